Background: an optimization exercise with open tools, aiming at small area, a short achievable clock period and few clock cycles per item. Do not read the settings as production practice.
RTL that was checked went through simulation tests only; none was proved equivalent to the original.
Runs are listed by start time; runs that overlapped did not see each other's results, and the first one shown may already differ from the original design.
Not every run is shown, and edits may drop behaviour that the tests do not exercise.
Only the layout flow was run in runs 1 to 4, 7, 8, 15 and 16; the RTL was not checked for function there.
Power figures rest on the tool's default switching activity, not on a simulated workload.

==> flow/design.v <==
`default_nettype none
module conv_accumulator #(
   parameter int IN_W   = 8,
   parameter int ACC_W  = 32,
   parameter int OUT_CH = 16,
   parameter int LEN_W  = 16
) (
   input  wire logic                    clk,
   input  wire logic                    rst,
   input  wire logic                    start,
   input  wire logic [LEN_W-1:0]        len,
   input  wire logic [OUT_CH*ACC_W-1:0] bias,
   input  wire logic [IN_W-1:0]         act_in,
   input  wire logic [OUT_CH*IN_W-1:0]  wgt_in,
   input  wire logic                    in_valid,
   output wire logic                    in_ready,
   output wire logic [OUT_CH*ACC_W-1:0] acc_out,
   output wire logic                    acc_valid,
   output wire logic                    busy,
   output wire logic                    sat_flag
);
   localparam int ND = IN_W / 2;       
   logic             accum_q;          
   logic [LEN_W-1:0] rem_q;            
   logic             in_ready_q, busy_q, acc_valid_q, last1_q, last2_q, sat_q;
   wire accept = start & ~busy_q;
   wire take   = in_valid & in_ready_q;
   wire last   = (rem_q == {{(LEN_W-1){1'b0}}, 1'b1});
   wire accum_d = accept ? (len != '0) : (accum_q & ~(take & last));
   always_ff @(posedge clk or posedge rst) begin
      if (rst) begin
         accum_q     <= 1'b0;
         in_ready_q  <= 1'b0;
         busy_q      <= 1'b0;
         acc_valid_q <= 1'b0;
         last1_q     <= 1'b0;
         last2_q     <= 1'b0;
      end else begin
         accum_q     <= accum_d;
         in_ready_q  <= accum_d;
         busy_q      <= accum_d | (take & last) | last1_q;
         last1_q     <= take & last;
         last2_q     <= last1_q;
         acc_valid_q <= last2_q | (accept & (len == '0));
      end
   end
   always_ff @(posedge clk) begin
      if (accept)    rem_q <= len;
      else if (take) rem_q <= rem_q - 1'b1;
   end
   logic [ND-1:0] one_d, two_d, neg_d;
   logic [ND-1:0] one_q, two_q, neg_q;
   logic [OUT_CH*IN_W-1:0] wgt_q;
   for (genvar j = 0; j < ND; j++) begin : g_rec
      wire b2 = act_in[2*j+1];
      wire b1 = act_in[2*j];
      wire b0 = (j == 0) ? 1'b0 : act_in[(j == 0) ? 0 : 2*j-1];
      assign one_d[j] = take & (b1 ^ b0);
      assign two_d[j] = take & ((b2 & ~b1 & ~b0) | (~b2 & b1 & b0));
      assign neg_d[j] = take & b2 & ~(b1 & b0);
   end
   always_ff @(posedge clk or posedge rst) begin
      if (rst) begin
         one_q <= '0;
         two_q <= '0;
         neg_q <= '0;
      end else begin
         one_q <= one_d;
         two_q <= two_d;
         neg_q <= neg_d;
      end
   end
   always_ff @(posedge clk) wgt_q <= wgt_in;
   logic [OUT_CH*ACC_W-1:0] acc_q;
   logic [OUT_CH-1:0]       ch_sat;
   for (genvar c = 0; c < OUT_CH; c++) begin : g_ch
      logic [17:0] ra_d, rb_d, ra_q, rb_q;    
      logic [31:0] res;
      cm_tree u_tree (
         .w(wgt_q[c*IN_W +: IN_W]), .one(one_q), .two(two_q), .neg(neg_q),
         .ra(ra_d), .rb(rb_d)
      );
      always_ff @(posedge clk) begin
         ra_q <= ra_d;
         rb_q <= rb_d;
      end
      cm_acc u_acc (
         .acc(acc_q[c*ACC_W +: ACC_W]), .ra(ra_q), .rb(rb_q),
         .bias(bias[c*ACC_W +: ACC_W]), .load(accept),
         .acc_d(res), .sat(ch_sat[c])
      );
      always_ff @(posedge clk) begin
         acc_q[c*ACC_W +: ACC_W] <= res;
      end
   end
   always_ff @(posedge clk or posedge rst) begin
      if (rst)         sat_q <= 1'b0;
      else if (accept) sat_q <= 1'b0;
      else             sat_q <= sat_q | (|ch_sat);
   end
   assign acc_out   = acc_q;
   assign acc_valid = acc_valid_q;
   assign sat_flag  = sat_q;
   assign in_ready  = in_ready_q;
   assign busy      = busy_q;
endmodule
`default_nettype wire
module cm_tree (
   input  wire logic [7:0]  w,
   input  wire logic [3:0]  one,
   input  wire logic [3:0]  two,
   input  wire logic [3:0]  neg,
   output wire logic [17:0] ra,
   output wire logic [17:0] rb
);
   wire [8:0] m0;
   assign m0[0] = ((one[0] & w[0]) | (two[0] & 1'b0)) ^ neg[0];
   assign m0[1] = ((one[0] & w[1]) | (two[0] & w[0])) ^ neg[0];
   assign m0[2] = ((one[0] & w[2]) | (two[0] & w[1])) ^ neg[0];
   assign m0[3] = ((one[0] & w[3]) | (two[0] & w[2])) ^ neg[0];
   assign m0[4] = ((one[0] & w[4]) | (two[0] & w[3])) ^ neg[0];
   assign m0[5] = ((one[0] & w[5]) | (two[0] & w[4])) ^ neg[0];
   assign m0[6] = ((one[0] & w[6]) | (two[0] & w[5])) ^ neg[0];
   assign m0[7] = ((one[0] & w[7]) | (two[0] & w[6])) ^ neg[0];
   assign m0[8] = ((one[0] & w[7]) | (two[0] & w[7])) ^ neg[0];
   wire [8:0] m1;
   assign m1[0] = ((one[1] & w[0]) | (two[1] & 1'b0)) ^ neg[1];
   assign m1[1] = ((one[1] & w[1]) | (two[1] & w[0])) ^ neg[1];
   assign m1[2] = ((one[1] & w[2]) | (two[1] & w[1])) ^ neg[1];
   assign m1[3] = ((one[1] & w[3]) | (two[1] & w[2])) ^ neg[1];
   assign m1[4] = ((one[1] & w[4]) | (two[1] & w[3])) ^ neg[1];
   assign m1[5] = ((one[1] & w[5]) | (two[1] & w[4])) ^ neg[1];
   assign m1[6] = ((one[1] & w[6]) | (two[1] & w[5])) ^ neg[1];
   assign m1[7] = ((one[1] & w[7]) | (two[1] & w[6])) ^ neg[1];
   assign m1[8] = ((one[1] & w[7]) | (two[1] & w[7])) ^ neg[1];
   wire [8:0] m2;
   assign m2[0] = ((one[2] & w[0]) | (two[2] & 1'b0)) ^ neg[2];
   assign m2[1] = ((one[2] & w[1]) | (two[2] & w[0])) ^ neg[2];
   assign m2[2] = ((one[2] & w[2]) | (two[2] & w[1])) ^ neg[2];
   assign m2[3] = ((one[2] & w[3]) | (two[2] & w[2])) ^ neg[2];
   assign m2[4] = ((one[2] & w[4]) | (two[2] & w[3])) ^ neg[2];
   assign m2[5] = ((one[2] & w[5]) | (two[2] & w[4])) ^ neg[2];
   assign m2[6] = ((one[2] & w[6]) | (two[2] & w[5])) ^ neg[2];
   assign m2[7] = ((one[2] & w[7]) | (two[2] & w[6])) ^ neg[2];
   assign m2[8] = ((one[2] & w[7]) | (two[2] & w[7])) ^ neg[2];
   wire [8:0] m3;
   assign m3[0] = ((one[3] & w[0]) | (two[3] & 1'b0)) ^ neg[3];
   assign m3[1] = ((one[3] & w[1]) | (two[3] & w[0])) ^ neg[3];
   assign m3[2] = ((one[3] & w[2]) | (two[3] & w[1])) ^ neg[3];
   assign m3[3] = ((one[3] & w[3]) | (two[3] & w[2])) ^ neg[3];
   assign m3[4] = ((one[3] & w[4]) | (two[3] & w[3])) ^ neg[3];
   assign m3[5] = ((one[3] & w[5]) | (two[3] & w[4])) ^ neg[3];
   assign m3[6] = ((one[3] & w[6]) | (two[3] & w[5])) ^ neg[3];
   assign m3[7] = ((one[3] & w[7]) | (two[3] & w[6])) ^ neg[3];
   assign m3[8] = ((one[3] & w[7]) | (two[3] & w[7])) ^ neg[3];
   wire m_k1 = m3[2];
   wire m_k2 = m_k1;
   wire m_k3 = m3[5];
   wire m_k4 = m3[7];
   wire m_s5 = m0[6] ^ m1[4];
   wire m_c6 = m0[6] & m1[4];
   wire m_s7 = m0[7] ^ m1[5];
   wire m_c8 = m0[7] & m1[5];
   wire m_s9 = ~m0[8] ^ m1[6];
   wire m_c10 = ~m0[8] & m1[6];
   wire m_s11 = m1[7] ^ m2[5];
   wire m_c12 = m1[7] & m2[5];
   wire m_s13 = ~m1[8] ^ m2[6];
   wire m_c14 = ~m1[8] & m2[6];
   wire m_s15 = m0[4] ^ m1[2];
   wire m_c16 = m0[4] & m1[2];
   wire m_s17 = m0[5] ^ m1[3];
   wire m_c18 = m0[5] & m1[3];
   wire m_s19 = m2[2] ^ m3[0] ^ neg[3];
   wire m_c20 = (m2[2] & m3[0]) | (m2[2] & neg[3]) | (m3[0] & neg[3]);
   wire m_s21 = m2[3] ^ m3[1] ^ m_c6;
   wire m_c22 = (m2[3] & m3[1]) | (m2[3] & m_c6) | (m3[1] & m_c6);
   wire m_s23 = m2[4] ^ ~m_k1 ^ m_c8;
   wire m_c24 = (m2[4] & ~m_k1) | (m2[4] & m_c8) | (~m_k1 & m_c8);
   wire m_s25 = m3[3] ^ ~m_k2 ^ m_c10;
   wire m_c26 = (m3[3] & ~m_k2) | (m3[3] & m_c10) | (~m_k2 & m_c10);
   wire m_s27 = m3[4] ^ m_k2 ^ m_c12;
   wire m_c28 = (m3[4] & m_k2) | (m3[4] & m_c12) | (m_k2 & m_c12);
   wire m_s29 = m2[7] ^ ~m_k3;
   wire m_c30 = m2[7] & ~m_k3;
   wire m_s31 = ~m2[8] ^ m3[6];
   wire m_c32 = ~m2[8] & m3[6];
   wire m_s33 = m0[2] ^ m1[0];
   wire m_c34 = m0[2] & m1[0];
   wire m_s35 = m0[3] ^ m1[1];
   wire m_c36 = m0[3] & m1[1];
   wire m_s37 = m2[0] ^ neg[2] ^ m_s15;
   wire m_c38 = (m2[0] & neg[2]) | (m2[0] & m_s15) | (neg[2] & m_s15);
   wire m_s39 = m2[1] ^ m_c16 ^ m_s17;
   wire m_c40 = (m2[1] & m_c16) | (m2[1] & m_s17) | (m_c16 & m_s17);
   wire m_s41 = m_s5 ^ m_c18 ^ m_s19;
   wire m_c42 = (m_s5 & m_c18) | (m_s5 & m_s19) | (m_c18 & m_s19);
   wire m_s43 = m_s7 ^ m_c20 ^ m_s21;
   wire m_c44 = (m_s7 & m_c20) | (m_s7 & m_s21) | (m_c20 & m_s21);
   wire m_s45 = m_s9 ^ m_c22 ^ m_s23;
   wire m_c46 = (m_s9 & m_c22) | (m_s9 & m_s23) | (m_c22 & m_s23);
   wire m_s47 = m_s11 ^ m_c24 ^ m_s25;
   wire m_c48 = (m_s11 & m_c24) | (m_s11 & m_s25) | (m_c24 & m_s25);
   wire m_s49 = m_s13 ^ m_c26 ^ m_s27;
   wire m_c50 = (m_s13 & m_c26) | (m_s13 & m_s27) | (m_c26 & m_s27);
   wire m_s51 = m_c14 ^ m_c28 ^ m_s29;
   wire m_c52 = (m_c14 & m_c28) | (m_c14 & m_s29) | (m_c28 & m_s29);
   wire m_s53 = m_k3 ^ m_c30 ^ m_s31;
   wire m_c54 = (m_k3 & m_c30) | (m_k3 & m_s31) | (m_c30 & m_s31);
   wire m_s55 = ~m_k4 ^ m_c32;
   wire m_c56 = ~m_k4 & m_c32;
   wire m_s57 = ~m3[8] ^ m_k4;
   wire m_c58 = ~m3[8] & m_k4;
   assign ra = {1'b1, 1'b1, 1'b1, m_c56, m_c54, m_c52, m_c50, m_c48, m_c46, m_c44, m_c42, m_c40, m_c38, m_c36, m_c34, neg[1], m0[1], m0[0]};
   assign rb = {1'b0, 1'b0, m_c58, m_s57, m_s55, m_s53, m_s51, m_s49, m_s47, m_s45, m_s43, m_s41, m_s39, m_s37, m_s35, m_s33, 1'b0, neg[0]};
endmodule
module cm_acc (
   input  wire logic [31:0] acc,
   input  wire logic [17:0] ra,
   input  wire logic [17:0] rb,
   input  wire logic [31:0] bias,
   input  wire logic        load,
   output wire logic [31:0] acc_d,
   output wire logic        sat
);
   wire a_s1 = acc[0] ^ ra[0];
   wire a_c2 = acc[0] & ra[0];
   wire a_s3 = acc[1] ^ ra[1] ^ rb[1];
   wire a_c4 = (acc[1] & ra[1]) | (acc[1] & rb[1]) | (ra[1] & rb[1]);
   wire a_s5 = acc[2] ^ ra[2] ^ rb[2];
   wire a_c6 = (acc[2] & ra[2]) | (acc[2] & rb[2]) | (ra[2] & rb[2]);
   wire a_s7 = acc[3] ^ ra[3] ^ rb[3];
   wire a_c8 = (acc[3] & ra[3]) | (acc[3] & rb[3]) | (ra[3] & rb[3]);
   wire a_s9 = acc[4] ^ ra[4] ^ rb[4];
   wire a_c10 = (acc[4] & ra[4]) | (acc[4] & rb[4]) | (ra[4] & rb[4]);
   wire a_s11 = acc[5] ^ ra[5] ^ rb[5];
   wire a_c12 = (acc[5] & ra[5]) | (acc[5] & rb[5]) | (ra[5] & rb[5]);
   wire a_s13 = acc[6] ^ ra[6] ^ rb[6];
   wire a_c14 = (acc[6] & ra[6]) | (acc[6] & rb[6]) | (ra[6] & rb[6]);
   wire a_s15 = acc[7] ^ ra[7] ^ rb[7];
   wire a_c16 = (acc[7] & ra[7]) | (acc[7] & rb[7]) | (ra[7] & rb[7]);
   wire a_s17 = acc[8] ^ ra[8] ^ rb[8];
   wire a_c18 = (acc[8] & ra[8]) | (acc[8] & rb[8]) | (ra[8] & rb[8]);
   wire a_s19 = acc[9] ^ ra[9] ^ rb[9];
   wire a_c20 = (acc[9] & ra[9]) | (acc[9] & rb[9]) | (ra[9] & rb[9]);
   wire a_s21 = acc[10] ^ ra[10] ^ rb[10];
   wire a_c22 = (acc[10] & ra[10]) | (acc[10] & rb[10]) | (ra[10] & rb[10]);
   wire a_s23 = acc[11] ^ ra[11] ^ rb[11];
   wire a_c24 = (acc[11] & ra[11]) | (acc[11] & rb[11]) | (ra[11] & rb[11]);
   wire a_s25 = acc[12] ^ ra[12] ^ rb[12];
   wire a_c26 = (acc[12] & ra[12]) | (acc[12] & rb[12]) | (ra[12] & rb[12]);
   wire a_s27 = acc[13] ^ ra[13] ^ rb[13];
   wire a_c28 = (acc[13] & ra[13]) | (acc[13] & rb[13]) | (ra[13] & rb[13]);
   wire a_s29 = acc[14] ^ ra[14] ^ rb[14];
   wire a_c30 = (acc[14] & ra[14]) | (acc[14] & rb[14]) | (ra[14] & rb[14]);
   wire a_s31 = acc[15] ^ ra[15] ^ rb[15];
   wire a_c32 = (acc[15] & ra[15]) | (acc[15] & rb[15]) | (ra[15] & rb[15]);
   wire a_s33 = ra[16] ^ rb[16];
   wire a_c34 = ra[16] & rb[16];
   wire a_s35 = ra[17] ^ rb[17];
   wire a_c36 = ra[17] & rb[17];
   wire a_g37 = rb[0] & a_s1;
   wire a_p38 = rb[0] ^ a_s1;
   wire a_g39 = a_c2 & a_s3;
   wire a_p40 = a_c2 ^ a_s3;
   wire a_g41 = a_c4 & a_s5;
   wire a_p42 = a_c4 ^ a_s5;
   wire a_g43 = a_c6 & a_s7;
   wire a_p44 = a_c6 ^ a_s7;
   wire a_g45 = a_c8 & a_s9;
   wire a_p46 = a_c8 ^ a_s9;
   wire a_g47 = a_c10 & a_s11;
   wire a_p48 = a_c10 ^ a_s11;
   wire a_g49 = a_c12 & a_s13;
   wire a_p50 = a_c12 ^ a_s13;
   wire a_g51 = a_c14 & a_s15;
   wire a_p52 = a_c14 ^ a_s15;
   wire a_g53 = a_c16 & a_s17;
   wire a_p54 = a_c16 ^ a_s17;
   wire a_g55 = a_c18 & a_s19;
   wire a_p56 = a_c18 ^ a_s19;
   wire a_g57 = a_c20 & a_s21;
   wire a_p58 = a_c20 ^ a_s21;
   wire a_g59 = a_c22 & a_s23;
   wire a_p60 = a_c22 ^ a_s23;
   wire a_g61 = a_c24 & a_s25;
   wire a_p62 = a_c24 ^ a_s25;
   wire a_g63 = a_c26 & a_s27;
   wire a_p64 = a_c26 ^ a_s27;
   wire a_g65 = a_c28 & a_s29;
   wire a_p66 = a_c28 ^ a_s29;
   wire a_g67 = a_c30 & a_s31;
   wire a_p68 = a_c30 ^ a_s31;
   wire a_g69 = a_c32 & a_s33;
   wire a_p70 = a_c32 ^ a_s33;
   wire a_g71 = a_c34 & a_s35;
   wire a_p72 = a_c34 ^ a_s35;
   wire a_g73 = a_g39 | (a_p40 & a_g37);
   wire a_p74 = a_p40 & a_p38;
   wire a_g75 = a_g43 | (a_p44 & a_g41);
   wire a_p76 = a_p44 & a_p42;
   wire a_g77 = a_g47 | (a_p48 & a_g45);
   wire a_p78 = a_p48 & a_p46;
   wire a_g79 = a_g51 | (a_p52 & a_g49);
   wire a_p80 = a_p52 & a_p50;
   wire a_g81 = a_g55 | (a_p56 & a_g53);
   wire a_p82 = a_p56 & a_p54;
   wire a_g83 = a_g59 | (a_p60 & a_g57);
   wire a_p84 = a_p60 & a_p58;
   wire a_g85 = a_g63 | (a_p64 & a_g61);
   wire a_p86 = a_p64 & a_p62;
   wire a_g87 = a_g67 | (a_p68 & a_g65);
   wire a_p88 = a_p68 & a_p66;
   wire a_g89 = a_g71 | (a_p72 & a_g69);
   wire a_p90 = a_p72 & a_p70;
   wire a_g91 = a_g41 | (a_p42 & a_g73);
   wire a_p92 = a_p42 & a_p74;
   wire a_g93 = a_g75 | (a_p76 & a_g73);
   wire a_p94 = a_p76 & a_p74;
   wire a_g95 = a_g49 | (a_p50 & a_g77);
   wire a_p96 = a_p50 & a_p78;
   wire a_g97 = a_g79 | (a_p80 & a_g77);
   wire a_p98 = a_p80 & a_p78;
   wire a_g99 = a_g57 | (a_p58 & a_g81);
   wire a_p100 = a_p58 & a_p82;
   wire a_g101 = a_g83 | (a_p84 & a_g81);
   wire a_p102 = a_p84 & a_p82;
   wire a_g103 = a_g65 | (a_p66 & a_g85);
   wire a_p104 = a_p66 & a_p86;
   wire a_g105 = a_g87 | (a_p88 & a_g85);
   wire a_p106 = a_p88 & a_p86;
   wire a_g107 = a_g45 | (a_p46 & a_g93);
   wire a_p108 = a_p46 & a_p94;
   wire a_g109 = a_g77 | (a_p78 & a_g93);
   wire a_p110 = a_p78 & a_p94;
   wire a_g111 = a_g95 | (a_p96 & a_g93);
   wire a_p112 = a_p96 & a_p94;
   wire a_g113 = a_g97 | (a_p98 & a_g93);
   wire a_p114 = a_p98 & a_p94;
   wire a_g115 = a_g61 | (a_p62 & a_g101);
   wire a_p116 = a_p62 & a_p102;
   wire a_g117 = a_g85 | (a_p86 & a_g101);
   wire a_p118 = a_p86 & a_p102;
   wire a_g119 = a_g103 | (a_p104 & a_g101);
   wire a_p120 = a_p104 & a_p102;
   wire a_g121 = a_g105 | (a_p106 & a_g101);
   wire a_p122 = a_p106 & a_p102;
   wire a_g123 = a_g53 | (a_p54 & a_g113);
   wire a_p124 = a_p54 & a_p114;
   wire a_g125 = a_g81 | (a_p82 & a_g113);
   wire a_p126 = a_p82 & a_p114;
   wire a_g127 = a_g99 | (a_p100 & a_g113);
   wire a_p128 = a_p100 & a_p114;
   wire a_g129 = a_g101 | (a_p102 & a_g113);
   wire a_p130 = a_p102 & a_p114;
   wire a_g131 = a_g115 | (a_p116 & a_g113);
   wire a_p132 = a_p116 & a_p114;
   wire a_g133 = a_g117 | (a_p118 & a_g113);
   wire a_p134 = a_p118 & a_p114;
   wire a_g135 = a_g119 | (a_p120 & a_g113);
   wire a_p136 = a_p120 & a_p114;
   wire a_g137 = a_g121 | (a_p122 & a_g113);
   wire a_p138 = a_p122 & a_p114;
   wire a_g139 = a_g69 | (a_p70 & a_g137);
   wire a_p140 = a_p70 & a_p138;
   wire a_g141 = a_g89 | (a_p90 & a_g137);
   wire a_p142 = a_p90 & a_p138;
   wire [17:0] t = {a_p72 ^ a_g139, a_p70 ^ a_g137, a_p68 ^ a_g135, a_p66 ^ a_g133, a_p64 ^ a_g131, a_p62 ^ a_g129, a_p60 ^ a_g127, a_p58 ^ a_g125, a_p56 ^ a_g123, a_p54 ^ a_g113, a_p52 ^ a_g111, a_p50 ^ a_g109, a_p48 ^ a_g107, a_p46 ^ a_g93, a_p44 ^ a_g91, a_p42 ^ a_g73, a_p40 ^ a_g37, a_p38};
   wire [15:0] hi = acc[31:16];
   wire [15:0] all1, all0;       
   assign all1[0] = 1'b1;
   assign all0[0] = 1'b1;
   for (genvar i = 1; i < 16; i++) begin : g_pre
      assign all1[i] = all1[i-1] & hi[i-1];
      assign all0[i] = all0[i-1] & ~hi[i-1];
   end
   wire        up     = ~t[17] & t[16];
   wire        dn     = t[17];
   wire        ovf_p  = up & ~hi[15] & all1[15];
   wire        ovf_n  = dn & hi[15] & all0[15];
   wire [15:0] hi_nx  = hi ^ ({16{up}} & all1) ^ ({16{dn}} & all0);
   wire [31:0] res    = ovf_p ? 32'h7fffffff : (ovf_n ? 32'h80000000 : {hi_nx, t[15:0]});
   assign sat   = ovf_p | ovf_n;
   assign acc_d = load ? bias : res;
endmodule
==> flow/run.sh <==
#!/bin/bash
# synth_recipe.tcl (not shown) runs the flow's synth.tcl, then flattens the netlist and writes it again
# the make line also repeats each setting of config.mk as NAME=value (left out here)
make -C /OpenROAD-flow-scripts/flow DESIGN_CONFIG=/design/flow/config.mk WORK_HOME=/design/flow/orfs CLKGATE_MAP_FILE= SYNTH_SCRIPT=/design/flow/synth_recipe.tcl finish
==> flow/config.mk <==
export PLATFORM = sky130hd
export DESIGN_NAME = conv_accumulator
export DESIGN_NICKNAME = conv_accumulator
export VERILOG_FILES = /design/flow/design.v
export SDC_FILE = /design/flow/constraint.sdc
export NUM_CORES = 4
export LEC_CHECK = 0
export CAP_MARGIN = 20
export CORE_MARGIN = 2
export CORE_UTILIZATION = 55
export SETUP_SLACK_MARGIN = 5
export SLEW_MARGIN = 20
==> flow/constraint.sdc <==
create_clock -name core_clock -period 9.0 [get_ports {clk}]
set_input_delay 1.8000 -clock core_clock [delete_from_list [all_inputs] [get_ports {clk}]]
set_output_delay 1.8000 -clock core_clock [all_outputs]
set_load 0.01 [all_outputs]
==> metrics.md, run 1 <==
| Metric | Value |
|---|---|
| Status | `complete, no violations` |
| First-pass GRT wire length | `slightly below 400 mm` |
| Worst Skew | `0.0275 ns` |
| CTS root buf | `clkbuf_16` |
| Least-Margin Pin Slew | `1.15 ns` |
| Final Max Tran Viols | `0` |
| Overall power | `38400 µW` |
| Clock buffers created by TritonCTS | `134` |
| Drt first pass iters | `8` |
| Reg2reg setup slack | `4.90 ns` |
| Leading register cell type out of synthesis | `dfxtp_1` |
| FF-to-FF Start | `g_ch[0].rb_q[0]` |
| Comb pwr share | `0.609` |
| Fin. Hold Viols | `0` |
| P_int | `21600 µW` |
| LEAKAGE | `0.0371 µW` |
| Share of cells above drive strength 1 | `0.0499` |
| Fin nets | `10400` |
| IO Count | `1184` |
| CTS tree | `done` |
| Placer congestion estimate | `roughly 0.97` |
| Post-synth EDFFs | `16` |
| Fraction of registers with async set/reset | `0.0160` |
| Antenna viol nets, final | `0` |
| Post-synthesis cell count | `7928` |
| Post-Route Utilization | `0.686` |
| Worst EP arrival | `4.72 ns` |
| Tcrit/Tclk final | `0.456` |
| Worst R2R Path Depth | `13` |
| H-tree level count | `4` |
| Worst Setup End Kind | `register` |
| Worst setup endpoint | `sat_q` |
| Core Region | `131000 µm²` |
| # hold bufs at CTS | `0` |
| Peak VDD IR | `between 0.2 and 0.3 mV` |
| Reg clk slew, reported paths | `0.06 ns` |
| RSZ-0062 raised after global routing | `yes` |
| CP Launch Type | `register` |
| Initial antenna violation count | `between 60 and 70` |
| R2R Path End | `sat_q` |
| Area of the multi-input gates | `between 40000 and 50000 µm²` |
| Max-cap check violation count | `0` |
| DRT iter0 DRCs | `roughly 5900` |
| Net Sw Frac | `0.439` |
| Setup-failing EPs final | `0` |
| Clock tree buffer depth | `3` |
| Reg power frac | `0.248` |
| Vias in the first global route | `62000` |
| FMAX | `about 240 MHz` |
| Clock share of power | `0.143` |
| Die Span Y | `about 370 µm` |
| Switch Pwr | `16900 µW` |
| Rows | `around 130` |
| Largest net degree at the start of global routing | `~160` |
| Required time of the critical path | `9.62 ns` |
| DRC Markers | `0` |
| Post-synthesis sequential area ratio | `0.314` |
| Pwr/cell area | `427 nW/µm²` |
| Worst setup path startpoint | `g_ch[0].rb_q[0]` |
| Worst min-delay path class | `reg -> reg` |
| Fin Setup TNS | `0 ns` |
| Starting Density | `0.552` |
| Die area | `135000 µm²` |
| Clock Sinks | `about 1100` |
| Vias | `63900` |
| Fill cells | `10600` |
| Hold Worst Slack | `around 0.38 ns` |
| Die W | `367 µm` |
| Commonest non-fill, non-tap cells in the layout | `1183 x clkdlybuf4s50_1, 1087 x dfxtp_1, 691 x xnor2_1, 664 x nand2_1, 641 x nor2_1` |
| Cell Area, Synth | `72400 µm²` |
| Clk Latency, worst-skew pair | `0.77 ns` |
| Hpwl dp | `a little under 200 mm` |
| Most common cell after layout, fill and taps aside | `clkdlybuf4s50_1` |
| Synth cell types | `87` |
| Setup CP Type | `reg -> reg` |
| Syn_area_per_cell | `9.13 µm²` |
| Worst-path fanout max | `9` |
| Seq cells post-synth | `1124` |
| Layout area overhead | `24.2%` |
| Port-buffer cells | `roughly 1200` |
| Reg area | `22800 µm²` |
| Synth Warn # | `1` |
| Gr usage total | `0.376` |
| WL final | `260 mm` |
| Max_slew headroom | `0.234` |
| Routed WL per cell | `between 20 and 25 µm` |
| Vias/cell | `around 6.0` |
| Final Critical Period | `4.10 ns` |
| Grt total ovfl | `0` |
| Syn nets | `9577` |
-- how the worst min path moves through the flow --
stage / from / depth (start not counted) / slack, ns / to
floorplan: neg_q[1] / 0 / 0.35 / g_ch[0].ra_q[2]
global placement: last1_q / 0 / 0.37 / last2_q
detailed placement: last1_q / 0 / 0.36 / last2_q
CTS: last1_q / 0 / 0.38 / last2_q
global route: last1_q / 0 / 0.38 / last2_q
finish: last1_q / 0 / 0.38 / last2_q
-- stage by stage --
step / cells / setup WS [ns] / area, µm²
2_1_floorplan: 7928 / 5.18 / 72400
3_3_place_gp: 10400 / 3.60 / 84900
3_5_place_dp: 10400 / 3.50 / 84900
4_1_cts: 10600 / 4.69 / 89600
5_1_grt: 10700 / 4.76 / 90000
6_report: 10700 / 4.90 / 90000
-- cell usage after synthesis, drive strengths merged (33+ instances only) --
cell type     n  share of area
nor4         54         0.0047
xor2        263          0.032
a21o         97          0.010
mux2         34         0.0053
a22oi       459          0.048
nor3        116         0.0080
clkbuf      472          0.026
nand3       122         0.0084
a31oi       209          0.018
a21oi       480          0.033
dfxtp      1090           0.30
xnor2       691          0.084
fa          448           0.12
nand2       665          0.034
o21ai       195          0.013
a211oi       50         0.0052
buf          76         0.0040
nand2b       55         0.0048
o21a         50         0.0052
nor2        646          0.033
or2          33         0.0029
and3         59         0.0051
ha          533          0.092
or3          60         0.0052
inv         401          0.021
o211ai       49         0.0051
nand4        51         0.0044
-- what timing repair did --
action	CTS	global route
setup buffers	17	10
setup endpoints to repair	368	229
resized for setup	36	50
cloned	1	1
pin swaps	6	6
-- cell type report --
class / instances / share of cell area
Tap cell: 1755 / 0.0244
Clock inverter: 40 / 0.00531
Antenna cell: 33 / 0.000918
Clock buffer: 190 / 0.0433
Timing Repair Buffer: 1270 / 0.141
Inverter: 402 / 0.0168
Sequential cell: 1124 / 0.254
Multi-Input combinational cell: 5855 / 0.515
-- flip-flops by register name, summed over array words and instances, names as in the netlist, 4 cells and up --
name       flops
rem_q         16
wgt_q        128
acc_q        512
two_q          4
g_ch.rb_q    225
neg_q          4
g_ch.ra_q    225
one_q          4
-- per-layer routing --
metal | track usage | share of wire | vias to the layer above
met2 | 0.586 | 0.45 | 2949
met4 | 0.202 | 0.057 | 60
met1 | 0.477 | 0.40 | 31000
li1 | - | - | 29200
met3 | 0.0968 | 0.093 | 613
met5 | 0 | 0.0015 | -
-- power by group through the flow --
stage | combinational (µW) | sequential, µW | clock, µW
CTS | 23100 | 9460 | 5530
global route | 25900 | 9740 | 5750
detailed placement | 22700 | 9540 | 0
global placement | 22300 | 9540 | 0
finish | 23400 | 9530 | 5490
floorplan | 15600 | 9050 | 0
-- cells by family after synthesis --
logic type,Yosys count,synth area share
and+or+nand+nor,2046,0.131
AOI/OAI and AO/OA,1817,0.165
DFF,1124,0.314
adders and majority gates,981,0.216
xor gates and xnor gates,954,0.115
buffers and inverters,950,0.0509
muxes,56,0.00833
-- worst max-delay path: stages (launching register included) --
cell and delay (ns):
dfxtp_4 0.46, buf_8 0.27, ha_1 0.19, inv_1 0.05
fa_1 0.46, nand2b_1 0.18, a21o_1 0.19, a211o_1 0.37
a31oi_2 0.30, o21ai_0 0.20, nor4bb_4 0.61, nand4_1 0.23
nor4_4 0.25, a31oi_2 0.13
==> run 2: changes to the inputs <==
--- a/flow/design.v
+++ b/flow/design.v
@@ -24,6 +24,9 @@
    logic [LEN_W-1:0] rem_q;            
-   logic             in_ready_q, busy_q, acc_valid_q, last1_q, last2_q, sat_q;
-   wire accept = start & ~busy_q;
-   wire take   = in_valid & in_ready_q;
-   wire last   = (rem_q == {{(LEN_W-1){1'b0}}, 1'b1});
+   logic             in_ready_q, busy_q, acc_valid_q, sat_q;
+   logic             last1_q, last2_q, last3_q;    
+   logic             slow1_q, slow2_q;             
+   logic             near_any;         
+   wire accept  = start & ~busy_q;
+   wire take    = in_valid & in_ready_q;
+   wire last    = (rem_q == {{(LEN_W-1){1'b0}}, 1'b1});
    wire accum_d = accept ? (len != '0) : (accum_q & ~(take & last));
@@ -37,9 +40,15 @@
          last2_q     <= 1'b0;
+         last3_q     <= 1'b0;
+         slow1_q     <= 1'b0;
+         slow2_q     <= 1'b0;
       end else begin
          accum_q     <= accum_d;
-         in_ready_q  <= accum_d;
-         busy_q      <= accum_d | (take & last) | last1_q;
+         in_ready_q  <= accum_d & ~(near_any & take);
+         busy_q      <= accum_d | (take & last) | last1_q | (last2_q & slow2_q);
          last1_q     <= take & last;
+         slow1_q     <= near_any;
          last2_q     <= last1_q;
-         acc_valid_q <= last2_q | (accept & (len == '0));
+         slow2_q     <= slow1_q;
+         last3_q     <= last2_q & slow2_q;
+         acc_valid_q <= (last2_q & ~slow2_q) | last3_q | (accept & (len == '0));
       end
@@ -74,6 +83,7 @@
    logic [OUT_CH*ACC_W-1:0] acc_q;
-   logic [OUT_CH-1:0]       ch_sat;
+   logic [OUT_CH-1:0]       ovp_q, ovn_q, near;
    for (genvar c = 0; c < OUT_CH; c++) begin : g_ch
       logic [17:0] ra_d, rb_d, ra_q, rb_q;    
-      logic [31:0] res;
+      logic [31:0] acc_d;
+      logic        ovp_d, ovn_d;
       cm_tree u_tree (
@@ -89,8 +99,12 @@
          .bias(bias[c*ACC_W +: ACC_W]), .load(accept),
-         .acc_d(res), .sat(ch_sat[c])
+         .ovp_q(ovp_q[c]), .ovn_q(ovn_q[c]),
+         .acc_d(acc_d), .ovp_d(ovp_d), .ovn_d(ovn_d), .near(near[c])
       );
       always_ff @(posedge clk) begin
-         acc_q[c*ACC_W +: ACC_W] <= res;
+         acc_q[c*ACC_W +: ACC_W] <= acc_d;
+         ovp_q[c] <= ovp_d;
+         ovn_q[c] <= ovn_d;
       end
    end
+   assign near_any = |near;
    always_ff @(posedge clk or posedge rst) begin
@@ -98,3 +112,3 @@
       else if (accept) sat_q <= 1'b0;
-      else             sat_q <= sat_q | (|ch_sat);
+      else             sat_q <= sat_q | (|ovp_q) | (|ovn_q);
    end
@@ -222,4 +236,8 @@
    input  wire logic        load,
+   input  wire logic        ovp_q,
+   input  wire logic        ovn_q,
    output wire logic [31:0] acc_d,
-   output wire logic        sat
+   output wire logic        ovp_d,
+   output wire logic        ovn_d,
+   output wire logic        near
 );
@@ -227,4 +245,4 @@
    wire a_c2 = acc[0] & ra[0];
-   wire a_s3 = acc[1] ^ ra[1] ^ rb[1];
-   wire a_c4 = (acc[1] & ra[1]) | (acc[1] & rb[1]) | (ra[1] & rb[1]);
+   wire a_s3 = acc[1] ^ ra[1];
+   wire a_c4 = acc[1] & ra[1];
    wire a_s5 = acc[2] ^ ra[2] ^ rb[2];
@@ -255,115 +273,103 @@
    wire a_c30 = (acc[14] & ra[14]) | (acc[14] & rb[14]) | (ra[14] & rb[14]);
-   wire a_s31 = acc[15] ^ ra[15] ^ rb[15];
-   wire a_c32 = (acc[15] & ra[15]) | (acc[15] & rb[15]) | (ra[15] & rb[15]);
-   wire a_s33 = ra[16] ^ rb[16];
-   wire a_c34 = ra[16] & rb[16];
-   wire a_s35 = ra[17] ^ rb[17];
-   wire a_c36 = ra[17] & rb[17];
-   wire a_g37 = rb[0] & a_s1;
-   wire a_p38 = rb[0] ^ a_s1;
-   wire a_g39 = a_c2 & a_s3;
-   wire a_p40 = a_c2 ^ a_s3;
-   wire a_g41 = a_c4 & a_s5;
-   wire a_p42 = a_c4 ^ a_s5;
-   wire a_g43 = a_c6 & a_s7;
-   wire a_p44 = a_c6 ^ a_s7;
-   wire a_g45 = a_c8 & a_s9;
-   wire a_p46 = a_c8 ^ a_s9;
-   wire a_g47 = a_c10 & a_s11;
-   wire a_p48 = a_c10 ^ a_s11;
-   wire a_g49 = a_c12 & a_s13;
-   wire a_p50 = a_c12 ^ a_s13;
-   wire a_g51 = a_c14 & a_s15;
-   wire a_p52 = a_c14 ^ a_s15;
-   wire a_g53 = a_c16 & a_s17;
-   wire a_p54 = a_c16 ^ a_s17;
-   wire a_g55 = a_c18 & a_s19;
-   wire a_p56 = a_c18 ^ a_s19;
-   wire a_g57 = a_c20 & a_s21;
-   wire a_p58 = a_c20 ^ a_s21;
-   wire a_g59 = a_c22 & a_s23;
-   wire a_p60 = a_c22 ^ a_s23;
-   wire a_g61 = a_c24 & a_s25;
-   wire a_p62 = a_c24 ^ a_s25;
-   wire a_g63 = a_c26 & a_s27;
-   wire a_p64 = a_c26 ^ a_s27;
-   wire a_g65 = a_c28 & a_s29;
-   wire a_p66 = a_c28 ^ a_s29;
-   wire a_g67 = a_c30 & a_s31;
-   wire a_p68 = a_c30 ^ a_s31;
-   wire a_g69 = a_c32 & a_s33;
-   wire a_p70 = a_c32 ^ a_s33;
-   wire a_g71 = a_c34 & a_s35;
-   wire a_p72 = a_c34 ^ a_s35;
-   wire a_g73 = a_g39 | (a_p40 & a_g37);
-   wire a_p74 = a_p40 & a_p38;
-   wire a_g75 = a_g43 | (a_p44 & a_g41);
-   wire a_p76 = a_p44 & a_p42;
-   wire a_g77 = a_g47 | (a_p48 & a_g45);
-   wire a_p78 = a_p48 & a_p46;
-   wire a_g79 = a_g51 | (a_p52 & a_g49);
-   wire a_p80 = a_p52 & a_p50;
-   wire a_g81 = a_g55 | (a_p56 & a_g53);
-   wire a_p82 = a_p56 & a_p54;
-   wire a_g83 = a_g59 | (a_p60 & a_g57);
-   wire a_p84 = a_p60 & a_p58;
-   wire a_g85 = a_g63 | (a_p64 & a_g61);
-   wire a_p86 = a_p64 & a_p62;
-   wire a_g87 = a_g67 | (a_p68 & a_g65);
-   wire a_p88 = a_p68 & a_p66;
-   wire a_g89 = a_g71 | (a_p72 & a_g69);
-   wire a_p90 = a_p72 & a_p70;
-   wire a_g91 = a_g41 | (a_p42 & a_g73);
-   wire a_p92 = a_p42 & a_p74;
-   wire a_g93 = a_g75 | (a_p76 & a_g73);
-   wire a_p94 = a_p76 & a_p74;
-   wire a_g95 = a_g49 | (a_p50 & a_g77);
-   wire a_p96 = a_p50 & a_p78;
-   wire a_g97 = a_g79 | (a_p80 & a_g77);
-   wire a_p98 = a_p80 & a_p78;
-   wire a_g99 = a_g57 | (a_p58 & a_g81);
-   wire a_p100 = a_p58 & a_p82;
-   wire a_g101 = a_g83 | (a_p84 & a_g81);
-   wire a_p102 = a_p84 & a_p82;
-   wire a_g103 = a_g65 | (a_p66 & a_g85);
-   wire a_p104 = a_p66 & a_p86;
-   wire a_g105 = a_g87 | (a_p88 & a_g85);
-   wire a_p106 = a_p88 & a_p86;
-   wire a_g107 = a_g45 | (a_p46 & a_g93);
-   wire a_p108 = a_p46 & a_p94;
-   wire a_g109 = a_g77 | (a_p78 & a_g93);
-   wire a_p110 = a_p78 & a_p94;
-   wire a_g111 = a_g95 | (a_p96 & a_g93);
-   wire a_p112 = a_p96 & a_p94;
-   wire a_g113 = a_g97 | (a_p98 & a_g93);
-   wire a_p114 = a_p98 & a_p94;
-   wire a_g115 = a_g61 | (a_p62 & a_g101);
-   wire a_p116 = a_p62 & a_p102;
-   wire a_g117 = a_g85 | (a_p86 & a_g101);
-   wire a_p118 = a_p86 & a_p102;
-   wire a_g119 = a_g103 | (a_p104 & a_g101);
-   wire a_p120 = a_p104 & a_p102;
-   wire a_g121 = a_g105 | (a_p106 & a_g101);
-   wire a_p122 = a_p106 & a_p102;
-   wire a_g123 = a_g53 | (a_p54 & a_g113);
-   wire a_p124 = a_p54 & a_p114;
-   wire a_g125 = a_g81 | (a_p82 & a_g113);
-   wire a_p126 = a_p82 & a_p114;
-   wire a_g127 = a_g99 | (a_p100 & a_g113);
-   wire a_p128 = a_p100 & a_p114;
-   wire a_g129 = a_g101 | (a_p102 & a_g113);
-   wire a_p130 = a_p102 & a_p114;
-   wire a_g131 = a_g115 | (a_p116 & a_g113);
-   wire a_p132 = a_p116 & a_p114;
-   wire a_g133 = a_g117 | (a_p118 & a_g113);
-   wire a_p134 = a_p118 & a_p114;
-   wire a_g135 = a_g119 | (a_p120 & a_g113);
-   wire a_p136 = a_p120 & a_p114;
-   wire a_g137 = a_g121 | (a_p122 & a_g113);
-   wire a_p138 = a_p122 & a_p114;
-   wire a_g139 = a_g69 | (a_p70 & a_g137);
-   wire a_p140 = a_p70 & a_p138;
-   wire a_g141 = a_g89 | (a_p90 & a_g137);
-   wire a_p142 = a_p90 & a_p138;
-   wire [17:0] t = {a_p72 ^ a_g139, a_p70 ^ a_g137, a_p68 ^ a_g135, a_p66 ^ a_g133, a_p64 ^ a_g131, a_p62 ^ a_g129, a_p60 ^ a_g127, a_p58 ^ a_g125, a_p56 ^ a_g123, a_p54 ^ a_g113, a_p52 ^ a_g111, a_p50 ^ a_g109, a_p48 ^ a_g107, a_p46 ^ a_g93, a_p44 ^ a_g91, a_p42 ^ a_g73, a_p40 ^ a_g37, a_p38};
+   wire a_s31 = acc[15] ^ 1'b1 ^ rb[15];
+   wire a_c32 = (acc[15] & 1'b1) | (acc[15] & rb[15]) | (1'b1 & rb[15]);
+   wire a_g33 = rb[0] & a_s1;
+   wire a_p34 = rb[0] ^ a_s1;
+   wire a_g35 = a_c2 & a_s3;
+   wire a_p36 = a_c2 ^ a_s3;
+   wire a_g37 = a_c4 & a_s5;
+   wire a_p38 = a_c4 ^ a_s5;
+   wire a_g39 = a_c6 & a_s7;
+   wire a_p40 = a_c6 ^ a_s7;
+   wire a_g41 = a_c8 & a_s9;
+   wire a_p42 = a_c8 ^ a_s9;
+   wire a_g43 = a_c10 & a_s11;
+   wire a_p44 = a_c10 ^ a_s11;
+   wire a_g45 = a_c12 & a_s13;
+   wire a_p46 = a_c12 ^ a_s13;
+   wire a_g47 = a_c14 & a_s15;
+   wire a_p48 = a_c14 ^ a_s15;
+   wire a_g49 = a_c16 & a_s17;
+   wire a_p50 = a_c16 ^ a_s17;
+   wire a_g51 = a_c18 & a_s19;
+   wire a_p52 = a_c18 ^ a_s19;
+   wire a_g53 = a_c20 & a_s21;
+   wire a_p54 = a_c20 ^ a_s21;
+   wire a_g55 = a_c22 & a_s23;
+   wire a_p56 = a_c22 ^ a_s23;
+   wire a_g57 = a_c24 & a_s25;
+   wire a_p58 = a_c24 ^ a_s25;
+   wire a_g59 = a_c26 & a_s27;
+   wire a_p60 = a_c26 ^ a_s27;
+   wire a_g61 = a_c28 & a_s29;
+   wire a_p62 = a_c28 ^ a_s29;
+   wire a_g63 = a_c30 & a_s31;
+   wire a_p64 = a_c30 ^ a_s31;
+   wire a_g65 = a_g35 | (a_p36 & a_g33);
+   wire a_p66 = a_p36 & a_p34;
+   wire a_g67 = a_g39 | (a_p40 & a_g37);
+   wire a_p68 = a_p40 & a_p38;
+   wire a_g69 = a_g43 | (a_p44 & a_g41);
+   wire a_p70 = a_p44 & a_p42;
+   wire a_g71 = a_g47 | (a_p48 & a_g45);
+   wire a_p72 = a_p48 & a_p46;
+   wire a_g73 = a_g51 | (a_p52 & a_g49);
+   wire a_p74 = a_p52 & a_p50;
+   wire a_g75 = a_g55 | (a_p56 & a_g53);
+   wire a_p76 = a_p56 & a_p54;
+   wire a_g77 = a_g59 | (a_p60 & a_g57);
+   wire a_p78 = a_p60 & a_p58;
+   wire a_g79 = a_g63 | (a_p64 & a_g61);
+   wire a_p80 = a_p64 & a_p62;
+   wire a_g81 = a_g37 | (a_p38 & a_g65);
+   wire a_p82 = a_p38 & a_p66;
+   wire a_g83 = a_g67 | (a_p68 & a_g65);
+   wire a_p84 = a_p68 & a_p66;
+   wire a_g85 = a_g45 | (a_p46 & a_g69);
+   wire a_p86 = a_p46 & a_p70;
+   wire a_g87 = a_g71 | (a_p72 & a_g69);
+   wire a_p88 = a_p72 & a_p70;
+   wire a_g89 = a_g53 | (a_p54 & a_g73);
+   wire a_p90 = a_p54 & a_p74;
+   wire a_g91 = a_g75 | (a_p76 & a_g73);
+   wire a_p92 = a_p76 & a_p74;
+   wire a_g93 = a_g61 | (a_p62 & a_g77);
+   wire a_p94 = a_p62 & a_p78;
+   wire a_g95 = a_g79 | (a_p80 & a_g77);
+   wire a_p96 = a_p80 & a_p78;
+   wire a_g97 = a_g41 | (a_p42 & a_g83);
+   wire a_p98 = a_p42 & a_p84;
+   wire a_g99 = a_g69 | (a_p70 & a_g83);
+   wire a_p100 = a_p70 & a_p84;
+   wire a_g101 = a_g85 | (a_p86 & a_g83);
+   wire a_p102 = a_p86 & a_p84;
+   wire a_g103 = a_g87 | (a_p88 & a_g83);
+   wire a_p104 = a_p88 & a_p84;
+   wire a_g105 = a_g57 | (a_p58 & a_g91);
+   wire a_p106 = a_p58 & a_p92;
+   wire a_g107 = a_g77 | (a_p78 & a_g91);
+   wire a_p108 = a_p78 & a_p92;
+   wire a_g109 = a_g93 | (a_p94 & a_g91);
+   wire a_p110 = a_p94 & a_p92;
+   wire a_g111 = a_g95 | (a_p96 & a_g91);
+   wire a_p112 = a_p96 & a_p92;
+   wire a_g113 = a_g49 | (a_p50 & a_g103);
+   wire a_p114 = a_p50 & a_p104;
+   wire a_g115 = a_g73 | (a_p74 & a_g103);
+   wire a_p116 = a_p74 & a_p104;
+   wire a_g117 = a_g89 | (a_p90 & a_g103);
+   wire a_p118 = a_p90 & a_p104;
+   wire a_g119 = a_g91 | (a_p92 & a_g103);
+   wire a_p120 = a_p92 & a_p104;
+   wire a_g121 = a_g105 | (a_p106 & a_g103);
+   wire a_p122 = a_p106 & a_p104;
+   wire a_g123 = a_g107 | (a_p108 & a_g103);
+   wire a_p124 = a_p108 & a_p104;
+   wire a_g125 = a_g109 | (a_p110 & a_g103);
+   wire a_p126 = a_p110 & a_p104;
+   wire a_g127 = a_g111 | (a_p112 & a_g103);
+   wire a_p128 = a_p112 & a_p104;
+   wire [15:0] t = {a_p64 ^ a_g125, a_p62 ^ a_g123, a_p60 ^ a_g121, a_p58 ^ a_g119, a_p56 ^ a_g117, a_p54 ^ a_g115, a_p52 ^ a_g113, a_p50 ^ a_g103, a_p48 ^ a_g101, a_p46 ^ a_g99, a_p44 ^ a_g97, a_p42 ^ a_g83, a_p40 ^ a_g81, a_p38 ^ a_g65, a_p36 ^ a_g33, a_p34};
+   wire cy = a_g127;            
+   wire c16 = a_c32;       
    wire [15:0] hi = acc[31:16];
@@ -376,10 +382,12 @@
    end
-   wire        up     = ~t[17] & t[16];
-   wire        dn     = t[17];
-   wire        ovf_p  = up & ~hi[15] & all1[15];
-   wire        ovf_n  = dn & hi[15] & all0[15];
-   wire [15:0] hi_nx  = hi ^ ({16{up}} & all1) ^ ({16{dn}} & all0);
-   wire [31:0] res    = ovf_p ? 32'h7fffffff : (ovf_n ? 32'h80000000 : {hi_nx, t[15:0]});
-   assign sat   = ovf_p | ovf_n;
-   assign acc_d = load ? bias : res;
+   wire [15:0] flip1  = c16 ? all1 : 16'd0;     
+   wire [15:0] flip0  = c16 ? 16'd0 : all0;     
+   wire        at_max = ~hi[15] & all1[15];
+   wire        at_min = hi[15] & all0[15];
+   assign ovp_d = cy & c16 & at_max;
+   assign ovn_d = ~cy & ~c16 & at_min;
+   assign near = (~hi[15] & (&hi[14:2])) | (hi[15] & ~(|hi[14:2]));
+   wire [31:0] fix  = load ? bias : (ovp_q ? 32'h7fffffff : 32'h80000000);
+   wire        keep = ~load & ~ovp_q & ~ovn_q;
+   assign acc_d = keep ? {hi ^ (cy ? flip1 : flip0), t} : fix;
 endmodule
==> run 2 against run 1 <==
  * Still clean on timing, DRC and antenna
  * First-iteration DRC count unchanged
  * Total power up 7.3%
  * Final cell count down 1.7%
  * Area after synthesis up 0.73%
  * Non-clock buffer count up 5
  * Global-route usage up 0.66 points
  * Largest cell class unchanged
==> metrics.md, run 2 <==
| Metric | Value |
|---|---|
| CTS root buf | `clkbuf_16 (unchanged)` |
| WL final | `267 mm (was 260 mm)` |
| Setup-failing EPs final | `0 (unchanged)` |
| Worst Skew | `0.0200 ns (was 0.0275 ns)` |
| Fin nets | `10200 (was 10400)` |
| Layout area overhead | `24.7% (was 24.2%)` |
| Syn nets | `9338 (was 9577)` |
| Max_slew headroom | `0.220 (was 0.234)` |
| Setup CP Type | `reg -> out (was reg -> reg)` |
| Yosys top cell area share | `0.308 (was 0.301)` |
| # hold bufs at CTS | `0 (unchanged)` |
| Worst-path fanout max | `8 (was 9)` |
| Drt first pass iters | `6 (was 8)` |
| P_int | `23200 µW (was 21600 µW)` |
| Clock buffers created by TritonCTS | `135 (was 134)` |
| Core Region | `132000 µm² (was 131000 µm²)` |
| RSZ-0062 raised after global routing | `yes (unchanged)` |
| Clock Sinks | `1160 (was 1124)` |
| Port-buffer cells | `1183 (unchanged)` |
| First-pass GRT wire length | `394 mm (was 388 mm)` |
| Required time of the critical path | `7.20 ns (was 9.62 ns)` |
| Clock tree buffer depth | `3 (unchanged)` |
| Placer congestion estimate | `0.972 (was 0.970)` |
| Vias/cell | `6.04 (was 5.99)` |
| Worst EP arrival | `2.19 ns (was 4.72 ns)` |
| Clock share of power | `0.144 (was 0.143)` |
| CP top delay family | `buffers and inverters (was simple AND/OR/NAND/NOR gates)` |
| Net Sw Frac | `0.437 (was 0.439)` |
| Place WS | `4.29 ns (was 3.50 ns)` |
| Share of cells above drive strength 1 | `0.0542 (was 0.0499)` |
| Reg power frac | `0.243 (was 0.248)` |
| Most frequent cell after synthesis | `dfxtp_1 (unchanged)` |
| Initial antenna violation count | `82 (was 67)` |
| Max reg flops | `512 (unchanged)` |
| CP Launch Type | `register (unchanged)` |
| LEAKAGE | `0.0374 µW (was 0.0371 µW)` |
| Syn_area_per_cell | `9.51 µm² (was 9.13 µm²)` |
| Hpwl dp | `205 mm (was 199 mm)` |
| Final Critical Period | `3.99 ns (was 4.10 ns)` |
| Synth top area cells | `dfxtp_1 31%, fa_1 12%, ha_1 9.4% (was dfxtp_1 30%, fa_1 12%, ha_1 9.2%)` |
| Reg clk slew, reported paths | `0.06 ns (about the same)` |
| Rows | `133 (unchanged)` |
| CP max stage delay | `0.72 ns (was 0.61 ns)` |
| CTS tree | `done (unchanged)` |
| Worst path slowest cell | `clkdlybuf4s50_1 (was nor4bb_4)` |
| Synth Warn # | `1 (unchanged)` |
| Largest regs | `acc_q: 512 flops, g_ch.ra_q: 225 flops, g_ch.rb_q: 225 flops (unchanged)` |
| Fin. Hold Viols | `0 (unchanged)` |
| Leading register cell type out of synthesis | `dfxtp_1 (unchanged)` |
| Least-Margin Pin Slew | `1.16 ns (was 1.15 ns)` |
| Most frequent cells after synthesis | `1122 x dfxtp_1, 722 x xnor2_1, 569 x nor2_1 (was 1090 x dfxtp_1, 691 x xnor2_1, 665 x nand2_1)` |
| Final Max Tran Viols | `0 (unchanged)` |
| Peak VDD IR | `0.367 mV (was 0.289 mV)` |
| Cell taking the most area after synthesis | `dfxtp_1 (unchanged)` |
| DRT iter0 DRCs | `5936 (unchanged)` |
| Seq cells post-synth | `1160 (was 1124)` |
| DRC Markers | `0 (unchanged)` |
| Status | `complete, no violations (unchanged)` |
| Fin Setup TNS | `0 ns (unchanged)` |
| Comb pwr share | `0.612 (was 0.609)` |
| Routed WL per cell | `25.5 µm (was 24.4 µm)` |
| Post-synthesis sequential area ratio | `0.322 (was 0.314)` |
| Reg2reg setup slack | `5.08 ns (was 4.90 ns)` |
| Die W | `368 µm (was 367 µm)` |
| Worst min-delay path class | `reg -> reg (unchanged)` |
| Gr usage total | `0.382 (was 0.376)` |
| Fraction of registers with async set/reset | `0.0190 (was 0.0160)` |
| Post-synth EDFFs | `16 (unchanged)` |
| Tcrit/Tclk final | `0.443 (was 0.456)` |
| Synth cell types | `78 (was 87)` |
| Die area | `136000 µm² (was 135000 µm²)` |
| Worst Setup End Kind | `output pin (was register)` |
| Max-cap check violation count | `0 (unchanged)` |
| Crit path cell chain | `clkdlybuf4s50_1 (was buf_8 -> ha_1 -> inv_1 -> fa_1 -> nand2b_1 -> a21o_1 -> a211o_1 -> a31oi_2 -> o21ai_0 -> nor4bb_4 -> nand4_1 -> nor4_4 -> a31oi_2)` |
| H-tree level count | `4 (unchanged)` |
| Grt total ovfl | `0 (unchanged)` |
| Post-synthesis cell count | `7673 (was 7928)` |
| Commonest non-fill, non-tap cells in the layout | `1183 x clkdlybuf4s50_1, 1120 x dfxtp_1, 722 x xnor2_1, 565 x nor2_1, 549 x ha_1 (was 1183 x clkdlybuf4s50_1, 1087 x dfxtp_1, 691 x xnor2_1, 664 x nand2_1, 641 x nor2_1)` |
| Vias in the first global route | `62300 (was 62000)` |
| Clk Latency, worst-skew pair | `0.79 ns (was 0.77 ns)` |
| Switch Pwr | `18000 µW (was 16900 µW)` |
| Most common cell after layout, fill and taps aside | `clkdlybuf4s50_1 (unchanged)` |
| Worst setup margin | `5.01 ns (was 4.90 ns)` |
| Vias | `63300 (was 63900)` |
| WP buf/inv | `1 (was 2)` |
| Cell Area, Synth | `72900 µm² (was 72400 µm²)` |
| FMAX | `251 MHz (was 244 MHz)` |
| Largest net degree at the start of global routing | `111 (was 157)` |
| IO Count | `1184 (unchanged)` |
| Antenna viol nets, final | `0 (unchanged)` |
| Most flops, register | `acc_q (unchanged)` |
| Die Span Y | `368 µm (was 367 µm)` |
| Starting Density | `0.554 (was 0.552)` |
| Pwr/cell area | `453 nW/µm² (was 427 nW/µm²)` |
-- run 2: cell count changes after synthesis, sizes merged, moves of 22 or more --
cell    change
nand2     -262
clkbuf     -36
and3       +47
nor2       -77
a31oi     -167
o211ai     -41
mux2i      +42
dfxtp      +32
o22a       +28
a21oi      -62
buf        +22
nor3       +51
a221o     +140
xnor2      +31
-- run 2: path summary, 6_finish.rpt --
path                            startpoint     endpoint  depth (start not counted)
min                                last1_q      last2_q                          0
max in group asynchronous              rst     neg_q[2]                          2
max                             in_ready_q     in_ready                          1
max reg2reg                g_ch[0].ra_q[2]   acc_q[345]                         13
min reg2reg                        last1_q      last2_q                          0
min in group asynchronous              rst  acc_valid_q                          2
-- run 2: per-stage QoR --
step	area, µm²	instances	total power [µW]	util	hold WS [ns]
finish	91000	10500	41200	0.691	0.382
global route	90900	10500	44200	0.691	0.394
CTS	90400	10400	40600	0.687	0.374
detailed placement	85400	10100	34300	0.649	0.360
global placement	85400	10100	33700	0.649	0.352
floorplan	72900	7673	25900	-	0.331
-- run 2: repair_timing --
| action | 4_1_cts | 5_1_grt |
|---|---|---|
| setup endpoints to repair | 218 | 136 |
| setup buffers | 6 | 24 |
| cloned | 0 | 4 |
| gates resized for setup | 21 | 48 |
| pin swaps | 1 | 15 |
-- run 2: metal layers --
layer,up-vias,share of wire,track usage,routed length [µm]
li1,28600,-,-,-
met1,30900,0.38,0.461,101000
met2,3055,0.47,0.619,125000
met3,684,0.091,0.0992,24400
met4,56,0.060,0.217,16100
met5,-,0.0014,0,363
-- run 2: area by class of cell --
type / instances / area [µm²]
fill: 10500 / 40600
sequential: 1160 / 23500
timing repair inverter: 1 / 7.51
tap: 1755 / 2200
multi-input combinational: 5557 / 46000
timing repair buffer: 1275 / 12600
clock buffer: 185 / 3930
antenna: 66 / 165
inverter: 423 / 1600
clock inverter: 65 / 876
-- run 2: kinds of logic after synthesis --
kind of cell / count (synthesis) / share of synthesized area
AOI/OAI and AO/OA: 1678 / 0.159
muxes: 98 / 0.0140
adders and majority gates: 997 / 0.217
buffers and inverters: 958 / 0.0510
and+or+nand+nor: 1810 / 0.120
xor gates and xnor gates: 972 / 0.117
DFF: 1160 / 0.322
-- run 2: power by group through the flow --
| stage | registers, µW | clock network [µW] | logic (µW) |
|---|---|---|---|
| 2_1_floorplan | 9410 | 0 | 16500 |
| 3_3_place_gp | 10000 | 0 | 23700 |
| 3_5_place_dp | 10000 | 0 | 24200 |
| 4_1_cts | 9950 | 6000 | 24600 |
| 5_1_grt | 10200 | 6220 | 27800 |
| 6_report | 10000 | 5960 | 25300 |
==> run 3: changes to the inputs <==
--- a/flow/design.v
+++ b/flow/design.v
@@ -98,3 +98,3 @@
          .acc(acc_q[c*ACC_W +: ACC_W]), .ra(ra_q), .rb(rb_q),
-         .bias(bias[c*ACC_W +: ACC_W]), .load(accept),
+         .bias(bias[c*ACC_W +: ACC_W]), .load(~busy_q),
          .ovp_q(ovp_q[c]), .ovn_q(ovn_q[c]),
@@ -375,11 +375,62 @@
    wire [15:0] hi = acc[31:16];
-   wire [15:0] all1, all0;       
-   assign all1[0] = 1'b1;
-   assign all0[0] = 1'b1;
-   for (genvar i = 1; i < 16; i++) begin : g_pre
-      assign all1[i] = all1[i-1] & hi[i-1];
-      assign all0[i] = all0[i-1] & ~hi[i-1];
-   end
-   wire [15:0] flip1  = c16 ? all1 : 16'd0;     
-   wire [15:0] flip0  = c16 ? 16'd0 : all0;     
+   wire a_all1129 = hi[1] & hi[0];
+   wire a_all1130 = hi[3] & hi[2];
+   wire a_all1131 = hi[5] & hi[4];
+   wire a_all1132 = hi[7] & hi[6];
+   wire a_all1133 = hi[9] & hi[8];
+   wire a_all1134 = hi[11] & hi[10];
+   wire a_all1135 = hi[13] & hi[12];
+   wire a_all1136 = hi[2] & a_all1129;
+   wire a_all1137 = a_all1130 & a_all1129;
+   wire a_all1138 = hi[6] & a_all1131;
+   wire a_all1139 = a_all1132 & a_all1131;
+   wire a_all1140 = hi[10] & a_all1133;
+   wire a_all1141 = a_all1134 & a_all1133;
+   wire a_all1142 = hi[14] & a_all1135;
+   wire a_all1143 = hi[4] & a_all1137;
+   wire a_all1144 = a_all1131 & a_all1137;
+   wire a_all1145 = a_all1138 & a_all1137;
+   wire a_all1146 = a_all1139 & a_all1137;
+   wire a_all1147 = hi[12] & a_all1141;
+   wire a_all1148 = a_all1135 & a_all1141;
+   wire a_all1149 = a_all1142 & a_all1141;
+   wire a_all1150 = hi[8] & a_all1146;
+   wire a_all1151 = a_all1133 & a_all1146;
+   wire a_all1152 = a_all1140 & a_all1146;
+   wire a_all1153 = a_all1141 & a_all1146;
+   wire a_all1154 = a_all1147 & a_all1146;
+   wire a_all1155 = a_all1148 & a_all1146;
+   wire a_all1156 = a_all1149 & a_all1146;
+   wire [15:0] all1 = {a_all1156, a_all1155, a_all1154, a_all1153, a_all1152, a_all1151, a_all1150, a_all1146, a_all1145, a_all1144, a_all1143, a_all1137, a_all1136, a_all1129, hi[0], 1'b1};
+   wire a_all0157 = ~hi[1] & ~hi[0];
+   wire a_all0158 = ~hi[3] & ~hi[2];
+   wire a_all0159 = ~hi[5] & ~hi[4];
+   wire a_all0160 = ~hi[7] & ~hi[6];
+   wire a_all0161 = ~hi[9] & ~hi[8];
+   wire a_all0162 = ~hi[11] & ~hi[10];
+   wire a_all0163 = ~hi[13] & ~hi[12];
+   wire a_all0164 = ~hi[2] & a_all0157;
+   wire a_all0165 = a_all0158 & a_all0157;
+   wire a_all0166 = ~hi[6] & a_all0159;
+   wire a_all0167 = a_all0160 & a_all0159;
+   wire a_all0168 = ~hi[10] & a_all0161;
+   wire a_all0169 = a_all0162 & a_all0161;
+   wire a_all0170 = ~hi[14] & a_all0163;
+   wire a_all0171 = ~hi[4] & a_all0165;
+   wire a_all0172 = a_all0159 & a_all0165;
+   wire a_all0173 = a_all0166 & a_all0165;
+   wire a_all0174 = a_all0167 & a_all0165;
+   wire a_all0175 = ~hi[12] & a_all0169;
+   wire a_all0176 = a_all0163 & a_all0169;
+   wire a_all0177 = a_all0170 & a_all0169;
+   wire a_all0178 = ~hi[8] & a_all0174;
+   wire a_all0179 = a_all0161 & a_all0174;
+   wire a_all0180 = a_all0168 & a_all0174;
+   wire a_all0181 = a_all0169 & a_all0174;
+   wire a_all0182 = a_all0175 & a_all0174;
+   wire a_all0183 = a_all0176 & a_all0174;
+   wire a_all0184 = a_all0177 & a_all0174;
+   wire [15:0] all0 = {a_all0184, a_all0183, a_all0182, a_all0181, a_all0180, a_all0179, a_all0178, a_all0174, a_all0173, a_all0172, a_all0171, a_all0165, a_all0164, a_all0157, ~hi[0], 1'b1};
+   wire [15:0] flip1 = c16 ? all1 : 16'd0;     
+   wire [15:0] flip0 = c16 ? 16'd0 : all0;     
    wire        at_max = ~hi[15] & all1[15];
@@ -391,3 +442,5 @@
    wire        keep = ~load & ~ovp_q & ~ovn_q;
-   assign acc_d = keep ? {hi ^ (cy ? flip1 : flip0), t} : fix;
+   wire [15:0] hi1  = keep ? hi ^ flip1 : fix[31:16];
+   wire [15:0] hi0  = keep ? hi ^ flip0 : fix[31:16];
+   assign acc_d = {cy ? hi1 : hi0, keep ? t : fix[15:0]};
 endmodule
==> flow/flow/run.sh (new file) <==
#!/bin/bash
# Layout flow: the standard flow (standard.sh: unchanged synthesis and
# steps) with one change to how the layout is made: ports are buffered with
# sky130_fd_sc_hd__buf_1 instead of the default pick, a delay buffer
# (clkdlybuf4s50_1) that is larger and slower; timing repair still resizes
# them where needed. Each tool's output is in orfs/logs/ (ORFS's own logs);
# what standard.sh prints goes to standard.log.
set -euo pipefail
here=$(pwd)
export BUFFER_PORTS_ARGS="-buffer_cell sky130_fd_sc_hd__buf_1"
bash standard.sh > "$here/standard.log" 2>&1
==> flow/standard.sh (new file) <==
#!/bin/bash
# synth_recipe.tcl (not shown) runs the flow's synth.tcl, then flattens the netlist and writes it again
# the make line also repeats each setting of config.mk as NAME=value (left out here)
make -C /OpenROAD-flow-scripts/flow DESIGN_CONFIG=/design/flow/config.mk WORK_HOME=/design/flow/orfs CLKGATE_MAP_FILE= SYNTH_SCRIPT=/design/flow/synth_recipe.tcl "${@:-finish}"
--- a/flow/config.mk
+++ b/flow/config.mk
@@ -7,2 +7,3 @@
 export LEC_CHECK = 0
+export ABC_AREA = 1
 export CAP_MARGIN = 20
removed: flow/run.sh
==> run 3 against run 2 <==
  * Critical endpoint is now g_ch[5].rb_q[10]
  * Via count grew 20%
  * Non-clock buffer count shrank 45
  * Sequential share of layout area grew 0.32 points
  * Critical path type is now reg -> reg
  * Global-route usage grew 2.7 points
  * Area after synthesis grew 8.3%
  * First-iteration DRC count grew 19%
==> metrics.md, run 3 <==
| Metric | Value |
|---|---|
| First-pass GRT wire length | `452 mm (was 394 mm)` |
| Most flops, register | `acc_q (unchanged)` |
| Reg area | `23500 µm² (about the same)` |
| Port-buffer cells | `1183 (unchanged)` |
| Final Max Tran Viols | `0 (unchanged)` |
| Seq cells post-synth | `1160 (unchanged)` |
| Required time of the critical path | `9.65 ns (was 7.20 ns)` |
| Worst-path fanout max | `64 (was 8)` |
| Peak VDD IR | `0.319 mV (was 0.367 mV)` |
| Cell Area, Synth | `79000 µm² (was 72900 µm²)` |
| Worst setup path startpoint | `one_q[2] (was in_ready_q)` |
| WP buf/inv | `4 (was 1)` |
| CP Depth | `9 (was 1)` |
| CP max stage delay | `0.76 ns (was 0.72 ns)` |
| Drt first pass iters | `7 (was 6)` |
| Vias | `76300 (was 63300)` |
| IO Count | `1184 (unchanged)` |
| CP top delay family | `buffers and inverters (unchanged)` |
| Fraction of registers with async set/reset | `0.0190 (unchanged)` |
| Routed WL per cell | `23.3 µm (was 25.5 µm)` |
| Antenna viol nets, final | `0 (unchanged)` |
| Cell taking the most area after synthesis | `dfxtp_1 (unchanged)` |
| Starting Density | `0.552 (was 0.554)` |
| Pwr/cell area | `506 nW/µm² (was 453 nW/µm²)` |
| Worst min-delay path class | `reg -> reg (unchanged)` |
| Area of the multi-input gates | `49200 µm² (was 46000 µm²)` |
| RSZ-0062 raised after global routing | `no (was yes)` |
| Vias in the first global route | `72000 (was 62300)` |
| Setup CP Type | `reg -> reg (was reg -> out)` |
| Commonest non-fill, non-tap cells in the layout | `2304 x nand2_1, 1210 x inv_1, 1183 x buf_1, 1120 x dfxtp_1, 807 x o21ai_0 (was 1183 x clkdlybuf4s50_1, 1120 x dfxtp_1, 722 x xnor2_1, 565 x nor2_1, 549 x ha_1)` |
| Max reg flops | `512 (unchanged)` |
| Placer congestion estimate | `1.02 (was 0.972)` |
| Hold_sp | `slow1_q (was last1_q)` |
| Clock tree buffer depth | `3 (unchanged)` |
| Fin nets | `12900 (was 10200)` |
| Core Region | `143000 µm² (was 132000 µm²)` |
| WL final | `309 mm (was 267 mm)` |
| DRT iter0 DRCs | `7075 (was 5936)` |
| Syn nets | `11900 (was 9338)` |
| Least-Margin Pin Slew | `1.20 ns (was 1.16 ns)` |
| Die area | `147000 µm² (was 136000 µm²)` |
| Die Span Y | `383 µm (was 368 µm)` |
| Worst R2R Path Depth | `9 (was 13)` |
| Most common cell after layout, fill and taps aside | `nand2_1 (was clkdlybuf4s50_1)` |
| Hold Worst Slack | `0.361 ns (was 0.382 ns)` |
| Post-synthesis cell count | `10200 (was 7673)` |
| Worst EP arrival | `4.60 ns (was 2.19 ns)` |
| Final Critical Period | `3.95 ns (was 3.99 ns)` |
| Largest net degree at the start of global routing | `152 (was 111)` |
| Worst hold path cell count | `0 (unchanged)` |
| Max_slew headroom | `0.192 (was 0.220)` |
| Clock buffers created by TritonCTS | `137 (was 135)` |
| Setup-failing EPs final | `0 (unchanged)` |
| Most frequent cell after synthesis | `nand2_1 (was dfxtp_1)` |
| FMAX | `253 MHz (was 251 MHz)` |
| Fin Setup TNS | `0 ns (unchanged)` |
| FF-to-FF Start | `one_q[2] (was g_ch[0].ra_q[2])` |
| H-tree level count | `4 (unchanged)` |
| Worst Skew | `0.0328 ns (was 0.0200 ns)` |
| M1 WL | `119 mm (was 101 mm)` |
| Grt total ovfl | `0 (unchanged)` |
| Syn_area_per_cell | `7.71 µm² (was 9.51 µm²)` |
| Most frequent cells after synthesis | `2312 x nand2_1, 1223 x inv_1, 1122 x dfxtp_1 (was 1122 x dfxtp_1, 722 x xnor2_1, 569 x nor2_1)` |
| Clk Latency, worst-skew pair | `0.80 ns (was 0.79 ns)` |
| Fill cells | `13200 (was 10500)` |
| Worst path slowest cell | `dfrtp_2 (was clkdlybuf4s50_1)` |
| Initial antenna violation count | `93 (was 82)` |
| WL met3 | `34.1 mm (was 24.4 mm)` |
| Status | `complete, no violations (unchanged)` |
| Met2 wire len | `134 mm (was 125 mm)` |
| Worst Setup End Kind | `register (was output pin)` |
| Reg clk slew, reported paths | `0.06 ns (about the same)` |
| Synth top area cells | `dfxtp_1 28%, fa_1 11%, nand2_1 11% (was dfxtp_1 31%, fa_1 12%, ha_1 9.4%)` |
| Vias/cell | `5.73 (was 6.04)` |
| Gr usage total | `0.410 (was 0.382)` |
| Max-cap check violation count | `0 (unchanged)` |
| Share of cells above drive strength 1 | `0.0376 (was 0.0542)` |
| CTS root buf | `clkbuf_16 (unchanged)` |
| Die W | `383 µm (was 368 µm)` |
| Layout area overhead | `13.6% (was 24.7%)` |
| CTS tree | `done (unchanged)` |
| Post-synthesis sequential area ratio | `0.297 (was 0.322)` |
| LEAKAGE | `0.0437 µW (was 0.0374 µW)` |
| Yosys top cell area share | `0.284 (was 0.308)` |
| Largest regs | `acc_q: 512 flops, g_ch.ra_q: 225 flops, g_ch.rb_q: 225 flops (unchanged)` |
| Rows | `139 (was 133)` |
| Uppermost layer routed | `met5 (unchanged)` |
| Tcrit/Tclk final | `0.439 (was 0.443)` |
| CP Launch Type | `register (unchanged)` |
| Hpwl dp | `239 mm (was 205 mm)` |
| Synth cell types | `45 (was 78)` |
| Post-synth EDFFs | `16 (unchanged)` |
| Crit path cell chain | `inv_6 -> buf_4 -> o22ai_1 -> xor2_1 -> ha_1 -> inv_1 -> fa_1 -> inv_1 -> fa_1 (was clkdlybuf4s50_1)` |
| Leading register cell type out of synthesis | `dfxtp_1 (unchanged)` |
| Clock Sinks | `1160 (unchanged)` |
| Synth Warn # | `1 (unchanged)` |
| DRC Markers | `0 (unchanged)` |
| Fin. Hold Viols | `0 (unchanged)` |
-- run 3: cell count changes after synthesis, moves of 150 or more --
cell	previous run	this run
o21ai_0	186	807
nand2_1	403	2312
xnor2_1	722	77
o22ai_1	19	448
inv_1	417	1223
xor2_1	250	668
nor2_1	569	720
a22oi_1	461	16
nand3_1	131	410
a221o_1	156	6
-- run 3: power by group --
part	total (µW)	internal, µW	switching [µW]
clock network	6150	3670	2480
logic	28800	10200	18600
registers	10500	7730	2780
-- run 3: path summary, 6_finish.rpt --
| path | endpoint | slack [ns] |
|---|---|---|
| max | g_ch[5].rb_q[10] | 5.05 |
| min | slow2_q | 0.36 |
| max reg2reg | g_ch[5].rb_q[10] | 5.05 |
| min reg2reg | slow2_q | 0.36 |
| max in group asynchronous | neg_q[0] | 7.32 |
| min in group asynchronous | in_ready_q | 1.11 |
-- run 3: timing repair --
item | 4_1_cts | 5_1_grt
endpoints found under the hold margin | 0 | 0
setup endpoints to repair | 0 | 161
resized for setup | 0 | 14
hold buffers | 0 | 0
setup buffers | 0 | 9
-- run 3: stage by stage --
stage	util	cell area (µm²)	worst slack, ns	power (µW)	cells
5_1_grt	0.627	89800	5.01	49500	13300
3_5_place_dp	0.591	84600	5.04	38500	13000
4_1_cts	0.625	89500	5.01	44900	13200
3_3_place_gp	0.591	84600	4.87	37600	13000
2_1_floorplan	-	79000	5.88	29900	10200
6_report	0.627	89800	5.05	45500	13300
-- run 3: cell families (layout without fill, tap and decap cells) --
group / after synthesis / after routing / synth area share
multiplexers: 11 / 11 / 0.00157
XOR/XNOR: 745 / 745 / 0.0826
adder cells (fa/ha/maj): 997 / 997 / 0.200
AO/OA/AOI/OAI: 1978 / 1978 / 0.146
flip-flops: 1160 / 1160 / 0.297
other: 0 / 63 / 0
buffers and inverters: 1629 / 2724 / 0.0801
AND/OR/NAND/NOR: 3724 / 3724 / 0.192
-- run 3: layer usage --
layer	global-route usage	vias to the layer above
li1	-	35400
met1	0.514	36100
met2	0.619	3901
met3	0.117	842
met4	0.258	48
met5	0	-
-- run 3: layout make-up --
| cell class | instances | share of cell area |
|---|---|---|
| Timing Repair Buffer | 1230 | 0.0539 |
| Inverter | 1241 | 0.0524 |
| Sequential cell | 1160 | 0.262 |
| Tap cell | 1903 | 0.0265 |
| Antenna cell | 63 | 0.00176 |
| Multi-Input combinational cell | 7455 | 0.548 |
| Clock buffer | 190 | 0.0451 |
| Timing Repair inverter | 1 | 0.0000836 |
| Clock inverter | 62 | 0.0100 |
==> run 4: changes to the inputs <==
==> flow/flow/run.sh (replaced) <==
#!/bin/bash
# Layout flow: the standard flow (standard.sh: same synthesis script and
# steps) with two changes to how the layout is made:
#  * ports are buffered with sky130_fd_sc_hd__buf_1 instead of the default
#    pick, a delay buffer (clkdlybuf4s50_1) that is larger and slower;
#  * synthesis leaves full adders to ABC (ADDER_MAP_FILE empty) instead of
#    extracting them as fa/ha cells, which ABC cannot time through.
# Registers are unchanged. Each tool's output is in orfs/logs/ (ORFS's own
# logs); what standard.sh prints goes to standard.log.
set -euo pipefail
here=$(pwd)
export BUFFER_PORTS_ARGS="-buffer_cell sky130_fd_sc_hd__buf_1"
bash standard.sh ADDER_MAP_FILE= finish > "$here/standard.log" 2>&1
==> run 4 against run 3 <==
  * Global-route usage rose by 1.8 points
  * Via count rose by 31%
  * Combinational power fell by 18%
  * Critical path type unchanged
  * Hold slack got worse by 0.019 ns
  * Still clean
  * Register-to-register slack improved by 0.08 ns
  * Largest cell class unchanged
==> metrics.md, run 4 <==
| Metric | Value |
|---|---|
| Status | `complete, no violations (unchanged)` |
| Die Span Y | `399 µm (was 383 µm)` |
| WL final | `357 mm (was 309 mm)` |
| Peak VDD IR | `0.282 mV (was 0.319 mV)` |
| Layout area overhead | `12.8% (was 13.6%)` |
| Pwr/cell area | `410 nW/µm² (was 506 nW/µm²)` |
| Reg power frac | `0.250 (was 0.231)` |
| Synth Warn # | `1 (unchanged)` |
| DRT iter0 DRCs | `11700 (was 7075)` |
| Core Region | `154000 µm² (was 143000 µm²)` |
| First-pass GRT wire length | `525 mm (was 452 mm)` |
| Crit path cell chain | `inv_6 -> nand2_1 -> nand3_1 -> nand3_1 -> nand2_1 -> nor2_1 -> nand2_1 -> nand2_1 -> nand2_1 -> nand2_2 -> nand3_1 -> nand2_2 -> o21ai_0 (was inv_6 -> buf_4 -> o22ai_1 -> xor2_1 -> ha_1 -> inv_1 -> fa_1 -> inv_1 -> fa_1)` |
| Antenna viol nets, final | `0 (unchanged)` |
| Clock tree buffer depth | `3 (unchanged)` |
| DRC Markers | `0 (unchanged)` |
| Vias in the first global route | `89700 (was 72000)` |
| Clock share of power | `0.153 (was 0.135)` |
| Post-synthesis sequential area ratio | `0.274 (was 0.297)` |
| Drt first pass iters | `7 (unchanged)` |
| CTS tree | `done (unchanged)` |
| Placer congestion estimate | `1.02 (about the same)` |
| Port-buffer cells | `1183 (unchanged)` |
| Most flops, register | `acc_q (unchanged)` |
| Least-Margin Pin Slew | `1.20 ns (about the same)` |
| Gr usage total | `0.428 (was 0.410)` |
| Comb pwr share | `0.597 (was 0.634)` |
| Setup CP Type | `reg -> reg (unchanged)` |
| Most frequent cells after synthesis | `5123 x nand2_1, 1836 x inv_1, 1122 x dfxtp_1 (was 2312 x nand2_1, 1223 x inv_1, 1122 x dfxtp_1)` |
| Worst min-delay path class | `reg -> reg (unchanged)` |
| Switch Pwr | `21200 µW (was 23800 µW)` |
| Syn_area_per_cell | `5.93 µm² (was 7.71 µm²)` |
| Final Critical Period | `3.87 ns (was 3.95 ns)` |
| Leading register cell type out of synthesis | `dfxtp_1 (unchanged)` |
| Post-synthesis cell count | `14400 (was 10200)` |
| Synth top area cells | `dfxtp_1 26%, nand2_1 22%, xor2_1 9.3% (was dfxtp_1 28%, fa_1 11%, nand2_1 11%)` |
| Fin Setup TNS | `0 ns (unchanged)` |
| Post-synth EDFFs | `16 (unchanged)` |
| Worst R2R Path Depth | `13 (was 9)` |
| Die area | `159000 µm² (was 147000 µm²)` |
| Commonest non-fill, non-tap cells in the layout | `5122 x nand2_1, 1824 x inv_1, 1183 x buf_1, 1120 x dfxtp_1, 1106 x nand3_1 (was 2304 x nand2_1, 1210 x inv_1, 1183 x buf_1, 1120 x dfxtp_1, 807 x o21ai_0)` |
| Vias | `100000 (was 76300)` |
| CTS root buf | `clkbuf_16 (unchanged)` |
| Starting Density | `0.555 (was 0.552)` |
| IO Count | `1184 (unchanged)` |
| Cell area after placement | `91400 µm² (was 84600 µm²)` |
| Most frequent cell after synthesis | `nand2_1 (unchanged)` |
| Grt total ovfl | `0 (unchanged)` |
| Clock buffers created by TritonCTS | `140 (was 137)` |
| Vias/cell | `5.66 (was 5.73)` |
| Reg clk slew, reported paths | `0.06 ns (about the same)` |
| Tcrit/Tclk final | `0.430 (was 0.439)` |
| Fin. Hold Viols | `0 (unchanged)` |
| Required time of the critical path | `9.64 ns (was 9.65 ns)` |
| Cell Area, Synth | `85700 µm² (was 79000 µm²)` |
| Max-cap check violation count | `0 (unchanged)` |
| Post-Layout Inst Area | `96600 µm² (was 89800 µm²)` |
| Seq cells post-synth | `1160 (unchanged)` |
| LEAKAGE | `0.0517 µW (was 0.0437 µW)` |
| Yosys top cell area share | `0.262 (was 0.284)` |
| Synth cell types | `46 (was 45)` |
| FMAX | `258 MHz (was 253 MHz)` |
| R2R Path End | `acc_q[476] (was g_ch[5].rb_q[10])` |
| Setup-failing EPs final | `0 (unchanged)` |
| Max reg flops | `512 (unchanged)` |
| Net Sw Frac | `0.536 (was 0.524)` |
| Worst setup endpoint | `acc_q[476] (was g_ch[5].rb_q[10])` |
| CP max stage delay | `0.79 ns (was 0.76 ns)` |
| Worst setup path startpoint | `g_ch[0].ra_q[2] (was one_q[2])` |
| Worst path slowest cell | `dfxtp_4 (was dfrtp_2)` |
| Share of cells above drive strength 1 | `0.0354 (was 0.0376)` |
| Initial antenna violation count | `108 (was 93)` |
| Syn nets | `15100 (was 11900)` |
| Worst Setup End Kind | `register (unchanged)` |
| H-tree level count | `4 (unchanged)` |
| P_int | `18400 µW (was 21600 µW)` |
| Rows | `144 (was 139)` |
| Worst Skew | `0.0394 ns (was 0.0328 ns)` |
| Fin nets | `16100 (was 12900)` |
| Clk Latency, worst-skew pair | `0.80 ns (about the same)` |
| Final Max Tran Viols | `0 (unchanged)` |
| Most common cell after layout, fill and taps aside | `nand2_1 (unchanged)` |
| Cell taking the most area after synthesis | `dfxtp_1 (unchanged)` |
| Fraction of registers with async set/reset | `0.0190 (unchanged)` |
| Place WS | `4.74 ns (was 5.04 ns)` |
| Worst setup margin | `5.13 ns (was 5.05 ns)` |
| Largest net degree at the start of global routing | `103 (was 152)` |
| Clock Sinks | `1160 (unchanged)` |
| Top cell by count, worst path | `nand2_1` |
| RSZ-0062 raised after global routing | `no (unchanged)` |
| Largest regs | `acc_q: 512 flops, g_ch.ra_q: 225 flops, g_ch.rb_q: 225 flops (unchanged)` |
| FF-to-FF Start | `g_ch[0].ra_q[2] (was one_q[2])` |
| Worst-path fanout max | `33 (was 64)` |
| CP Launch Type | `register (unchanged)` |
| Reg2reg setup slack | `5.13 ns (was 5.05 ns)` |
| Worst EP arrival | `4.51 ns (was 4.60 ns)` |
| Hpwl dp | `275 mm (was 239 mm)` |
| Die W | `399 µm (was 383 µm)` |
| Max_slew headroom | `0.200 (was 0.192)` |
| Routed WL per cell | `20.2 µm (was 23.3 µm)` |
==> run 4: changes by cell type after synthesis, sizes merged, moves of 42 or more <==
cell	change
a21oi	+56
fa	-448
ha	-549
inv	+603
nand2	+2856
nand3	+706
nor2	+326
nor3	+42
o211ai	-73
o21ai	+223
or2	+117
xor2	+240
==> run 4: layout make-up <==
class                   instances  area [µm²]
fillers                     15000       57800
multi-input cells           11000       53500
flip-flops and latches       1160       23500
inverters                    1852        7020
repair buffers               1245        4930
clock buffers                 201        4150
well taps                    2044        2560
clock inverters                54         706
diodes                         86         215
repair inverters                3        15.0
==> run 4: worst min-delay path by stage <==
stage / startpoint / endpoint / cells past startpoint
3_3_place_gp: slow1_q / slow2_q / 0
5_1_grt: slow1_q / slow2_q / 0
2_1_floorplan: slow1_q / slow2_q / 0
4_1_cts: slow1_q / slow2_q / 0
3_5_place_dp: slow1_q / slow2_q / 0
6_report: slow1_q / slow2_q / 0
==> run 4: per-stage QoR <==
step	util	hold slack [ns]	cells	power [µW]
after floorplan	-	0.331	14400	26200
after global placement	0.592	0.340	17300	32000
after detailed placement	0.592	0.337	17300	32800
after CTS	0.624	0.346	17600	38900
after global routing	0.625	0.348	17600	43100
final	0.626	0.342	17700	39600
==> run 4: logic make-up after synthesis <==
logic type / Yosys count / synth area share
buffers and inverters: 2259 / 0.103
XOR/XNOR: 1019 / 0.104
flip-flops: 1160 / 0.274
AND/OR/NAND/NOR: 7835 / 0.376
AO/OA/AOI/OAI: 2166 / 0.142
==> run 4: metal layers <==
layer | part of all wire | vias up | GRT usage
met2 | 0.42 | 5235 | 0.636
met3 | 0.11 | 1143 | 0.106
li1 | - | 47900 | -
met4 | 0.083 | 26 | 0.326
met5 | 0.00049 | - | 0.000908
met1 | 0.38 | 45700 | 0.532
==> run 4: power groups by stage <==
| stage | combinational (µW) | sequential, µW | clock (µW) |
|---|---|---|---|
| floorplan | 16800 | 9360 | 0 |
| global placement | 22200 | 9800 | 0 |
| detailed placement | 22900 | 9850 | 0 |
| CTS | 23100 | 9760 | 6070 |
| global route | 26800 | 10000 | 6270 |
| finish | 23700 | 9900 | 6060 |
==> run 4: repair_timing <==
item,CTS,global route
gates cloned,0,4
gates resized for setup,5,14
endpoints found under the setup margin,67,101
setup buffers,0,2
hold endpoints to repair,0,0
hold buffers,0,0
pin swaps,0,2
==> run 4: critical path, delay by kind of cell (launching register included) <==
family	cells	cell delay (ns)
DFF	1	0.79
and+or+nand+nor	11	2.35
AOI/OAI and AO/OA	1	0.19
buffers and inverters	1	0.33
==> run 5: changes to the inputs <==
--- a/flow/design.v
+++ b/flow/design.v
@@ -22,5 +22,8 @@
    localparam int ND = IN_W / 2;       
-   logic             accum_q;          
+   localparam int GRP_CH = 4;
+   localparam int NG     = OUT_CH / GRP_CH;
+   logic [NG-1:0]    accum_q;          
+   logic [NG-1:0]    in_ready_q, busy_q;
    logic [LEN_W-1:0] rem_q;            
-   logic             in_ready_q, busy_q, acc_valid_q, sat_q;
+   logic             acc_valid_q, sat_q;
    logic             last1_q, last2_q, last3_q;    
@@ -28,11 +31,24 @@
    logic             near_any;         
-   wire accept  = start & ~busy_q;
-   wire take    = in_valid & in_ready_q;
+   wire [NG-1:0] accept_g = {NG{start}} & ~busy_q;
+   wire [NG-1:0] take_g   = {NG{in_valid}} & in_ready_q;
+   wire accept  = accept_g[0];
+   wire take    = take_g[0];
    wire last    = (rem_q == {{(LEN_W-1){1'b0}}, 1'b1});
-   wire accum_d = accept ? (len != '0) : (accum_q & ~(take & last));
+   wire len_nz  = (len != '0);
+   for (genvar g = 0; g < NG; g++) begin : g_ctl
+      wire accum_d = accept_g[g] ? len_nz : (accum_q[g] & ~(take_g[g] & last));
+      always_ff @(posedge clk or posedge rst) begin
+         if (rst) begin
+            accum_q[g]    <= 1'b0;
+            in_ready_q[g] <= 1'b0;
+            busy_q[g]     <= 1'b0;
+         end else begin
+            accum_q[g]    <= accum_d;
+            in_ready_q[g] <= accum_d & ~(near_any & take_g[g]);
+            busy_q[g]     <= accum_d | (take_g[g] & last) | last1_q | (last2_q & slow2_q);
+         end
+      end
+   end
    always_ff @(posedge clk or posedge rst) begin
       if (rst) begin
-         accum_q     <= 1'b0;
-         in_ready_q  <= 1'b0;
-         busy_q      <= 1'b0;
          acc_valid_q <= 1'b0;
@@ -44,5 +60,2 @@
       end else begin
-         accum_q     <= accum_d;
-         in_ready_q  <= accum_d & ~(near_any & take);
-         busy_q      <= accum_d | (take & last) | last1_q | (last2_q & slow2_q);
          last1_q     <= take & last;
@@ -52,3 +65,3 @@
          last3_q     <= last2_q & slow2_q;
-         acc_valid_q <= (last2_q & ~slow2_q) | last3_q | (accept & (len == '0));
+         acc_valid_q <= (last2_q & ~slow2_q) | last3_q | (accept & ~len_nz);
       end
@@ -59,22 +72,24 @@
    end
-   logic [ND-1:0] one_d, two_d, neg_d;
-   logic [ND-1:0] one_q, two_q, neg_q;
+   logic [ND-1:0] one_q [NG], two_q [NG], neg_q [NG];
    logic [OUT_CH*IN_W-1:0] wgt_q;
-   for (genvar j = 0; j < ND; j++) begin : g_rec
-      wire b2 = act_in[2*j+1];
-      wire b1 = act_in[2*j];
-      wire b0 = (j == 0) ? 1'b0 : act_in[(j == 0) ? 0 : 2*j-1];
-      assign one_d[j] = take & (b1 ^ b0);
-      assign two_d[j] = take & ((b2 & ~b1 & ~b0) | (~b2 & b1 & b0));
-      assign neg_d[j] = take & b2 & ~(b1 & b0);
-   end
-   always_ff @(posedge clk or posedge rst) begin
-      if (rst) begin
-         one_q <= '0;
-         two_q <= '0;
-         neg_q <= '0;
-      end else begin
-         one_q <= one_d;
-         two_q <= two_d;
-         neg_q <= neg_d;
+   for (genvar g = 0; g < NG; g++) begin : g_dig
+      logic [ND-1:0] one_d, two_d, neg_d;
+      for (genvar j = 0; j < ND; j++) begin : g_rec
+         wire b2 = act_in[2*j+1];
+         wire b1 = act_in[2*j];
+         wire b0 = (j == 0) ? 1'b0 : act_in[(j == 0) ? 0 : 2*j-1];
+         assign one_d[j] = take_g[g] & (b1 ^ b0);
+         assign two_d[j] = take_g[g] & ((b2 & ~b1 & ~b0) | (~b2 & b1 & b0));
+         assign neg_d[j] = take_g[g] & b2 & ~(b1 & b0);
+      end
+      always_ff @(posedge clk or posedge rst) begin
+         if (rst) begin
+            one_q[g] <= '0;
+            two_q[g] <= '0;
+            neg_q[g] <= '0;
+         end else begin
+            one_q[g] <= one_d;
+            two_q[g] <= two_d;
+            neg_q[g] <= neg_d;
+         end
       end
@@ -89,3 +104,3 @@
       cm_tree u_tree (
-         .w(wgt_q[c*IN_W +: IN_W]), .one(one_q), .two(two_q), .neg(neg_q),
+         .w(wgt_q[c*IN_W +: IN_W]), .one(one_q[c/GRP_CH]), .two(two_q[c/GRP_CH]), .neg(neg_q[c/GRP_CH]),
          .ra(ra_d), .rb(rb_d)
@@ -98,3 +113,3 @@
          .acc(acc_q[c*ACC_W +: ACC_W]), .ra(ra_q), .rb(rb_q),
-         .bias(bias[c*ACC_W +: ACC_W]), .load(~busy_q),
+         .bias(bias[c*ACC_W +: ACC_W]), .load(~busy_q[c/GRP_CH]),
          .ovp_q(ovp_q[c]), .ovn_q(ovn_q[c]),
@@ -117,4 +132,4 @@
    assign sat_flag  = sat_q;
-   assign in_ready  = in_ready_q;
-   assign busy      = busy_q;
+   assign in_ready  = in_ready_q[0];
+   assign busy      = busy_q[0];
 endmodule
@@ -375,60 +390,32 @@
    wire [15:0] hi = acc[31:16];
-   wire a_all1129 = hi[1] & hi[0];
-   wire a_all1130 = hi[3] & hi[2];
-   wire a_all1131 = hi[5] & hi[4];
-   wire a_all1132 = hi[7] & hi[6];
-   wire a_all1133 = hi[9] & hi[8];
-   wire a_all1134 = hi[11] & hi[10];
-   wire a_all1135 = hi[13] & hi[12];
-   wire a_all1136 = hi[2] & a_all1129;
-   wire a_all1137 = a_all1130 & a_all1129;
-   wire a_all1138 = hi[6] & a_all1131;
-   wire a_all1139 = a_all1132 & a_all1131;
-   wire a_all1140 = hi[10] & a_all1133;
-   wire a_all1141 = a_all1134 & a_all1133;
-   wire a_all1142 = hi[14] & a_all1135;
-   wire a_all1143 = hi[4] & a_all1137;
-   wire a_all1144 = a_all1131 & a_all1137;
-   wire a_all1145 = a_all1138 & a_all1137;
-   wire a_all1146 = a_all1139 & a_all1137;
-   wire a_all1147 = hi[12] & a_all1141;
-   wire a_all1148 = a_all1135 & a_all1141;
-   wire a_all1149 = a_all1142 & a_all1141;
-   wire a_all1150 = hi[8] & a_all1146;
-   wire a_all1151 = a_all1133 & a_all1146;
-   wire a_all1152 = a_all1140 & a_all1146;
-   wire a_all1153 = a_all1141 & a_all1146;
-   wire a_all1154 = a_all1147 & a_all1146;
-   wire a_all1155 = a_all1148 & a_all1146;
-   wire a_all1156 = a_all1149 & a_all1146;
-   wire [15:0] all1 = {a_all1156, a_all1155, a_all1154, a_all1153, a_all1152, a_all1151, a_all1150, a_all1146, a_all1145, a_all1144, a_all1143, a_all1137, a_all1136, a_all1129, hi[0], 1'b1};
-   wire a_all0157 = ~hi[1] & ~hi[0];
-   wire a_all0158 = ~hi[3] & ~hi[2];
-   wire a_all0159 = ~hi[5] & ~hi[4];
-   wire a_all0160 = ~hi[7] & ~hi[6];
-   wire a_all0161 = ~hi[9] & ~hi[8];
-   wire a_all0162 = ~hi[11] & ~hi[10];
-   wire a_all0163 = ~hi[13] & ~hi[12];
-   wire a_all0164 = ~hi[2] & a_all0157;
-   wire a_all0165 = a_all0158 & a_all0157;
-   wire a_all0166 = ~hi[6] & a_all0159;
-   wire a_all0167 = a_all0160 & a_all0159;
-   wire a_all0168 = ~hi[10] & a_all0161;
-   wire a_all0169 = a_all0162 & a_all0161;
-   wire a_all0170 = ~hi[14] & a_all0163;
-   wire a_all0171 = ~hi[4] & a_all0165;
-   wire a_all0172 = a_all0159 & a_all0165;
-   wire a_all0173 = a_all0166 & a_all0165;
-   wire a_all0174 = a_all0167 & a_all0165;
-   wire a_all0175 = ~hi[12] & a_all0169;
-   wire a_all0176 = a_all0163 & a_all0169;
-   wire a_all0177 = a_all0170 & a_all0169;
-   wire a_all0178 = ~hi[8] & a_all0174;
-   wire a_all0179 = a_all0161 & a_all0174;
-   wire a_all0180 = a_all0168 & a_all0174;
-   wire a_all0181 = a_all0169 & a_all0174;
-   wire a_all0182 = a_all0175 & a_all0174;
-   wire a_all0183 = a_all0176 & a_all0174;
-   wire a_all0184 = a_all0177 & a_all0174;
-   wire [15:0] all0 = {a_all0184, a_all0183, a_all0182, a_all0181, a_all0180, a_all0179, a_all0178, a_all0174, a_all0173, a_all0172, a_all0171, a_all0165, a_all0164, a_all0157, ~hi[0], 1'b1};
+   wire a_all1129 = hi[0] & hi[1];
+   wire a_all1130 = a_all1129 & hi[2];
+   wire a_all1131 = a_all1130 & hi[3];
+   wire a_all1132 = a_all1131 & hi[4];
+   wire a_all1133 = a_all1132 & hi[5];
+   wire a_all1134 = a_all1133 & hi[6];
+   wire a_all1135 = a_all1134 & hi[7];
+   wire a_all1136 = a_all1135 & hi[8];
+   wire a_all1137 = a_all1136 & hi[9];
+   wire a_all1138 = a_all1137 & hi[10];
+   wire a_all1139 = a_all1138 & hi[11];
+   wire a_all1140 = a_all1139 & hi[12];
+   wire a_all1141 = a_all1140 & hi[13];
+   wire a_all1142 = a_all1141 & hi[14];
+   wire [15:0] all1 = {a_all1142, a_all1141, a_all1140, a_all1139, a_all1138, a_all1137, a_all1136, a_all1135, a_all1134, a_all1133, a_all1132, a_all1131, a_all1130, a_all1129, hi[0], 1'b1};
+   wire a_all0143 = ~hi[0] & ~hi[1];
+   wire a_all0144 = a_all0143 & ~hi[2];
+   wire a_all0145 = a_all0144 & ~hi[3];
+   wire a_all0146 = a_all0145 & ~hi[4];
+   wire a_all0147 = a_all0146 & ~hi[5];
+   wire a_all0148 = a_all0147 & ~hi[6];
+   wire a_all0149 = a_all0148 & ~hi[7];
+   wire a_all0150 = a_all0149 & ~hi[8];
+   wire a_all0151 = a_all0150 & ~hi[9];
+   wire a_all0152 = a_all0151 & ~hi[10];
+   wire a_all0153 = a_all0152 & ~hi[11];
+   wire a_all0154 = a_all0153 & ~hi[12];
+   wire a_all0155 = a_all0154 & ~hi[13];
+   wire a_all0156 = a_all0155 & ~hi[14];
+   wire [15:0] all0 = {a_all0156, a_all0155, a_all0154, a_all0153, a_all0152, a_all0151, a_all0150, a_all0149, a_all0148, a_all0147, a_all0146, a_all0145, a_all0144, a_all0143, ~hi[0], 1'b1};
    wire [15:0] flip1 = c16 ? all1 : 16'd0;     
==> flow/flow/run.sh (replaced) <==
#!/bin/bash
set -euo pipefail
here=$(pwd)
export BUFFER_PORTS_ARGS="-buffer_cell sky130_fd_sc_hd__buf_1"
bash standard.sh SETUP_SLACK_MARGIN=6 finish > "$here/standard.log" 2>&1
--- a/flow/config.mk
+++ b/flow/config.mk
@@ -11,3 +11,2 @@
 export CORE_UTILIZATION = 55
-export SETUP_SLACK_MARGIN = 5
 export SLEW_MARGIN = 20
==> run 5 against run 4 <==
  * Non-clock buffer count increased by 528
  * Sequential share of layout area rose by 2.5 points
  * Largest cell class unchanged
  * First-iteration DRC count decreased by 49%
  * Largest power group unchanged
  * Count of clock-buffer cells in the layout fell by 21
  * Die area decreased by 10%
  * Clock power is 2% lower
  * Hold slack better by 0.014 ns
==> metrics.md, run 5 <==
| Metric | Value |
|---|---|
| Status | `complete, no violations (unchanged)` |
| Setup-failing EPs final | `0 (unchanged)` |
| Switch Pwr | `21900 µW (was 21200 µW)` |
| Worst setup margin | `5.69 ns (was 5.13 ns)` |
| Place WS | `5.09 ns (was 4.74 ns)` |
| Fin. Hold Viols | `0 (unchanged)` |
| Port-buffer cells | `1183 (unchanged)` |
| Layout area overhead | `27.4% (was 12.8%)` |
| CP top delay family | `flip-flops (was simple AND/OR/NAND/NOR gates)` |
| Post-Layout Inst Area | `97700 µm² (was 96600 µm²)` |
| Worst EP arrival | `1.51 ns (was 4.51 ns)` |
| Clock share of power | `0.128 (was 0.153)` |
| Worst path slowest cell | `dfrtp_2 (was dfxtp_4)` |
| Rows | `137 (was 144)` |
| Clk Latency, worst-skew pair | `0.79 ns (was 0.80 ns)` |
| H-tree level count | `4 (unchanged)` |
| WL final | `305 mm (was 357 mm)` |
| Core Region | `139000 µm² (was 154000 µm²)` |
| Synth top area cells | `dfxtp_1 29%, fa_1 12%, ha_1 9.0% (was dfxtp_1 26%, nand2_1 22%, xor2_1 9.3%)` |
| Vias in the first global route | `72900 (was 89700)` |
| Grt total ovfl | `0 (unchanged)` |
| Synth Warn # | `7 (was 1)` |
| Max_slew headroom | `0.140 (was 0.200)` |
| Largest regs | `acc_q: 512 flops, g_ch.ra_q: 228 flops, g_ch.rb_q: 228 flops (was acc_q: 512 flops, g_ch.ra_q: 225 flops, g_ch.rb_q: 225 flops)` |
| Seq cells post-synth | `1211 (was 1160)` |
| Vias/cell | `5.72 (was 5.66)` |
| Final Critical Period | `3.31 ns (was 3.87 ns)` |
| Routed WL per cell | `23.4 µm (was 20.2 µm)` |
| Net Sw Frac | `0.474 (was 0.536)` |
| Gr usage total | `0.416 (was 0.428)` |
| Post-synthesis sequential area ratio | `0.322 (was 0.274)` |
| WP buf/inv | `1 (unchanged)` |
| LEAKAGE | `0.0474 µW (was 0.0517 µW)` |
| Post-synthesis cell count | `9369 (was 14400)` |
| Least-Margin Pin Slew | `1.28 ns (was 1.20 ns)` |
| Setup CP Type | `reg -> out (was reg -> reg)` |
| Tcrit/Tclk final | `0.368 (was 0.430)` |
| P_int | `24300 µW (was 18400 µW)` |
| Clock Sinks | `1211 (was 1160)` |
| FMAX | `302 MHz (was 258 MHz)` |
| Fin nets | `12700 (was 16100)` |
| Worst min-delay path class | `reg -> reg (unchanged)` |
| RSZ-0062 raised after global routing | `yes (was no)` |
| Cell taking the most area after synthesis | `dfxtp_1 (unchanged)` |
| Worst Skew | `0.0238 ns (was 0.0394 ns)` |
| Comb pwr share | `0.650 (was 0.597)` |
| Post-synth EDFFs | `16 (unchanged)` |
| Clock buffers created by TritonCTS | `140 (unchanged)` |
| CTS root buf | `clkbuf_16 (unchanged)` |
| Fraction of registers with async set/reset | `0.0553 (was 0.0190)` |
| Die W | `377 µm (was 399 µm)` |
| Most frequent cell after synthesis | `nand2_1 (unchanged)` |
| Worst Setup End Kind | `output pin (was register)` |
| Initial antenna violation count | `79 (was 108)` |
| Most frequent cells after synthesis | `1606 x nand2_1, 1139 x inv_1, 1128 x dfxtp_1 (was 5123 x nand2_1, 1836 x inv_1, 1122 x dfxtp_1)` |
| DRT iter0 DRCs | `5921 (was 11700)` |
| Leading register cell type out of synthesis | `dfxtp_1 (unchanged)` |
| Syn nets | `11000 (was 15100)` |
| Most flops, register | `acc_q (unchanged)` |
| IO Count | `1184 (unchanged)` |
| Vias | `74600 (was 100000)` |
| Worst-path fanout max | `2 (was 33)` |
| Largest net degree at the start of global routing | `74 (was 103)` |
| CP max stage delay | `0.56 ns (was 0.79 ns)` |
| Synth cell types | `54 (was 46)` |
| Cell area after placement | `82600 µm² (was 91400 µm²)` |
| Fin Setup TNS | `0 ns (unchanged)` |
| Post-Route Utilization | `0.703 (was 0.626)` |
| CP Launch Type | `register (unchanged)` |
| Peak VDD IR | `0.379 mV (was 0.282 mV)` |
| Reg clk slew, reported paths | `0.06 ns (about the same)` |
| Starting Density | `0.552 (was 0.555)` |
| Placed insts | `12200 (was 17300)` |
| First-pass GRT wire length | `445 mm (was 525 mm)` |
| Placer congestion estimate | `0.994 (was 1.02)` |
| Drt first pass iters | `10 (was 7)` |
| Hpwl dp | `232 mm (was 275 mm)` |
| Antenna viol nets, final | `0 (unchanged)` |
| Share of cells above drive strength 1 | `0.193 (was 0.0354)` |
| Post-route insts no fill | `13000 (was 17700)` |
| Die area | `142000 µm² (was 159000 µm²)` |
| CTS tree | `done (unchanged)` |
| Cell Area, Synth | `76700 µm² (was 85700 µm²)` |
| Final Max Tran Viols | `0 (unchanged)` |
| Commonest non-fill, non-tap cells in the layout | `1596 x nand2_1, 1125 x inv_1, 681 x xor2_1, 678 x a21oi_1, 667 x buf_1 (was 5122 x nand2_1, 1824 x inv_1, 1183 x buf_1, 1120 x dfxtp_1, 1106 x nand3_1)` |
| Die Span Y | `377 µm (was 399 µm)` |
| DRC Markers | `0 (unchanged)` |
| Most common cell after layout, fill and taps aside | `nand2_1 (unchanged)` |
| Max-cap check violation count | `0 (unchanged)` |
| Required time of the critical path | `7.20 ns (was 9.64 ns)` |
| Crit path cell chain | `buf_6 (was inv_6 -> nand2_1 -> nand3_1 -> nand3_1 -> nand2_1 -> nor2_1 -> nand2_1 -> nand2_1 -> nand2_1 -> nand2_2 -> nand3_1 -> nand2_2 -> o21ai_0)` |
| Pwr/cell area | `472 nW/µm² (was 410 nW/µm²)` |
| Syn_area_per_cell | `8.19 µm² (was 5.93 µm²)` |
| Clock tree buffer depth | `3 (unchanged)` |
| Yosys top cell area share | `0.294 (was 0.262)` |
| Max reg flops | `512 (unchanged)` |
| Reg power frac | `0.222 (was 0.250)` |
run 5: cell families (layout without fill, tap and decap cells):
logic type                 count (synthesis)  after routing  synth area share
AOI/OAI and AO/OA                       1741           1742             0.129
xor gates and xnor gates                 749            749            0.0855
adders and majority gates                997            997             0.206
buffers and inverters                   1494           3226            0.0741
DFF                                     1211           1211             0.322
muxes                                     12             12           0.00176
other                                      0             57                 0
and+or+nand+nor                         3165           3168             0.180
run 5: cell type report:
cell class              count  area (µm²)
clock buffers             180        3860
repair buffers           1773       12900
fillers                 11400       41300
inverters                1203        4620
well taps                1876        2350
multi-input cells        6668       46800
flip-flops and latches   1211       26200
clock inverters            68         823
repair inverters            2        12.5
diodes                     57         143
run 5: path summary, 6_finish.rpt:
path,cells past startpoint,slack (ns),endpoint,startpoint
max reg2reg,6,6.02,g_ch[14].rb_q[10],one_q[3][2]
max in group asynchronous,3,6.93,neg_q[1][0],rst
max,1,5.69,acc_valid,acc_valid_q
min reg2reg,0,0.36,slow2_q,slow1_q
min,0,0.36,slow2_q,slow1_q
min in group asynchronous,3,1.28,sat_q,rst
run 5: layer usage:
| layer | up-vias | track usage | routed length (µm) |
|---|---|---|---|
| met5 | - | 0 | 271 |
| li1 | 34400 | - | - |
| met2 | 3644 | 0.638 | 134000 |
| met3 | 1069 | 0.126 | 31200 |
| met1 | 35400 | 0.477 | 110000 |
| met4 | 42 | 0.347 | 29400 |
run 5: what timing repair did:
item / in CTS / in global routing
hold buffers: 0 / 0
setup buffers: 486 / 65
pin swaps: 2 / 12
setup endpoints to repair: 775 / 779
gates cloned: 2 / 5
resized for setup: 2149 / 121
endpoints found under the hold margin: 0 / 0
run 5: power groups by stage:
stage	clock [µW]	combinational, µW	sequential, µW
floorplan	0	17000	9960
global placement	0	23300	10300
detailed placement	0	23900	10300
CTS	5940	28400	10100
global route	6160	33300	10400
finish	5910	30000	10200
run 5: metrics by stage:
step,hold WS (ns),total power [µW]
after floorplan,0.331,26900
after global placement,0.332,33600
after detailed placement,0.335,34200
after CTS,0.357,44500
after global routing,0.364,49900
final,0.357,46100
Testbench counts for the RTL of run 5, summed over its fixed seeds: cycles 18,820, beats 17,372.
==> run 6: changes to the inputs <==
==> flow/flow/run.sh (replaced) <==
#!/bin/bash
# Layout flow: the standard flow (standard.sh: unchanged synthesis and
# steps) with these changes to how the layout is made:
#  * ports are buffered with sky130_fd_sc_hd__buf_1 instead of the default
#    pick, a delay buffer (clkdlybuf4s50_1) that is larger and slower;
#    timing repair still resizes them where needed;
#  * clock tree synthesis clusters up to 30 sinks per leaf buffer and adds no
#    dummy loads (fewer, fuller leaf buffers).
# Each tool's output is in orfs/logs/ (ORFS's own logs); what standard.sh
# prints goes to standard.log.
set -euo pipefail
here=$(pwd)
export BUFFER_PORTS_ARGS="-buffer_cell sky130_fd_sc_hd__buf_1"
export CTS_ARGS="-sink_clustering_enable -repair_clock_nets -dont_use_dummy_load -sink_clustering_size 30 -sink_clustering_max_diameter 100"
bash standard.sh SETUP_SLACK_MARGIN=6 finish > "$here/standard.log" 2>&1
--- a/flow/config.mk
+++ b/flow/config.mk
@@ -10,3 +10,3 @@
 export CORE_MARGIN = 2
-export CORE_UTILIZATION = 55
+export CORE_UTILIZATION = 65
 export SLEW_MARGIN = 20
==> run 6 against run 5 <==
  * Still clean
  * Clock skew up 0.057 ns
  * Critical path depth unchanged
  * Register-to-register slack about the same
  * Sequential power about the same
  * Core utilization grew 9.3 points
==> metrics.md, run 6 <==
| Metric | Value |
|---|---|
| Pwr/cell area | `464 nW/µm² (was 472 nW/µm²)` |
| Vias | `76500 (was 74600)` |
| Status | `complete, no violations (unchanged)` |
| Reg clk slew, reported paths | `0.12 ns (was 0.06 ns)` |
| CP top delay family | `flip-flops (unchanged)` |
| Cell taking the most area after synthesis | `dfxtp_1 (unchanged)` |
| Synth cell types | `54 (unchanged)` |
| Layout area overhead | `22.0% (was 27.4%)` |
| Drt first pass iters | `7 (was 10)` |
| Die W | `348 µm (was 377 µm)` |
| Final Critical Period | `3.22 ns (was 3.31 ns)` |
| Starting Density | `0.652 (was 0.552)` |
| Largest net degree at the start of global routing | `89 (was 74)` |
| Clock tree buffer depth | `3 (unchanged)` |
| Yosys top cell area share | `0.294 (unchanged)` |
| DRC Markers | `0 (unchanged)` |
| CP Launch Type | `register (unchanged)` |
| RSZ-0062 raised after global routing | `yes (unchanged)` |
| FMAX | `311 MHz (was 302 MHz)` |
| Worst Setup End Kind | `output pin (unchanged)` |
| WP buf/inv | `1 (unchanged)` |
| Port-buffer cells | `1183 (unchanged)` |
| Crit path cell chain | `buf_6 (unchanged)` |
| Post-Route Utilization | `0.796 (was 0.703)` |
| CTS tree | `done (unchanged)` |
| Most common cell after layout, fill and taps aside | `nand2_1 (unchanged)` |
| Routed WL per cell | `24.0 µm (was 23.4 µm)` |
| Peak VDD IR | `0.509 mV (was 0.379 mV)` |
| Post-synthesis sequential area ratio | `0.322 (unchanged)` |
| Syn_area_per_cell | `8.19 µm² (unchanged)` |
| Syn nets | `11000 (unchanged)` |
| Worst min-delay path class | `reg -> reg (unchanged)` |
| Most flops, register | `acc_q (unchanged)` |
| Worst EP arrival | `1.42 ns (was 1.51 ns)` |
| Overall power | `43400 µW (was 46100 µW)` |
| Least-Margin Pin Slew | `1.25 ns (was 1.28 ns)` |
| Clk Latency, worst-skew pair | `0.74 ns (was 0.79 ns)` |
| Die area | `121000 µm² (was 142000 µm²)` |
| Final Max Tran Viols | `0 (unchanged)` |
| Vias/cell | `6.12 (was 5.72)` |
| Max-cap check violation count | `0 (unchanged)` |
| IO Count | `1184 (unchanged)` |
| CTS root buf | `clkbuf_16 (unchanged)` |
| Fraction of registers with async set/reset | `0.0553 (unchanged)` |
| Placer congestion estimate | `1.05 (was 0.994)` |
| Post-synthesis cell count | `9369 (unchanged)` |
| Worst path slowest cell | `dfrtp_2 (unchanged)` |
| Setup CP Type | `reg -> out (unchanged)` |
| Required time of the critical path | `7.20 ns (about the same)` |
| WL final | `299 mm (was 305 mm)` |
| First-pass GRT wire length | `437 mm (was 445 mm)` |
| Most frequent cells after synthesis | `1606 x nand2_1, 1139 x inv_1, 1128 x dfxtp_1 (unchanged)` |
| Fin. Hold Viols | `0 (unchanged)` |
| Tcrit/Tclk final | `0.357 (was 0.368)` |
| CP max stage delay | `0.50 ns (was 0.56 ns)` |
| Leading register cell type out of synthesis | `dfxtp_1 (unchanged)` |
| Cell Area, Synth | `76700 µm² (unchanged)` |
| Most frequent cell after synthesis | `nand2_1 (unchanged)` |
| Worst-path fanout max | `1 (was 2)` |
| Gr usage total | `0.473 (was 0.416)` |
| Vias in the first global route | `73000 (was 72900)` |
| Worst Skew | `0.0803 ns (was 0.0238 ns)` |
| Synth top area cells | `dfxtp_1 29%, fa_1 12%, ha_1 9.0% (unchanged)` |
| Core Region | `118000 µm² (was 139000 µm²)` |
| Reg2reg setup slack | `6.02 ns (about the same)` |
| LEAKAGE | `0.0456 µW (was 0.0474 µW)` |
| Met1 Resource Use GR | `0.548 (was 0.477)` |
| Max_slew headroom | `0.156 (was 0.140)` |
| Initial antenna violation count | `72 (was 79)` |
| Seq cells post-synth | `1211 (unchanged)` |
| Antenna viol nets, final | `0 (unchanged)` |
| Fill cells | `8119 (was 11400)` |
| Met2 usage | `0.722 (was 0.638)` |
| H-tree level count | `2 (was 4)` |
| Post-synth EDFFs | `16 (unchanged)` |
| Cell area after placement | `82100 µm² (was 82600 µm²)` |
| Commonest non-fill, non-tap cells in the layout | `1595 x nand2_1, 1124 x inv_1, 681 x xor2_1, 674 x a21oi_1, 667 x buf_1 (was 1596 x nand2_1, 1125 x inv_1, 681 x xor2_1, 678 x a21oi_1, 667 x buf_1)` |
| Max reg flops | `512 (unchanged)` |
| Fin Setup TNS | `0 ns (unchanged)` |
| Share of cells above drive strength 1 | `0.180 (was 0.193)` |
| Most Crowded Layer GR | `met2 (unchanged)` |
| DRT iter0 DRCs | `8831 (was 5921)` |
| Synth Warn # | `7 (unchanged)` |
| Clock Sinks | `1211 (unchanged)` |
| Hpwl dp | `225 mm (was 232 mm)` |
| Largest regs | `acc_q: 512 flops, g_ch.ra_q: 228 flops, g_ch.rb_q: 228 flops (unchanged)` |
| Fin nets | `12600 (was 12700)` |
| Setup-failing EPs final | `0 (unchanged)` |
| Rows | `126 (was 137)` |
| Grt met3 use | `0.129 (was 0.126)` |
| Post-Layout Inst Area | `93600 µm² (was 97700 µm²)` |
| Grt total ovfl | `0 (unchanged)` |
| Clock buffers created by TritonCTS | `52 (was 140)` |
| Die Span Y | `348 µm (was 377 µm)` |
| # hold bufs at CTS | `0 (unchanged)` |
-- run 6: cell count changes in the layout (fill, tap and decap cells not counted), moves of 13 or more --
cell       previous run  this run
buf_2                 2        32
buf_6               494       463
bufinv_16            13         0
clkbuf_1             22         0
clkbuf_16           142        52
clkbuf_8             16         0
clkinv_2             26         0
dfxtp_2             206       241
dfxtp_4             313       277
-- run 6: cells by family (layout without fill, tap and decap cells) --
| kind of cell | after synthesis | count (layout) | synth area share |
|---|---|---|---|
| AO/OA/AOI/OAI | 1741 | 1742 | 0.129 |
| adder cells (fa/ha/maj) | 997 | 997 | 0.206 |
| other | 0 | 63 | 0 |
| flip-flops | 1211 | 1211 | 0.322 |
| XOR/XNOR | 749 | 749 | 0.0855 |
| multiplexers | 12 | 12 | 0.00176 |
| AND/OR/NAND/NOR | 3165 | 3167 | 0.180 |
| buffers and inverters | 1494 | 3023 | 0.0741 |
-- run 6: repair_timing --
| item | CTS | global route |
|---|---|---|
| endpoints found under the hold margin | 0 | 0 |
| gates cloned | 4 | 3 |
| setup endpoints to repair | 750 | 677 |
| setup buffers | 473 | 76 |
| resized for setup | 2056 | 127 |
| pin swaps | 3 | 17 |
-- run 6: power by group --
part	switching [µW]	internal (µW)
clock	1820	1040
sequential	1840	8300
combinational	17900	12500
-- run 6: worst paths after layout --
check                            start           to  cells after the start
max reg2reg                 acc_q[355]   acc_q[380]                     14
min in group asynchronous          rst        sat_q                      3
min reg2reg                    slow1_q      slow2_q                      0
max                        acc_valid_q    acc_valid                      1
min                            slow1_q      slow2_q                      0
max in group asynchronous          rst  neg_q[0][0]                      3
-- run 6: per-stage QoR --
stage	setup WS [ns]	hold slack, ns	cells
after global routing	5.76	0.373	12500
after global placement	5.04	0.333	11800
after CTS	5.78	0.364	12400
after detailed placement	5.02	0.339	11800
after floorplan	6.09	0.331	9369
final	5.78	0.364	12500
-- run 6: cell type report --
cell class / count / area (µm²) / share of cell area
Tap cell: 1536 / 1920 / 0.0205
Antenna cell: 63 / 158 / 0.00168
Sequential cell: 1211 / 26100 / 0.279
Inverter: 1203 / 4600 / 0.0492
Timing Repair Buffer: 1765 / 12800 / 0.136
Timing Repair inverter: 3 / 20.0 / 0.000214
Multi-Input combinational cell: 6667 / 46700 / 0.499
Clock buffer: 52 / 1300 / 0.0139
-- run 6: layer usage --
layer  share of wire  wire length [µm]
met5         0.00057               172
met1            0.34            103000
met4            0.11             32300
met2            0.43            129000
met3            0.12             34800
==> run 7: changes to the inputs <==
--- a/flow/design.v
+++ b/flow/design.v
@@ -69,4 +69,4 @@
    always_ff @(posedge clk) begin
-      if (accept)    rem_q <= len;
-      else if (take) rem_q <= rem_q - 1'b1;
+      if (!busy_q[0]) rem_q <= len;
+      else if (take)  rem_q <= rem_q - 1'b1;
    end
--- a/flow/flow/run.sh
+++ b/flow/flow/run.sh
@@ -6,3 +6,3 @@
 #    timing repair still resizes them where needed;
-#  * clock tree synthesis clusters up to 30 sinks per leaf buffer and adds no
+#  * clock tree synthesis clusters up to 22 sinks per leaf buffer and adds no
 #    dummy loads (fewer, fuller leaf buffers).
@@ -13,3 +13,3 @@
 export BUFFER_PORTS_ARGS="-buffer_cell sky130_fd_sc_hd__buf_1"
-export CTS_ARGS="-sink_clustering_enable -repair_clock_nets -dont_use_dummy_load -sink_clustering_size 30 -sink_clustering_max_diameter 100"
+export CTS_ARGS="-sink_clustering_enable -repair_clock_nets -dont_use_dummy_load -sink_clustering_size 22 -sink_clustering_max_diameter 80"
 bash standard.sh SETUP_SLACK_MARGIN=6 finish > "$here/standard.log" 2>&1
==> run 7 against run 6 <==
  * Via count down 1.4%
  * Total power down 1.8%
  * Core utilization down 1.7 points
  * Flip-flop and latch count unchanged
  * Largest power group unchanged
  * Die area up 0.93%
  * Cell area down 1.8%
  * Sequential share of layout area up 0.56 points
  * Maximum frequency up 0.33%
  * First-iteration DRC count down 9.8%
  * Critical path depth unchanged
  * Register-to-register slack about the same
==> metrics.md, run 7 <==
| Metric | Value |
|---|---|
| Initial antenna violation count | `85 (was 72)` |
| Die W | `349 µm (was 348 µm)` |
| Commonest non-fill, non-tap cells in the layout | `1598 x nand2_1, 1087 x inv_1, 674 x xor2_1, 671 x a21oi_1, 668 x buf_1 (was 1595 x nand2_1, 1124 x inv_1, 681 x xor2_1, 674 x a21oi_1, 667 x buf_1)` |
| Worst min-delay path class | `reg -> reg (unchanged)` |
| Place WS | `5.63 ns (was 5.02 ns)` |
| Clk Latency, worst-skew pair | `0.70 ns (was 0.74 ns)` |
| Largest net degree at the start of global routing | `89 (unchanged)` |
| Max-cap check violation count | `0 (unchanged)` |
| Die area | `122000 µm² (was 121000 µm²)` |
| Die Span Y | `349 µm (was 348 µm)` |
| Cell taking the most area after synthesis | `dfxtp_1 (unchanged)` |
| Port-buffer cells | `1183 (unchanged)` |
| Worst Setup End Kind | `output pin (unchanged)` |
| Setup CP Type | `reg -> out (unchanged)` |
| Final Max Tran Viols | `0 (unchanged)` |
| Peak VDD IR | `0.408 mV (was 0.509 mV)` |
| Post-route insts no fill | `12400 (was 12500)` |
| Starting Density | `0.656 (was 0.652)` |
| WL met3 | `34.6 mm (was 34.8 mm)` |
| Worst EP arrival | `1.41 ns (was 1.42 ns)` |
| Seq cells post-synth | `1211 (unchanged)` |
| FMAX | `312 MHz (was 311 MHz)` |
| Most frequent cells after synthesis | `1601 x nand2_1, 1128 x dfxtp_1, 1090 x inv_1 (was 1606 x nand2_1, 1139 x inv_1, 1128 x dfxtp_1)` |
| Synth cell types | `61 (was 54)` |
| Least-Margin Pin Slew | `1.14 ns (was 1.25 ns)` |
| Placed insts | `11900 (was 11800)` |
| M1 WL | `99.7 mm (was 103 mm)` |
| CTS tree | `done (unchanged)` |
| Max_slew headroom | `0.241 (was 0.156)` |
| Most common cell after layout, fill and taps aside | `nand2_1 (unchanged)` |
| Routed WL per cell | `23.4 µm (was 24.0 µm)` |
| Post-synthesis cell count | `9397 (was 9369)` |
| Worst hold path cell count | `0 (unchanged)` |
| IO Count | `1184 (unchanged)` |
| CTS root buf | `clkbuf_16 (unchanged)` |
| Overall power | `42600 µW (was 43400 µW)` |
| Most flops, register | `acc_q (unchanged)` |
| Vias/cell | `6.07 (was 6.12)` |
| Fraction of registers with async set/reset | `0.0553 (unchanged)` |
| Required time of the critical path | `7.20 ns (about the same)` |
| Tcrit/Tclk final | `0.356 (was 0.357)` |
| Drt first pass iters | `10 (was 7)` |
| Share of cells above drive strength 1 | `0.179 (was 0.180)` |
| Gr usage total | `0.458 (was 0.473)` |
| Hold_sp | `slow1_q (unchanged)` |
| Fin nets | `12500 (was 12600)` |
| Max reg flops | `512 (unchanged)` |
| Reg clk slew, reported paths | `0.09 ns (was 0.12 ns)` |
| Layout area overhead | `18.7% (was 22.0%)` |
| Pwr/cell area | `464 nW/µm² (about the same)` |
| Worst Skew | `0.0599 ns (was 0.0803 ns)` |
| Post-synth EDFFs | `16 (unchanged)` |
| Syn nets | `11100 (was 11000)` |
| Largest regs | `acc_q: 512 flops, g_ch.ra_q: 228 flops, g_ch.rb_q: 228 flops (unchanged)` |
| Worst-path fanout max | `2 (was 1)` |
| Fin. Hold Viols | `0 (unchanged)` |
| WL final | `290 mm (was 299 mm)` |
| Uppermost layer routed | `met5 (unchanged)` |
| CP max stage delay | `0.58 ns (was 0.50 ns)` |
| First-pass GRT wire length | `426 mm (was 437 mm)` |
| WP buf/inv | `1 (unchanged)` |
| Final Critical Period | `3.21 ns (was 3.22 ns)` |
| Vias in the first global route | `72500 (was 73000)` |
| Antenna viol nets, final | `0 (unchanged)` |
| CP top delay family | `flip-flops (unchanged)` |
| Clock buffers created by TritonCTS | `73 (was 52)` |
| Synth top area cells | `dfxtp_1 29%, fa_1 12%, ha_1 8.9% (was dfxtp_1 29%, fa_1 12%, ha_1 9.0%)` |
| Rows | `126 (unchanged)` |
| Status | `complete, no violations (unchanged)` |
| Worst setup margin | `5.79 ns (was 5.78 ns)` |
| FF-to-FF Start | `g_ch[12].ra_q[2] (was acc_q[355])` |
| Core Region | `118000 µm² (about the same)` |
| DRC Markers | `0 (unchanged)` |
| H-tree level count | `3 (was 2)` |
| Post-Layout Inst Area | `91900 µm² (was 93600 µm²)` |
| # hold bufs at CTS | `0 (unchanged)` |
| Syn_area_per_cell | `8.24 µm² (was 8.19 µm²)` |
| Synth Warn # | `7 (unchanged)` |
| Vias | `75400 (was 76500)` |
| Reg2reg setup slack | `6.03 ns (was 6.02 ns)` |
| Cell area after placement | `82800 µm² (was 82100 µm²)` |
| R2R Path End | `acc_q[424] (was acc_q[380])` |
| LEAKAGE | `0.0450 µW (was 0.0456 µW)` |
| Most frequent cell after synthesis | `nand2_1 (unchanged)` |
| RSZ-0062 raised after global routing | `yes (unchanged)` |
| Met2 wire len | `127 mm (was 129 mm)` |
| Yosys top cell area share | `0.292 (was 0.294)` |
| Clock Sinks | `1211 (unchanged)` |
| Crit path cell chain | `buf_6 (unchanged)` |
| Leading register cell type out of synthesis | `dfxtp_1 (unchanged)` |
| CP Launch Type | `register (unchanged)` |
| Cell Area, Synth | `77400 µm² (was 76700 µm²)` |
| Placer congestion estimate | `1.05 (about the same)` |
| Worst path slowest cell | `dfrtp_2 (unchanged)` |
| Hpwl dp | `220 mm (was 225 mm)` |
| Post-synthesis sequential area ratio | `0.319 (was 0.322)` |
| Grt total ovfl | `0 (unchanged)` |
| Clock tree buffer depth | `3 (unchanged)` |
| Hold Path Sink | `slow2_q (unchanged)` |
| Fill cells | `8464 (was 8119)` |
| Fin Setup TNS | `0 ns (unchanged)` |
| Worst R2R Path Depth | `8 (was 14)` |
| DRT iter0 DRCs | `7968 (was 8831)` |
| Setup-failing EPs final | `0 (unchanged)` |
-- run 7: cell types whose count changed after synthesis, sizes merged, moves of 6 or more --
cell,delta
nor4,-6
nand4,+28
buf,+18
o31ai,+9
clkbuf,-24
xor2,-7
nand3,-28
nor2,+26
nor3,-11
inv,+19
-- run 7: worst max path at each step --
stage                           start        end  slack [ns]  cells past startpoint
after detailed placement     in_valid  rem_q[13]        5.63                      3
after global placement        len[10]  busy_q[0]        5.61                      7
after global routing      acc_valid_q  acc_valid        5.78                      1
final                     acc_valid_q  acc_valid        5.79                      1
after floorplan              in_valid   rem_q[0]        6.08                      3
after CTS                 acc_valid_q  acc_valid        5.80                      1
-- run 7: cell families (layout without fill, tap and decap cells) --
logic type,Yosys count,count (layout),share of synthesized area
buf+inv,1510,2914,0.0748
compound gates,1747,1747,0.130
xor+xnor,738,738,0.0835
mux,12,12,0.00174
fa+ha+maj,997,997,0.204
flops,1211,1211,0.319
simple gates,3182,3183,0.186
other cells,0,81,0
-- run 7: final cells by class --
| cell class | count | area (µm²) | share of cell area |
|---|---|---|---|
| antenna | 81 | 203 | 0.00221 |
| clock buffer | 73 | 1830 | 0.0199 |
| inverter | 1225 | 4630 | 0.0504 |
| multi-input combinational | 6677 | 47100 | 0.512 |
| sequential | 1211 | 26200 | 0.285 |
| tap | 1536 | 1920 | 0.0209 |
| timing repair buffer | 1616 | 10100 | 0.110 |
-- run 7: metrics by stage --
| stage | util | hold slack, ns |
|---|---|---|
| floorplan | - | 0.331 |
| global placement | 0.701 | 0.331 |
| detailed placement | 0.701 | 0.335 |
| CTS | 0.768 | 0.354 |
| global route | 0.778 | 0.372 |
| finish | 0.778 | 0.354 |
-- run 7: metal layers --
metal	up-vias	track usage
met5	-	0
met4	20	0.382
met3	1248	0.145
met2	4681	0.700
met1	35500	0.523
li1	34000	-
-- run 7: where the power goes --
| group | switching (µW) | internal, µW | total, µW |
|---|---|---|---|
| Combinational | 17600 | 11400 | 29100 |
| Clock | 1890 | 1450 | 3340 |
| Sequential | 1860 | 8330 | 10200 |
| Total | 21400 | 21200 | 42600 |
-- run 7: what timing repair did --
action / CTS / global route
gates resized for setup: 1747 / 120
cloned: 1 / 1
endpoints found under the hold margin: 0 / 0
endpoints found under the setup margin: 674 / 340
setup buffers: 340 / 67
pin swaps: 0 / 10
==> run 8: changes to the inputs <==
--- a/flow/flow/run.sh
+++ b/flow/flow/run.sh
@@ -14,2 +14,2 @@
 export CTS_ARGS="-sink_clustering_enable -repair_clock_nets -dont_use_dummy_load -sink_clustering_size 22 -sink_clustering_max_diameter 80"
-bash standard.sh SETUP_SLACK_MARGIN=6 finish > "$here/standard.log" 2>&1
+bash standard.sh SETUP_SLACK_MARGIN=5.7 finish > "$here/standard.log" 2>&1
==> run 8 against run 7 <==
  * Largest power group unchanged
  * First-iteration DRC count fell by 11%
  * Still clean on timing, DRC and antenna
  * Critical endpoint is now acc_out[127]
  * Via count fell by 3.8%
  * Sequential share of layout area rose by 0.65 points
==> metrics.md, run 8 <==
| Metric | Value |
|---|---|
| Drt first pass iters | `8 (was 10)` |
| Pwr/cell area | `458 nW/µm² (was 464 nW/µm²)` |
| CTS root buf | `clkbuf_16 (unchanged)` |
| Largest regs | `acc_q: 512 flops, g_ch.ra_q: 228 flops, g_ch.rb_q: 228 flops (unchanged)` |
| Fin Setup TNS | `0 ns (unchanged)` |
| Clk Latency, worst-skew pair | `0.70 ns (about the same)` |
| FMAX | `302 MHz (was 312 MHz)` |
| Seq cells post-synth | `1211 (unchanged)` |
| Worst min-delay path class | `reg -> reg (unchanged)` |
| Initial antenna violation count | `81 (was 85)` |
| Most flops, register | `acc_q (unchanged)` |
| DRT iter0 DRCs | `7119 (was 7968)` |
| Port-buffer cells | `1183 (unchanged)` |
| Core Region | `118000 µm² (unchanged)` |
| LEAKAGE | `0.0410 µW (was 0.0450 µW)` |
| Crit path cell chain | `buf_1 (was buf_6)` |
| Fraction of registers with async set/reset | `0.0553 (unchanged)` |
| Post-synthesis cell count | `9397 (unchanged)` |
| Leading register cell type out of synthesis | `dfxtp_1 (unchanged)` |
| Final Max Tran Viols | `0 (unchanged)` |
| CP top delay family | `flip-flops (unchanged)` |
| CP Launch Type | `register (unchanged)` |
| Routed WL per cell | `23.2 µm (was 23.4 µm)` |
| Syn_area_per_cell | `8.24 µm² (unchanged)` |
| IO Count | `1184 (unchanged)` |
| Placer congestion estimate | `1.05 (unchanged)` |
| H-tree level count | `3 (unchanged)` |
| First-pass GRT wire length | `410 mm (was 426 mm)` |
| Cell Area, Synth | `77400 µm² (unchanged)` |
| Final Critical Period | `3.31 ns (was 3.21 ns)` |
| CTS tree | `done (unchanged)` |
| Most frequent cell after synthesis | `nand2_1 (unchanged)` |
| Layout area overhead | `9.85% (was 18.7%)` |
| Share of cells above drive strength 1 | `0.0550 (was 0.179)` |
| Worst Setup End Kind | `output pin (unchanged)` |
| DRC Markers | `0 (unchanged)` |
| Setup CP Type | `reg -> out (unchanged)` |
| Tcrit/Tclk final | `0.368 (was 0.356)` |
| Gr usage total | `0.441 (was 0.458)` |
| Post-synth EDFFs | `16 (unchanged)` |
| Rows | `126 (unchanged)` |
| Antenna viol nets, final | `0 (unchanged)` |
| Yosys top cell area share | `0.292 (unchanged)` |
| CP max stage delay | `0.51 ns (was 0.58 ns)` |
| WP buf/inv | `1 (unchanged)` |
| Clock tree buffer depth | `3 (unchanged)` |
| Synth Warn # | `7 (unchanged)` |
| Most common cell after layout, fill and taps aside | `nand2_1 (unchanged)` |
| Vias | `72600 (was 75400)` |
| Max_slew headroom | `0.257 (was 0.241)` |
| Synth top area cells | `dfxtp_1 29%, fa_1 12%, ha_1 8.9% (unchanged)` |
| Vias in the first global route | `69300 (was 72500)` |
| Fin nets | `12100 (was 12500)` |
| Setup-failing EPs final | `0 (unchanged)` |
| Required time of the critical path | `7.20 ns (about the same)` |
| Worst-path fanout max | `7 (was 2)` |
| Max-cap check violation count | `0 (unchanged)` |
| Die area | `122000 µm² (unchanged)` |
| Starting Density | `0.656 (unchanged)` |
| Grt total ovfl | `0 (unchanged)` |
| Reg clk slew, reported paths | `0.09 ns (about the same)` |
| WL final | `279 mm (was 290 mm)` |
| Vias/cell | `6.04 (was 6.07)` |
| Fin. Hold Viols | `0 (unchanged)` |
| # hold bufs at CTS | `0 (unchanged)` |
| Synth cell types | `61 (unchanged)` |
| Worst path slowest cell | `dfxtp_1 (was dfrtp_2)` |
| Die W | `349 µm (unchanged)` |
| Post-Route Utilization | `0.720 (was 0.778)` |
| Status | `complete, no violations (unchanged)` |
| Worst Skew | `0.0643 ns (was 0.0599 ns)` |
| Peak VDD IR | `0.406 mV (was 0.408 mV)` |
| Fill cells | `9475 (was 8464)` |
| Least-Margin Pin Slew | `1.11 ns (was 1.14 ns)` |
| Worst EP arrival | `1.51 ns (was 1.41 ns)` |
| Hpwl dp | `220 mm (unchanged)` |
| Syn nets | `11100 (unchanged)` |
| Clock buffers created by TritonCTS | `73 (unchanged)` |
| Commonest non-fill, non-tap cells in the layout | `1599 x nand2_1, 1124 x buf_1, 1118 x dfxtp_1, 1087 x inv_1, 674 x xor2_1 (was 1598 x nand2_1, 1087 x inv_1, 674 x xor2_1, 671 x a21oi_1, 668 x buf_1)` |
| Post-synthesis sequential area ratio | `0.319 (unchanged)` |
| Most frequent cells after synthesis | `1601 x nand2_1, 1128 x dfxtp_1, 1090 x inv_1 (unchanged)` |
| Largest net degree at the start of global routing | `89 (unchanged)` |
| Max reg flops | `512 (unchanged)` |
| Clock Sinks | `1211 (unchanged)` |
| RSZ-0062 raised after global routing | `no (was yes)` |
| Die Span Y | `349 µm (unchanged)` |
| Cell taking the most area after synthesis | `dfxtp_1 (unchanged)` |
[run 8: cell types whose count changed in the layout (fill, tap and decap cells not counted), sizes merged]
cell | previous run | this run
diode | 81 | 69
nor2 | 595 | 594
buf | 1614 | 1190
bufbuf | 1 | 0
clkbuf | 74 | 98
[run 8: area by class of cell]
type / count / area [µm²] / share of cell area
Multi-Input combinational cell: 6676 / 47000 / 0.552
Tap cell: 1536 / 1920 / 0.0226
Sequential cell: 1211 / 24800 / 0.291
Clock buffer: 73 / 1830 / 0.0215
Inverter: 1225 / 4610 / 0.0542
Antenna cell: 69 / 173 / 0.00203
Timing Repair Buffer: 1215 / 4820 / 0.0566
[run 8: repair_timing]
item                                    CTS  global route
endpoints found under the hold margin     0             0
cloned                                    0             1
resized for setup                        42            43
pin swaps                                 0             2
setup buffers                             0             7
endpoints found under the setup margin   41           116
[run 8: power breakdown]
group	leakage [µW]	internal [µW]	switching [µW]
Clock	0.000900	1450	1890
Combinational	0.0296	9130	16200
Sequential	0.0105	7810	2510
Total	0.0410	18400	20600
[run 8: path summary, 6_finish.rpt]
path | slack [ns] | cells past startpoint | start | to
worst max-delay path | 5.69 | 1 | acc_q[127] | acc_out[127]
worst min-delay path | 0.35 | 0 | slow1_q | slow2_q
worst max register to register | 5.89 | 11 | busy_q[2] | acc_q[373]
worst min register to register | 0.35 | 0 | slow1_q | slow2_q
max in group asynchronous | 6.92 | 3 | rst | neg_q[1][1]
min in group asynchronous | 1.42 | 3 | rst | two_q[0][1]
[run 8: logic make-up after synthesis]
family / count (synthesis) / share of synthesized area
simple gates: 3182 / 0.186
flops: 1211 / 0.319
buf+inv: 1510 / 0.0748
fa+ha+maj: 997 / 0.204
compound gates: 1747 / 0.130
mux: 12 / 0.00174
xor+xnor: 738 / 0.0835
[run 8: per-layer routing]
| metal | track usage | wire length, µm | up-vias |
|---|---|---|---|
| li1 | - | - | 33100 |
| met1 | 0.511 | 97500 | 34100 |
| met2 | 0.677 | 122000 | 4139 |
| met3 | 0.137 | 32500 | 1099 |
| met4 | 0.352 | 26900 | 36 |
| met5 | 0 | 239 | - |
[run 8: per-stage QoR]
stage / power (µW) / std cells / setup WS [ns] / cell area (µm²) / hold slack, ns
global route: 42300 / 12000 / 5.70 / 85000 / 0.372
finish: 38900 / 12000 / 5.69 / 85100 / 0.354
floorplan: 27400 / 9397 / 6.08 / 77500 / 0.331
global placement: 33700 / 11900 / 5.61 / 82800 / 0.331
CTS: 38200 / 11900 / 5.56 / 84700 / 0.354
detailed placement: 34700 / 11900 / 5.63 / 82800 / 0.335
==> run 9: changes to the inputs <==
--- a/flow/design.v
+++ b/flow/design.v
@@ -24,4 +24,4 @@
    localparam int NG     = OUT_CH / GRP_CH;
-   logic [NG-1:0]    accum_q;          
-   logic [NG-1:0]    in_ready_q, busy_q;
+   logic [NG:0]      accum_q;          
+   logic [NG:0]      in_ready_q, busy_q;
    logic [LEN_W-1:0] rem_q;            
@@ -31,4 +31,4 @@
    logic             near_any;         
-   wire [NG-1:0] accept_g = {NG{start}} & ~busy_q;
-   wire [NG-1:0] take_g   = {NG{in_valid}} & in_ready_q;
+   wire [NG:0] accept_g = {(NG+1){start}} & ~busy_q;
+   wire [NG:0] take_g   = {(NG+1){in_valid}} & in_ready_q;
    wire accept  = accept_g[0];
@@ -37,3 +37,3 @@
    wire len_nz  = (len != '0);
-   for (genvar g = 0; g < NG; g++) begin : g_ctl
+   for (genvar g = 0; g <= NG; g++) begin : g_ctl
       wire accum_d = accept_g[g] ? len_nz : (accum_q[g] & ~(take_g[g] & last));
@@ -132,4 +132,4 @@
    assign sat_flag  = sat_q;
-   assign in_ready  = in_ready_q[0];
-   assign busy      = busy_q[0];
+   assign in_ready  = in_ready_q[NG];
+   assign busy      = busy_q[NG];
 endmodule
--- a/flow/flow/run.sh
+++ b/flow/flow/run.sh
@@ -14,2 +14,2 @@
 export CTS_ARGS="-sink_clustering_enable -repair_clock_nets -dont_use_dummy_load -sink_clustering_size 22 -sink_clustering_max_diameter 80"
-bash standard.sh SETUP_SLACK_MARGIN=5.7 finish > "$here/standard.log" 2>&1
+bash standard.sh SETUP_SLACK_MARGIN=5.5 finish > "$here/standard.log" 2>&1
==> run 9 against run 8 <==
  * Die area is 0.30% lower
  * Cell area down 0.39%
  * Still clean on timing, DRC and antenna
  * Count of clock-buffer cells in the layout is 1 higher
  * Wire length up 5.5%
  * Largest power group unchanged
  * First-iteration DRC count increased by 25%
  * Clock power grew 1%
  * Area after synthesis is 0.30% lower
  * Final cell count grew 0.45%
  * Critical endpoint is now acc_out[116]
==> metrics.md, run 9 <==
| Metric | Value |
|---|---|
| Clock Sinks | `1214 (was 1211)` |
| Die area | `122000 µm² (about the same)` |
| R2R Path End | `acc_q[277] (was acc_q[373])` |
| Worst path slowest cell | `buf_1 (was dfxtp_1)` |
| Yosys top cell area share | `0.292 (about the same)` |
| Fraction of registers with async set/reset | `0.0577 (was 0.0553)` |
| Most flops, register | `acc_q (unchanged)` |
| CTS tree | `done (unchanged)` |
| Cell area after placement | `82700 µm² (was 82800 µm²)` |
| RSZ-0062 raised after global routing | `no (unchanged)` |
| Most common cell after layout, fill and taps aside | `nand2_1 (unchanged)` |
| Hold_sp | `slow1_q (unchanged)` |
| Fill cells | `9365 (was 9475)` |
| Fin nets | `12100 (about the same)` |
| Worst min-delay path class | `reg -> reg (unchanged)` |
| Clock tree buffer depth | `3 (unchanged)` |
| Antenna viol nets, final | `0 (unchanged)` |
| Crit path cell chain | `buf_1 (unchanged)` |
| Max-cap check violation count | `0 (unchanged)` |
| Tcrit/Tclk final | `0.390 (was 0.368)` |
| Most frequent cells after synthesis | `1659 x nand2_1, 1128 x dfxtp_1, 1099 x inv_1 (was 1601 x nand2_1, 1128 x dfxtp_1, 1090 x inv_1)` |
| Area of the multi-input gates | `46900 µm² (was 47000 µm²)` |
| Post-Layout Inst Area | `84700 µm² (was 85100 µm²)` |
| Post-CTS setup buffers | `0 (unchanged)` |
| Placer congestion estimate | `1.07 (was 1.05)` |
| Grt total ovfl | `0 (unchanged)` |
| Synth top area cells | `dfxtp_1 29%, fa_1 12%, ha_1 8.9% (unchanged)` |
| Gr usage total | `0.468 (was 0.441)` |
| Die Span Y | `349 µm (about the same)` |
| Largest regs | `acc_q: 512 flops, g_ch.ra_q: 228 flops, g_ch.rb_q: 228 flops (unchanged)` |
| Max_slew headroom | `0.262 (was 0.257)` |
| Status | `complete, no violations (unchanged)` |
| Pwr/cell area | `467 nW/µm² (was 458 nW/µm²)` |
| Hold Path Sink | `slow2_q (unchanged)` |
| Core Region | `118000 µm² (about the same)` |
| DRC Markers | `0 (unchanged)` |
| Final Critical Period | `3.51 ns (was 3.31 ns)` |
| Fin Setup TNS | `0 ns (unchanged)` |
| Commonest non-fill, non-tap cells in the layout | `1659 x nand2_1, 1179 x buf_1, 1127 x dfxtp_1, 1097 x inv_1, 704 x a21oi_1 (was 1599 x nand2_1, 1124 x buf_1, 1118 x dfxtp_1, 1087 x inv_1, 674 x xor2_1)` |
| H-tree level count | `3 (unchanged)` |
| LEAKAGE | `0.0408 µW (was 0.0410 µW)` |
| Drt first pass iters | `9 (was 8)` |
| Worst EP arrival | `1.71 ns (was 1.51 ns)` |
| Layout area overhead | `9.74% (was 9.85%)` |
| Port-buffer cells | `1183 (unchanged)` |
| Rows | `126 (unchanged)` |
| Post-synthesis cell count | `9461 (was 9397)` |
| Most frequent cell after synthesis | `nand2_1 (unchanged)` |
| FF-to-FF Start | `g_ch[8].ra_q[2] (was busy_q[2])` |
| CP Launch Type | `register (unchanged)` |
| Fin. Hold Viols | `0 (unchanged)` |
| Initial antenna violation count | `68 (was 81)` |
| Share of cells above drive strength 1 | `0.0329 (was 0.0550)` |
| Setup CP Type | `reg -> out (unchanged)` |
| FMAX | `285 MHz (was 302 MHz)` |
| Worst R2R Path Depth | `10 (was 11)` |
| Hpwl dp | `231 mm (was 220 mm)` |
| DRT iter0 DRCs | `8918 (was 7119)` |
| Syn nets | `11100 (about the same)` |
| Cell Area, Synth | `77200 µm² (was 77400 µm²)` |
| Syn_area_per_cell | `8.16 µm² (was 8.24 µm²)` |
| Reg clk slew, reported paths | `0.09 ns (about the same)` |
| Max reg flops | `512 (unchanged)` |
| Post-synth EDFFs | `16 (unchanged)` |
| # hold bufs at CTS | `0 (unchanged)` |
| Final Max Tran Viols | `0 (unchanged)` |
| WL final | `294 mm (was 279 mm)` |
| Die W | `349 µm (about the same)` |
| Post-synthesis sequential area ratio | `0.321 (was 0.319)` |
| Clk Latency, worst-skew pair | `0.70 ns (about the same)` |
| Vias/cell | `6.18 (was 6.04)` |
| IO Count | `1184 (unchanged)` |
| Synth cell types | `55 (was 61)` |
| Vias | `74500 (was 72600)` |
| Routed WL per cell | `24.4 µm (was 23.2 µm)` |
| Synth Warn # | `7 (unchanged)` |
| Vias in the first global route | `71600 (was 69300)` |
| CTS root buf | `clkbuf_16 (unchanged)` |
| Reg2reg setup slack | `5.65 ns (was 5.89 ns)` |
| Required time of the critical path | `7.20 ns (about the same)` |
| Reg area | `24800 µm² (about the same)` |
| Worst Skew | `0.0550 ns (was 0.0643 ns)` |
| First-pass GRT wire length | `431 mm (was 410 mm)` |
| Largest net degree at the start of global routing | `80 (was 89)` |
| Worst hold path cell count | `0 (unchanged)` |
| Worst Setup End Kind | `output pin (unchanged)` |
| Cell taking the most area after synthesis | `dfxtp_1 (unchanged)` |
| Seq cells post-synth | `1214 (was 1211)` |
| Worst-path fanout max | `6 (was 7)` |
| Setup-failing EPs final | `0 (unchanged)` |
| CP max stage delay | `0.58 ns (was 0.51 ns)` |
| Starting Density | `0.655 (was 0.656)` |
| CP top delay family | `buffers and inverters (was flip-flops)` |
| Clock buffers created by TritonCTS | `74 (was 73)` |
| Leading register cell type out of synthesis | `dfxtp_1 (unchanged)` |
| Least-Margin Pin Slew | `1.11 ns (about the same)` |
| Peak VDD IR | `0.438 mV (was 0.406 mV)` |
| WP buf/inv | `1 (unchanged)` |
run 9: cell types whose count changed after synthesis, moves of 32 or more:
cell     change
inv_2       -65
nand3_1     +68
nand4_1     -48
nor2_1      +59
nand2_1     +58
a21oi_1     +32
o21ai_1     -48
o21ai_0     +49
run 9: metrics by stage:
| stage | power (µW) | hold slack, ns | worst slack (ns) | utilization | cells |
|---|---|---|---|---|---|
| after global routing | 42800 | 0.372 | 5.51 | 0.718 | 12000 |
| after detailed placement | 35200 | 0.341 | 5.05 | 0.701 | 11900 |
| after floorplan | 27500 | 0.331 | 6.06 | - | 9461 |
| after CTS | 38700 | 0.362 | 5.50 | 0.717 | 12000 |
| after global placement | 34000 | 0.333 | 5.14 | 0.701 | 11900 |
| final | 39600 | 0.364 | 5.49 | 0.719 | 12100 |
run 9: worst max-delay path by stage:
| stage | startpoint | cells past startpoint | endpoint | slack [ns] |
|---|---|---|---|---|
| after global placement | busy_q[0] | 11 | acc_q[61] | 5.14 |
| after detailed placement | busy_q[0] | 11 | acc_q[62] | 5.05 |
| after floorplan | in_valid | 3 | rem_q[0] | 6.06 |
| after global routing | g_ch[4].ra_q[2] | 11 | acc_q[212] | 5.51 |
| final | acc_q[116] | 1 | acc_out[116] | 5.49 |
| after CTS | g_ch[4].ra_q[2] | 11 | acc_q[212] | 5.50 |
run 9: per-layer routing:
| layer | vias to the layer above | global-route usage | part of all wire |
|---|---|---|---|
| met3 | 1348 | 0.154 | 0.12 |
| met1 | 35000 | 0.538 | 0.34 |
| li1 | 33400 | - | - |
| met2 | 4732 | 0.703 | 0.43 |
| met4 | 28 | 0.404 | 0.10 |
| met5 | - | 0 | 0.00067 |
run 9: repair_timing:
item	CTS	global route
pin swaps	0	0
gates resized for setup	8	9
setup endpoints to repair	31	82
run 9: logic make-up after synthesis:
logic type | after synthesis | share of synthesized area
AND/OR/NAND/NOR | 3266 | 0.185
flip-flops | 1214 | 0.321
adder cells (fa/ha/maj) | 997 | 0.205
multiplexers | 12 | 0.00175
buffers and inverters | 1457 | 0.0723
AO/OA/AOI/OAI | 1775 | 0.131
XOR/XNOR | 740 | 0.0839
run 9: report_power, final:
group          switching [µW]  internal (µW)  total (µW)
Combinational           16600           9210       25800
Sequential               2590           7820       10400
Clock                    1910           1470        3370
run 9: area by class of cell:
cell class,instances,area share
Clock buffer,74,0.0219
Inverter,1166,0.0518
Multi-Input combinational cell,6790,0.553
Timing Repair Buffer,1219,0.0559
Sequential cell,1214,0.293
Antenna cell,60,0.00177
Tap cell,1536,0.0227
Testbench counts for the RTL of run 9, summed over its fixed seeds: cycles 18,820, beats 17,372.
==> run 10: changes to the inputs <==
--- a/flow/flow/run.sh
+++ b/flow/flow/run.sh
@@ -14,2 +14,2 @@
 export CTS_ARGS="-sink_clustering_enable -repair_clock_nets -dont_use_dummy_load -sink_clustering_size 22 -sink_clustering_max_diameter 80"
-bash standard.sh SETUP_SLACK_MARGIN=5.5 finish > "$here/standard.log" 2>&1
+bash standard.sh SETUP_SLACK_MARGIN=5.2 finish > "$here/standard.log" 2>&1
==> run 10 against run 9 <==
  * Maximum frequency is 1.6% lower
  * Via count is 0.38% higher
  * Critical path type unchanged
  * Cell area hardly changed
  * Register-to-register slack worse by 0.19 ns
  * Highest routed layer unchanged
  * Setup slack worse by 0.058 ns
  * Sequential power hardly changed
  * Core utilization is 0.070 points lower
  * Hold slack better by 0.0017 ns
==> metrics.md, run 10 <==
| Metric | Value |
|---|---|
| Status | `complete, no violations (unchanged)` |
| Peak VDD IR | `0.430 mV (was 0.438 mV)` |
| Worst path slowest cell | `buf_1 (unchanged)` |
| Gr usage total | `0.474 (was 0.468)` |
| LEAKAGE | `0.0407 µW (was 0.0408 µW)` |
| Die Span Y | `349 µm (unchanged)` |
| CP top delay family | `buffers and inverters (unchanged)` |
| Largest net degree at the start of global routing | `78 (was 80)` |
| Starting Density | `0.655 (unchanged)` |
| Layout area overhead | `9.63% (was 9.74%)` |
| CP Depth | `1 (unchanged)` |
| FMAX | `281 MHz (was 285 MHz)` |
| Antenna viol nets, final | `0 (unchanged)` |
| XOR/XNOR Fraction of Synth Area | `0.0839 (unchanged)` |
| Port-buffer cells | `1183 (unchanged)` |
| Post-synth EDFFs | `16 (unchanged)` |
| Yosys top cell area share | `0.292 (unchanged)` |
| Mux share of post-synthesis cell area | `0.00175 (unchanged)` |
| Dominant combinational cell family by area after synthesis | `adder cells (unchanged)` |
| Worst R2R Path Depth | `11 (was 10)` |
| Tcrit/Tclk final | `0.396 (was 0.390)` |
| Post-CTS setup buffers | `0 (unchanged)` |
| Worst Setup End Kind | `output pin (unchanged)` |
| Initial antenna violation count | `87 (was 68)` |
| Vias | `74800 (was 74500)` |
| Most common cell after layout, fill and taps aside | `nand2_1 (unchanged)` |
| R2R Path End | `acc_q[212] (was acc_q[277])` |
| First-pass GRT wire length | `437 mm (was 431 mm)` |
| Hpwl dp | `233 mm (was 231 mm)` |
| Die area | `122000 µm² (unchanged)` |
| Core Region | `118000 µm² (unchanged)` |
| Setup-failing EPs final | `0 (unchanged)` |
| Max reg flops | `512 (unchanged)` |
| Max_slew headroom | `0.238 (was 0.262)` |
| Worst setup path startpoint | `acc_q[122] (was acc_q[116])` |
| Crit path cell chain | `buf_1 (unchanged)` |
| Fill cells | `9306 (was 9365)` |
| Synth cell types | `55 (unchanged)` |
| Vias/cell | `6.20 (was 6.18)` |
| Syn nets | `11100 (unchanged)` |
| Simple-Gate Fraction of Synth Area | `0.185 (unchanged)` |
| DRT iter0 DRCs | `9551 (was 8918)` |
| Post-synthesis compound-gate area fraction | `0.131 (unchanged)` |
| Die W | `349 µm (unchanged)` |
| Post-Layout Inst Area | `84700 µm² (about the same)` |
| CTS tree | `done (unchanged)` |
| WP buf/inv | `1 (unchanged)` |
| Syn_area_per_cell | `8.16 µm² (unchanged)` |
| Worst EP arrival | `1.76 ns (was 1.71 ns)` |
| DRC Markers | `0 (unchanged)` |
| RSZ-0062 raised after global routing | `no (unchanged)` |
| Least-Margin Pin Slew | `1.14 ns (was 1.11 ns)` |
| Most frequent cell after synthesis | `nand2_1 (unchanged)` |
| Most frequent cells after synthesis | `1659 x nand2_1, 1128 x dfxtp_1, 1099 x inv_1 (unchanged)` |
| Clock buffers created by TritonCTS | `72 (was 74)` |
| Post-synthesis cell count | `9461 (unchanged)` |
| Fin. Hold Viols | `0 (unchanged)` |
| Reg clk slew, reported paths | `0.09 ns (about the same)` |
| Max-cap check violation count | `0 (unchanged)` |
| Clock Sinks | `1214 (unchanged)` |
| CP max stage delay | `0.65 ns (was 0.58 ns)` |
| Clock tree buffer depth | `3 (unchanged)` |
| Placer congestion estimate | `1.06 (was 1.07)` |
| Seq cells post-synth | `1214 (unchanged)` |
| Cell area after placement | `82600 µm² (was 82700 µm²)` |
| Pwr/cell area | `468 nW/µm² (was 467 nW/µm²)` |
| Worst min-delay path class | `reg -> reg (unchanged)` |
| Leading register cell type out of synthesis | `dfxtp_1 (unchanged)` |
| CP Launch Type | `register (unchanged)` |
| Grt total ovfl | `0 (unchanged)` |
| Worst Skew | `0.0592 ns (was 0.0550 ns)` |
| Fraction of registers with async set/reset | `0.0577 (unchanged)` |
| Vias in the first global route | `72100 (was 71600)` |
| Required time of the critical path | `7.20 ns (about the same)` |
| H-tree level count | `3 (unchanged)` |
| Final Critical Period | `3.56 ns (was 3.51 ns)` |
| Fin Setup TNS | `0 ns (unchanged)` |
| Clk Latency, worst-skew pair | `0.70 ns (about the same)` |
| Most flops, register | `acc_q (unchanged)` |
| Worst setup endpoint | `acc_out[122] (was acc_out[116])` |
| CTS root buf | `clkbuf_16 (unchanged)` |
| Reg2reg setup slack | `5.46 ns (was 5.65 ns)` |
| Cell Area, Synth | `77200 µm² (unchanged)` |
| Fin nets | `12100 (about the same)` |
| Setup CP Type | `reg -> out (unchanged)` |
| Final Max Tran Viols | `0 (unchanged)` |
| Post-synthesis sequential area ratio | `0.321 (unchanged)` |
| Largest regs | `acc_q: 512 flops, g_ch.ra_q: 228 flops, g_ch.rb_q: 228 flops (unchanged)` |
| Fraction of the mapped netlist area in adder cells | `0.205 (unchanged)` |
| FF-to-FF Start | `g_ch[4].ra_q[2] (was g_ch[8].ra_q[2])` |
| Drt first pass iters | `9 (unchanged)` |
| Commonest non-fill, non-tap cells in the layout | `1659 x nand2_1, 1183 x buf_1, 1128 x dfxtp_1, 1097 x inv_1, 704 x a21oi_1 (was 1659 x nand2_1, 1179 x buf_1, 1127 x dfxtp_1, 1097 x inv_1, 704 x a21oi_1)` |
| Synth top area cells | `dfxtp_1 29%, fa_1 12%, ha_1 8.9% (unchanged)` |
| Cell taking the most area after synthesis | `dfxtp_1 (unchanged)` |
| Overall power | `39600 µW (about the same)` |
| WL final | `297 mm (was 294 mm)` |
| IO Count | `1184 (unchanged)` |
| Rows | `126 (unchanged)` |
| Share of cells above drive strength 1 | `0.0317 (was 0.0329)` |
| Routed WL per cell | `24.7 µm (was 24.4 µm)` |
| Synth Warn # | `7 (unchanged)` |
| Worst-path fanout max | `7 (was 6)` |
## run 10: changes by cell type in the layout (fill, tap and decap cells not counted), sizes merged
| cell | delta |
|---|---|
| inv | +1 |
| clkbuf | -2 |
| diode | +5 |
| clkinvlp | -1 |
| buf | -2 |
## run 10: layer usage
layer  up-vias  routed length, µm  global-route usage
met2      4896             127000               0.712
met3      1482              36900               0.158
li1      33400                  -                   -
met1     35000             100000               0.540
met5         -                287                   0
met4        44              32900               0.420
## run 10: repair_timing
action / CTS / global route
gates resized for setup: 0 / 4
hold buffers: 0 / 0
endpoints found under the setup margin: 0 / 17
## run 10: worst min path at each step
stage | from | end | slack (ns) | cells past startpoint
floorplan | slow1_q | slow2_q | 0.33 | 0
global placement | slow1_q | slow2_q | 0.33 | 0
detailed placement | slow1_q | slow2_q | 0.35 | 0
CTS | slow1_q | slow2_q | 0.37 | 0
global route | slow1_q | slow2_q | 0.37 | 0
finish | slow1_q | slow2_q | 0.37 | 0
## run 10: area by class of cell
class                   instances  area (µm²)  area share
multi-input cells            6790       46800       0.553
flip-flops and latches       1214       24800       0.293
repair buffers               1217        4720      0.0558
inverters                    1166        4390      0.0518
well taps                    1536        1920      0.0227
clock buffers                  72        1800      0.0213
diodes                         65         163     0.00192
## run 10: logic make-up after synthesis
family	after synthesis
AND/OR/NAND/NOR	3266
buffers and inverters	1457
multiplexers	12
XOR/XNOR	740
flip-flops	1214
AO/OA/AOI/OAI	1775
adder cells (fa/ha/maj)	997
## run 10: per-stage QoR
step	instances	worst slack, ns	hold slack (ns)	util
floorplan	9461	5.43	0.331	-
global placement	11900	5.31	0.334	0.701
detailed placement	11900	5.30	0.347	0.701
CTS	12000	5.25	0.367	0.716
global route	12000	5.28	0.370	0.718
finish	12100	5.44	0.366	0.718
## run 10: where the power goes
group | switching [µW] | leakage, µW | total (µW) | internal, µW
clock | 1900 | 0.000888 | 3330 | 1430
combinational | 16800 | 0.0294 | 26000 | 9210
sequential | 2530 | 0.0105 | 10300 | 7820
total | 21200 | 0.0407 | 39600 | 18500
==> run 11: changes to the inputs <==
--- a/flow/flow/run.sh
+++ b/flow/flow/run.sh
@@ -14,2 +14,2 @@
 export CTS_ARGS="-sink_clustering_enable -repair_clock_nets -dont_use_dummy_load -sink_clustering_size 22 -sink_clustering_max_diameter 80"
-bash standard.sh SETUP_SLACK_MARGIN=5.2 finish > "$here/standard.log" 2>&1
+bash standard.sh SETUP_SLACK_MARGIN=5.8 finish > "$here/standard.log" 2>&1
==> run 11 against run 10 <==
  * Highest routed layer unchanged
  * Critical path type unchanged
  * Die area unchanged
  * Combinational power about the same
  * Total power rose by 0.70%
==> metrics.md, run 11 <==
| Metric | Value |
|---|---|
| XOR/XNOR Fraction of Synth Area | `0.0839 (unchanged)` |
| Fin nets | `12100 (about the same)` |
| Simple-Gate Fraction of Synth Area | `0.185 (unchanged)` |
| Status | `complete, no violations (unchanged)` |
| Grt total ovfl | `0 (unchanged)` |
| Post-Route Utilization | `0.723 (was 0.718)` |
| Syn_area_per_cell | `8.16 µm² (unchanged)` |
| Pwr/cell area | `468 nW/µm² (about the same)` |
| Worst Skew | `0.0527 ns (was 0.0592 ns)` |
| Synth top area cells | `dfxtp_1 29%, fa_1 12%, ha_1 8.9% (unchanged)` |
| Placer congestion estimate | `1.07 (was 1.06)` |
| Setup CP Type | `reg -> out (unchanged)` |
| DRC Markers | `0 (unchanged)` |
| H-tree level count | `3 (unchanged)` |
| Final Critical Period | `3.24 ns (was 3.56 ns)` |
| Net Sw Frac | `0.530 (was 0.534)` |
| Worst-path fanout max | `2 (was 7)` |
| Commonest non-fill, non-tap cells in the layout | `1656 x nand2_1, 1091 x inv_1, 1047 x buf_1, 1028 x dfxtp_1, 703 x a21oi_1 (was 1659 x nand2_1, 1183 x buf_1, 1128 x dfxtp_1, 1097 x inv_1, 704 x a21oi_1)` |
| Worst Setup End Kind | `output pin (unchanged)` |
| Core Region | `118000 µm² (unchanged)` |
| Yosys top cell area share | `0.292 (unchanged)` |
| Gr usage total | `0.468 (was 0.474)` |
| DRT iter0 DRCs | `8950 (was 9551)` |
| Clock tree buffer depth | `3 (unchanged)` |
| Clock share of power | `0.084 (about the same)` |
| Post-synth EDFFs | `16 (unchanged)` |
| Tcrit/Tclk final | `0.360 (was 0.396)` |
| Port-buffer cells | `1183 (unchanged)` |
| Most flops, register | `acc_q (unchanged)` |
| Cell Area, Synth | `77200 µm² (unchanged)` |
| Seq cells post-synth | `1214 (unchanged)` |
| Fraction of the mapped netlist area in adder cells | `0.205 (unchanged)` |
| Fill cells | `9304 (was 9306)` |
| Clk Latency, worst-skew pair | `0.70 ns (about the same)` |
| Max_slew headroom | `0.261 (was 0.238)` |
| Layout area overhead | `10.4% (was 9.63%)` |
| Cell taking the most area after synthesis | `dfxtp_1 (unchanged)` |
| Largest net degree at the start of global routing | `80 (was 78)` |
| Overall power | `39900 µW (was 39600 µW)` |
| CP top delay family | `flip-flops (was buffers and inverters)` |
| Post-synthesis compound-gate area fraction | `0.131 (unchanged)` |
| Worst EP arrival | `1.44 ns (was 1.76 ns)` |
| WL final | `295 mm (was 297 mm)` |
| Most frequent cells after synthesis | `1659 x nand2_1, 1128 x dfxtp_1, 1099 x inv_1 (unchanged)` |
| Fin. Hold Viols | `0 (unchanged)` |
| Vias in the first global route | `71600 (was 72100)` |
| Hold Worst Slack | `0.359 ns (was 0.366 ns)` |
| Worst path slowest cell | `dfxtp_1 (was buf_1)` |
| IO Count | `1184 (unchanged)` |
| P_int | `18800 µW (was 18500 µW)` |
| # hold bufs at CTS | `0 (unchanged)` |
| Vias | `74400 (was 74800)` |
| Dominant combinational cell family by area after synthesis | `adder cells (unchanged)` |
| Antenna viol nets, final | `0 (unchanged)` |
| Routed WL per cell | `24.4 µm (was 24.7 µm)` |
| Comb pwr share | `0.653 (was 0.655)` |
| Switch Pwr | `21200 µW (about the same)` |
| Fraction of registers with async set/reset | `0.0577 (unchanged)` |
| Die Span Y | `349 µm (unchanged)` |
| CTS tree | `done (unchanged)` |
| Die W | `349 µm (unchanged)` |
| Die area | `122000 µm² (unchanged)` |
| Least-Margin Pin Slew | `1.11 ns (was 1.14 ns)` |
| Reg power frac | `0.262 (was 0.261)` |
| CP Launch Type | `register (unchanged)` |
| Clock buffers created by TritonCTS | `74 (was 72)` |
| Synth cell types | `55 (unchanged)` |
| Max-cap check violation count | `0 (unchanged)` |
| Initial antenna violation count | `72 (was 87)` |
| Worst min-delay path class | `reg -> reg (unchanged)` |
| Required time of the critical path | `7.20 ns (about the same)` |
| FMAX | `309 MHz (was 281 MHz)` |
| Post-synthesis sequential area ratio | `0.321 (unchanged)` |
| LEAKAGE | `0.0412 µW (was 0.0407 µW)` |
| Rows | `126 (unchanged)` |
| Drt first pass iters | `9 (unchanged)` |
| Most common cell after layout, fill and taps aside | `nand2_1 (unchanged)` |
| Mux share of post-synthesis cell area | `0.00175 (unchanged)` |
| Setup-failing EPs final | `0 (unchanged)` |
| Syn nets | `11100 (unchanged)` |
| Final Max Tran Viols | `0 (unchanged)` |
| WP buf/inv | `1 (unchanged)` |
| RSZ-0062 raised after global routing | `no (unchanged)` |
| Leading register cell type out of synthesis | `dfxtp_1 (unchanged)` |
| Most frequent cell after synthesis | `nand2_1 (unchanged)` |
| Largest regs | `acc_q: 512 flops, g_ch.ra_q: 228 flops, g_ch.rb_q: 228 flops (unchanged)` |
| Synth Warn # | `7 (unchanged)` |
| CP max stage delay | `0.50 ns (was 0.65 ns)` |
| Crit path cell chain | `buf_2 (was buf_1)` |
| Starting Density | `0.655 (unchanged)` |
| CTS root buf | `clkbuf_16 (unchanged)` |
| Peak VDD IR | `0.436 mV (was 0.430 mV)` |
| Max reg flops | `512 (unchanged)` |
| Reg clk slew, reported paths | `0.09 ns (about the same)` |
| Share of cells above drive strength 1 | `0.0573 (was 0.0317)` |
| Fin Setup TNS | `0 ns (unchanged)` |
| Post-synthesis cell count | `9461 (unchanged)` |
| Vias/cell | `6.17 (was 6.20)` |
| Hpwl dp | `231 mm (was 233 mm)` |
| Clock Sinks | `1214 (unchanged)` |
| First-pass GRT wire length | `432 mm (was 437 mm)` |
[run 11: repair_timing]
action,in CTS,in global routing
setup buffers,0,7
gates resized for setup,213,84
pin swaps,0,2
cloned,0,3
endpoints found under the setup margin,284,223
[run 11: power by group through the flow]
stage	combinational, µW	sequential [µW]	clock, µW
finish	26100	10500	3370
floorplan	17500	10000	0
global placement	23700	10300	0
CTS	25200	10300	3350
global route	29000	10600	3530
detailed placement	24800	10400	0
[run 11: stage by stage]
| stage | area [µm²] | instances | setup slack (ns) |
|---|---|---|---|
| 2_1_floorplan | 77200 | 9461 | 6.06 |
| 3_3_place_gp | 82600 | 11900 | 5.14 |
| 3_5_place_dp | 82700 | 11900 | 5.05 |
| 4_1_cts | 84800 | 12000 | 5.80 |
| 5_1_grt | 85200 | 12100 | 5.80 |
| 6_report | 85200 | 12100 | 5.76 |
[run 11: per-layer routing]
metal	track usage	up-vias	wire [µm]
li1	-	33400	-
met1	0.539	35000	101000
met2	0.709	4679	127000
met3	0.151	1338	36200
met4	0.394	32	30300
met5	0.00200	-	247
[run 11: worst paths after layout]
kind	to	cells after the start	startpoint	slack [ns]
worst max-delay path	acc_out[426]	1	acc_q[426]	5.76
worst min-delay path	slow2_q	0	slow1_q	0.36
worst max register to register	g_ch[0].rb_q[8]	8	one_q[0][0]	5.81
worst min register to register	slow2_q	0	slow1_q	0.36
max in group asynchronous	acc_valid_q	3	rst	6.88
min in group asynchronous	two_q[1][1]	3	rst	1.49
[run 11: cell families after synthesis]
| family | Yosys count |
|---|---|
| XOR/XNOR | 740 |
| adder cells (fa/ha/maj) | 997 |
| AO/OA/AOI/OAI | 1775 |
| multiplexers | 12 |
| AND/OR/NAND/NOR | 3266 |
| buffers and inverters | 1457 |
| flip-flops | 1214 |
[run 11: cell type report]
cell class	count	area [µm²]	share of cell area
diodes	58	145	0.00170
clock buffers	74	1850	0.0217
inverters	1166	4410	0.0517
multi-input cells	6790	46900	0.551
flip-flops and latches	1214	25000	0.293
well taps	1536	1920	0.0225
repair buffers	1225	5010	0.0588
repair inverters	3	20.0	0.000235
==> run 12: changes to the inputs <==
--- a/flow/flow/run.sh
+++ b/flow/flow/run.sh
@@ -14,2 +14,2 @@
 export CTS_ARGS="-sink_clustering_enable -repair_clock_nets -dont_use_dummy_load -sink_clustering_size 22 -sink_clustering_max_diameter 80"
-bash standard.sh SETUP_SLACK_MARGIN=5.8 finish > "$here/standard.log" 2>&1
+bash standard.sh SETUP_SLACK_MARGIN=5.9 finish > "$here/standard.log" 2>&1
==> run 12 against run 11 <==
  * Clock power about the same
  * Combinational power up 2%
  * Synthesized cell count unchanged
  * First-iteration DRC count down 4.7%
  * Area after synthesis unchanged
  * Critical endpoint is now sat_flag
  * Largest cell class unchanged
  * Core utilization up 0.88 points
  * Critical path depth unchanged
  * Sequential power about the same
  * Non-clock buffer count up 8
  * Count of clock-buffer cells in the layout unchanged
  * Cell area up 1.2%
  * Largest power group unchanged
==> metrics.md, run 12 <==
| Metric | Value |
|---|---|
| Status | `complete, no violations (unchanged)` |
| CP top delay family | `flip-flops (unchanged)` |
| Max_slew headroom | `0.255 (was 0.261)` |
| WL final | `297 mm (was 295 mm)` |
| Clock share of power | `0.083 (was 0.084)` |
| Max reg flops | `512 (unchanged)` |
| P_int | `19200 µW (was 18800 µW)` |
| Tcrit/Tclk final | `0.352 (was 0.360)` |
| Cell area after placement | `82700 µm² (unchanged)` |
| Yosys top cell area share | `0.292 (unchanged)` |
| Die W | `349 µm (unchanged)` |
| Largest regs | `acc_q: 512 flops, g_ch.ra_q: 228 flops, g_ch.rb_q: 228 flops (unchanged)` |
| Fraction of registers with async set/reset | `0.0577 (unchanged)` |
| Setup-failing EPs final | `0 (unchanged)` |
| Most Crowded Layer GR | `met2 (unchanged)` |
| Clock buffers created by TritonCTS | `74 (unchanged)` |
| Net Sw Frac | `0.526 (was 0.530)` |
| Reg power frac | `0.263 (was 0.262)` |
| Layout area overhead | `11.7% (was 10.4%)` |
| Pwr/cell area | `471 nW/µm² (was 468 nW/µm²)` |
| Max-cap check violation count | `0 (unchanged)` |
| Final Critical Period | `3.17 ns (was 3.24 ns)` |
| Worst min-delay path class | `reg -> reg (unchanged)` |
| Peak VDD IR | `0.445 mV (was 0.436 mV)` |
| H-tree level count | `3 (unchanged)` |
| Comb pwr share | `0.654 (was 0.653)` |
| LEAKAGE | `0.0417 µW (was 0.0412 µW)` |
| Most common cell after layout, fill and taps aside | `nand2_1 (unchanged)` |
| Fin nets | `12100 (about the same)` |
| First-pass GRT wire length | `433 mm (was 432 mm)` |
| Routed WL per cell | `24.6 µm (was 24.4 µm)` |
| Overall power | `40600 µW (was 39900 µW)` |
| Initial antenna violation count | `70 (was 72)` |
| Syn_area_per_cell | `8.16 µm² (unchanged)` |
| Worst path slowest cell | `dfrtp_2 (was dfxtp_1)` |
| Vias/cell | `6.21 (was 6.17)` |
| DRT iter0 DRCs | `8532 (was 8950)` |
| Grt total ovfl | `0 (unchanged)` |
| Switch Pwr | `21300 µW (was 21200 µW)` |
| Fin. Hold Viols | `0 (unchanged)` |
| Commonest non-fill, non-tap cells in the layout | `1654 x nand2_1, 1089 x inv_1, 931 x buf_1, 788 x dfxtp_1, 703 x a21oi_1 (was 1656 x nand2_1, 1091 x inv_1, 1047 x buf_1, 1028 x dfxtp_1, 703 x a21oi_1)` |
| Drt first pass iters | `10 (was 9)` |
| Cell taking the most area after synthesis | `dfxtp_1 (unchanged)` |
| Post-synthesis cell count | `9461 (unchanged)` |
| Clock tree buffer depth | `3 (unchanged)` |
| Placed insts | `11900 (unchanged)` |
| IO Count | `1184 (unchanged)` |
| Hpwl dp | `231 mm (unchanged)` |
| Crit path cell chain | `buf_6 (was buf_2)` |
| Leading register cell type out of synthesis | `dfxtp_1 (unchanged)` |
| Worst-path fanout max | `2 (unchanged)` |
| Die area | `122000 µm² (unchanged)` |
| Post-synth EDFFs | `16 (unchanged)` |
| Post-Route Utilization | `0.732 (was 0.723)` |
| Post-synthesis sequential area ratio | `0.321 (unchanged)` |
| Share of cells above drive strength 1 | `0.0929 (was 0.0573)` |
| CP Launch Type | `register (unchanged)` |
| CP max stage delay | `0.51 ns (was 0.50 ns)` |
| Rows | `126 (unchanged)` |
| Least-Margin Pin Slew | `1.12 ns (was 1.11 ns)` |
| CTS tree | `done (unchanged)` |
| Antenna viol nets, final | `0 (unchanged)` |
| Clk Latency, worst-skew pair | `0.71 ns (was 0.70 ns)` |
| Most frequent cells after synthesis | `1659 x nand2_1, 1128 x dfxtp_1, 1099 x inv_1 (unchanged)` |
| DRC Markers | `0 (unchanged)` |
| Port-buffer cells | `1183 (unchanged)` |
| CTS root buf | `clkbuf_16 (unchanged)` |
| Synth cell types | `55 (unchanged)` |
| Met2 usage | `0.707 (was 0.709)` |
| RSZ-0062 raised after global routing | `yes (was no)` |
| Clock Sinks | `1214 (unchanged)` |
| Starting Density | `0.655 (unchanged)` |
| Fin Setup TNS | `0 ns (unchanged)` |
| Cell Area, Synth | `77200 µm² (unchanged)` |
| Vias in the first global route | `71900 (was 71600)` |
| Synth top area cells | `dfxtp_1 29%, fa_1 12%, ha_1 8.9% (unchanged)` |
| Seq cells post-synth | `1214 (unchanged)` |
| Worst EP arrival | `1.37 ns (was 1.44 ns)` |
| Worst Skew | `0.0540 ns (was 0.0527 ns)` |
| Core Region | `118000 µm² (unchanged)` |
| Setup CP Type | `reg -> out (unchanged)` |
| Final Max Tran Viols | `0 (unchanged)` |
| FMAX | `315 MHz (was 309 MHz)` |
| Grt met3 use | `0.147 (was 0.151)` |
| Most flops, register | `acc_q (unchanged)` |
| Reg clk slew, reported paths | `0.09 ns (about the same)` |
| # hold bufs at CTS | `0 (unchanged)` |
| WP buf/inv | `1 (unchanged)` |
| Placer congestion estimate | `1.07 (unchanged)` |
| Syn nets | `11100 (unchanged)` |
| Met1 Resource Use GR | `0.543 (was 0.539)` |
| Gr usage total | `0.470 (was 0.468)` |
| Die Span Y | `349 µm (unchanged)` |
| Largest net degree at the start of global routing | `80 (unchanged)` |
| Most frequent cell after synthesis | `nand2_1 (unchanged)` |
| Synth Warn # | `7 (unchanged)` |
| Vias | `75000 (was 74400)` |
| Post-route insts no fill | `12100 (about the same)` |
| Worst Setup End Kind | `output pin (unchanged)` |
| Post-Layout Inst Area | `86300 µm² (was 85200 µm²)` |
| Required time of the critical path | `7.20 ns (about the same)` |
-- run 12: worst register-to-register path: cells and delay by family (launching register included) --
| family | cells | cell delay (ns) |
|---|---|---|
| flip-flops | 1 | 0.62 |
| XOR/XNOR | 1 | 0.19 |
| buffers and inverters | 1 | 0.65 |
| adder cells (fa/ha/maj) | 3 | 1.29 |
| AO/OA/AOI/OAI | 1 | 0.22 |
-- run 12: per-layer routing --
metal / share of wire / vias to the layer above
met2: 0.43 / 4817
met4: 0.10 / 28
met5: 0.00070 / -
li1: - / 33400
met1: 0.34 / 35400
met3: 0.12 / 1341
-- run 12: per-stage QoR --
step	hold slack, ns	worst slack, ns
global placement	0.333	5.14
floorplan	0.331	6.06
detailed placement	0.341	5.05
finish	0.367	5.83
global route	0.372	5.84
CTS	0.362	5.84
-- run 12: final timing paths --
kind / startpoint / endpoint / slack, ns / cells after the start
worst max-delay path: sat_q / sat_flag / 5.83 / 1
worst min register to register: slow1_q / slow2_q / 0.37 / 0
worst max register to register: one_q[3][2] / g_ch[12].rb_q[10] / 5.90 / 6
max in group asynchronous: rst / neg_q[2][0] / 6.81 / 3
worst min-delay path: slow1_q / slow2_q / 0.37 / 0
min in group asynchronous: rst / two_q[1][1] / 1.51 / 3
-- run 12: repair_timing --
item | 4_1_cts | 5_1_grt
resized for setup | 713 | 118
pin swaps | 0 | 3
cloned | 1 | 3
endpoints found under the hold margin | 0 | 0
setup buffers | 3 | 12
setup endpoints to repair | 565 | 273
-- run 12: logic make-up after synthesis --
group | Yosys count | share of synthesized area
adders and majority gates | 997 | 0.205
muxes | 12 | 0.00175
AOI/OAI and AO/OA | 1775 | 0.131
and+or+nand+nor | 3266 | 0.185
buffers and inverters | 1457 | 0.0723
DFF | 1214 | 0.321
xor gates and xnor gates | 740 | 0.0839
-- run 12: power groups by stage --
stage / clock network (µW) / registers (µW) / logic [µW]
2_1_floorplan: 0 / 10000 / 17500
3_3_place_gp: 0 / 10300 / 23700
3_5_place_dp: 0 / 10400 / 24800
4_1_cts: 3350 / 10500 / 25400
5_1_grt: 3520 / 10800 / 29400
6_report: 3360 / 10700 / 26600
-- run 12: layout make-up --
cell class	count	area (µm²)
well taps	1536	1920
multi-input cells	6791	47000
inverters	1166	4420
diodes	60	150
clock buffers	74	1850
repair buffers	1233	5490
repair inverters	3	22.5
fillers	9103	31700
flip-flops and latches	1214	25400
==> run 13: changes to the inputs <==
--- a/flow/flow/run.sh
+++ b/flow/flow/run.sh
@@ -14,2 +14,2 @@
 export CTS_ARGS="-sink_clustering_enable -repair_clock_nets -dont_use_dummy_load -sink_clustering_size 22 -sink_clustering_max_diameter 80"
-bash standard.sh SETUP_SLACK_MARGIN=5.9 finish > "$here/standard.log" 2>&1
+bash standard.sh SETUP_SLACK_MARGIN=6 finish > "$here/standard.log" 2>&1
==> run 13 against run 12 <==
  * Still clean on timing, DRC and antenna
  * Via count up 3.5%
  * First-iteration DRC count increased by 12%
  * Cell area increased by 6.7%
  * Area after synthesis unchanged
  * Critical path depth unchanged
  * Combinational power up 14%
  * Final cell count up 3.1%
  * Clock skew decreased by 0.0018 ns
  * Non-clock buffer count up 383
  * Clock power hardly changed
  * Hold slack worse by 0.0062 ns
  * Count of clock-buffer cells in the layout stayed put
  * Largest cell class unchanged
==> metrics.md, run 13 <==
| Metric | Value |
|---|---|
| Routed WL per cell | `24.8 µm (was 24.6 µm)` |
| Post-synthesis sequential area ratio | `0.321 (unchanged)` |
| Hpwl dp | `231 mm (unchanged)` |
| WP buf/inv | `1 (unchanged)` |
| CP top delay family | `flip-flops (unchanged)` |
| Yosys top cell area share | `0.292 (unchanged)` |
| Most common cell after layout, fill and taps aside | `nand2_1 (unchanged)` |
| Die area | `122000 µm² (unchanged)` |
| Most frequent cells after synthesis | `1659 x nand2_1, 1128 x dfxtp_1, 1099 x inv_1 (unchanged)` |
| Die Span Y | `349 µm (unchanged)` |
| Post-Route Utilization | `0.781 (was 0.732)` |
| IO Count | `1184 (unchanged)` |
| Rows | `126 (unchanged)` |
| Cell Area, Synth | `77200 µm² (unchanged)` |
| Worst EP arrival | `1.38 ns (was 1.37 ns)` |
| Syn_area_per_cell | `8.16 µm² (unchanged)` |
| DRC Markers | `0 (unchanged)` |
| CP Depth | `1 (unchanged)` |
| Least-Margin Pin Slew | `1.12 ns (about the same)` |
| Synth cell types | `55 (unchanged)` |
| Max-cap check violation count | `0 (unchanged)` |
| DRT iter0 DRCs | `9587 (was 8532)` |
| WL final | `309 mm (was 297 mm)` |
| Post-synth EDFFs | `16 (unchanged)` |
| Setup CP Type | `reg -> out (unchanged)` |
| Status | `complete, no violations (unchanged)` |
| Worst min-delay path class | `reg -> reg (unchanged)` |
| LEAKAGE | `0.0450 µW (was 0.0417 µW)` |
| Clock Sinks | `1214 (unchanged)` |
| Fill cells | `8178 (was 9103)` |
| First-pass GRT wire length | `450 mm (was 433 mm)` |
| CTS root buf | `clkbuf_16 (unchanged)` |
| Clock share of power | `0.077 (was 0.083)` |
| Drt first pass iters | `9 (was 10)` |
| Fin nets | `12500 (was 12100)` |
| Comb pwr share | `0.688 (was 0.654)` |
| CP Launch Type | `register (unchanged)` |
| Placer congestion estimate | `1.07 (unchanged)` |
| RSZ-0062 raised after global routing | `yes (unchanged)` |
| Share of cells above drive strength 1 | `0.167 (was 0.0929)` |
| Worst R2R Path Depth | `5 (was 6)` |
| H-tree level count | `3 (unchanged)` |
| Vias in the first global route | `75200 (was 71900)` |
| Clk Latency, worst-skew pair | `0.71 ns (about the same)` |
| Largest net degree at the start of global routing | `80 (unchanged)` |
| CTS tree | `done (unchanged)` |
| Max_slew headroom | `0.255 (about the same)` |
| Commonest non-fill, non-tap cells in the layout | `1648 x nand2_1, 1085 x inv_1, 696 x a21oi_1, 675 x xor2_1, 669 x buf_1 (was 1654 x nand2_1, 1089 x inv_1, 931 x buf_1, 788 x dfxtp_1, 703 x a21oi_1)` |
| Syn nets | `11100 (unchanged)` |
| Vias | `77600 (was 75000)` |
| Grt total ovfl | `0 (unchanged)` |
| Gr usage total | `0.488 (was 0.470)` |
| Antenna viol nets, final | `0 (unchanged)` |
| Worst setup margin | `5.82 ns (was 5.83 ns)` |
| Core Region | `118000 µm² (unchanged)` |
| Max reg flops | `512 (unchanged)` |
| Largest regs | `acc_q: 512 flops, g_ch.ra_q: 228 flops, g_ch.rb_q: 228 flops (unchanged)` |
| Post-Layout Inst Area | `92100 µm² (was 86300 µm²)` |
| Final Max Tran Viols | `0 (unchanged)` |
| Clock tree buffer depth | `3 (unchanged)` |
| Fraction of registers with async set/reset | `0.0577 (unchanged)` |
| Worst-path fanout max | `2 (unchanged)` |
| Port-buffer cells | `1183 (unchanged)` |
| Layout area overhead | `19.3% (was 11.7%)` |
| Tcrit/Tclk final | `0.354 (was 0.352)` |
| Initial antenna violation count | `75 (was 70)` |
| Synth top area cells | `dfxtp_1 29%, fa_1 12%, ha_1 8.9% (unchanged)` |
| Required time of the critical path | `7.20 ns (about the same)` |
| Worst Skew | `0.0522 ns (was 0.0540 ns)` |
| Switch Pwr | `22300 µW (was 21300 µW)` |
| Fin Setup TNS | `0 ns (unchanged)` |
| Crit path cell chain | `buf_6 (unchanged)` |
| Net Sw Frac | `0.507 (was 0.526)` |
| FMAX | `314 MHz (was 315 MHz)` |
| Worst path slowest cell | `dfrtp_2 (unchanged)` |
| Place WS | `5.05 ns (unchanged)` |
| Post-synthesis cell count | `9461 (unchanged)` |
| Pwr/cell area | `478 nW/µm² (was 471 nW/µm²)` |
| Setup-failing EPs final | `0 (unchanged)` |
| Reg clk slew, reported paths | `0.09 ns (about the same)` |
| P_int | `21700 µW (was 19200 µW)` |
| Cell taking the most area after synthesis | `dfxtp_1 (unchanged)` |
| Clock buffers created by TritonCTS | `74 (unchanged)` |
| Final Critical Period | `3.18 ns (was 3.17 ns)` |
| Starting Density | `0.655 (unchanged)` |
| Fin. Hold Viols | `0 (unchanged)` |
| Vias/cell | `6.23 (was 6.21)` |
| Reg power frac | `0.236 (was 0.263)` |
| Leading register cell type out of synthesis | `dfxtp_1 (unchanged)` |
| Peak VDD IR | `0.403 mV (was 0.445 mV)` |
| Cell area after placement | `82700 µm² (unchanged)` |
| Most flops, register | `acc_q (unchanged)` |
| Most frequent cell after synthesis | `nand2_1 (unchanged)` |
| Worst hold path cell count | `0 (unchanged)` |
| Die W | `349 µm (unchanged)` |
| Synth Warn # | `7 (unchanged)` |
| Seq cells post-synth | `1214 (unchanged)` |
| Worst Setup End Kind | `output pin (unchanged)` |
| CP max stage delay | `0.52 ns (was 0.51 ns)` |
==> run 13: cell counts after synthesis <==
Identical to the previous run, type by type.
==> run 13: cell type report <==
type                            instances  area (µm²)  area share
Antenna cell                           55         138     0.00149
Clock buffer                           74        1850      0.0201
Inverter                             1166        4450      0.0483
Multi-Input combinational cell       6793       47200       0.513
Sequential cell                      1214       26300       0.285
Tap cell                             1536        1920      0.0209
Timing Repair Buffer                 1616       10200       0.111
Timing Repair inverter                  2        15.0    0.000163
==> run 13: repair_timing <==
action / CTS / global route
cloned: 1 / 5
setup buffers: 358 / 39
hold buffers: 0 / 0
resized for setup: 1837 / 118
endpoints found under the setup margin: 741 / 331
pin swaps: 0 / 13
==> run 13: worst paths after layout <==
kind / to / startpoint / slack, ns
max: sat_flag / sat_q / 5.82
min: slow2_q / slow1_q / 0.36
max reg2reg: g_ch[5].rb_q[10] / one_q[1][3] / 5.99
min reg2reg: slow2_q / slow1_q / 0.36
max in group asynchronous: neg_q[2][0] / rst / 6.80
min in group asynchronous: two_q[1][2] / rst / 1.50
==> run 13: layer usage <==
layer	vias up	global-route usage	part of all wire
met5	-	0	0.00074
li1	34200	-	-
met1	36500	0.545	0.33
met4	36	0.429	0.11
met3	1553	0.175	0.13
met2	5336	0.736	0.43
==> run 13: through the flow <==
step / std cells / total power [µW] / hold WS, ns
after global routing: 12500 / 47100 / 0.372
after global placement: 11900 / 34000 / 0.333
after floorplan: 9461 / 27500 / 0.331
after detailed placement: 11900 / 35200 / 0.341
final: 12500 / 44000 / 0.361
after CTS: 12400 / 41700 / 0.362
==> run 13: power by group through the flow <==
stage                     Sequential, µW  Clock (µW)  Combinational [µW]
after floorplan                    10000           0               17500
after global placement             10300           0               23700
after detailed placement           10400           0               24800
after CTS                          10200        3340               28200
after global routing               10500        3520               33200
final                              10400        3370               30300
==> run 13: logic make-up (layout without fill, tap and decap cells) <==
logic type,count (synthesis),after routing,synth area share
AOI/OAI and AO/OA,1775,1775,0.131
xor gates and xnor gates,740,740,0.0839
adders and majority gates,997,997,0.205
buffers and inverters,1457,2858,0.0723
DFF,1214,1214,0.321
muxes,12,12,0.00175
other,0,55,0
and+or+nand+nor,3266,3269,0.185
==> run 14: changes to the inputs <==
--- a/flow/flow/run.sh
+++ b/flow/flow/run.sh
@@ -14,2 +14,2 @@
 export CTS_ARGS="-sink_clustering_enable -repair_clock_nets -dont_use_dummy_load -sink_clustering_size 22 -sink_clustering_max_diameter 80"
-bash standard.sh SETUP_SLACK_MARGIN=6 finish > "$here/standard.log" 2>&1
+bash standard.sh SETUP_SLACK_MARGIN=5.9 finish > "$here/standard.log" 2>&1
--- a/flow/config.mk
+++ b/flow/config.mk
@@ -10,3 +10,3 @@
 export CORE_MARGIN = 2
-export CORE_UTILIZATION = 65
+export CORE_UTILIZATION = 72
 export SLEW_MARGIN = 20
==> run 14 against run 13 <==
  * Sequential share of layout area grew 1.0 points
  * Maximum frequency shrank 2.2%
  * Critical path depth is the same
  * Cell area shrank 6.1%
  * Hold slack gained 0.0091 ns
  * Now fails the layout checks on max-capacitance violations, max-slew violations
  * Combinational power shrank 6%
  * Core utilization grew 2.9 points
  * Wire length grew 5.5%
  * Sequential power grew 5%
==> metrics.md, run 14 <==
| Metric | Value |
|---|---|
| Routed WL per cell | `27.2 µm (was 24.8 µm)` |
| First-pass GRT wire length | `470 mm (was 450 mm)` |
| Synth cell types | `55 (unchanged)` |
| Layout area overhead | `12.0% (was 19.3%)` |
| Fill cells | `6608 (was 8178)` |
| # hold bufs at CTS | `0 (unchanged)` |
| Core Region | `107000 µm² (was 118000 µm²)` |
| Fin. Hold Viols | `0 (unchanged)` |
| Fail Reasons | `max-capacitance violations, max-slew violations` |
| Reg area | `25600 µm² (was 26300 µm²)` |
| Most common cell after layout, fill and taps aside | `nand2_1 (unchanged)` |
| Final Max Tran Viols | `2 (was 0)` |
| Die area | `110000 µm² (was 122000 µm²)` |
| Worst Setup End Kind | `output pin (unchanged)` |
| Vias in the first global route | `77500 (was 75200)` |
| Worst R2R Path Depth | `12 (was 5)` |
| Pwr/cell area | `494 nW/µm² (was 478 nW/µm²)` |
| WL met3 | `48.8 mm (was 40.5 mm)` |
| DRT iter0 DRCs | `12200 (was 9587)` |
| Initial antenna violation count | `88 (was 75)` |
| Seq cells post-synth | `1214 (unchanged)` |
| Leading register cell type out of synthesis | `dfxtp_1 (unchanged)` |
| LEAKAGE | `0.0419 µW (was 0.0450 µW)` |
| Hpwl dp | `240 mm (was 231 mm)` |
| Cell Area, Synth | `77200 µm² (unchanged)` |
| Clock Sinks | `1214 (unchanged)` |
| Synth Warn # | `7 (unchanged)` |
| Most flops, register | `acc_q (unchanged)` |
| Setup-failing EPs final | `0 (unchanged)` |
| Syn_area_per_cell | `8.16 µm² (unchanged)` |
| Max_slew headroom | `-0.155 (was 0.255)` |
| Rows | `120 (was 126)` |
| Fin nets | `12200 (was 12500)` |
| Gr usage total | `0.563 (was 0.488)` |
| Clock buffers created by TritonCTS | `70 (was 74)` |
| RSZ-0062 raised after global routing | `yes (unchanged)` |
| Worst-path fanout max | `2 (unchanged)` |
| Status | `failed layout checks (was complete, no violations)` |
| Area of the multi-input gates | `47100 µm² (was 47200 µm²)` |
| Largest regs | `acc_q: 512 flops, g_ch.ra_q: 228 flops, g_ch.rb_q: 228 flops (unchanged)` |
| Place WS | `4.93 ns (was 5.05 ns)` |
| Final Critical Period | `3.26 ns (was 3.18 ns)` |
| Vias | `80700 (was 77600)` |
| H-tree level count | `3 (unchanged)` |
| Drt first pass iters | `20 (was 9)` |
| FMAX | `307 MHz (was 314 MHz)` |
| Peak VDD IR | `0.278 mV (was 0.403 mV)` |
| Placer congestion estimate | `1.13 (was 1.07)` |
| Most frequent cell after synthesis | `nand2_1 (unchanged)` |
| Vias/cell | `6.75 (was 6.23)` |
| Die W | `331 µm (was 349 µm)` |
| Port-buffer cells | `1183 (unchanged)` |
| Synth top area cells | `dfxtp_1 29%, fa_1 12%, ha_1 8.9% (unchanged)` |
| Worst path slowest cell | `dfrtp_2 (unchanged)` |
| Worst Skew | `0.0679 ns (was 0.0522 ns)` |
| Reg clk slew, reported paths | `0.09 ns (about the same)` |
| Post-synth EDFFs | `16 (unchanged)` |
| Worst min-delay path class | `reg -> reg (unchanged)` |
| Worst EP arrival | `1.46 ns (was 1.38 ns)` |
| Max reg flops | `512 (unchanged)` |
| M1 WL | `96.7 mm (was 102 mm)` |
| Met2 wire len | `134 mm (was 132 mm)` |
| Fraction of registers with async set/reset | `0.0577 (unchanged)` |
| Required time of the critical path | `7.20 ns (about the same)` |
| WP buf/inv | `1 (unchanged)` |
| Least-Margin Pin Slew | `1.72 ns (was 1.12 ns)` |
| Commonest non-fill, non-tap cells in the layout | `1653 x nand2_1, 1089 x inv_1, 882 x buf_1, 730 x dfxtp_1, 700 x a21oi_1 (was 1648 x nand2_1, 1085 x inv_1, 696 x a21oi_1, 675 x xor2_1, 669 x buf_1)` |
| Worst setup margin | `5.74 ns (was 5.82 ns)` |
| Fin Setup TNS | `0 ns (unchanged)` |
| Yosys top cell area share | `0.292 (unchanged)` |
| Post-synthesis cell count | `9461 (unchanged)` |
| CP max stage delay | `0.57 ns (was 0.52 ns)` |
| Cell taking the most area after synthesis | `dfxtp_1 (unchanged)` |
| DRC Markers | `0 (unchanged)` |
| Grt total ovfl | `0 (unchanged)` |
| Largest net degree at the start of global routing | `93 (was 80)` |
| CTS tree | `done (unchanged)` |
| Crit path cell chain | `buf_6 (unchanged)` |
| Max-cap check violation count | `1 (was 0)` |
| IO Count | `1184 (unchanged)` |
| CP Depth | `1 (unchanged)` |
| Die Span Y | `331 µm (was 349 µm)` |
| Post-synthesis sequential area ratio | `0.321 (unchanged)` |
| Share of cells above drive strength 1 | `0.104 (was 0.167)` |
| Syn nets | `11100 (unchanged)` |
| Most frequent cells after synthesis | `1659 x nand2_1, 1128 x dfxtp_1, 1099 x inv_1 (unchanged)` |
| CP top delay family | `flip-flops (unchanged)` |
| Uppermost layer routed | `met5 (unchanged)` |
| CTS root buf | `clkbuf_16 (unchanged)` |
| Starting Density | `0.723 (was 0.655)` |
| WL final | `326 mm (was 309 mm)` |
| Tcrit/Tclk final | `0.362 (was 0.354)` |
| Antenna viol nets, final | `0 (unchanged)` |
| Worst hold path cell count | `0 (unchanged)` |
| CP Launch Type | `register (unchanged)` |
| Setup CP Type | `reg -> out (unchanged)` |
| Clk Latency, worst-skew pair | `0.75 ns (was 0.71 ns)` |
| Clock tree buffer depth | `3 (unchanged)` |
==> run 14: power breakdown <==
group	total [µW]	internal, µW	switching [µW]
Sequential	10900	8130	2720
Combinational	28600	10100	18400
Clock	3310	1390	1920
Total	42700	19700	23100
==> run 14: cell type report <==
type | count | share of cell area
Sequential cell | 1214 | 0.296
Inverter | 1166 | 0.0512
Antenna cell | 74 | 0.00214
Clock buffer | 70 | 0.0203
Tap cell | 1403 | 0.0203
Timing Repair Buffer | 1241 | 0.0658
Multi-Input combinational cell | 6791 | 0.544
Timing Repair inverter | 1 | 0.0000579
==> run 14: per-layer routing <==
metal / up-vias / global-route usage
met2: 7549 / 0.835
li1: 33500 / -
met4: 42 / 0.576
met1: 36700 / 0.588
met3: 2886 / 0.235
met5: - / 0.00347
==> run 14: metrics by stage <==
step | hold WS (ns) | cell area [µm²] | utilization | cells | total power [µW]
after floorplan | 0.331 | 77200 | - | 9461 | 27500
after global placement | 0.334 | 82500 | 0.772 | 11800 | 34000
after detailed placement | 0.336 | 82500 | 0.772 | 11800 | 35700
after CTS | 0.369 | 85200 | 0.798 | 11900 | 39900
after global routing | 0.375 | 86400 | 0.809 | 11900 | 45100
final | 0.370 | 86500 | 0.810 | 12000 | 42700
==> run 14: cell families (layout without fill, tap and decap cells) <==
kind of cell               after synthesis  after routing  share of synthesized area
other                                    0             74                          0
adders and majority gates              997            997                      0.205
xor gates and xnor gates               740            740                     0.0839
and+or+nand+nor                       3266           3267                      0.185
DFF                                   1214           1214                      0.321
AOI/OAI and AO/OA                     1775           1775                      0.131
muxes                                   12             12                    0.00175
buffers and inverters                 1457           2478                     0.0723
==> run 14: worst paths after layout <==
kind                          endpoint  slack, ns       startpoint
setup / recovery              sat_flag       5.74            sat_q
hold / removal                 slow2_q       0.37          slow1_q
setup reg to reg            acc_q[317]       5.88  g_ch[8].ra_q[2]
hold reg to reg                slow2_q       0.37          slow1_q
max in group asynchronous  neg_q[2][1]       7.02              rst
min in group asynchronous  one_q[3][0]       1.32              rst
==> run 14: worst register-to-register path: stages (launching register included) <==
cell	delay [ns]
dfxtp_2	0.49
fa_1	0.51
ha_1	0.30
nand2_1	0.06
o21ai_2	0.30
nand3_1	0.15
nand3_2	0.22
nand2_1	0.16
nand2_2	0.20
nand2_1	0.17
inv_2	0.23
nand3_1	0.11
nand3_1	0.11
==> run 14: timing repair <==
| item | in CTS | in global routing |
|---|---|---|
| endpoints found under the setup margin | 526 | 550 |
| setup buffers | 4 | 22 |
| pin swaps | 1 | 6 |
| resized for setup | 606 | 412 |
| gates cloned | 0 | 3 |
==> run 15: changes to the inputs <==
--- a/flow/design.v
+++ b/flow/design.v
@@ -426,3 +426,3 @@
    assign ovn_d = ~cy & ~c16 & at_min;
-   assign near = (~hi[15] & (&hi[14:2])) | (hi[15] & ~(|hi[14:2]));
+   assign near = hi[15] ^ hi[14];
    wire [31:0] fix  = load ? bias : (ovp_q ? 32'h7fffffff : 32'h80000000);
--- a/flow/config.mk
+++ b/flow/config.mk
@@ -10,3 +10,3 @@
 export CORE_MARGIN = 2
-export CORE_UTILIZATION = 72
+export CORE_UTILIZATION = 65
 export SLEW_MARGIN = 20
==> run 15 against run 14 <==
  * The run now finishes clean
  * Clock power hardly changed
  * First-iteration DRC count fell by 39%
  * Wire length is 14% lower
  * Via count fell by 12%
  * Core utilization is 7.2 points lower
  * Sequential share of layout area is 0.14 points higher
  * Clock skew shrank 0.028 ns
  * Synthesized cell count shrank 4.6%
  * Global-route usage decreased by 11 points
  * Largest power group unchanged
  * Highest routed layer unchanged
==> metrics.md, run 15 <==
| Metric | Value |
|---|---|
| Status | `complete, no violations (was failed layout checks)` |
| CP max stage delay | `0.70 ns (was 0.57 ns)` |
| Worst min-delay path class | `reg -> reg (unchanged)` |
| CP Depth | `8 (was 1)` |
| Fin nets | `11700 (was 12200)` |
| LEAKAGE | `0.0412 µW (was 0.0419 µW)` |
| Peak VDD IR | `0.376 mV (was 0.278 mV)` |
| Max reg flops | `512 (unchanged)` |
| Setup CP Type | `reg -> reg (was reg -> out)` |
| FMAX | `321 MHz (was 307 MHz)` |
| Most common cell after layout, fill and taps aside | `nand2_1 (unchanged)` |
| Syn_area_per_cell | `8.41 µm² (was 8.16 µm²)` |
| Layout area overhead | `12.8% (was 12.0%)` |
| Routed WL per cell | `24.0 µm (was 27.2 µm)` |
| Simple-Gate Fraction of Synth Area | `0.169 (was 0.185)` |
| RSZ-0062 raised after global routing | `yes (unchanged)` |
| Post-synthesis cell count | `9022 (was 9461)` |
| H-tree level count | `3 (unchanged)` |
| Syn nets | `10700 (was 11100)` |
| Vias in the first global route | `67400 (was 77500)` |
| Final Critical Period | `3.12 ns (was 3.26 ns)` |
| CTS root buf | `clkbuf_16 (unchanged)` |
| Drt first pass iters | `7 (was 20)` |
| Fin. Hold Viols | `0 (unchanged)` |
| Reg clk slew, reported paths | `0.09 ns (about the same)` |
| WL final | `280 mm (was 326 mm)` |
| Worst-path fanout max | `6 (was 2)` |
| Clock buffers created by TritonCTS | `71 (was 70)` |
| Worst Setup End Kind | `register (was output pin)` |
| Dominant combinational cell family by area after synthesis | `adder cells (unchanged)` |
| Vias | `71100 (was 80700)` |
| Clk Latency, worst-skew pair | `0.70 ns (was 0.75 ns)` |
| Placer congestion estimate | `1.03 (was 1.13)` |
| Fraction of registers with async set/reset | `0.0577 (unchanged)` |
| CP top delay family | `adder cells (was flip-flops)` |
| Least-Margin Pin Slew | `1.18 ns (was 1.72 ns)` |
| Fin Setup TNS | `0 ns (unchanged)` |
| Worst Skew | `0.0398 ns (was 0.0679 ns)` |
| Required time of the critical path | `9.62 ns (was 7.20 ns)` |
| Worst EP arrival | `3.74 ns (was 1.46 ns)` |
| Vias/cell | `6.10 (was 6.75)` |
| Cell taking the most area after synthesis | `dfxtp_1 (unchanged)` |
| Tcrit/Tclk final | `0.346 (was 0.362)` |
| Yosys top cell area share | `0.297 (was 0.292)` |
| Fill cells | `9196 (was 6608)` |
| Clock tree buffer depth | `3 (unchanged)` |
| Fraction of the mapped netlist area in adder cells | `0.209 (was 0.205)` |
| DRC Markers | `0 (unchanged)` |
| Worst hold path cell count | `0 (unchanged)` |
| Placed insts | `11400 (was 11800)` |
| Synth top area cells | `dfxtp_1 30%, fa_1 12%, ha_1 9.0% (was dfxtp_1 29%, fa_1 12%, ha_1 8.9%)` |
| Post-synth EDFFs | `16 (unchanged)` |
| Mux share of post-synthesis cell area | `0.00178 (was 0.00175)` |
| Commonest non-fill, non-tap cells in the layout | `1288 x nand2_1, 1051 x inv_1, 895 x buf_1, 773 x dfxtp_1, 701 x a21oi_1 (was 1653 x nand2_1, 1089 x inv_1, 882 x buf_1, 730 x dfxtp_1, 700 x a21oi_1)` |
| IO Count | `1184 (unchanged)` |
| Largest regs | `acc_q: 512 flops, g_ch.ra_q: 228 flops, g_ch.rb_q: 228 flops (unchanged)` |
| DRT iter0 DRCs | `7500 (was 12200)` |
| Max_slew headroom | `0.214 (was -0.155)` |
| Setup-failing EPs final | `0 (unchanged)` |
| Gr usage total | `0.451 (was 0.563)` |
| Crit path cell chain | `nor2_1 -> nor2_1 -> xor2_1 -> ha_1 -> inv_1 -> fa_1 -> inv_1 -> fa_1 (was buf_6)` |
| Place WS | `5.30 ns (was 4.93 ns)` |
| Worst R2R Path Depth | `8 (was 12)` |
| Pwr/cell area | `453 nW/µm² (was 494 nW/µm²)` |
| Largest net degree at the start of global routing | `82 (was 93)` |
| Antenna viol nets, final | `0 (unchanged)` |
| Most frequent cells after synthesis | `1305 x nand2_1, 1128 x dfxtp_1, 1062 x inv_1 (was 1659 x nand2_1, 1128 x dfxtp_1, 1099 x inv_1)` |
| Seq cells post-synth | `1214 (unchanged)` |
| Starting Density | `0.654 (was 0.723)` |
| Worst path slowest cell | `nor2_1 (was dfrtp_2)` |
| Initial antenna violation count | `92 (was 88)` |
| Post-synthesis compound-gate area fraction | `0.135 (was 0.131)` |
| Core Region | `116000 µm² (was 107000 µm²)` |
| Final Max Tran Viols | `0 (was 2)` |
| Post-route insts no fill | `11700 (was 12000)` |
| Hold Worst Slack | `0.358 ns (was 0.370 ns)` |
| Grt total ovfl | `0 (unchanged)` |
| Hpwl dp | `219 mm (was 240 mm)` |
| Die area | `120000 µm² (was 110000 µm²)` |
| Leading register cell type out of synthesis | `dfxtp_1 (unchanged)` |
| Die Span Y | `346 µm (was 331 µm)` |
| XOR/XNOR Fraction of Synth Area | `0.0854 (was 0.0839)` |
| Rows | `125 (was 120)` |
| WP buf/inv | `2 (was 1)` |
| Most frequent cell after synthesis | `nand2_1 (unchanged)` |
| Worst setup margin | `5.88 ns (was 5.74 ns)` |
| Max-cap check violation count | `0 (was 1)` |
| Port-buffer cells | `1183 (unchanged)` |
| Cell Area, Synth | `75900 µm² (was 77200 µm²)` |
| Post-synthesis sequential area ratio | `0.327 (was 0.321)` |
| Synth Warn # | `7 (unchanged)` |
| Share of cells above drive strength 1 | `0.115 (was 0.104)` |
| First-pass GRT wire length | `410 mm (was 470 mm)` |
| Clock Sinks | `1214 (unchanged)` |
| CTS tree | `done (unchanged)` |
| CP Launch Type | `register (unchanged)` |
| Die W | `346 µm (was 331 µm)` |
| Most flops, register | `acc_q (unchanged)` |
| Synth cell types | `60 (was 55)` |
## run 15: cell types whose count changed in the layout (fill, tap and decap cells not counted), sizes merged, moves of 31 or more
cell and delta:
nand4 +31, clkbuf -32, buf +71, inv -41, nand2 -341, nand3 -80
## run 15: layer usage
metal	GRT usage	vias up	share of wire	wire length, µm
met3	0.133	1074	0.12	32300
met1	0.534	33700	0.35	99300
li1	-	32200	-	-
met4	0.343	40	0.092	25900
met5	0.00200	-	0.00088	248
met2	0.692	4108	0.44	123000
## run 15: path summary, 6_finish.rpt
path | from | endpoint | slack [ns]
worst max-delay path | one_q[3][0] | g_ch[15].rb_q[9] | 5.88
worst min-delay path | slow1_q | slow2_q | 0.36
max in group asynchronous | rst | neg_q[1][1] | 7.00
min in group asynchronous | rst | one_q[3][0] | 1.40
worst min register to register | slow1_q | slow2_q | 0.36
worst max register to register | one_q[3][0] | g_ch[15].rb_q[9] | 5.88
## run 15: kinds of logic (layout without fill, tap and decap cells)
kind of cell	Yosys count	after routing
and+or+nand+nor	2818	2823
adders and majority gates	997	997
other	0	81
DFF	1214	1214
muxes	12	12
xor gates and xnor gates	740	740
AOI/OAI and AO/OA	1797	1797
buffers and inverters	1444	2481
## run 15: repair_timing
action,4_1_cts,5_1_grt
pin swaps,3,20
setup buffers,8,52
setup endpoints to repair,667,463
cloned,1,5
hold buffers,0,0
resized for setup,705,292
## run 15: per-stage QoR
stage / total power (µW) / utilization / instance area [µm²]
after floorplan: 26100 / - / 75900
after global placement: 32100 / 0.700 / 81200
after detailed placement: 32900 / 0.700 / 81200
after CTS: 37100 / 0.726 / 84300
after global routing: 41900 / 0.738 / 85600
final: 38800 / 0.738 / 85700
## run 15: worst register-to-register path: stages, from the launching register on
cell and delay [ns]:
dfrtp_1 0.60, nor2_1 0.71, nor2_1 0.13, xor2_1 0.27
ha_1 0.20, inv_1 0.05, fa_1 0.52, inv_1 0.05
fa_1 0.52
## run 15: power by group
part           leakage, µW  internal, µW  total, µW  switching (µW)
clock             0.000875          1410       3290            1880
sequential          0.0106          8060      10400            2380
combinational       0.0297          9590      25100           15500
## run 15: layout make-up
class	instances	area, µm²	share of cell area
diodes	81	203	0.00237
flip-flops and latches	1214	25500	0.297
inverters	1130	4290	0.0501
repair inverters	1	7.51	0.0000876
well taps	1524	1910	0.0223
clock buffers	71	1780	0.0207
repair buffers	1279	6040	0.0706
multi-input cells	6369	46000	0.537
==> run 16: changes to the inputs <==
--- a/flow/flow/run.sh
+++ b/flow/flow/run.sh
@@ -1,3 +1,3 @@
 #!/bin/bash
-# Layout flow: the standard flow (standard.sh: unchanged synthesis and
+# Layout flow: the standard flow (standard.sh: same synthesis script and
 # steps) with these changes to how the layout is made:
@@ -7,3 +7,5 @@
 #  * clock tree synthesis clusters up to 22 sinks per leaf buffer and adds no
-#    dummy loads (fewer, fuller leaf buffers).
+#    dummy loads (fewer, fuller leaf buffers);
+#  * half-adder cells are added to DONT_USE_CELLS, so synthesis leaves half
+#    adders to ABC as plain gates (registers are unchanged).
 # Each tool's output is in orfs/logs/ (ORFS's own logs); what standard.sh
@@ -13,2 +15,3 @@
 export BUFFER_PORTS_ARGS="-buffer_cell sky130_fd_sc_hd__buf_1"
+export DONT_USE_CELLS="sky130_fd_sc_hd__ha_1 sky130_fd_sc_hd__ha_2 sky130_fd_sc_hd__ha_4"
 export CTS_ARGS="-sink_clustering_enable -repair_clock_nets -dont_use_dummy_load -sink_clustering_size 22 -sink_clustering_max_diameter 80"
==> run 16 against run 15 <==
  * Sequential share of layout area stayed put
  * Core utilization stayed put
  * Highest routed layer unchanged
  * Still clean
  * Largest cell class unchanged
  * Sequential power hardly changed
==> metrics.md, run 16 <==
| Metric | Value |
|---|---|
| Placer congestion estimate | `1.03 (unchanged)` |
| RSZ-0062 raised after global routing | `yes (unchanged)` |
| Commonest non-fill, non-tap cells in the layout | `1288 x nand2_1, 1051 x inv_1, 895 x buf_1, 773 x dfxtp_1, 701 x a21oi_1 (unchanged)` |
| Routed WL per cell | `24.0 µm (unchanged)` |
| Mux share of post-synthesis cell area | `0.00178 (unchanged)` |
| WL final | `280 mm (unchanged)` |
| Grt total ovfl | `0 (unchanged)` |
| Core Region | `116000 µm² (unchanged)` |
| Starting Density | `0.654 (unchanged)` |
| Cell taking the most area after synthesis | `dfxtp_1 (unchanged)` |
| Max reg flops | `512 (unchanged)` |
| Post-Route Utilization | `0.738 (unchanged)` |
| Syn nets | `10700 (unchanged)` |
| Vias | `71100 (unchanged)` |
| Setup-failing EPs final | `0 (unchanged)` |
| CP Launch Type | `register (unchanged)` |
| Fraction of registers with async set/reset | `0.0577 (unchanged)` |
| Max-cap check violation count | `0 (unchanged)` |
| Die Span Y | `346 µm (unchanged)` |
| Fin Setup TNS | `0 ns (unchanged)` |
| Post-synthesis compound-gate area fraction | `0.135 (unchanged)` |
| Port-buffer cells | `1183 (unchanged)` |
| Dominant combinational cell family by area after synthesis | `adder cells (unchanged)` |
| Post-synthesis sequential area ratio | `0.327 (unchanged)` |
| Synth Warn # | `7 (unchanged)` |
| Largest regs | `acc_q: 512 flops, g_ch.ra_q: 228 flops, g_ch.rb_q: 228 flops (unchanged)` |
| Synth top area cells | `dfxtp_1 30%, fa_1 12%, ha_1 9.0% (unchanged)` |
| Antenna viol nets, final | `0 (unchanged)` |
| Clock buffers created by TritonCTS | `71 (unchanged)` |
| Vias/cell | `6.10 (unchanged)` |
| Cell Area, Synth | `75900 µm² (unchanged)` |
| Worst min-delay path class | `reg -> reg (unchanged)` |
| Clock Sinks | `1214 (unchanged)` |
| Reg clk slew, reported paths | `0.09 ns (about the same)` |
| CTS tree | `done (unchanged)` |
| Die area | `120000 µm² (unchanged)` |
| Clk Latency, worst-skew pair | `0.70 ns (about the same)` |
| Final Max Tran Viols | `0 (unchanged)` |
| Fraction of the mapped netlist area in adder cells | `0.209 (unchanged)` |
| Most common cell after layout, fill and taps aside | `nand2_1 (unchanged)` |
| Layout area overhead | `12.8% (unchanged)` |
| Tcrit/Tclk final | `0.346 (unchanged)` |
| Fin nets | `11700 (unchanged)` |
| Gr usage total | `0.451 (unchanged)` |
| Crit path cell chain | `nor2_1 -> nor2_1 -> xor2_1 -> ha_1 -> inv_1 -> fa_1 -> inv_1 -> fa_1 (unchanged)` |
| Setup CP Type | `reg -> reg (unchanged)` |
| Synth cell types | `60 (unchanged)` |
| Post-synth EDFFs | `16 (unchanged)` |
| Worst-path fanout max | `6 (unchanged)` |
| Hpwl dp | `219 mm (unchanged)` |
| Peak VDD IR | `0.376 mV (unchanged)` |
| Hold Worst Slack | `0.358 ns (unchanged)` |
| Status | `complete, no violations (unchanged)` |
| Worst path slowest cell | `nor2_1 (unchanged)` |
| Rows | `125 (unchanged)` |
| XOR/XNOR Fraction of Synth Area | `0.0854 (unchanged)` |
| Post-Layout Inst Area | `85700 µm² (unchanged)` |
| DRC Markers | `0 (unchanged)` |
| Leading register cell type out of synthesis | `dfxtp_1 (unchanged)` |
| Fill cells | `9196 (unchanged)` |
| H-tree level count | `3 (unchanged)` |
| CTS root buf | `clkbuf_16 (unchanged)` |
| Worst Setup End Kind | `register (unchanged)` |
| Vias in the first global route | `67400 (unchanged)` |
| LEAKAGE | `0.0412 µW (unchanged)` |
| Seq cells post-synth | `1214 (unchanged)` |
| Clock tree buffer depth | `3 (unchanged)` |
| Final Critical Period | `3.12 ns (unchanged)` |
| Initial antenna violation count | `92 (unchanged)` |
| Required time of the critical path | `9.62 ns (about the same)` |
| Pwr/cell area | `453 nW/µm² (unchanged)` |
| IO Count | `1184 (unchanged)` |
| Fin. Hold Viols | `0 (unchanged)` |
| Largest net degree at the start of global routing | `82 (unchanged)` |
| Yosys top cell area share | `0.297 (unchanged)` |
| CP max stage delay | `0.70 ns (about the same)` |
| Worst EP arrival | `3.74 ns (about the same)` |
| Post-synthesis cell count | `9022 (unchanged)` |
| Most frequent cells after synthesis | `1305 x nand2_1, 1128 x dfxtp_1, 1062 x inv_1 (unchanged)` |
| Max_slew headroom | `0.214 (unchanged)` |
| FMAX | `321 MHz (unchanged)` |
| Worst Skew | `0.0398 ns (unchanged)` |
| Most frequent cell after synthesis | `nand2_1 (unchanged)` |
| Least-Margin Pin Slew | `1.18 ns (unchanged)` |
| Die W | `346 µm (unchanged)` |
| Drt first pass iters | `7 (unchanged)` |
| Most flops, register | `acc_q (unchanged)` |
| Share of cells above drive strength 1 | `0.115 (unchanged)` |
| Cell area after placement | `81200 µm² (unchanged)` |
| Syn_area_per_cell | `8.41 µm² (unchanged)` |
| First-pass GRT wire length | `410 mm (unchanged)` |
| Simple-Gate Fraction of Synth Area | `0.169 (unchanged)` |
| DRT iter0 DRCs | `7500 (unchanged)` |
run 16: cell counts after synthesis:
No cell type changed its count.
run 16: cell type report:
cell class                 instances  area (µm²)  area share
antenna                           81         203     0.00237
clock buffer                      71        1780      0.0207
inverter                        1130        4290      0.0501
multi-input combinational       6369       46000       0.537
sequential                      1214       25500       0.297
tap                             1524        1910      0.0223
timing repair buffer            1279        6040      0.0706
timing repair inverter             1        7.51   0.0000876
run 16: what timing repair did:
| item | CTS | global route |
|---|---|---|
| setup buffers | 8 | 52 |
| cloned | 1 | 5 |
| hold buffers | 0 | 0 |
| pin swaps | 3 | 20 |
| endpoints found under the hold margin | 0 | 0 |
| resized for setup | 705 | 292 |
| setup endpoints to repair | 667 | 463 |
run 16: final timing paths:
path,end,slack (ns),depth (start not counted),from
worst max-delay path,g_ch[15].rb_q[9],5.88,8,one_q[3][0]
worst min-delay path,slow2_q,0.36,0,slow1_q
worst max register to register,g_ch[15].rb_q[9],5.88,8,one_q[3][0]
worst min register to register,slow2_q,0.36,0,slow1_q
max in group asynchronous,neg_q[1][1],7.00,3,rst
min in group asynchronous,one_q[3][0],1.40,3,rst
run 16: critical path, delay by kind of cell, from the launching register on:
kind	cells	cell delay, ns
flip-flops	1	0.60
buffers and inverters	2	0.10
adder cells (fa/ha/maj)	3	1.24
XOR/XNOR	1	0.27
AND/OR/NAND/NOR	2	0.82
run 16: routing by layer:
layer	routed length, µm	global-route usage	up-vias
met2	123000	0.692	4108
met1	99300	0.534	33700
met4	25900	0.343	40
met3	32300	0.133	1074
met5	248	0.00200	-
li1	-	-	32200
run 16: cell families after synthesis:
group / after synthesis
buffers and inverters: 1444
AND/OR/NAND/NOR: 2818
flip-flops: 1214
adder cells (fa/ha/maj): 997
AO/OA/AOI/OAI: 1797
XOR/XNOR: 740
multiplexers: 12
run 16: report_power, final:
group	leakage, µW	internal (µW)	switching (µW)	total [µW]
logic	0.0297	9590	15500	25100
clock network	0.000875	1410	1880	3290
registers	0.0106	8060	2380	10400
total	0.0412	19100	19800	38800
run 16: stage by stage:
| stage | instances | total power (µW) | setup WS, ns |
|---|---|---|---|
| after CTS | 11500 | 37100 | 5.86 |
| final | 11700 | 38800 | 5.88 |
| after floorplan | 9022 | 26100 | 6.02 |
| after global placement | 11400 | 32100 | 5.34 |
| after global routing | 11700 | 41900 | 5.85 |
| after detailed placement | 11400 | 32900 | 5.30 |
==> run 17: changes to the inputs <==
--- a/flow/design.v
+++ b/flow/design.v
@@ -426,3 +426,3 @@
    assign ovn_d = ~cy & ~c16 & at_min;
-   assign near = hi[15] ^ hi[14];
+   assign near = (~hi[15] & (&hi[14:2])) | (hi[15] & ~(|hi[14:2]));
    wire [31:0] fix  = load ? bias : (ovp_q ? 32'h7fffffff : 32'h80000000);
==> flow/flow/run.sh (replaced) <==
#!/bin/bash
# Layout flow: the standard flow (standard.sh: unchanged synthesis and
# steps) with these changes to how the layout is made:
#  * ports are buffered with sky130_fd_sc_hd__buf_1 instead of the default
#    pick, a delay buffer (clkdlybuf4s50_1) that is larger and slower;
#    timing repair still resizes them where needed;
#  * clock tree synthesis clusters up to 22 sinks per leaf buffer and adds no
#    dummy loads (fewer, fuller leaf buffers).
# Each tool's output is in orfs/logs/ (ORFS's own logs); what standard.sh
# prints goes to standard.log.
set -euo pipefail
here=$(pwd)
export BUFFER_PORTS_ARGS="-buffer_cell sky130_fd_sc_hd__buf_1"
export CTS_ARGS="-sink_clustering_enable -repair_clock_nets -dont_use_dummy_load -sink_clustering_size 22 -sink_clustering_max_diameter 80"
bash standard.sh SETUP_SLACK_MARGIN=5.9 finish > "$here/standard.log" 2>&1
--- a/flow/config.mk
+++ b/flow/config.mk
@@ -12 +12,2 @@
 export SLEW_MARGIN = 20
+export TNS_END_PERCENT = 5
==> run 17 against run 16 <==
  * Clock skew increased by 0.020 ns
  * Total power increased by 2.6%
  * Clock power increased by 2%
  * Area after synthesis increased by 1.7%
  * Count of clock-buffer cells in the layout increased by 3
  * Final cell count increased by 3.3%
  * Die area increased by 1.7%
==> metrics.md, run 17 <==
| Metric | Value |
|---|---|
| Hold Worst Slack | `0.363 ns (was 0.358 ns)` |
| Clock share of power | `0.084 (was 0.085)` |
| Reg clk slew, reported paths | `0.09 ns (about the same)` |
| FF-to-FF Start | `acc_q[297] (was one_q[3][0])` |
| Post-synthesis cell count | `9461 (was 9022)` |
| First-pass GRT wire length | `431 mm (was 410 mm)` |
| Die Span Y | `349 µm (was 346 µm)` |
| Syn nets | `11100 (was 10700)` |
| Commonest non-fill, non-tap cells in the layout | `1655 x nand2_1, 1140 x buf_1, 1117 x dfxtp_1, 1092 x inv_1, 704 x a21oi_1 (was 1288 x nand2_1, 1051 x inv_1, 895 x buf_1, 773 x dfxtp_1, 701 x a21oi_1)` |
| Most frequent cells after synthesis | `1659 x nand2_1, 1128 x dfxtp_1, 1099 x inv_1 (was 1305 x nand2_1, 1128 x dfxtp_1, 1062 x inv_1)` |
| Clock buffers created by TritonCTS | `74 (was 71)` |
| Most flops, register | `acc_q (unchanged)` |
| Overall power | `39800 µW (was 38800 µW)` |
| Vias/cell | `6.16 (was 6.10)` |
| Fin. Hold Viols | `0 (unchanged)` |
| Max-cap check violation count | `0 (unchanged)` |
| Gr usage total | `0.468 (was 0.451)` |
| Worst Setup End Kind | `output pin (was register)` |
| Tcrit/Tclk final | `0.372 (was 0.346)` |
| RSZ-0062 raised after global routing | `yes (unchanged)` |
| Routed WL per cell | `24.4 µm (was 24.0 µm)` |
| Comb pwr share | `0.654 (was 0.646)` |
| Switch Pwr | `21200 µW (was 19800 µW)` |
| Hold_sp | `slow1_q (unchanged)` |
| Port-buffer cells | `1183 (unchanged)` |
| Leading register cell type out of synthesis | `dfxtp_1 (unchanged)` |
| Hpwl dp | `231 mm (was 219 mm)` |
| Cell taking the most area after synthesis | `dfxtp_1 (unchanged)` |
| DRT iter0 DRCs | `8513 (was 7500)` |
| Worst-path fanout max | `7 (was 6)` |
| Max_slew headroom | `0.260 (was 0.214)` |
| Least-Margin Pin Slew | `1.10 ns (was 1.18 ns)` |
| CP max stage delay | `0.46 ns (was 0.70 ns)` |
| Worst path slowest cell | `dfxtp_1 (was nor2_1)` |
| Reg power frac | `0.262 (was 0.269)` |
| Seq cells post-synth | `1214 (unchanged)` |
| Grt total ovfl | `0 (unchanged)` |
| Die area | `122000 µm² (was 120000 µm²)` |
| Fin nets | `12100 (was 11700)` |
| # hold bufs at CTS | `0 (unchanged)` |
| Initial antenna violation count | `66 (was 92)` |
| CTS tree | `done (unchanged)` |
| Core Region | `118000 µm² (was 116000 µm²)` |
| Reg2reg setup slack | `5.77 ns (was 5.88 ns)` |
| Worst R2R Path Depth | `9 (was 8)` |
| M1 WL | `101 mm (was 99.3 mm)` |
| CP Depth | `1 (was 8)` |
| IO Count | `1184 (unchanged)` |
| WL final | `294 mm (was 280 mm)` |
| Synth cell types | `55 (was 60)` |
| Placer congestion estimate | `1.07 (was 1.03)` |
| Rows | `126 (was 125)` |
| Die W | `349 µm (was 346 µm)` |
| Worst EP arrival | `1.55 ns (was 3.74 ns)` |
| Met2 wire len | `126 mm (was 123 mm)` |
| Most common cell after layout, fill and taps aside | `nand2_1 (unchanged)` |
| Synth top area cells | `dfxtp_1 29%, fa_1 12%, ha_1 8.9% (was dfxtp_1 30%, fa_1 12%, ha_1 9.0%)` |
| CTS root buf | `clkbuf_16 (unchanged)` |
| CP top delay family | `flip-flops (was adder cells)` |
| Setup-failing EPs final | `0 (unchanged)` |
| Antenna viol nets, final | `0 (unchanged)` |
| Largest net degree at the start of global routing | `80 (was 82)` |
| Peak VDD IR | `0.443 mV (was 0.376 mV)` |
| CP Launch Type | `register (unchanged)` |
| Final Critical Period | `3.35 ns (was 3.12 ns)` |
| Required time of the critical path | `7.20 ns (was 9.62 ns)` |
| Layout area overhead | `10.0% (was 12.8%)` |
| Starting Density | `0.655 (was 0.654)` |
| Clock tree buffer depth | `3 (unchanged)` |
| Share of cells above drive strength 1 | `0.0394 (was 0.115)` |
| Pwr/cell area | `469 nW/µm² (was 453 nW/µm²)` |
| WL met3 | `36.4 mm (was 32.3 mm)` |
| Post-synth EDFFs | `16 (unchanged)` |
| Worst hold path cell count | `0 (unchanged)` |
| Fin Setup TNS | `0 ns (unchanged)` |
| H-tree level count | `3 (unchanged)` |
| Place WS | `5.05 ns (was 5.30 ns)` |
| Net Sw Frac | `0.532 (was 0.509)` |
| Status | `complete, no violations (unchanged)` |
| Max reg flops | `512 (unchanged)` |
| Vias in the first global route | `71600 (was 67400)` |
| Uppermost layer routed | `met5 (unchanged)` |
| Yosys top cell area share | `0.292 (was 0.297)` |
| Largest regs | `acc_q: 512 flops, g_ch.ra_q: 228 flops, g_ch.rb_q: 228 flops (unchanged)` |
| Clock Sinks | `1214 (unchanged)` |
| Worst setup margin | `5.65 ns (was 5.88 ns)` |
| Post-Route Utilization | `0.721 (was 0.738)` |
| Post-synthesis sequential area ratio | `0.321 (was 0.327)` |
| Drt first pass iters | `10 (was 7)` |
| Worst min-delay path class | `reg -> reg (unchanged)` |
| Clk Latency, worst-skew pair | `0.70 ns (about the same)` |
| Final Max Tran Viols | `0 (unchanged)` |
| Hold Path Sink | `slow2_q (unchanged)` |
| DRC Markers | `0 (unchanged)` |
| P_int | `18700 µW (was 19100 µW)` |
| Crit path cell chain | `buf_1 (was nor2_1 -> nor2_1 -> xor2_1 -> ha_1 -> inv_1 -> fa_1 -> inv_1 -> fa_1)` |
| LEAKAGE | `0.0409 µW (was 0.0412 µW)` |
| Synth Warn # | `7 (unchanged)` |
| Vias | `74300 (was 71100)` |
| Fraction of registers with async set/reset | `0.0577 (unchanged)` |
| WP buf/inv | `1 (was 2)` |
| FMAX | `298 MHz (was 321 MHz)` |
| R2R Path End | `acc_q[309] (was g_ch[15].rb_q[9])` |
| Syn_area_per_cell | `8.16 µm² (was 8.41 µm²)` |
| Cell Area, Synth | `77200 µm² (was 75900 µm²)` |
| Most frequent cell after synthesis | `nand2_1 (unchanged)` |
| Worst Skew | `0.0596 ns (was 0.0398 ns)` |
| Setup CP Type | `reg -> out (was reg -> reg)` |
## run 17: changes by cell type after synthesis, sizes merged, moves of 10 or more
cell / previous run / this run
nand2: 1330 / 1674
nor3: 94 / 122
clkbuf: 167 / 151
nor2: 602 / 616
a21o: 36 / 25
nand3b: 12 / 34
nand4: 151 / 120
nor4: 43 / 31
o21bai: 26 / 16
o211ai: 44 / 64
inv: 1123 / 1166
nand3: 567 / 647
## run 17: area by class of cell
cell class                 instances  area (µm²)
timing repair inverter             3        22.5
sequential                      1214       24800
antenna                           50         125
timing repair buffer            1224        4880
clock buffer                      74        1850
multi-input combinational       6790       46900
inverter                        1166        4410
tap                             1536        1920
fill                            9328       33000
## run 17: logic make-up (layout without fill, tap and decap cells)
logic type	after synthesis	count (layout)	share of synthesized area
AND/OR/NAND/NOR	3266	3266	0.185
AO/OA/AOI/OAI	1775	1775	0.131
buffers and inverters	1457	2467	0.0723
flip-flops	1214	1214	0.321
adder cells (fa/ha/maj)	997	997	0.205
XOR/XNOR	740	740	0.0839
multiplexers	12	12	0.00175
other	0	50	0
## run 17: power groups by stage
| stage | registers (µW) | clock network (µW) | logic, µW |
|---|---|---|---|
| 6_report | 10400 | 3360 | 26000 |
| 5_1_grt | 10600 | 3520 | 28900 |
| 4_1_cts | 10300 | 3350 | 25100 |
| 3_5_place_dp | 10400 | 0 | 24800 |
| 3_3_place_gp | 10300 | 0 | 23700 |
| 2_1_floorplan | 10000 | 0 | 17500 |
## run 17: what timing repair did
| action | in CTS | in global routing |
|---|---|---|
| setup buffers | 1 | 4 |
| endpoints found under the setup margin | 565 | 654 |
| pin swaps | 0 | 1 |
| cloned | 0 | 3 |
| gates resized for setup | 38 | 61 |
## run 17: stage by stage
| stage | instance area, µm² | cells |
|---|---|---|
| after floorplan | 77200 | 9461 |
| after detailed placement | 82700 | 11900 |
| after global routing | 85000 | 12100 |
| final | 85000 | 12100 |
| after CTS | 84600 | 12000 |
| after global placement | 82600 | 11900 |
## run 17: per-layer routing
| metal | vias up | track usage |
|---|---|---|
| met5 | - | 0 |
| met4 | 30 | 0.404 |
| met3 | 1317 | 0.156 |
| met2 | 4620 | 0.702 |
| met1 | 35000 | 0.536 |
| li1 | 33400 | - |
## run 17: worst max path at each step
stage / startpoint / endpoint / slack, ns
floorplan: in_valid / rem_q[0] / 6.06
global placement: busy_q[0] / acc_q[61] / 5.14
detailed placement: busy_q[0] / acc_q[62] / 5.05
CTS: acc_q[439] / acc_out[439] / 5.65
global route: g_ch[9].ra_q[0] / acc_q[309] / 5.68
finish: acc_q[127] / acc_out[127] / 5.65
Testbench counts for the RTL of run 17, summed over its fixed seeds: cycles 18,820, beats 17,372.
==> run 18: changes to the inputs <==
--- a/flow/flow/run.sh
+++ b/flow/flow/run.sh
@@ -14,2 +14,2 @@
 export CTS_ARGS="-sink_clustering_enable -repair_clock_nets -dont_use_dummy_load -sink_clustering_size 22 -sink_clustering_max_diameter 80"
-bash standard.sh SETUP_SLACK_MARGIN=5.9 finish > "$here/standard.log" 2>&1
+bash standard.sh SETUP_SLACK_MARGIN=5.95 finish > "$here/standard.log" 2>&1
--- a/flow/config.mk
+++ b/flow/config.mk
@@ -12,2 +12 @@
 export SLEW_MARGIN = 20
-export TNS_END_PERCENT = 5
==> run 18 against run 17 <==
  * Largest power group unchanged
  * Final cell count up 0.67%
  * Still clean on timing, DRC and antenna
  * Wire length up 1.8%
  * Critical path depth unchanged
  * Synthesized cell count unchanged
  * Die area unchanged
  * Global-route usage up 0.57 points
  * Flip-flop and latch count unchanged
  * Critical endpoint is now in_ready
==> metrics.md, run 18 <==
| Metric | Value |
|---|---|
| Post-synthesis sequential area ratio | `0.321 (unchanged)` |
| Die W | `349 µm (unchanged)` |
| Worst Setup End Kind | `output pin (unchanged)` |
| Gr usage total | `0.474 (was 0.468)` |
| Most common cell after layout, fill and taps aside | `nand2_1 (unchanged)` |
| Reg clk slew, reported paths | `0.09 ns (about the same)` |
| Initial antenna violation count | `68 (was 66)` |
| CTS root buf | `clkbuf_16 (unchanged)` |
| Die Span Y | `349 µm (unchanged)` |
| Clk Latency, worst-skew pair | `0.70 ns (about the same)` |
| Port-buffer cells | `1183 (unchanged)` |
| Reg2reg setup slack | `5.91 ns (was 5.77 ns)` |
| Max_slew headroom | `0.268 (was 0.260)` |
| Worst-path fanout max | `2 (was 7)` |
| WL final | `300 mm (was 294 mm)` |
| Most flops, register | `acc_q (unchanged)` |
| Least-Margin Pin Slew | `1.10 ns (about the same)` |
| Leading register cell type out of synthesis | `dfxtp_1 (unchanged)` |
| Area of the multi-input gates | `47100 µm² (was 46900 µm²)` |
| Routed WL per cell | `24.7 µm (was 24.4 µm)` |
| CTS tree | `done (unchanged)` |
| Clock Sinks | `1214 (unchanged)` |
| CP Launch Type | `register (unchanged)` |
| IO Count | `1184 (unchanged)` |
| Cell Area, Synth | `77200 µm² (unchanged)` |
| Layout area overhead | `14.0% (was 10.0%)` |
| Overall power | `41600 µW (was 39800 µW)` |
| Setup-failing EPs final | `0 (unchanged)` |
| Worst hold path cell count | `0 (unchanged)` |
| Post-route insts no fill | `12100 (about the same)` |
| Tcrit/Tclk final | `0.351 (was 0.372)` |
| Placed insts | `11900 (unchanged)` |
| Commonest non-fill, non-tap cells in the layout | `1651 x nand2_1, 1086 x inv_1, 734 x buf_1, 701 x a21oi_1, 680 x dfxtp_1 (was 1655 x nand2_1, 1140 x buf_1, 1117 x dfxtp_1, 1092 x inv_1, 704 x a21oi_1)` |
| Final Critical Period | `3.16 ns (was 3.35 ns)` |
| Required time of the critical path | `7.20 ns (about the same)` |
| Post-synth EDFFs | `16 (unchanged)` |
| Largest net degree at the start of global routing | `80 (unchanged)` |
| Share of cells above drive strength 1 | `0.128 (was 0.0394)` |
| Yosys top cell area share | `0.292 (unchanged)` |
| Fin Setup TNS | `0 ns (unchanged)` |
| Vias | `75500 (was 74300)` |
| Starting Density | `0.655 (unchanged)` |
| DRC Markers | `0 (unchanged)` |
| Worst setup margin | `5.84 ns (was 5.65 ns)` |
| Place WS | `5.05 ns (unchanged)` |
| RSZ-0062 raised after global routing | `yes (unchanged)` |
| Worst path slowest cell | `dfrtp_2 (was dfxtp_1)` |
| Setup CP Type | `reg -> out (unchanged)` |
| Synth Warn # | `7 (unchanged)` |
| Most frequent cell after synthesis | `nand2_1 (unchanged)` |
| Synth top area cells | `dfxtp_1 29%, fa_1 12%, ha_1 8.9% (unchanged)` |
| Grt total ovfl | `0 (unchanged)` |
| Worst Skew | `0.0517 ns (was 0.0596 ns)` |
| Fill cells | `8837 (was 9328)` |
| Placer congestion estimate | `1.07 (unchanged)` |
| Most frequent cells after synthesis | `1659 x nand2_1, 1128 x dfxtp_1, 1099 x inv_1 (unchanged)` |
| CP max stage delay | `0.50 ns (was 0.46 ns)` |
| CP Depth | `1 (unchanged)` |
| Antenna viol nets, final | `0 (unchanged)` |
| First-pass GRT wire length | `437 mm (was 431 mm)` |
| Drt first pass iters | `9 (was 10)` |
| Clock tree buffer depth | `3 (unchanged)` |
| Max-cap check violation count | `0 (unchanged)` |
| Syn_area_per_cell | `8.16 µm² (unchanged)` |
| CP top delay family | `flip-flops (unchanged)` |
| Final Max Tran Viols | `0 (unchanged)` |
| Core Region | `118000 µm² (unchanged)` |
| Hpwl dp | `231 mm (unchanged)` |
| Pwr/cell area | `472 nW/µm² (was 469 nW/µm²)` |
| Worst EP arrival | `1.36 ns (was 1.55 ns)` |
| Fin nets | `12200 (was 12100)` |
| Worst R2R Path Depth | `6 (was 9)` |
| Rows | `126 (unchanged)` |
| Cell taking the most area after synthesis | `dfxtp_1 (unchanged)` |
| Hold Worst Slack | `0.367 ns (was 0.363 ns)` |
| Seq cells post-synth | `1214 (unchanged)` |
| Vias in the first global route | `72700 (was 71600)` |
| Synth cell types | `55 (unchanged)` |
| H-tree level count | `3 (unchanged)` |
| DRT iter0 DRCs | `8910 (was 8513)` |
| Clock buffers created by TritonCTS | `74 (unchanged)` |
| Max reg flops | `512 (unchanged)` |
| Crit path cell chain | `buf_6 (was buf_1)` |
| Syn nets | `11100 (unchanged)` |
| Vias/cell | `6.22 (was 6.16)` |
| Peak VDD IR | `0.437 mV (was 0.443 mV)` |
| Status | `complete, no violations (unchanged)` |
| Fin. Hold Viols | `0 (unchanged)` |
| FMAX | `316 MHz (was 298 MHz)` |
| LEAKAGE | `0.0428 µW (was 0.0409 µW)` |
| Worst min-delay path class | `reg -> reg (unchanged)` |
| # hold bufs at CTS | `0 (unchanged)` |
| Fraction of registers with async set/reset | `0.0577 (unchanged)` |
| Die area | `122000 µm² (unchanged)` |
| Largest regs | `acc_q: 512 flops, g_ch.ra_q: 228 flops, g_ch.rb_q: 228 flops (unchanged)` |
| Post-synthesis cell count | `9461 (unchanged)` |
| Reg area | `25900 µm² (was 24800 µm²)` |
| WP buf/inv | `1 (unchanged)` |
-- run 18: cell counts after synthesis --
No cell type changed its count.
-- run 18: worst paths after layout --
kind                                           to          start
max in group asynchronous             neg_q[2][0]            rst
min in group asynchronous             two_q[1][1]            rst
worst max-delay path                     in_ready  in_ready_q[4]
worst min register to register            slow2_q        slow1_q
worst max register to register  g_ch[12].rb_q[10]    one_q[3][2]
worst min-delay path                      slow2_q        slow1_q
-- run 18: repair_timing --
item	CTS	global route
pin swaps	1	4
resized for setup	1295	129
cloned	1	4
endpoints found under the setup margin	682	298
setup buffers	59	18
endpoints found under the hold margin	0	0
-- run 18: where the power goes --
| part | leakage, µW | switching, µW | internal (µW) |
|---|---|---|---|
| registers | 0.0106 | 2480 | 8240 |
| clock network | 0.000912 | 1900 | 1470 |
| logic | 0.0313 | 17200 | 10300 |
| total | 0.0428 | 21600 | 20000 |
-- run 18: metrics by stage --
| stage | utilization | area, µm² |
|---|---|---|
| floorplan | - | 77200 |
| global placement | 0.701 | 82600 |
| detailed placement | 0.701 | 82700 |
| CTS | 0.740 | 87300 |
| global route | 0.746 | 88000 |
| finish | 0.746 | 88000 |
-- run 18: final cells by class --
class	instances	share of cell area
diodes	56	0.00159
repair buffers	1298	0.0763
clock buffers	74	0.0210
flip-flops and latches	1214	0.294
inverters	1166	0.0503
well taps	1536	0.0218
multi-input cells	6791	0.535
repair inverters	3	0.000227
-- run 18: logic make-up after synthesis --
group | Yosys count | share of synthesized area
simple gates | 3266 | 0.185
xor+xnor | 740 | 0.0839
compound gates | 1775 | 0.131
mux | 12 | 0.00175
flops | 1214 | 0.321
buf+inv | 1457 | 0.0723
fa+ha+maj | 997 | 0.205
-- run 18: routing by layer --
| layer | wire length, µm | global-route usage | vias up |
|---|---|---|---|
| met3 | 37800 | 0.157 | 1454 |
| met1 | 101000 | 0.539 | 35400 |
| li1 | - | - | 33600 |
| met2 | 128000 | 0.711 | 5053 |
| met5 | 244 | 0 | - |
| met4 | 32300 | 0.420 | 32 |
==> run 19: changes to the inputs <==
--- a/flow/design.v
+++ b/flow/design.v
@@ -426,8 +426,6 @@
    assign ovn_d = ~cy & ~c16 & at_min;
-   assign near = (~hi[15] & (&hi[14:2])) | (hi[15] & ~(|hi[14:2]));
-   wire [31:0] fix  = load ? bias : (ovp_q ? 32'h7fffffff : 32'h80000000);
+   assign near = hi[15] ^ hi[14];
    wire        keep = ~load & ~ovp_q & ~ovn_q;
-   wire [15:0] hi1  = keep ? hi ^ flip1 : fix[31:16];
-   wire [15:0] hi0  = keep ? hi ^ flip0 : fix[31:16];
-   assign acc_d = {cy ? hi1 : hi0, keep ? t : fix[15:0]};
+   wire [31:0] rail = {~load & ovn_q, {31{~load & ovp_q}}};
+   assign acc_d = ({32{load}} & bias) | rail | ({32{keep}} & {hi ^ (cy ? flip1 : flip0), t});
 endmodule
--- a/flow/flow/run.sh
+++ b/flow/flow/run.sh
@@ -14,2 +14,2 @@
 export CTS_ARGS="-sink_clustering_enable -repair_clock_nets -dont_use_dummy_load -sink_clustering_size 22 -sink_clustering_max_diameter 80"
-bash standard.sh SETUP_SLACK_MARGIN=5.95 finish > "$here/standard.log" 2>&1
+bash standard.sh SETUP_SLACK_MARGIN=5.9 finish > "$here/standard.log" 2>&1
==> run 19 against run 18 <==
  * Area after synthesis fell by 2.4%
  * Combinational power about the same
  * Maximum frequency grew 1.4%
  * Global-route usage decreased by 2.0 points
  * Critical path type unchanged
==> metrics.md, run 19 <==
| Metric | Value |
|---|---|
| Status | `complete, no violations (unchanged)` |
| Grt total ovfl | `0 (unchanged)` |
| Core Region | `115000 µm² (was 118000 µm²)` |
| CTS tree | `done (unchanged)` |
| Cell taking the most area after synthesis | `dfxtp_1 (unchanged)` |
| Placer congestion estimate | `1.03 (was 1.07)` |
| Synth Warn # | `7 (unchanged)` |
| Fin Setup TNS | `0 ns (unchanged)` |
| Vias/cell | `6.16 (was 6.22)` |
| Reg clk slew, reported paths | `0.09 ns (about the same)` |
| FMAX | `321 MHz (was 316 MHz)` |
| Post-Route Utilization | `0.745 (was 0.746)` |
| Reg power frac | `0.253 (was 0.258)` |
| WP buf/inv | `1 (unchanged)` |
| R2R Path End | `rem_q[6] (was g_ch[12].rb_q[10])` |
| Starting Density | `0.657 (was 0.655)` |
| Fraction of registers with async set/reset | `0.0577 (unchanged)` |
| RSZ-0062 raised after global routing | `yes (unchanged)` |
| CP top delay family | `flip-flops (unchanged)` |
| Post-synthesis cell count | `9051 (was 9461)` |
| Comb pwr share | `0.667 (was 0.661)` |
| Most frequent cells after synthesis | `1310 x nand2_1, 1128 x dfxtp_1, 1025 x inv_1 (was 1659 x nand2_1, 1128 x dfxtp_1, 1099 x inv_1)` |
| Share of cells above drive strength 1 | `0.116 (was 0.128)` |
| Die area | `119000 µm² (was 122000 µm²)` |
| CP max stage delay | `0.49 ns (was 0.50 ns)` |
| Clock Sinks | `1214 (unchanged)` |
| Die W | `345 µm (was 349 µm)` |
| Setup-failing EPs final | `0 (unchanged)` |
| LEAKAGE | `0.0406 µW (was 0.0428 µW)` |
| Hpwl dp | `217 mm (was 231 mm)` |
| Most common cell after layout, fill and taps aside | `nand2_1 (unchanged)` |
| Post-synth EDFFs | `16 (unchanged)` |
| Reg2reg setup slack | `5.92 ns (was 5.91 ns)` |
| Layout area overhead | `13.3% (was 14.0%)` |
| H-tree level count | `3 (unchanged)` |
| Fin. Hold Viols | `0 (unchanged)` |
| DRT iter0 DRCs | `7339 (was 8910)` |
| Max reg flops | `512 (unchanged)` |
| Commonest non-fill, non-tap cells in the layout | `1275 x nand2_1, 1005 x inv_1, 931 x buf_1, 790 x dfxtp_1, 659 x xor2_1 (was 1651 x nand2_1, 1086 x inv_1, 734 x buf_1, 701 x a21oi_1, 680 x dfxtp_1)` |
| Peak VDD IR | `0.375 mV (was 0.437 mV)` |
| Yosys top cell area share | `0.300 (was 0.292)` |
| Routed WL per cell | `24.3 µm (was 24.7 µm)` |
| Net Sw Frac | `0.524 (was 0.519)` |
| Synth top area cells | `dfxtp_1 30%, fa_1 12%, ha_1 9.1% (was dfxtp_1 29%, fa_1 12%, ha_1 8.9%)` |
| Clock tree buffer depth | `3 (unchanged)` |
| CTS root buf | `clkbuf_16 (unchanged)` |
| Die Span Y | `345 µm (was 349 µm)` |
| Most flops, register | `acc_q (unchanged)` |
| Largest net degree at the start of global routing | `95 (was 80)` |
| Crit path cell chain | `buf_6 (unchanged)` |
| Most frequent cell after synthesis | `nand2_1 (unchanged)` |
| Worst-path fanout max | `2 (unchanged)` |
| Worst min-delay path class | `reg -> reg (unchanged)` |
| Syn_area_per_cell | `8.33 µm² (was 8.16 µm²)` |
| Initial antenna violation count | `65 (was 68)` |
| Hold Path Sink | `slow2_q (unchanged)` |
| Hold_sp | `slow1_q (unchanged)` |
| Switch Pwr | `21600 µW (about the same)` |
| Port-buffer cells | `1183 (unchanged)` |
| First-pass GRT wire length | `407 mm (was 437 mm)` |
| Worst Setup End Kind | `output pin (unchanged)` |
| DRC Markers | `0 (unchanged)` |
| Setup CP Type | `reg -> out (unchanged)` |
| Worst EP arrival | `1.32 ns (was 1.36 ns)` |
| Fin nets | `11800 (was 12200)` |
| Final Critical Period | `3.12 ns (was 3.16 ns)` |
| Worst hold path cell count | `0 (unchanged)` |
| CP Launch Type | `register (unchanged)` |
| Max_slew headroom | `0.123 (was 0.268)` |
| Worst path slowest cell | `dfrtp_2 (unchanged)` |
| Pwr/cell area | `484 nW/µm² (was 472 nW/µm²)` |
| Vias | `72000 (was 75500)` |
| Worst R2R Path Depth | `6 (unchanged)` |
| Clock share of power | `0.080 (was 0.081)` |
| Clk Latency, worst-skew pair | `0.70 ns (about the same)` |
| Antenna viol nets, final | `0 (unchanged)` |
| WL final | `284 mm (was 300 mm)` |
| IO Count | `1184 (unchanged)` |
| Worst Skew | `0.0470 ns (was 0.0517 ns)` |
| Least-Margin Pin Slew | `1.30 ns (was 1.10 ns)` |
| Gr usage total | `0.453 (was 0.474)` |
| Seq cells post-synth | `1214 (unchanged)` |
| Drt first pass iters | `8 (was 9)` |
| Clock buffers created by TritonCTS | `72 (was 74)` |
| Cell Area, Synth | `75400 µm² (was 77200 µm²)` |
| Leading register cell type out of synthesis | `dfxtp_1 (unchanged)` |
| Max-cap check violation count | `0 (unchanged)` |
| Vias in the first global route | `67900 (was 72700)` |
| Tcrit/Tclk final | `0.346 (was 0.351)` |
| FF-to-FF Start | `busy_q[0] (was one_q[3][2])` |
| Post-synthesis sequential area ratio | `0.329 (was 0.321)` |
| Synth cell types | `59 (was 55)` |
| Final Max Tran Viols | `0 (unchanged)` |
| Rows | `124 (was 126)` |
| Largest regs | `acc_q: 512 flops, g_ch.ra_q: 228 flops, g_ch.rb_q: 228 flops (unchanged)` |
| Required time of the critical path | `7.20 ns (about the same)` |
| P_int | `19700 µW (was 20000 µW)` |
| Syn nets | `10700 (was 11100)` |
==> run 19: cell types whose count changed in the layout (fill, tap and decap cells not counted), moves of 43 or more <==
cell	previous run	this run
inv_1	1086	1005
nand2_1	1651	1275
o21ai_0	385	535
dfxtp_1	680	790
dfxtp_4	197	72
o211ai_1	64	21
a21oi_1	701	657
buf_6	59	16
nand3_1	624	462
o21ai_1	25	108
buf_2	264	121
buf_1	734	931
==> run 19: through the flow <==
step                      setup WS (ns)  hold WS, ns  power [µW]  instances  cell area (µm²)
final                              5.88        0.369       41300      11700            85400
after global routing               5.81        0.382       44600      11700            85400
after CTS                          5.87        0.369       38400      11500            83600
after detailed placement           5.22        0.343       34100      11500            80600
after global placement             5.30        0.332       33200      11500            80600
after floorplan                    6.08        0.331       27100       9051            75400
==> run 19: kinds of logic after synthesis <==
| logic type | synth area share |
|---|---|
| xor gates and xnor gates | 0.0813 |
| DFF | 0.329 |
| AOI/OAI and AO/OA | 0.143 |
| buffers and inverters | 0.0734 |
| adders and majority gates | 0.210 |
| and+or+nand+nor | 0.161 |
| muxes | 0.00163 |
==> run 19: power by group through the flow <==
stage	sequential [µW]	combinational (µW)	clock (µW)
2_1_floorplan	9880	17200	0
3_3_place_gp	10200	23000	0
3_5_place_dp	10200	23900	0
4_1_cts	10300	24800	3300
5_1_grt	10600	30500	3470
6_report	10500	27500	3310
==> run 19: cell type report <==
type | instances | area (µm²)
Multi-Input combinational cell | 6432 | 45900
Fill cell | 8878 | 29200
Timing Repair Buffer | 1311 | 6050
Tap cell | 1512 | 1890
Clock buffer | 72 | 1800
Sequential cell | 1214 | 25400
Antenna cell | 52 | 130
Inverter | 1093 | 4170
Timing Repair inverter | 3 | 20.0
==> run 19: what timing repair did <==
| action | 4_1_cts | 5_1_grt |
|---|---|---|
| setup buffers | 14 | 76 |
| cloned | 5 | 16 |
| pin swaps | 4 | 38 |
| endpoints found under the setup margin | 644 | 477 |
| hold buffers | 0 | 0 |
| resized for setup | 589 | 379 |
| hold endpoints to repair | 0 | 0 |
==> run 19: worst max-delay path by stage <==
stage                           startpoint         end  slack [ns]  cells past startpoint
after floorplan                   in_valid    rem_q[0]        6.08                      3
after global placement    g_ch[12].ra_q[2]  acc_q[464]        5.30                     11
after detailed placement  g_ch[12].ra_q[2]  acc_q[464]        5.22                     11
after CTS                            sat_q    sat_flag        5.87                      1
after global routing            acc_q[265]    ovn_q[8]        5.81                     13
final                                sat_q    sat_flag        5.88                      1
==> run 19: metal layers <==
layer,share of wire,track usage,vias up
met5,0.00073,0,-
met4,0.11,0.387,34
met3,0.12,0.124,1220
met2,0.44,0.691,4564
met1,0.34,0.530,33900
li1,-,-,32300
Testbench counts for the RTL of run 19, summed over its fixed seeds: cycles 18,820, beats 17,372.

[port drivers added, routing unchanged]
No port has a modelled driver above. Below, the same layouts with a new extraction and two added sets of constraints. Step 1 assumes that a clkbuf_16 drives the clock port and a buf_2 every other input. Step 2 moves the port delays by t, midway between the first and last clock arrival at a register: inputs arrive t later, outputs are due t later. That takes back most of the time a late clock gives input paths. Three values: no drivers, after step 1, after step 2; two values: the first two.
run	t, ns	setup slack, ns	worst hold slack (ns)	slew at the worst register clock pin (ns)
run 1	0.851	4.900 / 4.900 / 4.389	0.380 / 0.380 / 0.380	0.07 / 0.07
run 2	0.867	5.015 / 4.927 / 4.370	0.382 / 0.382 / 0.382	0.07 / 0.07
run 3	0.873	5.049 / 5.049 / 5.049	0.361 / 0.361 / 0.361	0.07 / 0.07
run 4	0.877	5.127 / 5.127 / 5.127	0.342 / 0.342 / 0.342	0.07 / 0.07
run 5	0.875	5.690 / 5.596 / 5.061	0.357 / 0.357 / 0.357	0.07 / 0.07
run 6	0.781	5.784 / 5.701 / 5.278	0.364 / 0.364 / 0.364	0.12 / 0.12
run 7	0.756	5.794 / 5.708 / 5.481	0.354 / 0.354 / 0.354	0.10 / 0.10
run 8	0.751	5.686 / 5.601 / 5.522	0.354 / 0.354 / 0.354	0.10 / 0.10
run 9	0.760	5.494 / 5.411 / 5.389	0.364 / 0.364 / 0.364	0.10 / 0.10
run 10	0.758	5.436 / 5.347 / 5.357	0.366 / 0.366 / 0.366	0.10 / 0.10
run 11	0.763	5.760 / 5.675 / 5.420	0.359 / 0.359 / 0.359	0.09 / 0.09
run 12	0.772	5.829 / 5.738 / 5.410	0.367 / 0.367 / 0.367	0.09 / 0.09
run 13	0.774	5.815 / 5.724 / 5.403	0.361 / 0.361 / 0.361	0.10 / 0.10
run 14	0.804	5.744 / 5.658 / 5.239	0.370 / 0.370 / 0.370	0.10 / 0.10
run 15	0.765	5.882 / 5.794 / 5.434	0.358 / 0.358 / 0.358	0.10 / 0.10
run 16	0.765	5.882 / 5.794 / 5.434	0.358 / 0.358 / 0.358	0.10 / 0.10
run 17	0.758	5.649 / 5.566 / 5.423	0.363 / 0.363 / 0.363	0.09 / 0.09
run 18	0.764	5.838 / 5.753 / 5.419	0.367 / 0.367 / 0.367	0.09 / 0.09
run 19	0.763	5.882 / 5.797 / 5.348	0.369 / 0.369 / 0.369	0.10 / 0.10
For run 2, which loses most, drivers alone change the setup slack by -0.088 ns; drivers and shift together by -0.645 ns.
